What follows belongs to an exercise in optimizing a design on an open flow for small area, a short achievable clock period and few clock cycles per item; a production flow would make more cautious choices. Where RTL was checked, it was by simulation tests only, not by an equivalence proof against the original. Order is by start time. A run may have started before the one above it ended, and the first run may already hold edits. The series may have gaps, and a smaller design here may also do less where the tests do not look. For runs 5 to 7, 10 to 12, 16, 17, 20 and 22, only the layout was checked, not whether the RTL still works. No activity file was given, so power comes from the tool's default toggle rates. The clock port is modelled as an ideal driver; clocking choices that lean on that would not hold on a real chip.

[design.v]
`timescale 1ns/100ps
package cache_pkg;
    localparam int DATA_WIDTH   = 32;
    localparam int ADDRESS_BITS = 32;
    localparam int BYTE_LANES   = DATA_WIDTH / 8;
    typedef logic [DATA_WIDTH-1:0]   word_t;
    typedef logic [ADDRESS_BITS-1:0] addr_t;
    typedef logic [BYTE_LANES-1:0]   byte_en_t;
    typedef logic [3:0]              msg_t;
    localparam msg_t NO_REQ   = 4'd0;
    localparam msg_t R_REQ    = 4'd1;
    localparam msg_t WB_REQ   = 4'd2;
    localparam msg_t FLUSH    = 4'd3;
    localparam msg_t MEM_RESP = 4'd4;
    typedef enum logic [3:0] {
        RESET,
        IDLE,
        CACHE_ACCESS,
        WRITE_BACK,
        WB_WAIT,
        READ_STATE,
        WAIT,
        UPDATE,
        SRV_FLUSH_REQ,
        WAIT_FLUSH_REQ
    } ctrl_state_t;
endpackage
`timescale 1ns/100ps
import cache_pkg::*;
module cache_arrays #(
    parameter int INDEX_BITS = 4,
    parameter int TAG_BITS   = cache_pkg::ADDRESS_BITS - 2 - INDEX_BITS
) (
    input  logic                          clock,
    input  logic                          arst_n,
    input  logic                          bus_lookup,
    input  logic                          bus_write_en,
    input  logic                          bus_invalidate,
    input  logic [INDEX_BITS-1:0]         bus_index,
    input  logic [TAG_BITS-1:0]           bus_tag,
    input  logic [cache_pkg::DATA_WIDTH-1:0] bus_wdata,
    input  logic                          bus_dirty_in,
    output logic [cache_pkg::DATA_WIDTH-1:0] bus_rdata,
    output logic [TAG_BITS-1:0]           bus_tag_out,
    output logic                          bus_hit,
    output logic                          bus_dirty_out
);
    localparam int DEPTH    = 1 << INDEX_BITS;
    logic [DEPTH-1:0]    valid_bits;
    logic [DEPTH-1:0]    dirty_bits;
    logic [TAG_BITS-1:0] tag_mem [0:DEPTH-1];
    cache_pkg::word_t               data_mem [0:DEPTH-1];
    logic                entry_valid;
    logic                tag_match;
    assign entry_valid = valid_bits[bus_index];
    assign tag_match   = (tag_mem[bus_index] == bus_tag);
    always_ff @(posedge clock or negedge arst_n) begin
        if (!arst_n) begin
            valid_bits <= '0;
        end else if (bus_invalidate) begin
            valid_bits[bus_index] <= 1'b0;
        end else if (bus_write_en) begin
            valid_bits[bus_index] <= 1'b1;
        end
    end
    always_ff @(posedge clock) begin
        if (bus_write_en) begin
            tag_mem[bus_index]    <= bus_tag;
            data_mem[bus_index]   <= bus_wdata;
            dirty_bits[bus_index] <= bus_dirty_in;
        end
    end
    always_ff @(posedge clock or negedge arst_n) begin
        if (!arst_n) begin
            bus_hit       <= 1'b0;
            bus_dirty_out <= 1'b0;
        end else if (bus_lookup) begin
            bus_hit       <= entry_valid & tag_match;
            bus_dirty_out <= entry_valid & dirty_bits[bus_index];
        end
    end
    always_ff @(posedge clock) begin
        if (bus_lookup) begin
            bus_rdata   <= data_mem[bus_index];
            bus_tag_out <= tag_mem[bus_index];
        end
    end
endmodule
`timescale 1ns/100ps
import cache_pkg::*;
module cache_controller #(
    parameter int INDEX_BITS = 4,
    parameter int TAG_BITS   = cache_pkg::ADDRESS_BITS - 2 - INDEX_BITS
) (
    input  logic              clock,
    input  logic              arst_n,
    input  logic              read,
    input  logic              write,
    input  logic              flush,
    input  cache_pkg::addr_t             address,
    input  cache_pkg::word_t             data_in,
    input  cache_pkg::byte_en_t          byte_en,
    output logic              ready,
    output logic              valid,
    output cache_pkg::word_t             data_out,
    output cache_pkg::msg_t              cache2mem_msg,
    output cache_pkg::addr_t             cache2mem_address,
    output cache_pkg::word_t             cache2mem_data,
    input  cache_pkg::msg_t              mem2cache_msg,
    input  cache_pkg::word_t             mem2cache_data,
    output logic              bus_lookup,
    output logic              bus_write_en,
    output logic              bus_invalidate,
    output logic [INDEX_BITS-1:0] bus_index,
    output logic [TAG_BITS-1:0]   bus_tag,
    output cache_pkg::word_t  bus_wdata,
    output logic              bus_dirty_in,
    input  cache_pkg::word_t  bus_rdata,
    input  logic [TAG_BITS-1:0]   bus_tag_out,
    input  logic              bus_hit,
    input  logic              bus_dirty_out
);
    cache_pkg::ctrl_state_t           state;
    logic [INDEX_BITS-1:0] reset_counter;
    logic                  req_read;
    logic                  req_write;
    logic                  req_flush;
    cache_pkg::addr_t                 req_address;
    cache_pkg::word_t                 req_data;
    cache_pkg::byte_en_t              req_byte_en;
    logic                  victim_dirty;
    logic [TAG_BITS-1:0]   victim_tag;
    cache_pkg::word_t                 victim_data;
    cache_pkg::word_t                 mem_word;
    logic                  one_request;
    logic                  accept;
    logic                  mem_resp;
    logic                  read_hit;
    logic [INDEX_BITS-1:0] address_index;
    logic [TAG_BITS-1:0]   address_tag;
    logic [INDEX_BITS-1:0] req_index;
    logic [TAG_BITS-1:0]   req_tag;
    cache_pkg::addr_t                 req_line_address;
    cache_pkg::word_t                 merge_base;
    assign address_index    = address[2 +: INDEX_BITS];
    assign address_tag      = address[ADDRESS_BITS-1 -: TAG_BITS];
    assign req_index        = req_address[2 +: INDEX_BITS];
    assign req_tag          = req_address[ADDRESS_BITS-1 -: TAG_BITS];
    assign req_line_address = {req_address[ADDRESS_BITS-1:2], 2'b00};
    assign one_request = (read & ~write & ~flush) | (~read & write & ~flush) |
                         (~read & ~write & flush);
    assign mem_resp    = (mem2cache_msg == MEM_RESP);
    assign read_hit = (state == CACHE_ACCESS) & req_read & bus_hit;
    assign ready    = (state == IDLE) | read_hit;
    assign accept   = ready & one_request;
    assign valid    = read_hit | ((state == UPDATE) & req_read);
    assign data_out = !valid ? '0 : (state == UPDATE) ? mem_word : bus_rdata;
    always_ff @(posedge clock or negedge arst_n) begin
        if (!arst_n) begin
            state         <= RESET;
            reset_counter <= '0;
            req_read      <= 1'b0;
            req_write     <= 1'b0;
            req_flush     <= 1'b0;
            victim_dirty  <= 1'b0;
            cache2mem_msg <= NO_REQ;
        end else begin
            if (accept) begin
                req_read  <= read;
                req_write <= write;
                req_flush <= flush;
            end
            case (state)
                RESET: begin
                    reset_counter <= reset_counter + 1'b1;
                    if (&reset_counter) begin
                        state <= IDLE;
                    end
                end
                IDLE: begin
                    if (accept) begin
                        state <= CACHE_ACCESS;
                    end
                end
                CACHE_ACCESS: begin
                    victim_dirty <= bus_dirty_out;
                    if (req_flush) begin
                        state <= bus_hit ? SRV_FLUSH_REQ : IDLE;
                    end else if (bus_hit) begin
                        state <= accept ? CACHE_ACCESS : IDLE;
                    end else begin
                        state <= bus_dirty_out ? WRITE_BACK : READ_STATE;
                    end
                end
                WRITE_BACK: begin
                    cache2mem_msg <= WB_REQ;
                    state         <= WB_WAIT;
                end
                WB_WAIT: begin
                    if (mem_resp) begin
                        cache2mem_msg <= NO_REQ;
                        state         <= READ_STATE;
                    end
                end
                READ_STATE: begin
                    cache2mem_msg <= R_REQ;
                    state         <= WAIT;
                end
                WAIT: begin
                    if (mem_resp) begin
                        cache2mem_msg <= NO_REQ;
                        state         <= UPDATE;
                    end
                end
                UPDATE: begin
                    state <= IDLE;
                end
                SRV_FLUSH_REQ: begin
                    if (victim_dirty) begin
                        cache2mem_msg <= FLUSH;
                        state         <= WAIT_FLUSH_REQ;
                    end else begin
                        state <= IDLE;
                    end
                end
                WAIT_FLUSH_REQ: begin
                    if (mem_resp) begin
                        cache2mem_msg <= NO_REQ;
                        state         <= IDLE;
                    end
                end
                default: begin
                    state <= IDLE;
                end
            endcase
        end
    end
    always_ff @(posedge clock) begin
        if (accept) begin
            req_address <= address;
            req_data    <= data_in;
            req_byte_en <= byte_en;
        end
        if (state == CACHE_ACCESS) begin
            victim_tag  <= bus_tag_out;
            victim_data <= bus_rdata;
        end
        if ((state == WAIT) && mem_resp) begin
            mem_word <= mem2cache_data;
        end
        if (state == WRITE_BACK) begin
            cache2mem_address <= {victim_tag, req_index, 2'b00};
            cache2mem_data    <= victim_data;
        end else if (state == READ_STATE) begin
            cache2mem_address <= req_line_address;
            cache2mem_data    <= '0;
        end else if ((state == SRV_FLUSH_REQ) && victim_dirty) begin
            cache2mem_address <= req_line_address;
            cache2mem_data    <= victim_data;
        end
    end
    assign bus_lookup     = accept;
    assign bus_write_en   = ((state == CACHE_ACCESS) & req_write & bus_hit) |
                            (state == UPDATE);
    assign bus_invalidate = (state == RESET) |
                            ((state == SRV_FLUSH_REQ) & ~victim_dirty) |
                            ((state == WAIT_FLUSH_REQ) & mem_resp);
    assign bus_dirty_in   = req_write;
    assign bus_index = (state == RESET) ? reset_counter :
                       accept ? address_index : req_index;
    assign bus_tag   = accept ? address_tag : req_tag;
    assign merge_base = (state == UPDATE) ? mem_word : bus_rdata;
    always_comb begin
        bus_wdata = merge_base;
        for (int i = 0; i < BYTE_LANES; i++) begin
            if (req_write && req_byte_en[i]) begin
                bus_wdata[8*i +: 8] = req_data[8*i +: 8];
            end
        end
    end
endmodule
`timescale 1ns/100ps
module l1_cache #(
    parameter int INDEX_BITS = 4
) (
    input  logic        clock,
    input  logic        arst_n,
    input  logic        read,
    input  logic        write,
    input  logic        flush,
    input  logic [31:0] address,
    input  logic [31:0] data_in,
    input  logic [3:0]  byte_en,
    input  logic [3:0]  mem2cache_msg,
    input  logic [31:0] mem2cache_data,
    output logic        ready,
    output logic        valid,
    output logic [31:0] data_out,
    output logic [3:0]  cache2mem_msg,
    output logic [31:0] cache2mem_address,
    output logic [31:0] cache2mem_data
);
    localparam int TAG_BITS = cache_pkg::ADDRESS_BITS - 2 - INDEX_BITS;
    logic                  array_lookup;
    logic                  array_write_en;
    logic                  array_invalidate;
    logic [INDEX_BITS-1:0] array_index;
    logic [TAG_BITS-1:0]   array_tag;
    logic [31:0]           array_wdata;
    logic                  array_dirty_in;
    logic [31:0]           array_rdata;
    logic [TAG_BITS-1:0]   array_tag_out;
    logic                  array_hit;
    logic                  array_dirty_out;
    cache_controller #(
        .INDEX_BITS(INDEX_BITS)
    ) controller_inst (
        .clock             (clock),
        .arst_n            (arst_n),
        .read              (read),
        .write             (write),
        .flush             (flush),
        .address           (address),
        .data_in           (data_in),
        .byte_en           (byte_en),
        .ready             (ready),
        .valid             (valid),
        .data_out          (data_out),
        .cache2mem_msg     (cache2mem_msg),
        .cache2mem_address (cache2mem_address),
        .cache2mem_data    (cache2mem_data),
        .mem2cache_msg     (mem2cache_msg),
        .mem2cache_data    (mem2cache_data),
        .bus_lookup        (array_lookup),
        .bus_write_en      (array_write_en),
        .bus_invalidate    (array_invalidate),
        .bus_index         (array_index),
        .bus_tag           (array_tag),
        .bus_wdata         (array_wdata),
        .bus_dirty_in      (array_dirty_in),
        .bus_rdata         (array_rdata),
        .bus_tag_out       (array_tag_out),
        .bus_hit           (array_hit),
        .bus_dirty_out     (array_dirty_out)
    );
    cache_arrays #(
        .INDEX_BITS(INDEX_BITS)
    ) arrays_inst (
        .clock          (clock),
        .arst_n         (arst_n),
        .bus_lookup     (array_lookup),
        .bus_write_en   (array_write_en),
        .bus_invalidate (array_invalidate),
        .bus_index      (array_index),
        .bus_tag        (array_tag),
        .bus_wdata      (array_wdata),
        .bus_dirty_in   (array_dirty_in),
        .bus_rdata      (array_rdata),
        .bus_tag_out    (array_tag_out),
        .bus_hit        (array_hit),
        .bus_dirty_out  (array_dirty_out)
    );
endmodule
[run.sh]
#!/bin/bash
# synth_recipe.tcl (not shown) runs the flow's synth.tcl, then flattens the netlist and writes it again
# the make line also repeats each setting of config.mk as NAME=value (left out here)
make -C /OpenROAD-flow-scripts/flow DESIGN_CONFIG=/design/flow/config.mk WORK_HOME=/design/flow/orfs CLKGATE_MAP_FILE= SYNTH_SCRIPT=/design/flow/synth_recipe.tcl finish
[config.mk]
export PLATFORM = sky130hd
export DESIGN_NAME = l1_cache
export DESIGN_NICKNAME = l1_cache
export VERILOG_FILES = /design/flow/design.v
export SDC_FILE = /design/flow/constraint.sdc
export NUM_CORES = 4
export LEC_CHECK = 0
export CAP_MARGIN = 20
export CORE_MARGIN = 2
export CORE_UTILIZATION = 40
export SLEW_MARGIN = 20
[constraint.sdc]
create_clock -name core_clock -period 5.0 [get_ports {clock}]
set_input_delay 1.0000 -clock core_clock [delete_from_list [all_inputs] [get_ports {clock}]]
set_output_delay 1.0000 -clock core_clock [all_outputs]
set_load 0.01 [all_outputs]
==> impl_summary.log, run 1 <==
[metrics] buffer levels on the longest clock path: 3
[metrics] detailed-route via count: 32700
[metrics] Overall Power: 0.0402 W
[metrics] critical setup path kind: in -> reg
[metrics] post-layout worst setup margin: 0.264 ns
[metrics] yosys synthesis warning count: 2
[metrics] largest net degree at the start of global routing: 190
[metrics] final worst-path cycle share: 94.7%
[metrics] achievable clock frequency: 211 MHz
[metrics] area growth from synthesis to layout: 21.9%
[metrics] number of buffers inserted by post-CTS setup repair: 0
[metrics] headroom to the max-slew limit: 25.7%
[metrics] Die Wd: 360 um
[metrics] Clock Latency Late Sink: 0.77 ns
[metrics] reg2reg setup slack: 0.44 ns
[metrics] Port-buffer cells: 204
[metrics] number of clock sinks: 1252
[metrics] worst setup slack after placement: -0.447 ns
[metrics] Area after DPL: 0.0577 sq mm
[metrics] launch point of the worst path: read
[metrics] asr flop ratio synth: 2.56%
[metrics] DRC violations left: 0
[metrics] Final Hold Violating Endpoints: 0
[metrics] TritonCTS buffer count: 136
[metrics] vias per inst: 5.56
[metrics] Netlist Area Pre-Place: 0.0508 sq mm
[metrics] Crit path required time: 5.71 ns
[metrics] vias in the first global route: 31600
[metrics] reported leakage power: 21.8 nW
[metrics] CTS Root Cell: sky130_fd_sc_hd__clkbuf_16
[metrics] share of Yosys cell area claimed by the top area cell type: 72.2%
[metrics] worst hold path depth: 0
[metrics] Die Y-Extent: 360 um
[metrics] crit path time final: 4.74 ns
[metrics] Unique masters post-synth: 83
[metrics] proportion of layout cells with a drive suffix above 1: 16.0%
[metrics] crit end category: flip-flop
[metrics] total of fill cells in the finished design: 10700
[metrics] Final Routed Wirelength: 141000 um
[metrics] # IOs: 211
[metrics] number of rows in the core area: 130
[metrics] unrepaired setup endpoints after global routing: no
[metrics] Hold Path Class: reg -> reg
[metrics] Slew @ Worst Pin: 1.11 ns
[metrics] number of DRC markers after the initial detailed-route iteration: 3535
[metrics] initial antenna violation count: 5
[metrics] Core ar.: 0.126 sq mm
[metrics] maximum fanout count along the critical path: 6
[metrics] first-pass GRT wire length: 208000 um
[metrics] H-tree depth: 4
[metrics] largest cells by area after synthesis: sky130_fd_sc_hd__edfxtp_1 (72%), sky130_fd_sc_hd__nand2_1 (5.6%), sky130_fd_sc_hd__nand3_1 (3.0%)
[metrics] GRT Total Usage: 21.4%
[metrics] Most used DFF post-synth: sky130_fd_sc_hd__edfxtp_1
[metrics] area of all placed cells without fillers: 0.0619 sq mm
[metrics] total of cells resized after clock tree synthesis: 0
[metrics] type of element launching the critical path: input port
[metrics] end of the critical path: arrays_inst.bus_hit$_DFFE_PN0N_
[metrics] clock tree from TritonCTS: built
[metrics] Post-Route Skew: 0.0273 ns
[metrics] sequential cell area fraction in the yosys report: 73.7%
[metrics] number of enable flip-flop cells after synthesis: 1220
[metrics] routed len/inst: 23.9 um
[metrics] Slew Limit Fails: 0
[metrics] post-synthesis sequential element count: 1252
[metrics] run status: timing/DRC/antenna clean
[metrics] setup-violating endpoint count in the final report: 0
[metrics] data arrival time of the worst path: 5.44 ns
[metrics] max-capacitance violation count: 0
[metrics] DR pass1 iterations: 6
[metrics] post-detailed-placement half-perimeter wirelength: 86200 um
[metrics] hold-fix buffer count after cts: 0
[metrics] die footprint: 0.130 sq mm
[metrics] number of instances in the synthesized netlist: 3644
[metrics] leftover overflow at the end of global routing: 0
[metrics] fin util: 49.2%
[metrics] net total in the final layout: 4234
[metrics] P per Cell Area: 649 mW/mm^2
[metrics] remaining number of nets flagged by the antenna check after routing: 0
[metrics] Setup TNS Final: 0 ns
[metrics] end of the worst register-to-register path: arrays_inst.bus_hit$_DFFE_PN0N_
[metrics] area taken by multi-input logic gates: 0.0125 sq mm
[metrics] combined flip-flop and latch cell area: 0.0374 sq mm
[metrics] average size of a mapped cell: 13.9 sq um
[metrics] final weighted congestion in routability-driven placement: 0.957
[metrics] startpoint of the lowest-slack register-to-register path: controller_inst.state[1]$_DFFE_PN0P_
[metrics] leading area contributor after synthesis: sky130_fd_sc_hd__edfxtp_1
[metrics] length in cells of the worst reg-to-reg path: 15
[metrics] IR Drop Worst-Case VDD: 0.444 mV
[metrics] effective utilization at floorplan: 40.4%
[metrics] Clk pin slew, worst setup/hold paths: 0.06 ns
layer usage:
layer | wire length [um] | global-route usage, %
met5 | 0 | 0
met4 | 3850 | 6.89
met3 | 10400 | 3.95
met2 | 63500 | 32.7
met1 | 62700 | 31.1
worst min-delay path by stage:
| stage | from | endpoint |
|---|---|---|
| final | arrays_inst.bus_tag_out[9]$_DFFE_PN_ | controller_inst.victim_tag[9]$_DFFE_PN_ |
| after CTS | arrays_inst.bus_tag_out[9]$_DFFE_PN_ | controller_inst.victim_tag[9]$_DFFE_PN_ |
| after floorplan | arrays_inst.bus_tag_out[0]$_DFFE_PN_ | controller_inst.victim_tag[0]$_DFFE_PN_ |
| after global routing | arrays_inst.bus_tag_out[21]$_DFFE_PN_ | controller_inst.victim_tag[21]$_DFFE_PN_ |
| after global placement | arrays_inst.bus_tag_out[1]$_DFFE_PN_ | controller_inst.victim_tag[1]$_DFFE_PN_ |
| after detailed placement | arrays_inst.bus_tag_out[7]$_DFFE_PN_ | controller_inst.victim_tag[7]$_DFFE_PN_ |
synthesized netlist by cell type (4+ instances only):
| cell | n |
|---|---|
| sky130_fd_sc_hd__a221o_1 | 6 |
| sky130_fd_sc_hd__a221oi_2 | 4 |
| sky130_fd_sc_hd__a21oi_1 | 100 |
| sky130_fd_sc_hd__o211ai_1 | 8 |
| sky130_fd_sc_hd__o221ai_1 | 5 |
| sky130_fd_sc_hd__nor4_1 | 6 |
| sky130_fd_sc_hd__mux2i_1 | 151 |
| sky130_fd_sc_hd__buf_2 | 42 |
| sky130_fd_sc_hd__o21ai_0 | 38 |
| sky130_fd_sc_hd__o2111ai_1 | 5 |
| sky130_fd_sc_hd__a221oi_1 | 28 |
| sky130_fd_sc_hd__o22ai_1 | 6 |
| sky130_fd_sc_hd__a32o_1 | 16 |
| sky130_fd_sc_hd__a2111oi_0 | 10 |
| sky130_fd_sc_hd__xnor2_1 | 23 |
| sky130_fd_sc_hd__mux2_2 | 47 |
| sky130_fd_sc_hd__a22o_1 | 21 |
| sky130_fd_sc_hd__xor2_1 | 6 |
| sky130_fd_sc_hd__nand4_1 | 7 |
| sky130_fd_sc_hd__and3_1 | 74 |
| sky130_fd_sc_hd__a22oi_1 | 10 |
| sky130_fd_sc_hd__nor3_1 | 17 |
| sky130_fd_sc_hd__ha_1 | 6 |
| sky130_fd_sc_hd__a311oi_1 | 70 |
| sky130_fd_sc_hd__mux2_1 | 4 |
| sky130_fd_sc_hd__clkbuf_1 | 148 |
| sky130_fd_sc_hd__or4_1 | 6 |
| sky130_fd_sc_hd__a21o_1 | 4 |
| sky130_fd_sc_hd__a32oi_1 | 7 |
| sky130_fd_sc_hd__a31o_2 | 5 |
| sky130_fd_sc_hd__edfxtp_1 | 1220 |
| sky130_fd_sc_hd__o21a_1 | 6 |
| sky130_fd_sc_hd__inv_1 | 23 |
| sky130_fd_sc_hd__nor2_1 | 144 |
| sky130_fd_sc_hd__a31oi_1 | 79 |
| sky130_fd_sc_hd__nand2_1 | 761 |
| sky130_fd_sc_hd__nor2b_1 | 35 |
| sky130_fd_sc_hd__buf_1 | 30 |
| sky130_fd_sc_hd__nand3_1 | 307 |
| sky130_fd_sc_hd__or2_2 | 4 |
| sky130_fd_sc_hd__a211oi_1 | 36 |
| sky130_fd_sc_hd__dfrtp_1 | 32 |
| sky130_fd_sc_hd__o32ai_1 | 6 |
| sky130_fd_sc_hd__buf_4 | 10 |
| sky130_fd_sc_hd__buf_6 | 6 |
kinds of logic after synthesis:
family / after synthesis / share of synthesized area [%]
muxes: 203 / 4.14
DFF: 1252 / 73.7
xor gates and xnor gates: 29 / 0.500
adders and majority gates: 6 / 0.148
AOI/OAI and AO/OA: 507 / 7.33
buffers and inverters: 264 / 2.28
other: 1 / 0.00739
and+or+nand+nor: 1382 / 11.9
flip-flops by register name, summed over array words and instances (netlist names), 2 cells and up, named ones only:
name                               cells
arrays_inst.tag_mem                  416
controller_inst.cache2mem_data        32
arrays_inst.bus_rdata                 32
arrays_inst.data_mem                 512
controller_inst.req_data              32
controller_inst.req_address           30
controller_inst.req_byte_en            4
arrays_inst.dirty_bits                16
controller_inst.reset_counter          4
controller_inst.victim_tag            26
controller_inst.cache2mem_address     30
controller_inst.victim_data           32
controller_inst.cache2mem_msg          2
controller_inst.state                  4
controller_inst.mem_word              32
arrays_inst.bus_tag_out               26
worst max-delay path: stages:
cell,delay (ns)
sky130_fd_sc_hd__clkdlybuf4s50_1,0.45
sky130_fd_sc_hd__xor2_1,0.19
sky130_fd_sc_hd__o21a_1,0.26
sky130_fd_sc_hd__buf_12,0.17
sky130_fd_sc_hd__a31o_4,0.23
sky130_fd_sc_hd__nor2_4,0.40
sky130_fd_sc_hd__buf_4,0.23
sky130_fd_sc_hd__nor2_2,0.10
sky130_fd_sc_hd__a32o_1,0.29
sky130_fd_sc_hd__o21ai_0,0.40
sky130_fd_sc_hd__buf_4,0.19
sky130_fd_sc_hd__o21ai_0,0.06
sky130_fd_sc_hd__or4_1,0.61
sky130_fd_sc_hd__a2111o_1,0.44
sky130_fd_sc_hd__o31ai_1,0.23
sky130_fd_sc_hd__buf_4,0.16
power by group:
group          total [W]  switching (W)  internal [W]
combinational     0.0167         0.0107       0.00605
sequential        0.0142       0.000343        0.0138
clock            0.00932        0.00411       0.00521
total             0.0402         0.0151        0.0251
through the flow:
step,hold slack [ns],cells
floorplan,0.400,3647
global placement,0.402,5627
detailed placement,0.405,5628
CTS,0.417,5874
global route,0.424,5877
finish,0.414,5878
cell usage in the layout, fill, tap and decap left out, types with 8 or more instances in the layout:
cell type / netlist / routed
sky130_fd_sc_hd__a21oi_1: 100 / 84
sky130_fd_sc_hd__a311oi_1: 70 / 70
sky130_fd_sc_hd__nor3_1: 17 / 14
sky130_fd_sc_hd__nor2b_1: 35 / 35
sky130_fd_sc_hd__nand3_1: 307 / 306
sky130_fd_sc_hd__buf_12: 2 / 71
sky130_fd_sc_hd__nand2_1: 761 / 756
sky130_fd_sc_hd__o211ai_1: 8 / 8
sky130_fd_sc_hd__and3_1: 74 / 74
sky130_fd_sc_hd__xnor2_1: 23 / 23
sky130_fd_sc_hd__a2111oi_0: 10 / 10
sky130_fd_sc_hd__nor2_4: 2 / 19
sky130_fd_sc_hd__clkinv_1: 0 / 36
sky130_fd_sc_hd__mux2_2: 47 / 47
sky130_fd_sc_hd__clkdlybuf4s50_1: 0 / 204
sky130_fd_sc_hd__clkbuf_16: 0 / 136
sky130_fd_sc_hd__clkinv_2: 0 / 17
sky130_fd_sc_hd__inv_1: 23 / 22
sky130_fd_sc_hd__mux2i_1: 151 / 151
sky130_fd_sc_hd__nor2_1: 144 / 123
sky130_fd_sc_hd__a22oi_1: 10 / 10
sky130_fd_sc_hd__o21ai_0: 38 / 38
sky130_fd_sc_hd__a32o_1: 16 / 16
sky130_fd_sc_hd__a221oi_1: 28 / 28
sky130_fd_sc_hd__edfxtp_1: 1220 / 1220
sky130_fd_sc_hd__a31oi_1: 79 / 78
sky130_fd_sc_hd__a22o_1: 21 / 21
sky130_fd_sc_hd__a211oi_1: 36 / 36
sky130_fd_sc_hd__a21oi_2: 0 / 16
sky130_fd_sc_hd__dfrtp_1: 32 / 32
sky130_fd_sc_hd__clkbuf_1: 148 / 32
sky130_fd_sc_hd__buf_4: 10 / 294
area by class of cell:
class / count / share of cell area [%]
clock inverter: 74 / 0.863
clock buffer: 172 / 5.78
multi-input combinational: 2131 / 20.2
sequential: 1252 / 60.5
tap: 1650 / 3.34
inverter: 26 / 0.186
antenna: 1 / 0.00404
timing repair buffer: 572 / 9.19
Testbench counts, summed over its fixed seeds: cycles 75,710, items 12,000.
==> inputs of run 2 (changes only) <==
==> design.v (replaced) <==
`timescale 1ns/100ps
package cache_pkg;
    localparam int DATA_WIDTH   = 32;
    localparam int ADDRESS_BITS = 32;
    localparam int BYTE_LANES   = DATA_WIDTH / 8;
    typedef logic [DATA_WIDTH-1:0]   word_t;
    typedef logic [ADDRESS_BITS-1:0] addr_t;
    typedef logic [BYTE_LANES-1:0]   byte_en_t;
    typedef logic [3:0]              msg_t;
    localparam msg_t NO_REQ   = 4'd0;
    localparam msg_t R_REQ    = 4'd1;
    localparam msg_t WB_REQ   = 4'd2;
    localparam msg_t FLUSH    = 4'd3;
    localparam msg_t MEM_RESP = 4'd4;
    typedef enum logic [3:0] {
        RESET,
        IDLE,
        CACHE_ACCESS,
        WRITE_BACK,
        WB_WAIT,
        READ_STATE,
        WAIT,
        UPDATE,
        SRV_FLUSH_REQ,
        WAIT_FLUSH_REQ
    } ctrl_state_t;
endpackage
`timescale 1ns/100ps
`timescale 1ns/100ps
`timescale 1ns/100ps
module l1_cache #(
    parameter int INDEX_BITS = 4
) (
    input  logic        clock,
    input  logic        arst_n,
    input  logic        read,
    input  logic        write,
    input  logic        flush,
    input  logic [31:0] address,
    input  logic [31:0] data_in,
    input  logic [3:0]  byte_en,
    input  logic [3:0]  mem2cache_msg,
    input  logic [31:0] mem2cache_data,
    output logic        ready,
    output logic        valid,
    output logic [31:0] data_out,
    output logic [3:0]  cache2mem_msg,
    output logic [31:0] cache2mem_address,
    output logic [31:0] cache2mem_data
);
    localparam int DEPTH    = 1 << INDEX_BITS;
    localparam int TAG_BITS = 32 - 2 - INDEX_BITS;
    localparam logic [1:0] M_NONE  = 2'd0;
    localparam logic [1:0] M_READ  = 2'd1;    
    localparam logic [1:0] M_WB    = 2'd2;    
    localparam logic [1:0] M_FLUSH = 2'd3;    
    logic [DEPTH-1:0]    valid_bits;
    logic [DEPTH-1:0]    dirty_bits;
    logic [TAG_BITS-1:0] tag_mem  [0:DEPTH-1];
    logic [31:0]         data_mem [0:DEPTH-1];
    logic                  s1_v;
    logic                  s1_rd, s1_wr, s1_fl;
    logic [TAG_BITS-1:0]   s1_tag;
    logic [INDEX_BITS-1:0] s1_idx;
    logic [31:0]           s1_data;
    logic [3:0]            s1_be;
    logic [INDEX_BITS-1:0] lk_idx;
    logic [1:0]            msg_q;
    logic                  m_gap;       
    logic [INDEX_BITS-1:0] m_idx;
    logic                  m_rd;
    logic [3:0]            m_keep;      
    logic [29:0]           maddr_q;
    logic [31:0]           out_q;       
    logic                  valid_q;
    logic                  ready_q;
    logic one_request, accept, mem_resp, m_busy, fire;
    logic [TAG_BITS-1:0] tag_sel;
    logic [31:0]         data_sel;
    logic                v_sel, d_sel, hit, victim_dirty;
    logic                s1_v_next, m_busy_next;
    logic [1:0]          msg_next;
    logic                m_gap_next;
    assign one_request = (read & ~write & ~flush) | (~read & write & ~flush) |
                         (~read & ~write & flush);
    assign accept   = ready_q & one_request;
    assign mem_resp = (mem2cache_msg == 4'd4);
    assign m_busy   = (msg_q != M_NONE) | m_gap;
    assign fire     = s1_v & ~m_busy;
    assign tag_sel  = tag_mem[lk_idx];
    assign data_sel = data_mem[lk_idx];
    assign v_sel    = valid_bits[lk_idx];
    assign d_sel    = dirty_bits[lk_idx];
    assign hit      = v_sel & (tag_sel == s1_tag);
    assign victim_dirty = v_sel & d_sel;
    always_comb begin
        msg_next   = msg_q;
        m_gap_next = m_gap;
        if (fire) begin
            if (s1_fl) begin
                if (hit & d_sel) msg_next = M_FLUSH;
            end else if (!hit) begin
                msg_next = victim_dirty ? M_WB : M_READ;
            end
        end else if (m_gap) begin
            msg_next   = M_READ;
            m_gap_next = 1'b0;
        end else if (mem_resp) begin
            msg_next   = M_NONE;
            m_gap_next = (msg_q == M_WB);
        end
    end
    assign m_busy_next = (msg_next != M_NONE) | m_gap_next;
    assign s1_v_next   = ready_q ? one_request : (s1_v & ~fire);
    always_ff @(posedge clock or negedge arst_n) begin
        if (!arst_n) begin
            ready_q <= 1'b1;
            s1_v    <= 1'b0;
            msg_q   <= M_NONE;
            m_gap   <= 1'b0;
            valid_q <= 1'b0;
        end else begin
            ready_q <= ~(s1_v_next & m_busy_next);
            s1_v    <= s1_v_next;
            msg_q   <= msg_next;
            m_gap   <= m_gap_next;
            valid_q <= (fire & s1_rd & hit) |
                       ((msg_q == M_READ) & mem_resp & m_rd);
        end
    end
    always_ff @(posedge clock) begin
        if (ready_q) begin
            s1_rd   <= read;
            s1_wr   <= write;
            s1_fl   <= flush;
            s1_tag  <= address[31 -: TAG_BITS];
            s1_idx  <= address[2 +: INDEX_BITS];
            s1_data <= data_in;
            s1_be   <= byte_en;
        end
        if (mem_resp & (msg_q == M_WB)) begin
            lk_idx <= m_idx;
        end else if (ready_q) begin
            lk_idx <= address[2 +: INDEX_BITS];
        end else if (m_gap) begin
            lk_idx <= s1_idx;
        end
    end
    always_ff @(posedge clock) begin
        if (fire & ~s1_fl & ~hit) begin
            m_idx  <= s1_idx;
            m_rd   <= s1_rd;
            m_keep <= s1_wr ? s1_be : 4'b0000;
        end
        if (fire) begin
            maddr_q <= (~s1_fl & ~hit & victim_dirty) ? {tag_sel, s1_idx}
                                                      : {s1_tag, s1_idx};
        end else if (m_gap) begin
            maddr_q <= {tag_sel, m_idx};
        end
        if (fire) begin
            out_q <= data_sel;
        end else if (mem_resp & (msg_q == M_READ)) begin
            out_q <= mem2cache_data;
        end
    end
    always_ff @(posedge clock or negedge arst_n) begin
        if (!arst_n) begin
            valid_bits <= '0;
        end else if (fire) begin
            if (s1_fl) begin
                if (hit) valid_bits[s1_idx] <= 1'b0;
            end else begin
                valid_bits[s1_idx] <= 1'b1;
            end
        end
    end
    logic        fill;
    logic [31:0] wdata;
    assign fill  = (msg_q == M_READ) & mem_resp;
    assign wdata = m_busy ? mem2cache_data : s1_data;
    always_ff @(posedge clock) begin
        if (fire & ~s1_fl) begin
            tag_mem[s1_idx]    <= s1_tag;
            dirty_bits[s1_idx] <= s1_wr | (hit & d_sel);
        end
        for (int j = 0; j < DEPTH; j++) begin
            for (int i = 0; i < 4; i++) begin
                if ((fire & s1_wr & (s1_idx == j) & s1_be[i]) |
                    (fill & (m_idx == j) & ~m_keep[i])) begin
                    data_mem[j][8*i +: 8] <= wdata[8*i +: 8];
                end
            end
        end
    end
    assign ready             = ready_q;
    assign valid             = valid_q;
    assign data_out          = out_q;
    assign cache2mem_msg     = {2'b00, msg_q};
    assign cache2mem_address = {maddr_q, 2'b00};
    assign cache2mem_data    = out_q;
endmodule
==> run 2 against run 1 <==
- largest power group is now sequential cells
- highest routed layer is now met5
- still clean on timing, DRC and antenna
- flip-flop and latch count fell by 138
- critical endpoint is now maddr_q[29]$_DFFE_PP_
- non-clock buffer count is 237 lower
- register-to-register slack improved by 0.25 ns
- count of clock-buffer cells in the layout fell by 38
- worst setup slack improved by 0.42 ns
- first-iteration DRC count down 15%
==> impl_summary.log, run 2 <==
[metrics] CTS Root Cell: sky130_fd_sc_hd__clkbuf_16
[metrics] final worst-path cycle share: 86.2%
[metrics] most used standard cell by instance count after synthesis: sky130_fd_sc_hd__edfxtp_1
[metrics] reported leakage power: 16.9 nW
[metrics] Hold Path Class: in -> async
[metrics] # IOs: 211
[metrics] Setup TNS Final: 0 ns
[metrics] vias per inst: 5.73
[metrics] Post-Route Skew: 0.0432 ns
[metrics] area of all placed cells without fillers: 0.0519 sq mm
[metrics] total of cells resized after clock tree synthesis: 0
[metrics] number of enable flip-flop cells after synthesis: 1088
[metrics] net total in the final layout: 2936
[metrics] GRT Total Usage: 21.3%
[metrics] Clk pin slew, worst setup/hold paths: 0.06 ns
[metrics] Largest regs: data_mem x512, tag_mem x416
[metrics] number of clock sinks: 1114
[metrics] Most used DFF post-synth: sky130_fd_sc_hd__edfxtp_1
[metrics] P per Cell Area: 543 mW/mm^2
[metrics] top post-synthesis cells by count: sky130_fd_sc_hd__edfxtp_1 (1088), sky130_fd_sc_hd__nand2_1 (186), sky130_fd_sc_hd__a22oi_1 (181)
[metrics] TritonCTS buffer count: 113
[metrics] Crit path required time: 5.46 ns
[metrics] die footprint: 0.113 sq mm
[metrics] Slew Limit Fails: 0
[metrics] setup-violating endpoint count in the final report: 0
[metrics] number of rows in the core area: 121
[metrics] number of inserted diodes: 0
[metrics] maximum fanout count along the critical path: 26
[metrics] Netlist Area Pre-Place: 0.0441 sq mm
[metrics] area growth from synthesis to layout: 17.7%
[metrics] vias in the first global route: 25100
[metrics] initial antenna violation count: 3
[metrics] hold-fix buffer count after cts: 0
[metrics] detailed-route via count: 25200
[metrics] type of element launching the critical path: flip-flop
[metrics] area taken by multi-input logic gates: 0.00990 sq mm
[metrics] achievable clock frequency: 232 MHz
[metrics] post-detailed-placement half-perimeter wirelength: 72700 um
[metrics] combined flip-flop and latch cell area: 0.0333 sq mm
[metrics] number of flip-flops in the largest register: 512
[metrics] top library cells by usage in the layout, fill and taps aside: sky130_fd_sc_hd__edfxtp_1 (1088), sky130_fd_sc_hd__clkdlybuf4s50_1 (203), sky130_fd_sc_hd__nand2_1 (184), sky130_fd_sc_hd__a22oi_1 (181), sky130_fd_sc_hd__o21ai_0 (146)
[metrics] largest net degree at the start of global routing: 74
[metrics] number of instances in the synthesized netlist: 2545
[metrics] share of Yosys cell area claimed by the top area cell type: 74.1%
[metrics] IR Drop Worst-Case VDD: 0.365 mV
[metrics] Port-buffer cells: 204
[metrics] data arrival time of the worst path: 4.77 ns
[metrics] largest cells by area after synthesis: sky130_fd_sc_hd__edfxtp_1 (74%), sky130_fd_sc_hd__mux4_2 (4.7%), sky130_fd_sc_hd__a22oi_1 (3.1%)
[metrics] Die Wd: 336 um
[metrics] number of DRC markers after the initial detailed-route iteration: 3015
[metrics] most frequent standard cell in the layout excluding fill and tap cells: sky130_fd_sc_hd__edfxtp_1
[metrics] run status: timing/DRC/antenna clean
[metrics] average size of a mapped cell: 17.3 sq um
[metrics] effective utilization at floorplan: 40.4%
[metrics] clock tree from TritonCTS: built
[metrics] Slew @ Worst Pin: 1.16 ns
[metrics] Unique masters post-synth: 73
[metrics] crit path time final: 4.31 ns
[metrics] Final Routed Wirelength: 121000 um
[metrics] routed len/inst: 27.6 um
[metrics] asr flop ratio synth: 1.97%
[metrics] first-pass GRT wire length: 173000 um
[metrics] yosys synthesis warning count: 2
[metrics] leftover overflow at the end of global routing: 0
[metrics] Final Hold Violating Endpoints: 0
[metrics] crit end category: flip-flop
[metrics] post-synthesis sequential element count: 1114
[metrics] DRC violations left: 0
[metrics] Die Y-Extent: 336 um
[metrics] Worst Hold Margin: 0.270 ns
[metrics] Core ar.: 0.109 sq mm
[metrics] leading area contributor after synthesis: sky130_fd_sc_hd__edfxtp_1
[metrics] sequential cell area fraction in the yosys report: 75.5%
[metrics] DR pass1 iterations: 6
[metrics] max-capacitance violation count: 0
[metrics] proportion of layout cells with a drive suffix above 1: 18.2%
[metrics] Clock Latency Late Sink: 0.71 ns
[metrics] largest reg by FF count: data_mem
[metrics] final weighted congestion in routability-driven placement: 0.901
[metrics] H-tree depth: 3
[metrics] unrepaired setup endpoints after global routing: no
[metrics] headroom to the max-slew limit: 22.9%
[metrics] remaining number of nets flagged by the antenna check after routing: 0
[metrics] number of buffers inserted by post-CTS setup repair: 0
[metrics] total of fill cells in the finished design: 9100
[metrics] Area after DPL: 0.0482 sq mm
[metrics] buffer levels on the longest clock path: 3
[metrics] critical setup path kind: reg -> reg
## run 2: cell types whose count changed after synthesis, moves of 53 or more
| cell | before | now |
|---|---|---|
| sky130_fd_sc_hd__nand2_1 | 761 | 186 |
| sky130_fd_sc_hd__nand3_1 | 307 | 44 |
| sky130_fd_sc_hd__a22oi_1 | 10 | 181 |
| sky130_fd_sc_hd__edfxtp_1 | 1220 | 1088 |
| sky130_fd_sc_hd__o21ai_0 | 38 | 146 |
| sky130_fd_sc_hd__mux4_2 | 0 | 93 |
| sky130_fd_sc_hd__nor2_1 | 144 | 57 |
| sky130_fd_sc_hd__mux2i_1 | 151 | 71 |
| sky130_fd_sc_hd__a31oi_1 | 79 | 5 |
| sky130_fd_sc_hd__a311oi_1 | 70 | 0 |
| sky130_fd_sc_hd__clkbuf_1 | 148 | 86 |
| sky130_fd_sc_hd__a21oi_1 | 100 | 45 |
| sky130_fd_sc_hd__and3_1 | 74 | 21 |
## run 2: final timing paths
check	from	endpoint	slack [ns]	cells past startpoint
max in group asynchronous	arst_n	ready_q$_DFF_PN1_	4.35	1
max	flip-flop	maddr_q[29]$_DFFE_PP_	0.69	11
min in group core_clock	m_rd$_DFFE_PP_	valid_q$_DFF_PN0_	0.51	1
max reg2reg	flip-flop	maddr_q[29]$_DFFE_PP_	0.69	11
min	arst_n	async pin	0.27	1
min reg2reg	m_rd$_DFFE_PP_	valid_q$_DFF_PN0_	0.51	1
## run 2: cell families (layout without fill, tap and decap cells)
kind of cell / Yosys count / count (layout) / synth area share [%]
xor gates and xnor gates: 35 / 35 / 0.712
buffers and inverters: 189 / 558 / 2.34
adders and majority gates: 5 / 5 / 0.142
and+or+nand+nor: 444 / 444 / 4.90
muxes: 242 / 242 / 8.50
other: 1 / 4 / 0.00850
AOI/OAI and AO/OA: 515 / 515 / 7.89
DFF: 1114 / 1114 / 75.5
## run 2: cell type report
cell class,count,share of cell area (%)
Multi-Input combinational cell,1245,19.1
Clock buffer,134,5.70
Timing Repair Buffer,335,5.96
Clock inverter,76,1.44
Sequential cell,1114,64.2
Tap cell,1476,3.56
Inverter,13,0.0940
## run 2: power breakdown
group / switching (W) / total [W] / internal, W
registers: 0.000791 / 0.0125 / 0.0118
logic: 0.00433 / 0.00728 / 0.00295
clock network: 0.00364 / 0.00837 / 0.00472
## run 2: per-layer routing
layer / share of wire, % / track usage (%) / routed length [um]
met1: 43 / 30.0 / 51700
met2: 47 / 33.6 / 56700
met3: 7.9 / 4.05 / 9550
met4: 2.7 / 6.58 / 3270
met5: 0.019 / 0 / 23
## run 2: through the flow
stage / power [W] / cells / setup slack (ns) / utilization, %
floorplan: 0.0171 / 2548 / 1.37 / -
global placement: 0.0199 / 4183 / 0.752 / 44.2
detailed placement: 0.0200 / 4183 / 0.710 / 44.2
CTS: 0.0284 / 4393 / 0.710 / 47.6
global route: 0.0293 / 4393 / 0.497 / 47.6
finish: 0.0282 / 4393 / 0.688 / 47.6
## run 2: worst max-delay path, cell delays in order (launching register included)
cell and delay, ns:
sky130_fd_sc_hd__dfxtp_4 0.56, sky130_fd_sc_hd__buf_12 0.23, sky130_fd_sc_hd__mux4_2 0.52, sky130_fd_sc_hd__mux2i_1 0.41
sky130_fd_sc_hd__xnor2_1 0.27, sky130_fd_sc_hd__a221oi_1 0.09, sky130_fd_sc_hd__a31oi_1 0.46, sky130_fd_sc_hd__and4b_1 0.37
sky130_fd_sc_hd__and3_1 0.27, sky130_fd_sc_hd__o21ai_4 0.20, sky130_fd_sc_hd__buf_12 0.29, sky130_fd_sc_hd__mux2_2 0.37
Testbench counts for the RTL of run 2, summed over its fixed seeds: cycles 51,789, items 12,000.
==> inputs of run 3 (changes only) <==
--- a/design.v
+++ b/design.v
@@ -162,3 +162,3 @@
             out_q <= data_sel;
-        end else if (mem_resp & (msg_q == M_READ)) begin
+        end else if (msg_q == M_READ) begin
             out_q <= mem2cache_data;
@@ -179,3 +179,3 @@
     logic [31:0] wdata;
-    assign fill  = (msg_q == M_READ) & mem_resp;
+    assign fill  = (msg_q == M_READ);
     assign wdata = m_busy ? mem2cache_data : s1_data;
==> run 3 against run 2 <==
- still clean on timing, DRC and antenna
- sequential power increased by 6%
- via count decreased by 0.60%
- critical path depth unchanged
- combinational power grew 19%
- worst setup slack lost 0.20 ns
- register-to-register slack got worse by 0.20 ns
- synthesized cell count decreased by 0.86%
- total power up 7.3%
- hold slack lost 0.012 ns
- highest routed layer is now met4
==> impl_summary.log, run 3 <==
[metrics] reg2reg setup slack: 0.49 ns
[metrics] effective utilization at floorplan: 40.3%
[metrics] Final Routed Wirelength: 120000 um
[metrics] die footprint: 0.112 sq mm
[metrics] initial antenna violation count: 1
[metrics] leftover overflow at the end of global routing: 0
[metrics] final weighted congestion in routability-driven placement: 0.904
[metrics] Net Switching: 0.00976 W
[metrics] Post-Route Skew: 0.0381 ns
[metrics] crit end category: flip-flop
[metrics] Clk pin slew, worst setup/hold paths: 0.06 ns
[metrics] most frequent standard cell in the layout excluding fill and tap cells: sky130_fd_sc_hd__edfxtp_1
[metrics] vias per inst: 5.84
[metrics] max-capacitance violation count: 0
[metrics] Core ar.: 0.109 sq mm
[metrics] critical setup path kind: reg -> reg
[metrics] Die Wd: 335 um
[metrics] P per Cell Area: 588 mW/mm^2
[metrics] largest net degree at the start of global routing: 51
[metrics] length in cells of the worst reg-to-reg path: 11
[metrics] Netlist Area Pre-Place: 0.0439 sq mm
[metrics] Largest regs: data_mem x512, tag_mem x416
[metrics] first-pass GRT wire length: 172000 um
[metrics] most used standard cell by instance count after synthesis: sky130_fd_sc_hd__edfxtp_1
[metrics] IR Drop Worst-Case VDD: 0.369 mV
[metrics] routed len/inst: 28.1 um
[metrics] number of rows in the core area: 121
[metrics] vias in the first global route: 24700
[metrics] Comb pwr share: 28.6%
[metrics] Port-buffer cells: 204
[metrics] Crit path required time: 5.53 ns
[metrics] maximum fanout count along the critical path: 27
[metrics] area taken by multi-input logic gates: 0.00984 sq mm
[metrics] crit path time final: 4.51 ns
[metrics] clock tree from TritonCTS: built
[metrics] detailed-route via count: 25000
[metrics] number of buffers inserted by post-CTS setup repair: 0
[metrics] top library cells by usage in the layout, fill and taps aside: sky130_fd_sc_hd__edfxtp_1 (1088), sky130_fd_sc_hd__clkdlybuf4s50_1 (203), sky130_fd_sc_hd__a22oi_1 (199), sky130_fd_sc_hd__nand2_1 (181), sky130_fd_sc_hd__clkbuf_16 (117)
[metrics] leading area contributor after synthesis: sky130_fd_sc_hd__edfxtp_1
[metrics] type of element launching the critical path: flip-flop
[metrics] GRT Total Usage: 21.1%
[metrics] Clock Latency Late Sink: 0.71 ns
[metrics] remaining number of nets flagged by the antenna check after routing: 0
[metrics] net total in the final layout: 2889
[metrics] number of inserted diodes: 0
[metrics] largest reg by FF count: data_mem
[metrics] number of enable flip-flop cells after synthesis: 1088
[metrics] Slew Limit Fails: 0
[metrics] sequential group share of total power: 43.7%
[metrics] post-detailed-placement half-perimeter wirelength: 71100 um
[metrics] Die Y-Extent: 335 um
[metrics] number of flip-flops in the largest register: 512
[metrics] Most used DFF post-synth: sky130_fd_sc_hd__edfxtp_1
[metrics] run status: timing/DRC/antenna clean
[metrics] DR pass1 iterations: 6
[metrics] reported leakage power: 16.7 nW
[metrics] CTS Root Cell: sky130_fd_sc_hd__clkbuf_16
[metrics] largest cells by area after synthesis: sky130_fd_sc_hd__edfxtp_1 (74%), sky130_fd_sc_hd__mux4_2 (4.6%), sky130_fd_sc_hd__a22oi_1 (3.4%)
[metrics] sequential cell area fraction in the yosys report: 75.8%
[metrics] achievable clock frequency: 222 MHz
[metrics] hold-fix buffer count after cts: 0
[metrics] share of Yosys cell area claimed by the top area cell type: 74.4%
[metrics] setup-violating endpoint count in the final report: 0
[metrics] Final Hold Violating Endpoints: 0
[metrics] Internal: 0.0205 W
[metrics] proportion of layout cells with a drive suffix above 1: 16.9%
[metrics] buffer levels on the longest clock path: 3
[metrics] headroom to the max-slew limit: 19.5%
[metrics] Setup TNS Final: 0 ns
[metrics] top post-synthesis cells by count: sky130_fd_sc_hd__edfxtp_1 (1088), sky130_fd_sc_hd__a22oi_1 (199), sky130_fd_sc_hd__nand2_1 (184)
[metrics] Slew @ Worst Pin: 1.20 ns
[metrics] DRC violations left: 0
[metrics] combined flip-flop and latch cell area: 0.0333 sq mm
[metrics] # IOs: 211
[metrics] asr flop ratio synth: 1.97%
[metrics] data arrival time of the worst path: 5.04 ns
[metrics] Net Sw Frac: 32.3%
[metrics] final worst-path cycle share: 90.2%
[metrics] Unique masters post-synth: 61
[metrics] Clock Power Share: 27.7%
[metrics] number of instances in the synthesized netlist: 2523
[metrics] number of DRC markers after the initial detailed-route iteration: 2934
[metrics] TritonCTS buffer count: 115
[metrics] Hold Path Class: in -> async
[metrics] H-tree depth: 3
[metrics] post-synthesis sequential element count: 1114
[metrics] total of cells resized after clock tree synthesis: 0
[metrics] fin util: 47.3%
[metrics] area growth from synthesis to layout: 17.2%
[metrics] number of clock sinks: 1114
[metrics] unrepaired setup endpoints after global routing: no
[metrics] yosys synthesis warning count: 2
[metrics] total of fill cells in the finished design: 9068
[metrics] average size of a mapped cell: 17.4 sq um
[run 3: area by class of cell]
cell class / count / share of cell area [%]
clock buffer: 147 / 5.90
clock inverter: 61 / 1.21
sequential: 1114 / 64.7
timing repair buffer: 301 / 5.51
inverter: 19 / 0.139
tap: 1414 / 3.44
multi-input combinational: 1224 / 19.1
[run 3: critical path: stages (launching register included)]
cell and delay [ns]:
sky130_fd_sc_hd__dfxtp_4 0.70, sky130_fd_sc_hd__buf_4 0.48, sky130_fd_sc_hd__mux4_2 0.56, sky130_fd_sc_hd__mux2i_1 0.16
sky130_fd_sc_hd__mux2i_1 0.14, sky130_fd_sc_hd__xnor2_1 0.48, sky130_fd_sc_hd__nand4_1 0.25, sky130_fd_sc_hd__nor4_2 0.48
sky130_fd_sc_hd__buf_4 0.21, sky130_fd_sc_hd__nand3_1 0.36, sky130_fd_sc_hd__o21ai_0 0.35, sky130_fd_sc_hd__o21ai_0 0.16
[run 3: how the worst max path moves through the flow]
stage	from	to	slack (ns)	cells past startpoint
finish	flip-flop	flip-flop	0.49	11
global route	flip-flop	flip-flop	0.25	11
CTS	flip-flop	flip-flop	0.46	11
detailed placement	flip-flop	flip-flop	0.49	11
global placement	flip-flop	dirty_bits[5]$_DFFE_PP_	0.61	11
floorplan	msg_q[1]$_DFF_PN0_	tag_mem[11][0]$_DFFE_PP_	1.56	6
[run 3: stage by stage]
step | hold slack, ns | total power (W) | std cells | cell area (sq um) | setup WS [ns]
6_report | 0.258 | 0.0303 | 4280 | 51500 | 0.489
5_1_grt | 0.276 | 0.0315 | 4280 | 51500 | 0.248
4_1_cts | 0.508 | 0.0305 | 4278 | 51500 | 0.459
3_5_place_dp | 0.495 | 0.0221 | 4070 | 47800 | 0.492
3_3_place_gp | 0.482 | 0.0219 | 4069 | 47700 | 0.614
2_1_floorplan | 0.427 | 0.0184 | 2526 | 43900 | 1.56
[run 3: per-layer routing]
layer | wire [um] | track usage (%)
met1 | 49700 | 29.3
met2 | 58300 | 34.7
met3 | 9160 | 3.27
met4 | 2970 | 5.78
met5 | 0 | 0
[run 3: cells by family (layout without fill, tap and decap cells)]
group                      count (synthesis)  count (layout)  synth area share, %
DFF                                     1114            1114                 75.8
buffers and inverters                    188             528                 2.26
xor gates and xnor gates                  29              29                0.578
AOI/OAI and AO/OA                        502             502                 7.61
and+or+nand+nor                          427             427                 4.73
other                                      1               4              0.00854
adders and majority gates                  5               5                0.142
muxes                                    257             257                 8.85
[run 3: power by group through the flow]
stage,clock network (W),logic (W),registers [W]
finish,0.00839,0.00865,0.0132
floorplan,0,0.00555,0.0129
global route,0.00885,0.00924,0.0134
CTS,0.00851,0.00870,0.0132
global placement,0,0.00853,0.0133
detailed placement,0,0.00867,0.0134
Testbench counts for the RTL of run 3, summed over its fixed seeds: cycles 51,789, items 12,000.
==> inputs of run 4 (changes only) <==
--- a/config.mk
+++ b/config.mk
@@ -7,2 +7,3 @@
 export LEC_CHECK = 0
+export ABC_CLOCK_PERIOD_IN_PS = 2400
 export CAP_MARGIN = 20
@@ -10,2 +11,3 @@
 export CORE_UTILIZATION = 40
+export SETUP_SLACK_MARGIN = 2.6
 export SLEW_MARGIN = 20
==> run 4 against run 3 <==
- largest power group unchanged
- clock power fell by 3.8%
- synthesized cell count did not move
- area after synthesis did not move
- sequential power barely moved
==> impl_summary.log, run 4 <==
[metrics] vias in the first global route: 26500
[metrics] vias per inst: 5.96
[metrics] number of flip-flops in the largest register: 512
[metrics] Setup TNS Final: 0 ns
[metrics] maximum fanout count along the critical path: 6
[metrics] DR pass1 iterations: 6
[metrics] post-detailed-placement half-perimeter wirelength: 70100 um
[metrics] Largest regs: data_mem x512, tag_mem x416
[metrics] setup-violating endpoint count in the final report: 0
[metrics] asr flop ratio synth: 1.97%
[metrics] Port-buffer cells: 204
[metrics] Die Y-Extent: 335 um
[metrics] max-capacitance violation count: 0
[metrics] GRT Total Usage: 23.7%
[metrics] Clk pin slew, worst setup/hold paths: 0.06 ns
[metrics] Core ar.: 0.109 sq mm
[metrics] total of fill cells in the finished design: 8348
[metrics] crit path time final: 3.78 ns
[metrics] number of DRC markers after the initial detailed-route iteration: 3421
[metrics] Hold Path Class: in -> async
[metrics] routed len/inst: 30.6 um
[metrics] Slew @ Worst Pin: 0.952 ns
[metrics] achievable clock frequency: 264 MHz
[metrics] hold-fix buffer count after cts: 0
[metrics] Worst Hold Margin: 0.268 ns
[metrics] area taken by multi-input logic gates: 0.0118 sq mm
[metrics] top post-synthesis cells by count: sky130_fd_sc_hd__edfxtp_1 (1088), sky130_fd_sc_hd__a22oi_1 (199), sky130_fd_sc_hd__nand2_1 (184)
[metrics] # IOs: 211
[metrics] area growth from synthesis to layout: 30.4%
[metrics] area of all placed cells without fillers: 0.0573 sq mm
[metrics] initial antenna violation count: 7
[metrics] net total in the final layout: 3166
[metrics] Die Wd: 335 um
[metrics] cells along the critical path: buf_12 -> mux4_2 -> mux2i_1 -> mux2i_2 -> xor2_2 -> or4_4 -> nor4_4 -> nand3_2 -> a21oi_4 -> buf_12 -> buf_8 -> buf_16 -> mux2_4
[metrics] buffer levels on the longest clock path: 3
[metrics] Crit path required time: 5.44 ns
[metrics] number of clock sinks: 1114
[metrics] data arrival time of the worst path: 4.22 ns
[metrics] largest net degree at the start of global routing: 71
[metrics] detailed-route via count: 27200
[metrics] fin util: 52.6%
[metrics] H-tree depth: 3
[metrics] number of enable flip-flop cells after synthesis: 1088
[metrics] type of element launching the critical path: flip-flop
[metrics] Netlist Area Pre-Place: 0.0439 sq mm
[metrics] crit-path most repeated cell: sky130_fd_sc_hd__buf_12
[metrics] TritonCTS buffer count: 112
[metrics] crit end category: flip-flop
[metrics] critical setup path kind: reg -> reg
[metrics] IR Drop Worst-Case VDD: 0.317 mV
[metrics] share of Yosys cell area claimed by the top area cell type: 74.4%
[metrics] reported leakage power: 19.1 nW
[metrics] Overall Power: 0.0336 W
[metrics] Unique masters post-synth: 61
[metrics] number of instances in the synthesized netlist: 2523
[metrics] most used standard cell by instance count after synthesis: sky130_fd_sc_hd__edfxtp_1
[metrics] effective utilization at floorplan: 40.3%
[metrics] CTS Root Cell: sky130_fd_sc_hd__clkbuf_16
[metrics] top library cells by usage in the layout, fill and taps aside: sky130_fd_sc_hd__edfxtp_1 (1088), sky130_fd_sc_hd__nand2_1 (172), sky130_fd_sc_hd__buf_4 (163), sky130_fd_sc_hd__a22oi_1 (153), sky130_fd_sc_hd__clkbuf_16 (124)
[metrics] remaining number of nets flagged by the antenna check after routing: 0
[metrics] first-pass GRT wire length: 190000 um
[metrics] final worst-path cycle share: 75.6%
[metrics] master of the slowest instance on the critical path: sky130_fd_sc_hd__or4_4
[metrics] average size of a mapped cell: 17.4 sq um
[metrics] clock tree from TritonCTS: built
[metrics] yosys synthesis warning count: 2
[metrics] Most used DFF post-synth: sky130_fd_sc_hd__edfxtp_1
[metrics] post-synthesis sequential element count: 1114
[metrics] run status: timing/DRC/antenna clean
[metrics] largest reg by FF count: data_mem
[metrics] Final Hold Violating Endpoints: 0
[metrics] number of rows in the core area: 121
[metrics] combined flip-flop and latch cell area: 0.0333 sq mm
[metrics] largest cells by area after synthesis: sky130_fd_sc_hd__edfxtp_1 (74%), sky130_fd_sc_hd__mux4_2 (4.6%), sky130_fd_sc_hd__a22oi_1 (3.4%)
[metrics] unrepaired setup endpoints after global routing: yes
[metrics] Final Routed Wirelength: 140000 um
[metrics] most frequent standard cell in the layout excluding fill and tap cells: sky130_fd_sc_hd__edfxtp_1
[metrics] Post-Route Skew: 0.0247 ns
[metrics] die footprint: 0.112 sq mm
[metrics] DRC violations left: 0
[metrics] leftover overflow at the end of global routing: 0
[metrics] Slowest Stage Delay on Critical Path: 0.58 ns
[metrics] leading area contributor after synthesis: sky130_fd_sc_hd__edfxtp_1
[metrics] final weighted congestion in routability-driven placement: 0.903
[metrics] P per Cell Area: 586 mW/mm^2
[metrics] Clock Latency Late Sink: 0.71 ns
[metrics] headroom to the max-slew limit: 36.5%
[metrics] sequential cell area fraction in the yosys report: 75.8%
[metrics] Slew Limit Fails: 0
[metrics] length in cells of the worst reg-to-reg path: 13
[metrics] proportion of layout cells with a drive suffix above 1: 32.6%
[metrics] Area after DPL: 0.0478 sq mm
==> run 4: cell count changes in the layout (fill, tap and decap cells not counted), moves of 51 or more <==
| cell | before | now |
|---|---|---|
| sky130_fd_sc_hd__buf_12 | 5 | 109 |
| sky130_fd_sc_hd__clkdlybuf4s50_1 | 203 | 105 |
| sky130_fd_sc_hd__buf_4 | 91 | 163 |
| sky130_fd_sc_hd__o21ai_0 | 89 | 29 |
| sky130_fd_sc_hd__buf_6 | 0 | 53 |
| sky130_fd_sc_hd__clkdlybuf4s15_1 | 0 | 51 |
==> run 4: critical path, delay by kind of cell, from the launching register on <==
family / cells / cell delay, ns
AO/OA/AOI/OAI: 1 / 0.21
buffers and inverters: 4 / 0.56
XOR/XNOR: 1 / 0.18
AND/OR/NAND/NOR: 3 / 0.95
flip-flops: 1 / 0.45
multiplexers: 4 / 1.14
==> run 4: repair_timing <==
action,CTS,global route
gates resized for setup,607,227
endpoints found under the setup margin,1220,1035
cloned,28,8
setup buffers,173,84
pin swaps,64,138
==> run 4: metal layers <==
metal	track usage (%)	up-vias	wire length [um]
met2	39.4	1602	67900
met1	30.9	14000	52600
met3	4.98	337	13500
met4	8.43	2	5560
li1	-	11300	-
met5	0	-	13
==> run 4: final timing paths <==
path	to	slack (ns)
min in group core_clock	m_rd$_DFFE_PP_	0.47
setup / recovery	maddr_q[24]$_DFFE_PP_	1.22
hold reg to reg	m_rd$_DFFE_PP_	0.47
setup reg to reg	maddr_q[24]$_DFFE_PP_	1.22
hold / removal	async pin	0.27
max in group asynchronous	msg_q[1]$_DFF_PN0_	4.35
==> run 4: logic make-up (layout without fill, tap and decap cells) <==
logic type,after synthesis,in the layout,share of synthesized area [%]
AOI/OAI and AO/OA,502,502,7.61
buffers and inverters,188,787,2.26
xor gates and xnor gates,29,29,0.578
muxes,257,257,8.85
other,1,7,0.00854
adders and majority gates,5,5,0.142
and+or+nand+nor,427,441,4.73
DFF,1114,1114,75.8
==> run 4: metrics by stage <==
step / cells / setup slack [ns]
after floorplan: 2526 / 1.62
after global placement: 4055 / 0.624
after detailed placement: 4057 / 0.550
after CTS: 4459 / 1.29
after global routing: 4555 / 1.12
final: 4556 / 1.22
==> run 4: report_power, final <==
| part | total (W) | internal [W] | switching (W) |
|---|---|---|---|
| sequential | 0.0130 | 0.0121 | 0.000812 |
| clock | 0.00807 | 0.00452 | 0.00355 |
| combinational | 0.0126 | 0.00558 | 0.00698 |
==> run 4: cell type report <==
type                    count  area share [%]
diodes                      3          0.0131
clock buffers             139            5.18
clock inverters            62           0.928
inverters                  19           0.153
multi-input cells        1238            20.6
flip-flops and latches   1114            58.2
well taps                1414            3.09
repair buffers            567            11.8
==> inputs of run 5 (changes only) <==
--- a/design.v
+++ b/design.v
@@ -66,3 +66,4 @@
     logic [3:0]            s1_be;
-    logic [INDEX_BITS-1:0] lk_idx;
+    logic [TAG_BITS-1:0]   tsel_q;
+    logic                  vsel_q, dsel_q;
     logic [1:0]            msg_q;
@@ -76,12 +77,11 @@
     logic                  ready_q;
-    logic one_request, accept, mem_resp, m_busy, fire;
-    logic [TAG_BITS-1:0] tag_sel;
-    logic [31:0]         data_sel;
-    logic                v_sel, d_sel, hit, victim_dirty;
-    logic                s1_v_next, m_busy_next;
-    logic [1:0]          msg_next;
-    logic                m_gap_next;
+    logic one_request, mem_resp, m_busy, fire, hit, victim_dirty;
+    logic s1_v_next, m_busy_next, m_gap_next;
+    logic [1:0] msg_next;
+    logic [INDEX_BITS-1:0] idx_sel;
+    logic [TAG_BITS-1:0]   tag_rd;
+    logic [31:0]           data_sel;
+    logic                  same_line;
     assign one_request = (read & ~write & ~flush) | (~read & write & ~flush) |
                          (~read & ~write & flush);
-    assign accept   = ready_q & one_request;
     assign mem_resp = (mem2cache_msg == 4'd4);
@@ -89,8 +89,19 @@
     assign fire     = s1_v & ~m_busy;
-    assign tag_sel  = tag_mem[lk_idx];
-    assign data_sel = data_mem[lk_idx];
-    assign v_sel    = valid_bits[lk_idx];
-    assign d_sel    = dirty_bits[lk_idx];
-    assign hit      = v_sel & (tag_sel == s1_tag);
-    assign victim_dirty = v_sel & d_sel;
+    assign hit          = vsel_q & (tsel_q == s1_tag);
+    assign victim_dirty = vsel_q & dsel_q;
+    assign idx_sel   = m_gap   ? m_idx :
+                       ready_q ? address[2 +: INDEX_BITS] : s1_idx;
+    assign tag_rd    = tag_mem[idx_sel];
+    assign same_line = fire & (idx_sel == s1_idx);
+    assign data_sel  = data_mem[s1_idx];
+    always_ff @(posedge clock) begin
+        tsel_q <= tag_rd;
+        if (same_line) begin
+            vsel_q <= s1_fl ? (vsel_q & ~hit) : 1'b1;
+            dsel_q <= s1_fl ? dsel_q : (s1_wr | dsel_q);
+        end else begin
+            vsel_q <= valid_bits[idx_sel];
+            dsel_q <= dirty_bits[idx_sel];
+        end
+    end
     always_comb begin
@@ -100,3 +111,3 @@
             if (s1_fl) begin
-                if (hit & d_sel) msg_next = M_FLUSH;
+                if (hit & dsel_q) msg_next = M_FLUSH;
             end else if (!hit) begin
@@ -122,3 +133,3 @@
         end else begin
-            ready_q <= ~(s1_v_next & m_busy_next);
+            ready_q <= ~(s1_v_next & m_busy_next) & ~m_gap_next;
             s1_v    <= s1_v_next;
@@ -140,12 +151,5 @@
         end
-        if (mem_resp & (msg_q == M_WB)) begin
-            lk_idx <= m_idx;
-        end else if (ready_q) begin
-            lk_idx <= address[2 +: INDEX_BITS];
-        end else if (m_gap) begin
-            lk_idx <= s1_idx;
-        end
-    end
-    always_ff @(posedge clock) begin
-        if (fire & ~s1_fl & ~hit) begin
+    end
+    always_ff @(posedge clock) begin
+        if (fire) begin
             m_idx  <= s1_idx;
@@ -155,6 +159,5 @@
         if (fire) begin
-            maddr_q <= (~s1_fl & ~hit & victim_dirty) ? {tag_sel, s1_idx}
-                                                      : {s1_tag, s1_idx};
+            maddr_q <= {(victim_dirty ? tsel_q : s1_tag), s1_idx};
         end else if (m_gap) begin
-            maddr_q <= {tag_sel, m_idx};
+            maddr_q <= {tag_rd, m_idx};
         end
@@ -169,8 +172,4 @@
             valid_bits <= '0;
-        end else if (fire) begin
-            if (s1_fl) begin
-                if (hit) valid_bits[s1_idx] <= 1'b0;
-            end else begin
-                valid_bits[s1_idx] <= 1'b1;
-            end
+        end else if (fire & (~s1_fl | hit)) begin
+            valid_bits[s1_idx] <= ~s1_fl;
         end
@@ -184,3 +183,3 @@
             tag_mem[s1_idx]    <= s1_tag;
-            dirty_bits[s1_idx] <= s1_wr | (hit & d_sel);
+            dirty_bits[s1_idx] <= s1_wr | (hit & dsel_q);
         end
==> run 5 against run 4 <==
- via count increased by 6.5%
- largest cell class unchanged
- register-to-register slack improved by 1.1 ns
- synthesized cell count increased by 0.91%
- highest routed layer unchanged
- critical path depth decreased by 6
- die area increased by 1.3%
- worst setup slack improved by 1.1 ns
==> impl_summary.log, run 5 <==
[metrics] worst setup slack after placement: 0.849 ns
[metrics] launch point of the worst path: ready_q$_DFF_PN1_
[metrics] leading area contributor after synthesis: sky130_fd_sc_hd__edfxtp_1
[metrics] top library cells by usage in the layout, fill and taps aside: sky130_fd_sc_hd__edfxtp_1 (1081), sky130_fd_sc_hd__buf_4 (231), sky130_fd_sc_hd__nand2_1 (173), sky130_fd_sc_hd__clkbuf_16 (138), sky130_fd_sc_hd__buf_12 (119)
[metrics] first-pass GRT wire length: 206000 um
[metrics] run status: timing/DRC/antenna clean
[metrics] number of rows in the core area: 122
[metrics] TritonCTS buffer count: 115
[metrics] kind of cell with the highest combined delay on the critical path: multiplexers
[metrics] sum of buffers and inverters on the critical path: 1
[metrics] number of enable flip-flop cells after synthesis: 1081
[metrics] number of instances in the synthesized netlist: 2546
[metrics] Clock Latency Late Sink: 0.72 ns
[metrics] Hold Path Class: in -> async
[metrics] Netlist Area Pre-Place: 0.0445 sq mm
[metrics] most frequent standard cell in the layout excluding fill and tap cells: sky130_fd_sc_hd__edfxtp_1
[metrics] vias per inst: 6.08
[metrics] master of the slowest instance on the critical path: sky130_fd_sc_hd__dfstp_4
[metrics] routed len/inst: 32.7 um
[metrics] Crit path required time: 5.46 ns
[metrics] initial antenna violation count: 10
[metrics] GRT Total Usage: 25.6%
[metrics] Slew Limit Fails: 0
[metrics] post-layout worst setup margin: 2.29 ns
[metrics] end of the worst register-to-register path: maddr_q[28]$_DFFE_PP_
[metrics] crit end category: flip-flop
[metrics] length in cells of the worst reg-to-reg path: 7
[metrics] number of DRC markers after the initial detailed-route iteration: 4198
[metrics] number of clock sinks: 1134
[metrics] Setup TNS Final: 0 ns
[metrics] H-tree depth: 3
[metrics] cells along the critical path: mux2_4 -> mux2_8 -> buf_6 -> mux4_2 -> mux2i_2 -> a32oi_1 -> o31a_1
[metrics] final worst-path cycle share: 54.2%
[metrics] type of element launching the critical path: flip-flop
[metrics] length of routed met2 wiring: 73300 um
[metrics] leftover overflow at the end of global routing: 0
[metrics] Clk pin slew, worst setup/hold paths: 0.07 ns
[metrics] post-detailed-placement half-perimeter wirelength: 79100 um
[metrics] combined flip-flop and latch cell area: 0.0337 sq mm
[metrics] share of Yosys cell area claimed by the top area cell type: 72.9%
[metrics] unrepaired setup endpoints after global routing: yes
[metrics] largest net degree at the start of global routing: 50
[metrics] highest metal layer with signal wires: met5
[metrics] data arrival time of the worst path: 3.18 ns
[metrics] CTS Root Cell: sky130_fd_sc_hd__clkbuf_16
[metrics] buffer levels on the longest clock path: 3
[metrics] Final Hold Violating Endpoints: 0
[metrics] reported leakage power: 20.1 nW
[metrics] proportion of layout cells with a drive suffix above 1: 37.4%
[metrics] Largest regs: data_mem x512, tag_mem x416
[metrics] startpoint of the lowest-slack register-to-register path: ready_q$_DFF_PN1_
[metrics] most used standard cell by instance count after synthesis: sky130_fd_sc_hd__edfxtp_1
[metrics] Post-Route Skew: 0.0309 ns
[metrics] number of flip-flops in the largest register: 512
[metrics] detailed-route via count: 28900
[metrics] total of fill cells in the finished design: 8538
[metrics] Unique masters post-synth: 74
[metrics] final weighted congestion in routability-driven placement: 0.948
[metrics] Final Routed Wirelength: 155000 um
[metrics] critical setup path kind: reg -> reg
[metrics] headroom to the max-slew limit: 29.6%
[metrics] top post-synthesis cells by count: sky130_fd_sc_hd__edfxtp_1 (1081), sky130_fd_sc_hd__nand2_1 (193), sky130_fd_sc_hd__mux4_2 (105)
[metrics] reg2reg setup slack: 2.29 ns
[metrics] crit path time final: 2.71 ns
[metrics] area growth from synthesis to layout: 34.8%
[metrics] DR pass1 iterations: 7
[metrics] # IOs: 211
[metrics] average size of a mapped cell: 17.5 sq um
[metrics] post-synthesis sequential element count: 1134
[metrics] Core ar.: 0.111 sq mm
[metrics] asr flop ratio synth: 1.94%
[metrics] achievable clock frequency: 369 MHz
[metrics] IR Drop Worst-Case VDD: 0.416 mV
[metrics] Die Wd: 338 um
[metrics] yosys synthesis warning count: 2
[metrics] setup-violating endpoint count in the final report: 0
[metrics] net total in the final layout: 3277
[metrics] Slew @ Worst Pin: 1.04 ns
[metrics] max-capacitance violation count: 0
[metrics] area taken by multi-input logic gates: 0.0128 sq mm
[metrics] die footprint: 0.114 sq mm
[metrics] Die Y-Extent: 338 um
[metrics] vias in the first global route: 27600
[metrics] Port-buffer cells: 204
[metrics] Most used DFF post-synth: sky130_fd_sc_hd__edfxtp_1
[metrics] sequential cell area fraction in the yosys report: 75.6%
[metrics] DRT met1 WL: 57200 um
[metrics] routed length on met3: 17100 um
[metrics] P per Cell Area: 580 mW/mm^2
[metrics] clock tree from TritonCTS: built
[metrics] DRC violations left: 0
[metrics] effective utilization at floorplan: 40.3%
[metrics] largest cells by area after synthesis: sky130_fd_sc_hd__edfxtp_1 (73%), sky130_fd_sc_hd__mux4_2 (5.3%), sky130_fd_sc_hd__mux2i_1 (2.3%)
[metrics] Slowest Stage Delay on Critical Path: 0.69 ns
[metrics] largest reg by FF count: data_mem
[metrics] remaining number of nets flagged by the antenna check after routing: 0
[metrics] maximum fanout count along the critical path: 6
==> run 5: cell families (layout without fill, tap and decap cells) <==
logic type / after synthesis / count (layout) / synth area share (%)
multiplexers: 262 / 273 / 9.06
AO/OA/AOI/OAI: 496 / 499 / 8.07
AND/OR/NAND/NOR: 411 / 414 / 4.26
buffers and inverters: 204 / 902 / 2.25
flip-flops: 1134 / 1134 / 75.6
other: 1 / 6 / 0.00842
XOR/XNOR: 32 / 32 / 0.630
adder cells (fa/ha/maj): 6 / 6 / 0.169
==> run 5: final cells by class <==
| cell class | instances | share of cell area, % |
|---|---|---|
| clock buffer | 163 | 5.45 |
| sequential | 1134 | 56.1 |
| clock inverter | 56 | 0.970 |
| multi-input combinational | 1228 | 21.4 |
| timing repair buffer | 668 | 12.8 |
| inverter | 15 | 0.150 |
| tap | 1488 | 3.10 |
| antenna | 2 | 0.00834 |
==> run 5: worst max path at each step <==
stage	to	slack, ns	depth (start not counted)
floorplan	dsel_q$_DFFE_PP_	1.93	10
global placement	maddr_q[4]$_DFFE_PP_	0.90	7
detailed placement	maddr_q[10]$_DFFE_PP_	0.85	7
CTS	maddr_q[28]$_DFFE_PP_	2.33	8
global route	maddr_q[28]$_DFFE_PP_	2.24	7
finish	maddr_q[28]$_DFFE_PP_	2.29	7
==> run 5: repair_timing <==
item | in CTS | in global routing
cloned | 24 | 25
setup buffers | 233 | 96
hold buffers | 0 | 0
gates resized for setup | 714 | 216
pin swaps | 142 | 124
setup endpoints to repair | 1230 | 1476
endpoints found under the hold margin | 0 | 0
==> run 5: layer usage <==
metal  track usage, %  vias up
met5                0        -
met4             8.17        8
met3             5.64      442
met2             42.1     1995
met1             33.9    14800
li1                 -    11700
==> run 5: power by group <==
| part | total (W) | internal, W | switching (W) |
|---|---|---|---|
| clock network | 0.00879 | 0.00508 | 0.00371 |
| logic | 0.0127 | 0.00522 | 0.00749 |
| registers | 0.0133 | 0.0125 | 0.000772 |
| total | 0.0348 | 0.0228 | 0.0120 |
==> run 5: metrics by stage <==
step / area [sq um] / total power, W / hold WS (ns) / cells / utilization [%]
after floorplan: 45100 / 0.0183 / 0.427 / 2549 / -
after global placement: 49000 / 0.0220 / 0.438 / 4151 / 44.3
after detailed placement: 49000 / 0.0223 / 0.459 / 4151 / 44.3
after CTS: 57600 / 0.0335 / 0.473 / 4627 / 52.1
after global routing: 60000 / 0.0358 / 0.277 / 4752 / 54.3
final: 60000 / 0.0348 / 0.279 / 4754 / 54.3
==> inputs of run 6 (changes only) <==
--- a/design.v
+++ b/design.v
@@ -70,2 +70,3 @@
     logic                  m_gap;       
+    logic                  m_wbp;       
     logic [INDEX_BITS-1:0] m_idx;
@@ -78,3 +79,3 @@
     logic one_request, mem_resp, m_busy, fire, hit, victim_dirty;
-    logic s1_v_next, m_busy_next, m_gap_next;
+    logic s1_v_next, m_busy_next, m_gap_next, m_wbp_next;
     logic [1:0] msg_next;
@@ -91,3 +92,3 @@
     assign victim_dirty = vsel_q & dsel_q;
-    assign idx_sel   = m_gap   ? m_idx :
+    assign idx_sel   = m_wbp   ? m_idx :
                        ready_q ? address[2 +: INDEX_BITS] : s1_idx;
@@ -124,2 +125,3 @@
     assign m_busy_next = (msg_next != M_NONE) | m_gap_next;
+    assign m_wbp_next  = (msg_next == M_WB) | m_gap_next;
     assign s1_v_next   = ready_q ? one_request : (s1_v & ~fire);
@@ -127,3 +129,3 @@
         if (!arst_n) begin
-            ready_q <= 1'b1;
+            ready_q <= 1'b0;
             s1_v    <= 1'b0;
@@ -131,5 +133,6 @@
             m_gap   <= 1'b0;
+            m_wbp   <= 1'b0;
             valid_q <= 1'b0;
         end else begin
-            ready_q <= ~(s1_v_next & m_busy_next) & ~m_gap_next;
+            ready_q <= ~(s1_v_next & m_busy_next) & ~m_wbp_next;
             s1_v    <= s1_v_next;
@@ -137,2 +140,3 @@
             m_gap   <= m_gap_next;
+            m_wbp   <= m_wbp_next;
             valid_q <= (fire & s1_rd & hit) |
@@ -161,3 +165,3 @@
         end else if (m_gap) begin
-            maddr_q <= {tag_rd, m_idx};
+            maddr_q <= {tsel_q, m_idx};
         end
--- a/config.mk
+++ b/config.mk
@@ -7,3 +7,2 @@
 export LEC_CHECK = 0
-export ABC_CLOCK_PERIOD_IN_PS = 2400
 export CAP_MARGIN = 20
@@ -11,3 +10,6 @@
 export CORE_UTILIZATION = 40
-export SETUP_SLACK_MARGIN = 2.6
+export CTS_BUF_LIST = sky130_fd_sc_hd__clkbuf_4 sky130_fd_sc_hd__clkbuf_8
+export CTS_CLUSTER_SIZE = 30
+export SETUP_SLACK_MARGIN = 2.5
 export SLEW_MARGIN = 20
+export TNS_END_PERCENT = 10
==> run 6 against run 5 <==
- cell count is 3.1% lower
- hold slack improved by 0.23 ns
- still clean on timing, DRC and antenna
- global-route usage fell by 2.5 points
- flip-flop and latch count increased by 1
==> impl_summary.log, run 6 <==
[metrics] master of the slowest instance on the critical path: sky130_fd_sc_hd__buf_4
[metrics] TritonCTS buffer count: 182
[metrics] asr flop ratio synth: 2.03%
[metrics] Net Sw Frac: 35.1%
[metrics] number of instances in the placed design: 4110
[metrics] vias per inst: 5.78
[metrics] Final Hold Violating Endpoints: 0
[metrics] most used standard cell by instance count after synthesis: sky130_fd_sc_hd__edfxtp_1
[metrics] leading area contributor after synthesis: sky130_fd_sc_hd__edfxtp_1
[metrics] crit path time final: 2.68 ns
[metrics] post-detailed-placement half-perimeter wirelength: 73800 um
[metrics] number of DRC markers after the initial detailed-route iteration: 3173
[metrics] Slowest Stage Delay on Critical Path: 0.54 ns
[metrics] share of Yosys cell area claimed by the top area cell type: 73.5%
[metrics] headroom to the max-slew limit: 32.1%
[metrics] data arrival time of the worst path: 3.15 ns
[metrics] most frequent standard cell in the layout excluding fill and tap cells: sky130_fd_sc_hd__edfxtp_1
[metrics] Slew Limit Fails: 0
[metrics] Port-buffer cells: 204
[metrics] buffer levels on the longest clock path: 3
[metrics] number of instances in the synthesized netlist: 2474
[metrics] DRC violations left: 0
[metrics] CTS Root Cell: sky130_fd_sc_hd__clkbuf_8
[metrics] final weighted congestion in routability-driven placement: 0.879
[metrics] total of fill cells in the finished design: 8917
[metrics] reported leakage power: 18.2 nW
[metrics] Net Switching: 0.0118 W
[metrics] initial antenna violation count: 4
[metrics] number of enable flip-flop cells after synthesis: 1081
[metrics] post-layout worst setup margin: 2.32 ns
[metrics] setup-violating endpoint count in the final report: 0
[metrics] IR Drop Worst-Case VDD: 0.357 mV
[metrics] crit end category: flip-flop
[metrics] area growth from synthesis to layout: 23.7%
[metrics] largest cells by area after synthesis: sky130_fd_sc_hd__edfxtp_1 (74%), sky130_fd_sc_hd__mux4_2 (5.0%), sky130_fd_sc_hd__mux2_2 (1.8%)
[metrics] sequential cell area fraction in the yosys report: 76.2%
[metrics] Largest regs: data_mem x512, tag_mem x416
[metrics] Clk pin slew, worst setup/hold paths: 0.06 ns
[metrics] Setup TNS Final: 0 ns
[metrics] maximum fanout count along the critical path: 26
[metrics] Core ar.: 0.109 sq mm
[metrics] number of clock sinks: 1135
[metrics] number of flip-flops in the largest register: 512
[metrics] Die Y-Extent: 336 um
[metrics] effective utilization at floorplan: 40.4%
[metrics] routed len/inst: 29.0 um
[metrics] H-tree depth: 4
[metrics] remaining number of nets flagged by the antenna check after routing: 0
[metrics] proportion of layout cells with a drive suffix above 1: 29.4%
[metrics] max-capacitance violation count: 0
[metrics] cells along the critical path: buf_4 -> nor2_4 -> nand2_1 -> nor2_4 -> buf_4
[metrics] Internal: 0.0218 W
[metrics] average size of a mapped cell: 17.8 sq um
[metrics] achievable clock frequency: 374 MHz
[metrics] DR pass1 iterations: 6
[metrics] number of cells in the finished layout apart from fillers: 4606
[metrics] clock tree from TritonCTS: built
[metrics] detailed-route via count: 26600
[metrics] number of rows in the core area: 121
[metrics] final worst-path cycle share: 53.5%
[metrics] Clock Power Share: 24.1%
[metrics] Most used DFF post-synth: sky130_fd_sc_hd__edfxtp_1
[metrics] Post-Route Skew: 0.0556 ns
[metrics] Final Routed Wirelength: 133000 um
[metrics] critical setup path kind: reg -> reg
[metrics] Die Wd: 336 um
[metrics] Netlist Area Pre-Place: 0.0441 sq mm
[metrics] top library cells by usage in the layout, fill and taps aside: sky130_fd_sc_hd__edfxtp_1 (1081), sky130_fd_sc_hd__buf_4 (225), sky130_fd_sc_hd__clkbuf_8 (190), sky130_fd_sc_hd__nand2_1 (139), sky130_fd_sc_hd__clkdlybuf4s50_1 (106)
[metrics] P per Cell Area: 616 mW/mm^2
[metrics] run status: timing/DRC/antenna clean
[metrics] type of element launching the critical path: flip-flop
[metrics] largest reg by FF count: data_mem
[metrics] post-synthesis sequential element count: 1135
[metrics] net total in the final layout: 3096
[metrics] die footprint: 0.113 sq mm
[metrics] # IOs: 211
[metrics] first-pass GRT wire length: 186000 um
[metrics] Hold Path Class: reg -> reg
[metrics] vias in the first global route: 26400
[metrics] sequential group share of total power: 38.9%
[metrics] Comb pwr share: 37.0%
[metrics] largest net degree at the start of global routing: 79
[metrics] Unique masters post-synth: 71
[metrics] leftover overflow at the end of global routing: 0
[metrics] GRT Total Usage: 23.1%
[metrics] unrepaired setup endpoints after global routing: yes
[metrics] Slew @ Worst Pin: 1.00 ns
[metrics] top post-synthesis cells by count: sky130_fd_sc_hd__edfxtp_1 (1081), sky130_fd_sc_hd__nand2_1 (149), sky130_fd_sc_hd__a22oi_1 (102)
[metrics] yosys synthesis warning count: 2
[metrics] worst setup slack after placement: 0.908 ns
[metrics] Clock Latency Late Sink: 0.89 ns
[metrics] Crit path required time: 5.47 ns
[run 6: cell types whose count changed after synthesis, sizes merged, moves of 8 or more]
cell / previous run / this run
mux2i: 102 / 46
o41ai: 10 / 0
o22ai: 78 / 86
a211oi: 5 / 32
a221oi: 46 / 16
a21oi: 44 / 72
and3: 33 / 5
nor2: 64 / 48
buf: 86 / 98
nor2b: 8 / 33
mux2: 54 / 72
o31ai: 11 / 23
clkbuf: 103 / 87
nand2: 193 / 150
[run 6: worst max-delay path, delay by kind of cell, from the launching register on]
family / cells / cell delay (ns)
and+or+nand+nor: 3 / 1.04
buffers and inverters: 2 / 0.79
DFF: 1 / 0.41
[run 6: repair_timing]
item,CTS,global route
setup buffers,110,38
resized for setup,270,56
gates cloned,7,8
pin swaps,29,15
endpoints found under the setup margin,1166,892
hold buffers,0,0
[run 6: layout make-up]
type                       instances  area (sq um)  area share (%)
tap                             1476          1850            3.38
timing repair buffer             504          5010            9.16
antenna                            2          5.00         0.00916
inverter                          15          81.3           0.149
multi-input combinational       1143         10300            18.9
clock inverter                    75           589            1.08
sequential                      1135         33700            61.7
clock buffer                     256          3110            5.69
[run 6: stage by stage]
| step | power [W] | instance area, sq um | util (%) | hold slack, ns |
|---|---|---|---|---|
| after floorplan | 0.0194 | 44300 | - | 0.406 |
| after global placement | 0.0235 | 48400 | 44.4 | 0.473 |
| after detailed placement | 0.0236 | 48500 | 44.4 | 0.465 |
| after CTS | 0.0330 | 53900 | 49.4 | 0.473 |
| after global routing | 0.0350 | 54600 | 50.0 | 0.513 |
| final | 0.0337 | 54600 | 50.0 | 0.506 |
[run 6: logic make-up after synthesis]
family,after synthesis,synth area share [%]
flip-flops,1135,76.2
AO/OA/AOI/OAI,525,8.38
AND/OR/NAND/NOR,350,3.80
multiplexers,224,8.38
buffers and inverters,200,2.36
XOR/XNOR,33,0.655
adder cells (fa/ha/maj),6,0.170
other,1,0.00850
[run 6: power by group through the flow]
stage | clock network, W | registers, W | logic, W
after global routing | 0.00867 | 0.0132 | 0.0131
after floorplan | 0 | 0.0132 | 0.00624
after detailed placement | 0 | 0.0135 | 0.0101
final | 0.00812 | 0.0131 | 0.0125
after global placement | 0 | 0.0135 | 0.0100
after CTS | 0.00826 | 0.0131 | 0.0116
[run 6: routing by layer]
| metal | routed length, um | global-route usage, % | part of all wire [%] | vias up |
|---|---|---|---|---|
| met4 | 4270 | 8.11 | 3.2 | 2 |
| met1 | 53100 | 31.4 | 40 | 13700 |
| met3 | 13000 | 5.39 | 9.8 | 287 |
| met2 | 63000 | 36.5 | 47 | 1477 |
| li1 | - | - | - | 11100 |
| met5 | 13 | 0 | 0.0097 | - |
[run 6: worst paths after layout]
check | startpoint | end | slack [ns] | depth (start not counted)
min in group asynchronous | arst_n | valid_bits[9]$_DFFE_PN0P_ | 0.53 | 2
max | s1_idx[3]$_DFF_P_ | tag_mem[2][14]$_DFFE_PP_ | 2.32 | 5
max in group asynchronous | arst_n | ready_q$_DFF_PN0_ | 4.18 | 2
min | valid_bits[15]$_DFFE_PN0P_ | valid_bits[15]$_DFFE_PN0P_ | 0.51 | 2
min reg2reg | valid_bits[15]$_DFFE_PN0P_ | valid_bits[15]$_DFFE_PN0P_ | 0.51 | 2
max reg2reg | s1_idx[3]$_DFF_P_ | tag_mem[2][14]$_DFFE_PP_ | 2.32 | 5
==> inputs of run 7 (changes only) <==
--- a/config.mk
+++ b/config.mk
@@ -10,4 +10,2 @@
 export CORE_UTILIZATION = 40
-export CTS_BUF_LIST = sky130_fd_sc_hd__clkbuf_4 sky130_fd_sc_hd__clkbuf_8
-export CTS_CLUSTER_SIZE = 30
 export SETUP_SLACK_MARGIN = 2.5
==> run 7 against run 6 <==
- still clean on timing, DRC and antenna
- combinational power is 8% higher
- via count decreased by 0.41%
- register-to-register slack better by 0.03 ns
- critical path type unchanged
==> impl_summary.log, run 7 <==
[metrics] Final Routed Wirelength: 135000 um
[metrics] Unique masters post-synth: 71
[metrics] proportion of layout cells with a drive suffix above 1: 27.7%
[metrics] number of enable flip-flop cells after synthesis: 1081
[metrics] crit-path most repeated cell: sky130_fd_sc_hd__buf_6
[metrics] Largest regs: data_mem x512, tag_mem x416
[metrics] grt met1 use: 32.3%
[metrics] number of clock sinks: 1135
[metrics] crit path time final: 2.65 ns
[metrics] sequential cell area fraction in the yosys report: 76.2%
[metrics] most used standard cell by instance count after synthesis: sky130_fd_sc_hd__edfxtp_1
[metrics] master of the slowest instance on the critical path: sky130_fd_sc_hd__dfrtp_4
[metrics] unrepaired setup endpoints after global routing: yes
[metrics] vias in the first global route: 26200
[metrics] buffer levels on the longest clock path: 3
[metrics] share of Yosys cell area claimed by the top area cell type: 73.5%
[metrics] most frequent standard cell in the layout excluding fill and tap cells: sky130_fd_sc_hd__edfxtp_1
[metrics] post-synthesis sequential element count: 1135
[metrics] Port-buffer cells: 204
[metrics] CTS Root Cell: sky130_fd_sc_hd__clkbuf_16
[metrics] number of instances in the placed design: 4110
[metrics] clock tree from TritonCTS: built
[metrics] critical setup path kind: reg -> reg
[metrics] remaining number of nets flagged by the antenna check after routing: 0
[metrics] largest reg by FF count: data_mem
[metrics] top post-synthesis cells by count: sky130_fd_sc_hd__edfxtp_1 (1081), sky130_fd_sc_hd__nand2_1 (149), sky130_fd_sc_hd__a22oi_1 (102)
[metrics] Netlist Area Pre-Place: 0.0441 sq mm
[metrics] met3 track demand over resource: 4.88%
[metrics] Hold Path Class: reg -> reg
[metrics] GRT Total Usage: 23.5%
[metrics] setup-violating endpoint count in the final report: 0
[metrics] Clock Latency Late Sink: 0.73 ns
[metrics] number of rows in the core area: 121
[metrics] DRC violations left: 0
[metrics] effective utilization at floorplan: 40.4%
[metrics] final worst-path cycle share: 53.0%
[metrics] final weighted congestion in routability-driven placement: 0.879
[metrics] DR pass1 iterations: 6
[metrics] IR Drop Worst-Case VDD: 0.391 mV
[metrics] Slowest Stage Delay on Critical Path: 0.50 ns
[metrics] headroom to the max-slew limit: 31.6%
[metrics] worst setup slack after placement: 0.908 ns
[metrics] Slew Limit Fails: 0
[metrics] initial antenna violation count: 2
[metrics] achievable clock frequency: 377 MHz
[metrics] vias per inst: 5.85
[metrics] number of cells in the finished layout apart from fillers: 4535
[metrics] TritonCTS buffer count: 115
[metrics] asr flop ratio synth: 2.03%
[metrics] P per Cell Area: 645 mW/mm^2
[metrics] yosys synthesis warning count: 2
[metrics] Most used DFF post-synth: sky130_fd_sc_hd__edfxtp_1
[metrics] reported leakage power: 18.6 nW
[metrics] area of all placed cells without fillers: 0.0560 sq mm
[metrics] number of instances in the synthesized netlist: 2474
[metrics] net total in the final layout: 3071
[metrics] area growth from synthesis to layout: 26.8%
[metrics] Setup TNS Final: 0 ns
[metrics] leftover overflow at the end of global routing: 0
[metrics] data arrival time of the worst path: 3.22 ns
[metrics] run status: timing/DRC/antenna clean
[metrics] H-tree depth: 3
[metrics] type of element launching the critical path: flip-flop
[metrics] Clk pin slew, worst setup/hold paths: 0.06 ns
[metrics] cells along the critical path: buf_6 -> mux2i_4 -> inv_2 -> o21ai_4 -> buf_4 -> buf_12 -> buf_16 -> buf_6 -> clkbuf_16 -> mux4_2 -> mux2i_1 -> a21oi_1
[metrics] met2 usage in global routing: 37.5%
[metrics] leading area contributor after synthesis: sky130_fd_sc_hd__edfxtp_1
[metrics] Die Y-Extent: 336 um
[metrics] largest cells by area after synthesis: sky130_fd_sc_hd__edfxtp_1 (74%), sky130_fd_sc_hd__mux4_2 (5.0%), sky130_fd_sc_hd__mux2_2 (1.8%)
[metrics] Final Hold Violating Endpoints: 0
[metrics] first-pass GRT wire length: 189000 um
[metrics] maximum fanout count along the critical path: 6
[metrics] routed len/inst: 29.7 um
[metrics] crit end category: flip-flop
[metrics] die footprint: 0.113 sq mm
[metrics] # IOs: 211
[metrics] total of fill cells in the finished design: 8681
[metrics] largest net degree at the start of global routing: 53
[metrics] Core ar.: 0.109 sq mm
[metrics] average size of a mapped cell: 17.8 sq um
[metrics] top library cells by usage in the layout, fill and taps aside: sky130_fd_sc_hd__edfxtp_1 (1081), sky130_fd_sc_hd__buf_4 (245), sky130_fd_sc_hd__clkdlybuf4s50_1 (181), sky130_fd_sc_hd__nand2_1 (138), sky130_fd_sc_hd__clkbuf_16 (118)
[metrics] Crit path required time: 5.57 ns
[metrics] Post-Route Skew: 0.0400 ns
[metrics] number of flip-flops in the largest register: 512
[metrics] Area after DPL: 0.0485 sq mm
[metrics] post-detailed-placement half-perimeter wirelength: 73800 um
[metrics] number of DRC markers after the initial detailed-route iteration: 3437
[metrics] most used routing layer: met2
[metrics] max-capacitance violation count: 0
[metrics] Slew @ Worst Pin: 1.01 ns
[metrics] detailed-route via count: 26500
[metrics] post-layout worst setup margin: 2.35 ns
[metrics] Die Wd: 336 um
-- run 7: repair_timing --
action | in CTS | in global routing
setup endpoints to repair | 1166 | 817
pin swaps | 55 | 20
hold buffers | 0 | 0
cloned | 20 | 4
gates resized for setup | 225 | 31
setup buffers | 151 | 30
-- run 7: cell type report --
class | instances | area, sq um | share of cell area [%]
antenna | 1 | 2.50 | 0.00447
multi-input combinational | 1144 | 10400 | 18.5
timing repair buffer | 545 | 5750 | 10.3
clock buffer | 136 | 2980 | 5.32
tap | 1476 | 1850 | 3.30
sequential | 1135 | 33700 | 60.2
clock inverter | 83 | 1250 | 2.24
inverter | 15 | 81.3 | 0.145
-- run 7: kinds of logic (layout without fill, tap and decap cells) --
group / after synthesis / count (layout) / synth area share [%]
other: 1 / 5 / 0.00850
XOR/XNOR: 33 / 33 / 0.655
buffers and inverters: 200 / 779 / 2.36
multiplexers: 224 / 224 / 8.38
adder cells (fa/ha/maj): 6 / 6 / 0.170
flip-flops: 1135 / 1135 / 76.2
AND/OR/NAND/NOR: 350 / 352 / 3.80
AO/OA/AOI/OAI: 525 / 525 / 8.38
-- run 7: layer usage --
| layer | wire, um | up-vias |
|---|---|---|
| li1 | - | 11100 |
| met1 | 53500 | 13700 |
| met2 | 63700 | 1485 |
| met3 | 13200 | 270 |
| met4 | 4300 | 0 |
| met5 | 0 | - |
-- run 7: power breakdown --
group | total [W] | switching, W | internal [W]
Sequential | 0.0131 | 0.000690 | 0.0124
Combinational | 0.0135 | 0.00769 | 0.00584
Clock | 0.00949 | 0.00376 | 0.00573
Total | 0.0361 | 0.0121 | 0.0240
-- run 7: per-stage QoR --
stage | utilization, % | total power (W) | hold slack (ns)
floorplan | - | 0.0194 | 0.406
global placement | 44.4 | 0.0235 | 0.473
detailed placement | 44.4 | 0.0236 | 0.465
CTS | 50.8 | 0.0358 | 0.493
global route | 51.3 | 0.0374 | 0.522
finish | 51.3 | 0.0361 | 0.506
-- run 7: final timing paths --
check / depth (start not counted) / to / slack, ns / from
worst min-delay path: 2 / valid_bits[15]$_DFFE_PN0P_ / 0.51 / valid_bits[15]$_DFFE_PN0P_
worst min register to register: 2 / valid_bits[15]$_DFFE_PN0P_ / 0.51 / valid_bits[15]$_DFFE_PN0P_
max in group asynchronous: 2 / ready_q$_DFF_PN0_ / 4.08 / arst_n
min in group asynchronous: 2 / valid_bits[9]$_DFFE_PN0P_ / 0.65 / arst_n
worst max register to register: 12 / tsel_q[7]$_DFF_P_ / 2.35 / ready_q$_DFF_PN0_
worst max-delay path: 12 / tsel_q[7]$_DFF_P_ / 2.35 / ready_q$_DFF_PN0_
-- run 7: worst max-delay path, delay by kind of cell, from the launching register on --
family          cells  cell delay (ns)
mux                 3             0.87
buf+inv             7             0.89
compound gates      2             0.23
flops               1             0.50
==> inputs of run 8 (changes only) <==
--- a/design.v
+++ b/design.v
@@ -78,2 +78,3 @@
     logic                  ready_q;
+    logic                  fire_q;      
     logic one_request, mem_resp, m_busy, fire, hit, victim_dirty;
@@ -89,3 +90,3 @@
     assign m_busy   = (msg_q != M_NONE) | m_gap;
-    assign fire     = s1_v & ~m_busy;
+    assign fire     = fire_q;
     assign hit          = vsel_q & (tsel_q == s1_tag);
@@ -130,2 +131,3 @@
             ready_q <= 1'b0;
+            fire_q  <= 1'b0;
             s1_v    <= 1'b0;
@@ -137,2 +139,3 @@
             ready_q <= ~(s1_v_next & m_busy_next) & ~m_wbp_next;
+            fire_q  <= s1_v_next & ~m_busy_next;
             s1_v    <= s1_v_next;
--- a/config.mk
+++ b/config.mk
@@ -10,2 +10,4 @@
 export CORE_UTILIZATION = 40
+export CTS_BUF_LIST = sky130_fd_sc_hd__clkbuf_4 sky130_fd_sc_hd__clkbuf_8
+export CTS_CLUSTER_SIZE = 30
 export SETUP_SLACK_MARGIN = 2.5
==> run 8 against run 7 <==
- die area fell by 0.77%
- first-iteration DRC count fell by 6.3%
- worst setup slack got worse by 0.11 ns
- cell count fell by 4.0%
- via count fell by 4.1%
- routed wire length fell by 6.3%
- largest cell class unchanged
==> impl_summary.log, run 8 <==
[metrics] run status: timing/DRC/antenna clean
[metrics] Comb pwr share: 29.4%
[metrics] largest reg by FF count: data_mem
[metrics] achievable clock frequency: 362 MHz
[metrics] area growth from synthesis to layout: 21.0%
[metrics] Hold Path Class: in -> async
[metrics] detailed-route via count: 25400
[metrics] sequential cell area fraction in the yosys report: 76.9%
[metrics] P per Cell Area: 553 mW/mm^2
[metrics] Slowest Stage Delay on Critical Path: 0.55 ns
[metrics] Internal: 0.0200 W
[metrics] unrepaired setup endpoints after global routing: yes
[metrics] stages on the worst setup path: 1
[metrics] number of DRC markers after the initial detailed-route iteration: 3221
[metrics] routed len/inst: 29.0 um
[metrics] effective utilization at floorplan: 40.3%
[metrics] Final Routed Wirelength: 126000 um
[metrics] first-pass GRT wire length: 175000 um
[metrics] final weighted congestion in routability-driven placement: 0.880
[metrics] headroom to the max-slew limit: 33.3%
[metrics] buffer levels on the longest clock path: 3
[metrics] post-detailed-placement half-perimeter wirelength: 68400 um
[metrics] IR Drop Worst-Case VDD: 0.276 mV
[metrics] reg2reg setup slack: 2.30 ns
[metrics] Clock Power Share: 26.4%
[metrics] sequential group share of total power: 44.2%
[metrics] Unique masters post-synth: 63
[metrics] Net Switching: 0.00928 W
[metrics] final worst-path cycle share: 55.3%
[metrics] number of rows in the core area: 121
[metrics] # IOs: 211
[metrics] average size of a mapped cell: 18.5 sq um
[metrics] top library cells by usage in the layout, fill and taps aside: sky130_fd_sc_hd__edfxtp_1 (1081), sky130_fd_sc_hd__clkbuf_8 (193), sky130_fd_sc_hd__buf_4 (170), sky130_fd_sc_hd__clkdlybuf4s50_1 (164), sky130_fd_sc_hd__nand2_1 (106)
[metrics] CTS Root Cell: sky130_fd_sc_hd__clkbuf_8
[metrics] leading area contributor after synthesis: sky130_fd_sc_hd__edfxtp_1
[metrics] most used standard cell by instance count after synthesis: sky130_fd_sc_hd__edfxtp_1
[metrics] Clock Latency Late Sink: 0.87 ns
[metrics] type of element launching the critical path: flip-flop
[metrics] vias per inst: 5.84
[metrics] end of the worst register-to-register path: tsel_q[15]$_DFF_P_
[metrics] H-tree depth: 4
[metrics] Largest regs: data_mem x512, tag_mem x416
[metrics] Port-buffer cells: 204
[metrics] number of clock sinks: 1136
[metrics] initial antenna violation count: 5
[metrics] number of enable flip-flop cells after synthesis: 1081
[metrics] Crit path required time: 4.00 ns
[metrics] Setup TNS Final: 0 ns
[metrics] critical setup path kind: reg -> out
[metrics] number of instances in the synthesized netlist: 2365
[metrics] share of Yosys cell area claimed by the top area cell type: 74.1%
[metrics] crit end category: output port
[metrics] most frequent standard cell in the layout excluding fill and tap cells: sky130_fd_sc_hd__edfxtp_1
[metrics] largest net degree at the start of global routing: 52
[metrics] TritonCTS buffer count: 180
[metrics] vias in the first global route: 24900
[metrics] yosys synthesis warning count: 2
[metrics] Most used DFF post-synth: sky130_fd_sc_hd__edfxtp_1
[metrics] net total in the final layout: 2912
[metrics] Net Sw Frac: 31.7%
[metrics] Netlist Area Pre-Place: 0.0438 sq mm
[metrics] DRC violations left: 0
[metrics] top post-synthesis cells by count: sky130_fd_sc_hd__edfxtp_1 (1081), sky130_fd_sc_hd__nand2_1 (107), sky130_fd_sc_hd__mux4_2 (98)
[metrics] area of all placed cells without fillers: 0.0530 sq mm
[metrics] sum of buffers and inverters on the critical path: 1
[metrics] Die Y-Extent: 335 um
[metrics] Slew Limit Fails: 0
[metrics] length in cells of the worst reg-to-reg path: 11
[metrics] cells along the critical path: clkdlybuf4s50_1
[metrics] kind of cell with the highest combined delay on the critical path: buffers and inverters
[metrics] fin util: 48.8%
[metrics] Final Hold Violating Endpoints: 0
[metrics] leftover overflow at the end of global routing: 0
[metrics] DR pass1 iterations: 6
[metrics] clock tree from TritonCTS: built
[metrics] Clk pin slew, worst setup/hold paths: 0.07 ns
[metrics] max-capacitance violation count: 0
[metrics] Area after DPL: 0.0478 sq mm
[metrics] hold-fix buffer count after cts: 0
[metrics] Die Wd: 335 um
[metrics] reported leakage power: 17.4 nW
[metrics] data arrival time of the worst path: 1.77 ns
[metrics] GRT Total Usage: 21.8%
[metrics] master of the slowest instance on the critical path: sky130_fd_sc_hd__clkdlybuf4s50_1
[metrics] number of cells in the finished layout apart from fillers: 4352
[metrics] remaining number of nets flagged by the antenna check after routing: 0
[metrics] asr flop ratio synth: 2.11%
[metrics] largest cells by area after synthesis: sky130_fd_sc_hd__edfxtp_1 (74%), sky130_fd_sc_hd__mux4_2 (5.0%), sky130_fd_sc_hd__mux2_2 (1.9%)
[metrics] Slew @ Worst Pin: 1.00 ns
[metrics] post-synthesis sequential element count: 1136
[metrics] number of instances in the placed design: 3920
[metrics] number of flip-flops in the largest register: 512
[metrics] startpoint of the lowest-slack register-to-register path: ready_q$_DFF_PN0_
[metrics] Core ar.: 0.109 sq mm
[metrics] crit path time final: 2.77 ns
[metrics] proportion of layout cells with a drive suffix above 1: 26.6%
[metrics] Post-Route Skew: 0.0550 ns
[metrics] setup-violating endpoint count in the final report: 0
[metrics] die footprint: 0.112 sq mm
[metrics] maximum fanout count along the critical path: 2
==> run 8: routing by layer <==
| metal | track usage (%) | routed length [um] |
|---|---|---|
| met1 | 29.0 | 49800 |
| met3 | 4.45 | 10900 |
| met5 | 0 | 11 |
| met2 | 35.5 | 61200 |
| met4 | 8.05 | 4270 |
==> run 8: power groups by stage <==
| stage | logic, W | clock network (W) | registers, W |
|---|---|---|---|
| 3_5_place_dp | 0.00718 | 0 | 0.0134 |
| 3_3_place_gp | 0.00709 | 0 | 0.0133 |
| 5_1_grt | 0.00912 | 0.00830 | 0.0130 |
| 4_1_cts | 0.00795 | 0.00789 | 0.0130 |
| 6_report | 0.00862 | 0.00774 | 0.0129 |
| 2_1_floorplan | 0.00462 | 0 | 0.0131 |
==> run 8: worst register-to-register path, cell delays in order, from the launching register on <==
cell and delay (ns):
sky130_fd_sc_hd__dfrtp_4 0.50, sky130_fd_sc_hd__buf_6 0.14, sky130_fd_sc_hd__buf_6 0.12, sky130_fd_sc_hd__mux2_4 0.31, sky130_fd_sc_hd__o21ba_4 0.22, sky130_fd_sc_hd__buf_12 0.15
sky130_fd_sc_hd__buf_8 0.14, sky130_fd_sc_hd__buf_16 0.16, sky130_fd_sc_hd__buf_4 0.14, sky130_fd_sc_hd__mux4_2 0.40, sky130_fd_sc_hd__mux2i_1 0.18, sky130_fd_sc_hd__a21oi_1 0.09
==> run 8: worst max path at each step <==
stage / start / end
finish: out_q[21]$_DFFE_PP_ / cache2mem_data[21]
CTS: out_q[17]$_DFFE_PP_ / cache2mem_data[17]
global placement: address[2] / tsel_q[16]$_DFF_P_
detailed placement: address[2] / tsel_q[19]$_DFF_P_
global route: out_q[21]$_DFFE_PP_ / cache2mem_data[21]
floorplan: fire_q$_DFF_PN0_ / tag_mem[12][0]$_DFFE_PP_
==> run 8: kinds of logic (layout without fill, tap and decap cells) <==
family | after synthesis | in the layout | share of synthesized area [%]
AO/OA/AOI/OAI | 473 | 473 | 8.30
XOR/XNOR | 33 | 33 | 0.660
adder cells (fa/ha/maj) | 6 | 6 | 0.171
buffers and inverters | 189 | 754 | 2.19
flip-flops | 1136 | 1136 | 76.9
multiplexers | 217 | 217 | 8.32
other | 1 | 7 | 0.00856
AND/OR/NAND/NOR | 310 | 312 | 3.45
==> run 8: area by class of cell <==
cell class / count / area (sq um)
Tap cell: 1414 / 1770
Sequential cell: 1136 / 33700
Inverter: 14 / 57.6
Fill cell: 8935 / 55700
Clock inverter: 74 / 458
Clock buffer: 246 / 3050
Antenna cell: 3 / 7.51
Multi-Input combinational cell: 1045 / 9760
Timing Repair Buffer: 419 / 4200
Timing Repair inverter: 1 / 5.00
==> run 8: repair_timing <==
item,CTS,global route
resized for setup,113,68
pin swaps,22,13
hold endpoints to repair,0,0
endpoints found under the setup margin,919,627
cloned,7,8
setup buffers,67,26
==> run 8: per-stage QoR <==
stage	power (W)	hold WS, ns	setup WS [ns]
finish	0.0293	0.138	2.23
global placement	0.0204	0.453	1.12
CTS	0.0288	0.485	2.18
global route	0.0305	0.135	2.16
floorplan	0.0177	0.425	2.20
detailed placement	0.0205	0.463	1.12
Testbench counts for the RTL of run 8, summed over its fixed seeds: cycles 51,789, items 12,000.
==> inputs of run 9 (changes only) <==
==> flow/run.sh (new file) <==
#!/bin/bash
# The standard layout, with two changes:
#  - port buffers are buf_2 cells rather than the default delay buffers;
#  - the clock tree uses clkbuf_4/clkbuf_8 in clusters of up to 30 sinks,
#    without dummy loads.
# make's full output goes to standard.log; each ORFS step keeps its own log
# under orfs/logs/.
set -euo pipefail
cd "$(dirname "$0")/.."
bash standard.sh \
  "BUFFER_PORTS_ARGS=-buffer_cell sky130_fd_sc_hd__buf_2" \
  "CTS_ARGS=-sink_clustering_enable -repair_clock_nets -dont_use_dummy_load -sink_clustering_size 30 -buf_list {sky130_fd_sc_hd__clkbuf_4 sky130_fd_sc_hd__clkbuf_8}" \
  finish > standard.log 2>&1
==> standard.sh (new file) <==
#!/bin/bash
# synth_recipe.tcl (not shown) runs the flow's synth.tcl, then flattens the netlist and writes it again
# the make line also repeats each setting of config.mk as NAME=value (left out here)
make -C /OpenROAD-flow-scripts/flow DESIGN_CONFIG=/design/flow/config.mk WORK_HOME=/design/flow/orfs CLKGATE_MAP_FILE= SYNTH_SCRIPT=/design/flow/synth_recipe.tcl "${@:-finish}"
--- a/config.mk
+++ b/config.mk
@@ -10,4 +10,2 @@
 export CORE_UTILIZATION = 40
-export CTS_BUF_LIST = sky130_fd_sc_hd__clkbuf_4 sky130_fd_sc_hd__clkbuf_8
-export CTS_CLUSTER_SIZE = 30
 export SETUP_SLACK_MARGIN = 2.5
removed: run.sh
==> run 9 against run 8 <==
- hold slack improved by 0.011 ns
- sequential power about the same
- global-route usage decreased by 0.45 points
- via count decreased by 1.7%
- flip-flop and latch count unchanged
- largest cell class unchanged
==> impl_summary.log, run 9 <==
[metrics] run status: timing/DRC/antenna clean
[metrics] post-synthesis sequential element count: 1136
[metrics] routed len/inst: 29.7 um
[metrics] Most used DFF post-synth: sky130_fd_sc_hd__edfxtp_1
[metrics] Die Y-Extent: 335 um
[metrics] combined flip-flop and latch cell area: 0.0337 sq mm
[metrics] reg2reg setup slack: 2.40 ns
[metrics] length in cells of the worst reg-to-reg path: 9
[metrics] sum of buffers and inverters on the critical path: 2
[metrics] largest cells by area after synthesis: sky130_fd_sc_hd__edfxtp_1 (74%), sky130_fd_sc_hd__mux4_2 (5.0%), sky130_fd_sc_hd__mux2_2 (1.9%)
[metrics] master of the slowest instance on the critical path: sky130_fd_sc_hd__dfrtp_4
[metrics] number of cells in the finished layout apart from fillers: 4225
[metrics] sequential cell area fraction in the yosys report: 76.9%
[metrics] DRC violations left: 0
[metrics] average size of a mapped cell: 18.5 sq um
[metrics] area of all placed cells without fillers: 0.0510 sq mm
[metrics] number of flip-flops in the largest register: 512
[metrics] maximum fanout count along the critical path: 8
[metrics] final worst-path cycle share: 53.4%
[metrics] buffer levels on the longest clock path: 3
[metrics] Die Wd: 335 um
[metrics] asr flop ratio synth: 2.11%
[metrics] GRT Total Usage: 21.4%
[metrics] largest net degree at the start of global routing: 64
[metrics] largest reg by FF count: data_mem
[metrics] P per Cell Area: 541 mW/mm^2
[metrics] clock tree from TritonCTS: built
[metrics] Slew @ Worst Pin: 1.01 ns
[metrics] final weighted congestion in routability-driven placement: 0.905
[metrics] Slew Limit Fails: 0
[metrics] effective utilization at floorplan: 40.3%
[metrics] crit end category: output port
[metrics] initial antenna violation count: 10
[metrics] vias per inst: 5.92
[metrics] type of element launching the critical path: flip-flop
[metrics] unrepaired setup endpoints after global routing: yes
[metrics] number of rows in the core area: 121
[metrics] number of enable flip-flop cells after synthesis: 1081
[metrics] number of DRC markers after the initial detailed-route iteration: 3395
[metrics] share of Yosys cell area claimed by the top area cell type: 74.1%
[metrics] Setup TNS Final: 0 ns
[metrics] end of the worst register-to-register path: fire_q$_DFF_PN0_
[metrics] detailed-route via count: 25000
[metrics] top post-synthesis cells by count: sky130_fd_sc_hd__edfxtp_1 (1081), sky130_fd_sc_hd__nand2_1 (107), sky130_fd_sc_hd__mux4_2 (98)
[metrics] yosys synthesis warning count: 2
[metrics] # IOs: 211
[metrics] leading area contributor after synthesis: sky130_fd_sc_hd__edfxtp_1
[metrics] DR pass1 iterations: 5
[metrics] Final Hold Violating Endpoints: 0
[metrics] startpoint of the lowest-slack register-to-register path: s1_tag[2]$_DFFE_PP_
[metrics] net total in the final layout: 2925
[metrics] post-detailed-placement half-perimeter wirelength: 68300 um
[metrics] Final Routed Wirelength: 125000 um
[metrics] setup-violating endpoint count in the final report: 0
[metrics] Hold Path Class: in -> async
[metrics] number of instances in the synthesized netlist: 2365
[metrics] most frequent standard cell in the layout excluding fill and tap cells: sky130_fd_sc_hd__edfxtp_1
[metrics] TritonCTS buffer count: 181
[metrics] H-tree depth: 4
[metrics] most used standard cell by instance count after synthesis: sky130_fd_sc_hd__edfxtp_1
[metrics] area growth from synthesis to layout: 16.5%
[metrics] stages on the worst setup path: 2
[metrics] critical setup path kind: reg -> out
[metrics] achievable clock frequency: 374 MHz
[metrics] Crit path required time: 4.00 ns
[metrics] CTS Root Cell: sky130_fd_sc_hd__clkbuf_8
[metrics] Netlist Area Pre-Place: 0.0438 sq mm
[metrics] total of fill cells in the finished design: 9040
[metrics] leftover overflow at the end of global routing: 0
[metrics] die footprint: 0.112 sq mm
[metrics] kind of cell with the highest combined delay on the critical path: flip-flops
[metrics] Clk pin slew, worst setup/hold paths: 0.05 ns
[metrics] vias in the first global route: 24500
[metrics] crit path time final: 2.67 ns
[metrics] Core ar.: 0.109 sq mm
[metrics] Post-Route Skew: 0.0781 ns
[metrics] max-capacitance violation count: 0
[metrics] remaining number of nets flagged by the antenna check after routing: 0
[metrics] top library cells by usage in the layout, fill and taps aside: sky130_fd_sc_hd__edfxtp_1 (1081), sky130_fd_sc_hd__buf_2 (203), sky130_fd_sc_hd__clkbuf_8 (181), sky130_fd_sc_hd__buf_4 (180), sky130_fd_sc_hd__nand2_1 (106)
[metrics] cells along the critical path: buf_16 -> buf_6
[metrics] Area after DPL: 0.0468 sq mm
[metrics] Unique masters post-synth: 63
[metrics] Slowest Stage Delay on Critical Path: 0.54 ns
[metrics] proportion of layout cells with a drive suffix above 1: 31.8%
[metrics] Largest regs: data_mem x512, tag_mem x416
[metrics] first-pass GRT wire length: 171000 um
[metrics] IR Drop Worst-Case VDD: 0.314 mV
[metrics] number of clock sinks: 1136
[metrics] area taken by multi-input logic gates: 0.00969 sq mm
[metrics] headroom to the max-slew limit: 32.8%
[metrics] Clock Latency Late Sink: 0.85 ns
[metrics] reported leakage power: 16.8 nW
[metrics] Port-buffer cells: 204
[metrics] data arrival time of the worst path: 1.67 ns
[metrics] number of instances in the placed design: 3920
[run 9: cell counts after synthesis]
Identical to the previous run, type by type.
[run 9: metrics by stage]
stage / util (%) / hold WS [ns] / setup WS [ns] / power (W)
floorplan: - / 0.425 / 2.20 / 0.0177
global placement: 43.1 / 0.455 / 1.40 / 0.0201
detailed placement: 43.1 / 0.459 / 1.42 / 0.0202
CTS: 46.2 / 0.0853 / 2.21 / 0.0270
global route: 47.0 / 0.144 / 2.25 / 0.0287
finish: 47.0 / 0.150 / 2.33 / 0.0276
[run 9: power by group]
part / internal [W] / total (W) / leakage, nW / switching, W
clock: 0.00317 / 0.00635 / 1.30 / 0.00318
combinational: 0.00330 / 0.00831 / 5.10 / 0.00501
sequential: 0.0123 / 0.0129 / 10.4 / 0.000629
[run 9: cell families (layout without fill, tap and decap cells)]
family	Yosys count	after routing	share of synthesized area (%)
flops	1136	1136	76.9
compound gates	473	473	8.30
simple gates	310	310	3.45
mux	217	218	8.32
buf+inv	189	628	2.19
xor+xnor	33	33	0.660
fa+ha+maj	6	6	0.171
other cells	1	7	0.00856
[run 9: repair_timing]
item | in CTS | in global routing
endpoints found under the setup margin | 891 | 435
pin swaps | 19 | 4
resized for setup | 73 | 42
setup buffers | 67 | 36
hold buffers | 0 | 0
cloned | 4 | 13
endpoints found under the hold margin | 0 | 0
[run 9: worst reg2reg max path, stage by stage, from the launching register on]
cell	delay, ns
sky130_fd_sc_hd__edfxtp_1	0.47
sky130_fd_sc_hd__xnor2_2	0.32
sky130_fd_sc_hd__nand4_1	0.21
sky130_fd_sc_hd__nor4_4	0.31
sky130_fd_sc_hd__buf_4	0.18
sky130_fd_sc_hd__and2_4	0.17
sky130_fd_sc_hd__mux2i_1	0.10
sky130_fd_sc_hd__a211oi_2	0.31
sky130_fd_sc_hd__buf_4	0.18
sky130_fd_sc_hd__and4b_1	0.18
[run 9: routing by layer]
layer	up-vias	global-route usage, %	part of all wire [%]
met3	238	4.22	8.4
li1	10500	-	-
met5	-	0	0.022
met2	1306	35.0	49
met4	4	7.69	3.2
met1	12900	28.4	40
[run 9: how the worst max path moves through the flow]
stage,startpoint,endpoint,slack [ns]
after CTS,msg_q[0]$_DFF_PN0_,data_mem[10][25]$_DFFE_PP_,2.21
final,ready_q$_DFF_PN0_,ready,2.33
after global placement,s1_idx[0]$_DFF_P_,out_q[30]$_DFFE_PP_,1.40
after floorplan,fire_q$_DFF_PN0_,tag_mem[12][0]$_DFFE_PP_,2.20
after detailed placement,s1_idx[0]$_DFF_P_,out_q[30]$_DFFE_PP_,1.42
after global routing,s1_tag[2]$_DFFE_PP_,dirty_bits[13]$_DFFE_PP_,2.25
[run 9: final cells by class]
cell class,count,share of cell area (%)
Antenna cell,3,0.0147
Clock buffer,181,4.88
Inverter,14,0.127
Multi-Input combinational cell,1044,19.0
Sequential cell,1136,66.0
Tap cell,1414,3.47
Timing Repair Buffer,432,6.50
Timing Repair inverter,1,0.00980
==> inputs of run 10 (changes only) <==
--- a/design.v
+++ b/design.v
@@ -64,4 +64,5 @@
     logic [INDEX_BITS-1:0] s1_idx;
+    logic [DEPTH-1:0]      s1_oh;       
     logic [31:0]           s1_data;
-    logic [3:0]            s1_be;
+    logic [3:0]            s1_wbe;      
     logic [TAG_BITS-1:0]   tsel_q;
@@ -97,3 +98,8 @@
     assign same_line = fire & (idx_sel == s1_idx);
-    assign data_sel  = data_mem[s1_idx];
+    always_comb begin
+        data_sel = '0;
+        for (int j = 0; j < DEPTH; j++) begin
+            data_sel = data_sel | (data_mem[j] & {32{s1_oh[j]}});
+        end
+    end
     always_ff @(posedge clock) begin
@@ -149,3 +155,3 @@
     always_ff @(posedge clock) begin
-        if (ready_q) begin
+        if (~s1_v | fire) begin
             s1_rd   <= read;
@@ -156,3 +162,6 @@
             s1_data <= data_in;
-            s1_be   <= byte_en;
+            s1_wbe  <= write ? byte_en : 4'b0000;
+            for (int j = 0; j < DEPTH; j++) begin
+                s1_oh[j] <= (address[2 +: INDEX_BITS] == j);
+            end
         end
@@ -163,3 +172,3 @@
             m_rd   <= s1_rd;
-            m_keep <= s1_wr ? s1_be : 4'b0000;
+            m_keep <= s1_wbe;
         end
@@ -179,4 +188,6 @@
             valid_bits <= '0;
-        end else if (fire & (~s1_fl | hit)) begin
-            valid_bits[s1_idx] <= ~s1_fl;
+        end else begin
+            for (int j = 0; j < DEPTH; j++) begin
+                if (fire & s1_oh[j] & (~s1_fl | hit)) valid_bits[j] <= ~s1_fl;
+            end
         end
@@ -188,9 +199,9 @@
     always_ff @(posedge clock) begin
-        if (fire & ~s1_fl) begin
-            tag_mem[s1_idx]    <= s1_tag;
-            dirty_bits[s1_idx] <= s1_wr | (hit & dsel_q);
-        end
         for (int j = 0; j < DEPTH; j++) begin
+            if (fire & ~s1_fl & s1_oh[j]) begin
+                tag_mem[j]    <= s1_tag;
+                dirty_bits[j] <= s1_wr | (hit & dsel_q);
+            end
             for (int i = 0; i < 4; i++) begin
-                if ((fire & s1_wr & (s1_idx == j) & s1_be[i]) |
+                if ((fire & s1_oh[j] & s1_wbe[i]) |
                     (fill & (m_idx == j) & ~m_keep[i])) begin
--- a/config.mk
+++ b/config.mk
@@ -10,3 +10,3 @@
 export CORE_UTILIZATION = 40
-export SETUP_SLACK_MARGIN = 2.5
+export SETUP_SLACK_MARGIN = 2.8
 export SLEW_MARGIN = 20
==> run 10 against run 9 <==
- cell count increased by 11%
- via count increased by 12%
- design area increased by 4.0%
==> impl_summary.log, run 10 <==
[metrics] remaining number of nets flagged by the antenna check after routing: 0
[metrics] Die Wd: 337 um
[metrics] Final Routed Wirelength: 139000 um
[metrics] top library cells by usage in the layout, fill and taps aside: sky130_fd_sc_hd__edfxtp_1 (1101), sky130_fd_sc_hd__buf_2 (203), sky130_fd_sc_hd__a22oi_1 (188), sky130_fd_sc_hd__buf_4 (186), sky130_fd_sc_hd__clkbuf_8 (181)
[metrics] leading area contributor after synthesis: sky130_fd_sc_hd__edfxtp_1
[metrics] reported leakage power: 17.7 nW
[metrics] buffer levels on the longest clock path: 3
[metrics] vias in the first global route: 27900
[metrics] number of DRC markers after the initial detailed-route iteration: 3421
[metrics] crit end category: flip-flop
[metrics] Port-buffer cells: 204
[metrics] Slew Limit Fails: 0
[metrics] Die Y-Extent: 337 um
[metrics] Most used DFF post-synth: sky130_fd_sc_hd__edfxtp_1
[metrics] area growth from synthesis to layout: 20.0%
[metrics] number of clock sinks: 1152
[metrics] max-capacitance violation count: 0
[metrics] GRT Total Usage: 24.2%
[metrics] Clk pin slew, worst setup/hold paths: 0.06 ns
[metrics] largest reg by FF count: data_mem
[metrics] Crit path required time: 5.70 ns
[metrics] post-synthesis sequential element count: 1152
[metrics] number of rows in the core area: 122
[metrics] combined flip-flop and latch cell area: 0.0342 sq mm
[metrics] final worst-path cycle share: 52.3%
[metrics] met3 track demand over resource: 5.03%
[metrics] # IOs: 211
[metrics] Setup TNS Final: 0 ns
[metrics] Final Hold Violating Endpoints: 0
[metrics] yosys synthesis warning count: 3
[metrics] startpoint of the lowest-slack register-to-register path: ready_q$_DFF_PN0_
[metrics] Unique masters post-synth: 75
[metrics] H-tree depth: 4
[metrics] Clock Latency Late Sink: 0.86 ns
[metrics] routed len/inst: 29.9 um
[metrics] grt met1 use: 30.0%
[metrics] largest cells by area after synthesis: sky130_fd_sc_hd__edfxtp_1 (75%), sky130_fd_sc_hd__a22oi_1 (3.3%), sky130_fd_sc_hd__mux2_2 (1.7%)
[metrics] Worst Hold Margin: 0.173 ns
[metrics] vias per inst: 6.01
[metrics] number of instances in the synthesized netlist: 2705
[metrics] number of flip-flops in the largest register: 512
[metrics] Largest regs: data_mem x512, tag_mem x416
[metrics] asr flop ratio synth: 2.08%
[metrics] area taken by multi-input logic gates: 0.0102 sq mm
[metrics] Netlist Area Pre-Place: 0.0443 sq mm
[metrics] die footprint: 0.113 sq mm
[metrics] proportion of layout cells with a drive suffix above 1: 29.7%
[metrics] average size of a mapped cell: 16.4 sq um
[metrics] initial antenna violation count: 4
[metrics] CTS Root Cell: sky130_fd_sc_hd__clkbuf_8
[metrics] effective utilization at floorplan: 40.2%
[metrics] met2 usage in global routing: 41.3%
[metrics] final weighted congestion in routability-driven placement: 0.812
[metrics] Hold Path Class: in -> async
[metrics] achievable clock frequency: 383 MHz
[metrics] net total in the final layout: 3292
[metrics] number of enable flip-flop cells after synthesis: 1101
[metrics] run status: timing/DRC/antenna clean
[metrics] Post-Route Skew: 0.0709 ns
[metrics] unrepaired setup endpoints after global routing: yes
[metrics] data arrival time of the worst path: 3.31 ns
[metrics] Slew @ Worst Pin: 1.05 ns
[metrics] crit path time final: 2.61 ns
[metrics] first-pass GRT wire length: 195000 um
[metrics] DR pass1 iterations: 8
[metrics] leftover overflow at the end of global routing: 0
[metrics] detailed-route via count: 28100
[metrics] most frequent standard cell in the layout excluding fill and tap cells: sky130_fd_sc_hd__edfxtp_1
[metrics] largest net degree at the start of global routing: 87
[metrics] critical setup path kind: reg -> reg
[metrics] total of fill cells in the finished design: 9206
[metrics] IR Drop Worst-Case VDD: 0.316 mV
[metrics] hold-fix buffer count after cts: 0
[metrics] clock tree from TritonCTS: built
[metrics] launch point of the worst path: ready_q$_DFF_PN0_
[metrics] share of Yosys cell area claimed by the top area cell type: 74.7%
[metrics] headroom to the max-slew limit: 29.8%
[metrics] DRC violations left: 0
[metrics] maximum fanout count along the critical path: 6
[metrics] top post-synthesis cells by count: sky130_fd_sc_hd__edfxtp_1 (1101), sky130_fd_sc_hd__a22oi_1 (195), sky130_fd_sc_hd__nand2_1 (167)
[metrics] type of element launching the critical path: flip-flop
[metrics] post-detailed-placement half-perimeter wirelength: 75300 um
[metrics] most used routing layer: met2
[metrics] TritonCTS buffer count: 181
[metrics] Core ar.: 0.110 sq mm
[metrics] P per Cell Area: 603 mW/mm^2
[metrics] setup-violating endpoint count in the final report: 0
[metrics] sequential cell area fraction in the yosys report: 77.3%
[metrics] most used standard cell by instance count after synthesis: sky130_fd_sc_hd__edfxtp_1
==> run 10: changes by cell type after synthesis, sizes merged, moves of 27 or more <==
cell / change
o22ai: -49
buf: +30
a222oi: -27
nand3: +65
nand2: +63
a22oi: +131
nor2: +90
mux4: -93
and2: -35
a21oi: +42
o21ai: +95
==> run 10: area by class of cell <==
cell class              count  area share, %
flip-flops and latches   1152           64.4
multi-input cells        1357           19.3
repair buffers            487           8.06
clock buffers             181           4.69
well taps                1488           3.51
inverters                   4         0.0401
diodes                      1        0.00471
==> run 10: where the power goes <==
part / internal (W) / switching, W
combinational: 0.00429 / 0.00716
sequential: 0.0131 / 0.000974
clock: 0.00318 / 0.00331
==> run 10: cells by family after synthesis <==
logic type	share of synthesized area [%]
other	0.00847
AO/OA/AOI/OAI	10.7
multiplexers	3.36
XOR/XNOR	0.633
buffers and inverters	2.40
flip-flops	77.3
AND/OR/NAND/NOR	5.63
==> run 10: critical path: stages, from the launching register on <==
cell and delay (ns):
sky130_fd_sc_hd__dfrtp_2 0.44, sky130_fd_sc_hd__buf_12 0.16, sky130_fd_sc_hd__buf_12 0.12, sky130_fd_sc_hd__mux2i_4 0.19
sky130_fd_sc_hd__o21a_4 0.26, sky130_fd_sc_hd__buf_12 0.15, sky130_fd_sc_hd__buf_12 0.13, sky130_fd_sc_hd__mux2_4 0.30
sky130_fd_sc_hd__a32oi_2 0.19, sky130_fd_sc_hd__o22ai_2 0.13, sky130_fd_sc_hd__a2111oi_4 0.30, sky130_fd_sc_hd__a21oi_1 0.11
==> run 10: stage by stage <==
| stage | cells | setup slack (ns) | area [sq um] | util [%] | total power (W) |
|---|---|---|---|---|---|
| floorplan | 2708 | 2.38 | 44400 | - | 0.0192 |
| global placement | 4286 | 1.09 | 47000 | 42.6 | 0.0227 |
| detailed placement | 4288 | 1.06 | 47000 | 42.7 | 0.0230 |
| CTS | 4632 | 2.30 | 52400 | 47.5 | 0.0316 |
| global route | 4670 | 2.30 | 53100 | 48.2 | 0.0331 |
| finish | 4670 | 2.39 | 53100 | 48.2 | 0.0320 |
==> run 10: path summary, 6_finish.rpt <==
check / end / slack (ns) / depth (start not counted)
hold reg to reg: m_rd$_DFFE_PP_ / 0.46 / 0
max in group asynchronous: fire_q$_DFF_PN0_ / 4.37 / 1
setup reg to reg: tsel_q[10]$_DFF_P_ / 2.39 / 11
min in group core_clock: s1_data[11]$_DFFE_PN_ / 0.32 / 1
hold / removal: valid_bits[11]$_DFFE_PN0P_ / 0.17 / 1
setup / recovery: tsel_q[10]$_DFF_P_ / 2.39 / 11
==> run 10: per-layer routing <==
metal | up-vias | routed length, um
li1 | 11700 | -
met1 | 14200 | 51600
met2 | 1806 | 69200
met3 | 380 | 13100
met4 | 4 | 5550
met5 | - | 21
==> run 10: what timing repair did <==
item                       in CTS  in global routing
pin swaps                      69                 22
gates resized for setup       243                 60
hold endpoints to repair        0                  0
cloned                         21                  0
setup buffers                 142                 37
setup endpoints to repair    1126                876
==> inputs of run 11 (changes only) <==
--- a/config.mk
+++ b/config.mk
@@ -9,3 +9,3 @@
 export CORE_MARGIN = 2
-export CORE_UTILIZATION = 40
+export CORE_UTILIZATION = 55
 export SETUP_SLACK_MARGIN = 2.8
==> run 11 against run 10 <==
- design area fell by 0.16%
- hold slack better by 0.019 ns
- via count rose by 0.15%
- routed wire length down 1.6%
- non-clock buffer count increased by 60
- total power rose by 0.45%
- synthesized cell count unchanged
- register-to-register slack is essentially flat
- area after synthesis is the same
- clock power shrank 1%
- critical endpoint is now tsel_q[5]$_DFF_P_
==> impl_summary.log, run 11 <==
[metrics] Port-buffer cells: 204
[metrics] area growth from synthesis to layout: 19.8%
[metrics] most used standard cell by instance count after synthesis: sky130_fd_sc_hd__edfxtp_1
[metrics] number of clock sinks: 1152
[metrics] average size of a mapped cell: 16.4 sq um
[metrics] Slew @ Worst Pin: 1.11 ns
[metrics] Die Wd: 288 um
[metrics] yosys synthesis warning count: 3
[metrics] DRC violations left: 0
[metrics] headroom to the max-slew limit: 25.8%
[metrics] data arrival time of the worst path: 3.25 ns
[metrics] startpoint of the lowest-slack register-to-register path: ready_q$_DFF_PN0_
[metrics] number of rows in the core area: 104
[metrics] Final Routed Wirelength: 137000 um
[metrics] remaining number of nets flagged by the antenna check after routing: 0
[metrics] effective utilization at floorplan: 55.2%
[metrics] maximum fanout count along the critical path: 8
[metrics] largest reg by FF count: data_mem
[metrics] buffer levels on the longest clock path: 3
[metrics] Unique masters post-synth: 75
[metrics] Crit path required time: 5.64 ns
[metrics] length in cells of the worst reg-to-reg path: 9
[metrics] IR Drop Worst-Case VDD: 0.294 mV
[metrics] net total in the final layout: 3358
[metrics] Core ar.: 0.0802 sq mm
[metrics] most frequent standard cell in the layout excluding fill and tap cells: sky130_fd_sc_hd__edfxtp_1
[metrics] Final Hold Violating Endpoints: 0
[metrics] asr flop ratio synth: 2.08%
[metrics] final worst-path cycle share: 52.2%
[metrics] detailed-route via count: 28100
[metrics] vias per inst: 6.52
[metrics] DR pass1 iterations: 7
[metrics] reported leakage power: 17.9 nW
[metrics] Netlist Area Pre-Place: 0.0443 sq mm
[metrics] end of the worst register-to-register path: tsel_q[5]$_DFF_P_
[metrics] H-tree depth: 4
[metrics] proportion of layout cells with a drive suffix above 1: 32.2%
[metrics] TritonCTS buffer count: 181
[metrics] final weighted congestion in routability-driven placement: 0.858
[metrics] top library cells by usage in the layout, fill and taps aside: sky130_fd_sc_hd__edfxtp_1 (1101), sky130_fd_sc_hd__buf_4 (246), sky130_fd_sc_hd__buf_2 (201), sky130_fd_sc_hd__clkbuf_8 (181), sky130_fd_sc_hd__a22oi_1 (178)
[metrics] number of enable flip-flop cells after synthesis: 1101
[metrics] critical setup path kind: reg -> reg
[metrics] setup-violating endpoint count in the final report: 0
[metrics] Die Y-Extent: 288 um
[metrics] fin util: 66.1%
[metrics] first-pass GRT wire length: 191000 um
[metrics] reg2reg setup slack: 2.39 ns
[metrics] Largest regs: data_mem x512, tag_mem x416
[metrics] initial antenna violation count: 5
[metrics] leading area contributor after synthesis: sky130_fd_sc_hd__edfxtp_1
[metrics] post-detailed-placement half-perimeter wirelength: 75500 um
[metrics] GRT Total Usage: 32.6%
[metrics] Slew Limit Fails: 0
[metrics] unrepaired setup endpoints after global routing: yes
[metrics] type of element launching the critical path: flip-flop
[metrics] Hold Path Class: in -> async
[metrics] achievable clock frequency: 383 MHz
[metrics] largest net degree at the start of global routing: 56
[metrics] Clk pin slew, worst setup/hold paths: 0.06 ns
[metrics] Setup TNS Final: 0 ns
[metrics] die footprint: 0.0828 sq mm
[metrics] routed len/inst: 31.9 um
[metrics] Clock Latency Late Sink: 0.85 ns
[metrics] vias in the first global route: 27400
[metrics] top post-synthesis cells by count: sky130_fd_sc_hd__edfxtp_1 (1101), sky130_fd_sc_hd__a22oi_1 (195), sky130_fd_sc_hd__nand2_1 (167)
[metrics] Most used DFF post-synth: sky130_fd_sc_hd__edfxtp_1
[metrics] crit path time final: 2.61 ns
[metrics] number of flip-flops in the largest register: 512
[metrics] run status: timing/DRC/antenna clean
[metrics] number of DRC markers after the initial detailed-route iteration: 3499
[metrics] share of Yosys cell area claimed by the top area cell type: 74.7%
[metrics] CTS Root Cell: sky130_fd_sc_hd__clkbuf_8
[metrics] max-capacitance violation count: 0
[metrics] sequential cell area fraction in the yosys report: 77.3%
[metrics] P per Cell Area: 606 mW/mm^2
[metrics] largest cells by area after synthesis: sky130_fd_sc_hd__edfxtp_1 (75%), sky130_fd_sc_hd__a22oi_1 (3.3%), sky130_fd_sc_hd__mux2_2 (1.7%)
[metrics] leftover overflow at the end of global routing: 0
[metrics] number of instances in the synthesized netlist: 2705
[metrics] # IOs: 211
[metrics] post-synthesis sequential element count: 1152
[metrics] Post-Route Skew: 0.0834 ns
[metrics] clock tree from TritonCTS: built
[metrics] crit end category: flip-flop
[metrics] hold-fix buffer count after cts: 0
## run 11: cell counts after synthesis
No cell type changed its count.
## run 11: repair_timing
action,CTS,global route
pin swaps,52,77
setup buffers,122,94
cloned,11,4
gates resized for setup,208,184
setup endpoints to repair,1265,1126
## run 11: metal layers
| layer | GRT usage (%) | up-vias | wire [um] |
|---|---|---|---|
| met5 | 0 | - | 13 |
| met4 | 15.6 | 2 | 6950 |
| met3 | 6.14 | 383 | 12400 |
| met2 | 54.4 | 1753 | 67900 |
| met1 | 41.4 | 14100 | 50000 |
| li1 | - | 11800 | - |
## run 11: stage by stage
stage | hold WS (ns) | setup slack, ns | total power, W | cell area [sq um] | std cells
6_report | 0.192 | 2.39 | 0.0322 | 53000 | 4310
5_1_grt | 0.208 | 2.38 | 0.0332 | 53000 | 4308
4_1_cts | 0.159 | 2.38 | 0.0309 | 51300 | 4209
3_5_place_dp | 0.447 | 1.15 | 0.0230 | 46600 | 3895
3_3_place_gp | 0.434 | 1.20 | 0.0228 | 46600 | 3894
2_1_floorplan | 0.424 | 2.38 | 0.0192 | 44400 | 2708
## run 11: layout make-up
type	instances	area, sq um
clock buffer	181	2490
inverter	4	22.5
timing repair buffer	547	4480
multi-input combinational	1363	10500
fill	5671	27100
tap	1060	1330
sequential	1152	34200
antenna	3	7.51
## run 11: report_power, final
| group | internal (W) | leakage, nW | switching [W] |
|---|---|---|---|
| Clock | 0.00317 | 1.30 | 0.00324 |
| Combinational | 0.00439 | 6.01 | 0.00737 |
| Sequential | 0.0131 | 10.6 | 0.000887 |
## run 11: logic make-up after synthesis
family	Yosys count	share of synthesized area (%)
other	1	0.00847
flip-flops	1152	77.3
AND/OR/NAND/NOR	532	5.63
multiplexers	120	3.36
buffers and inverters	204	2.40
XOR/XNOR	32	0.633
AO/OA/AOI/OAI	664	10.7
## run 11: worst max-delay path by stage
stage / startpoint / end / slack, ns / cells after the start
global placement: address[4] / tsel_q[20]$_DFF_P_ / 1.20 / 10
floorplan: address[3] / dsel_q$_DFFE_PP_ / 2.38 / 8
detailed placement: address[4] / tsel_q[20]$_DFF_P_ / 1.15 / 10
finish: ready_q$_DFF_PN0_ / tsel_q[5]$_DFF_P_ / 2.39 / 9
CTS: ready_q$_DFF_PN0_ / tsel_q[6]$_DFF_P_ / 2.38 / 10
global route: ready_q$_DFF_PN0_ / tsel_q[5]$_DFF_P_ / 2.38 / 9
## run 11: critical path, cell delays in order, from the launching register on
cell	delay (ns)
sky130_fd_sc_hd__dfrtp_4	0.59
sky130_fd_sc_hd__mux2i_4	0.25
sky130_fd_sc_hd__o21ai_4	0.19
sky130_fd_sc_hd__buf_6	0.22
sky130_fd_sc_hd__buf_6	0.21
sky130_fd_sc_hd__nor3_4	0.09
sky130_fd_sc_hd__buf_4	0.17
sky130_fd_sc_hd__a221oi_1	0.26
sky130_fd_sc_hd__nor2_1	0.11
sky130_fd_sc_hd__o32a_1	0.36
==> inputs of run 12 (changes only) <==
--- a/design.v
+++ b/design.v
@@ -83,3 +83,2 @@
     logic [1:0] msg_next;
-    logic [INDEX_BITS-1:0] idx_sel;
     logic [TAG_BITS-1:0]   tag_rd;
@@ -94,6 +93,35 @@
     assign victim_dirty = vsel_q & dsel_q;
-    assign idx_sel   = m_wbp   ? m_idx :
-                       ready_q ? address[2 +: INDEX_BITS] : s1_idx;
-    assign tag_rd    = tag_mem[idx_sel];
-    assign same_line = fire & (idx_sel == s1_idx);
+    logic                  take_addr;
+    logic [DEPTH-1:0]      addr_oh, sel_oh, hold_oh, hold_oh_next;
+    logic [INDEX_BITS-1:0] s1_idx_next, m_idx_next, hold_idx_next;
+    logic                  v_rd, d_rd;
+    assign take_addr = (~s1_v | fire) & ~m_wbp;
+    always_comb begin
+        for (int j = 0; j < DEPTH; j++) begin
+            addr_oh[j] = (address[2 +: INDEX_BITS] == j);
+        end
+    end
+    assign sel_oh = take_addr ? addr_oh : hold_oh;
+    always_comb begin
+        tag_rd = '0;
+        v_rd   = 1'b0;
+        d_rd   = 1'b0;
+        for (int j = 0; j < DEPTH; j++) begin
+            tag_rd = tag_rd | (tag_mem[j] & {TAG_BITS{sel_oh[j]}});
+            v_rd   = v_rd | (valid_bits[j] & sel_oh[j]);
+            d_rd   = d_rd | (dirty_bits[j] & sel_oh[j]);
+        end
+    end
+    assign same_line = fire & |(sel_oh & s1_oh);
+    assign s1_idx_next   = (~s1_v | fire) ? address[2 +: INDEX_BITS] : s1_idx;
+    assign m_idx_next    = fire ? s1_idx : m_idx;
+    assign hold_idx_next = m_wbp_next ? m_idx_next : s1_idx_next;
+    always_comb begin
+        for (int j = 0; j < DEPTH; j++) begin
+            hold_oh_next[j] = (hold_idx_next == j);
+        end
+    end
+    always_ff @(posedge clock) begin
+        hold_oh <= hold_oh_next;
+    end
     always_comb begin
@@ -110,4 +138,4 @@
         end else begin
-            vsel_q <= valid_bits[idx_sel];
-            dsel_q <= dirty_bits[idx_sel];
+            vsel_q <= v_rd;
+            dsel_q <= d_rd;
         end
--- a/config.mk
+++ b/config.mk
@@ -9,4 +9,4 @@
 export CORE_MARGIN = 2
-export CORE_UTILIZATION = 55
-export SETUP_SLACK_MARGIN = 2.8
+export CORE_UTILIZATION = 40
+export SETUP_SLACK_MARGIN = 2.6
 export SLEW_MARGIN = 20
==> run 12 against run 11 <==
- design area is 4.3% lower
- non-clock buffer count down 143
- first-iteration DRC count is 6.3% higher
- largest power group unchanged
- critical path depth is 6 lower
- via count is 5.8% lower
- highest routed layer unchanged
==> impl_summary.log, run 12 <==
[metrics] run status: timing/DRC/antenna clean
[metrics] die footprint: 0.111 sq mm
[metrics] Slew @ Worst Pin: 1.06 ns
[metrics] Die Y-Extent: 333 um
[metrics] top post-synthesis cells by count: sky130_fd_sc_hd__edfxtp_1 (1093), sky130_fd_sc_hd__a22oi_1 (166), sky130_fd_sc_hd__a22o_1 (161)
[metrics] crit end category: flip-flop
[metrics] critical setup path kind: reg -> reg
[metrics] number of instances in the synthesized netlist: 2507
[metrics] leading area contributor after synthesis: sky130_fd_sc_hd__edfxtp_1
[metrics] CTS Root Cell: sky130_fd_sc_hd__clkbuf_8
[metrics] achievable clock frequency: 374 MHz
[metrics] vias per inst: 6.13
[metrics] reported leakage power: 16.8 nW
[metrics] number of flip-flops in the largest register: 512
[metrics] Net Sw Frac: 33.6%
[metrics] yosys synthesis warning count: 3
[metrics] Clk pin slew, worst setup/hold paths: 0.07 ns
[metrics] Final Hold Violating Endpoints: 0
[metrics] hold-fix buffer count after cts: 0
[metrics] number of enable flip-flop cells after synthesis: 1093
[metrics] buffer levels on the longest clock path: 3
[metrics] number of clock sinks: 1168
[metrics] vias in the first global route: 26100
[metrics] net total in the final layout: 3025
[metrics] unrepaired setup endpoints after global routing: yes
[metrics] Clock Latency Late Sink: 0.86 ns
[metrics] H-tree depth: 4
[metrics] proportion of layout cells with a drive suffix above 1: 27.0%
[metrics] crit path time final: 2.67 ns
[metrics] clock tree from TritonCTS: built
[metrics] final worst-path cycle share: 53.5%
[metrics] # IOs: 211
[metrics] DRC violations left: 0
[metrics] Die Wd: 333 um
[metrics] P per Cell Area: 573 mW/mm^2
[metrics] total of fill cells in the finished design: 8903
[metrics] sequential group share of total power: 49.7%
[metrics] largest net degree at the start of global routing: 101
[metrics] detailed-route via count: 26500
[metrics] DR pass1 iterations: 8
[metrics] max-capacitance violation count: 0
[metrics] setup-violating endpoint count in the final report: 0
[metrics] Hold Path Class: in -> async
[metrics] Largest regs: data_mem x512, tag_mem x416
[metrics] Core ar.: 0.107 sq mm
[metrics] leftover overflow at the end of global routing: 0
[metrics] Clock Power Share: 22.2%
[metrics] most used standard cell by instance count after synthesis: sky130_fd_sc_hd__edfxtp_1
[metrics] maximum fanout count along the critical path: 20
[metrics] share of Yosys cell area claimed by the top area cell type: 75.6%
[metrics] Slowest Stage Delay on Critical Path: 0.76 ns
[metrics] Netlist Area Pre-Place: 0.0434 sq mm
[metrics] Comb pwr share: 28.0%
[metrics] cells along the critical path: buf_4 -> nor2_4 -> buf_4
[metrics] largest cells by area after synthesis: sky130_fd_sc_hd__edfxtp_1 (76%), sky130_fd_sc_hd__a22o_1 (3.2%), sky130_fd_sc_hd__a221oi_1 (3.2%)
[metrics] initial antenna violation count: 8
[metrics] type of element launching the critical path: flip-flop
[metrics] Net Switching: 0.00976 W
[metrics] post-synthesis sequential element count: 1168
[metrics] routed len/inst: 30.7 um
[metrics] GRT Total Usage: 23.4%
[metrics] area growth from synthesis to layout: 16.9%
[metrics] headroom to the max-slew limit: 29.2%
[metrics] Setup TNS Final: 0 ns
[metrics] largest reg by FF count: data_mem
[metrics] first-pass GRT wire length: 185000 um
[metrics] IR Drop Worst-Case VDD: 0.312 mV
[metrics] Post-Route Skew: 0.0961 ns
[metrics] length in cells of the worst reg-to-reg path: 3
[metrics] Port-buffer cells: 204
[metrics] effective utilization at floorplan: 40.4%
[metrics] data arrival time of the worst path: 3.13 ns
[metrics] startpoint of the lowest-slack register-to-register path: s1_fl$_DFFE_PN_
[metrics] Final Routed Wirelength: 133000 um
[metrics] number of instances in the placed design: 4015
[metrics] crit-path most repeated cell: sky130_fd_sc_hd__buf_4
[metrics] sequential cell area fraction in the yosys report: 79.4%
[metrics] Slew Limit Fails: 0
[metrics] number of cells in the finished layout apart from fillers: 4319
[metrics] average size of a mapped cell: 17.3 sq um
[metrics] remaining number of nets flagged by the antenna check after routing: 0
[metrics] asr flop ratio synth: 2.05%
[metrics] most frequent standard cell in the layout excluding fill and tap cells: sky130_fd_sc_hd__edfxtp_1
[metrics] post-detailed-placement half-perimeter wirelength: 67000 um
[metrics] Most used DFF post-synth: sky130_fd_sc_hd__edfxtp_1
[metrics] Crit path required time: 5.46 ns
[metrics] Internal: 0.0193 W
[metrics] number of DRC markers after the initial detailed-route iteration: 3719
[metrics] number of rows in the core area: 120
[metrics] end of the worst register-to-register path: tag_mem[0][8]$_DFFE_PP_
[metrics] Unique masters post-synth: 52
[metrics] reg2reg setup slack: 2.33 ns
[metrics] TritonCTS buffer count: 183
[metrics] top library cells by usage in the layout, fill and taps aside: sky130_fd_sc_hd__edfxtp_1 (1093), sky130_fd_sc_hd__buf_2 (204), sky130_fd_sc_hd__clkbuf_8 (183), sky130_fd_sc_hd__a22oi_1 (165), sky130_fd_sc_hd__buf_4 (163)
[metrics] master of the slowest instance on the critical path: sky130_fd_sc_hd__edfxtp_1
[metrics] final weighted congestion in routability-driven placement: 0.828
## run 12: cell count changes after synthesis, moves of 26 or more
cell,change
sky130_fd_sc_hd__nand2_1,-99
sky130_fd_sc_hd__a22oi_1,-29
sky130_fd_sc_hd__a221oi_1,+91
sky130_fd_sc_hd__a22o_1,+93
sky130_fd_sc_hd__a21oi_1,-64
sky130_fd_sc_hd__nor2_1,-27
sky130_fd_sc_hd__xnor2_1,-30
sky130_fd_sc_hd__mux2i_1,-26
## run 12: how the worst max path moves through the flow
stage	start	to	slack, ns	cells past startpoint
2_1_floorplan	mem2cache_msg[3]	hold_oh[0]$_DFF_P_	2.28	9
6_report	s1_fl$_DFFE_PN_	tag_mem[0][8]$_DFFE_PP_	2.33	3
4_1_cts	s1_fl$_DFFE_PN_	tag_mem[4][3]$_DFFE_PP_	2.34	3
3_3_place_gp	fire_q$_DFF_PN0_	dsel_q$_DFFE_PP_	1.29	8
3_5_place_dp	s1_tag[13]$_DFFE_PN_	hold_oh[3]$_DFF_P_	1.23	7
5_1_grt	s1_tag[14]$_DFFE_PN_	hold_oh[9]$_DFF_P_	2.29	9
## run 12: power groups by stage
stage / registers (W) / clock network (W) / logic, W
final: 0.0145 / 0.00646 / 0.00815
after global routing: 0.0146 / 0.00696 / 0.00858
after CTS: 0.0144 / 0.00655 / 0.00795
after detailed placement: 0.0148 / 0 / 0.00683
after global placement: 0.0147 / 0 / 0.00671
after floorplan: 0.0144 / 0 / 0.00419
## run 12: logic make-up after synthesis
kind of cell | synth area share [%]
AND/OR/NAND/NOR | 4.05
multiplexers | 2.15
XOR/XNOR | 0.545
AO/OA/AOI/OAI | 11.6
other | 0.00864
buffers and inverters | 2.26
flip-flops | 79.4
## run 12: area by class of cell
cell class                 count  area, sq um  area share [%]
antenna                        2         5.00         0.00986
clock buffer                 183         2520            4.96
inverter                      15         63.8           0.126
multi-input combinational   1144         8990            17.7
sequential                  1168        34400            67.9
tap                         1403         1760            3.46
timing repair buffer         404         2970            5.85
## run 12: worst max-delay path: cells and delay by family (launching register included)
kind | cells | cell delay [ns]
buf+inv | 2 | 0.89
flops | 1 | 0.76
simple gates | 1 | 0.58
## run 12: metal layers
metal	wire, um	global-route usage (%)	share of wire [%]
met4	4320	8.62	3.3
met5	59	0	0.044
met2	61400	36.6	46
met3	15300	6.38	12
met1	51500	31.5	39
## run 12: stage by stage
step                power [W]  util (%)  setup slack [ns]  hold slack, ns  cell area [sq um]
floorplan              0.0185         -              2.28           0.424              43600
global placement       0.0214      43.0              1.29           0.443              46100
detailed placement     0.0216      43.0              1.23           0.461              46200
CTS                    0.0289      46.9              2.34          0.0667              50300
global route           0.0301      47.3              2.29           0.125              50700
finish                 0.0291      47.3              2.33           0.131              50700
## run 12: timing repair
item	4_1_cts	5_1_grt
setup buffers	76	28
hold endpoints to repair	0	0
cloned	15	0
setup endpoints to repair	1054	765
resized for setup	127	12
pin swaps	34	15
==> inputs of run 13 (changes only) <==
--- a/design.v
+++ b/design.v
@@ -114,3 +114,3 @@
     end
-    assign same_line = fire & |(sel_oh & s1_oh);
+    assign same_line = fire & (address[2 +: INDEX_BITS] == s1_idx);
     assign s1_idx_next   = (~s1_v | fire) ? address[2 +: INDEX_BITS] : s1_idx;
@@ -135,4 +135,4 @@
         if (same_line) begin
-            vsel_q <= s1_fl ? (vsel_q & ~hit) : 1'b1;
-            dsel_q <= s1_fl ? dsel_q : (s1_wr | dsel_q);
+            vsel_q <= ~s1_fl | (vsel_q & ~hit);
+            dsel_q <= s1_wr | dsel_q;
         end else begin
==> run 13 against run 12 <==
- critical path depth rose by 6
- still clean
- design area fell by 1.7%
- worst setup slack improved by 0.053 ns
- core utilization fell by 0.73 points
- critical endpoint is now hold_oh[15]$_DFF_P_
- combinational power rose by 3.3%
- via count fell by 2.3%
==> impl_summary.log, run 13 <==
[metrics] max-capacitance violation count: 0
[metrics] crit path time final: 2.62 ns
[metrics] Unique masters post-synth: 52
[metrics] vias in the first global route: 25800
[metrics] Most used DFF post-synth: sky130_fd_sc_hd__edfxtp_1
[metrics] average size of a mapped cell: 17.4 sq um
[metrics] detailed-route via count: 25900
[metrics] initial antenna violation count: 5
[metrics] final weighted congestion in routability-driven placement: 0.808
[metrics] kind of cell with the highest combined delay on the critical path: simple AND/OR/NAND/NOR gates
[metrics] most frequent standard cell in the layout excluding fill and tap cells: sky130_fd_sc_hd__edfxtp_1
[metrics] H-tree depth: 4
[metrics] Clk pin slew, worst setup/hold paths: 0.06 ns
[metrics] area growth from synthesis to layout: 15.1%
[metrics] Port-buffer cells: 204
[metrics] vias per inst: 6.04
[metrics] die footprint: 0.111 sq mm
[metrics] yosys synthesis warning count: 3
[metrics] maximum fanout count along the critical path: 5
[metrics] sum of buffers and inverters on the critical path: 2
[metrics] end of the worst register-to-register path: hold_oh[15]$_DFF_P_
[metrics] crit end category: flip-flop
[metrics] P per Cell Area: 587 mW/mm^2
[metrics] Crit path required time: 5.72 ns
[metrics] Hold Path Class: in -> async
[metrics] number of enable flip-flop cells after synthesis: 1092
[metrics] Post-Route Skew: 0.0825 ns
[metrics] startpoint of the lowest-slack register-to-register path: s1_tag[4]$_DFFE_PN_
[metrics] top post-synthesis cells by count: sky130_fd_sc_hd__edfxtp_1 (1092), sky130_fd_sc_hd__a22oi_1 (160), sky130_fd_sc_hd__a221oi_1 (159), sky130_fd_sc_hd__a22o_1 (159), sky130_fd_sc_hd__o21ai_0 (104)
[metrics] reported leakage power: 16.5 nW
[metrics] post-detailed-placement half-perimeter wirelength: 66600 um
[metrics] cells along the critical path: xor2_1 -> nor4_2 -> buf_4 -> nor3b_4 -> nand3_4 -> mux2i_4 -> a31oi_4 -> buf_6 -> mux2i_1
[metrics] critical setup path kind: reg -> reg
[metrics] number of flip-flops in the largest register: 512
[metrics] CTS Root Cell: sky130_fd_sc_hd__clkbuf_8
[metrics] remaining number of nets flagged by the antenna check after routing: 0
[metrics] data arrival time of the worst path: 3.34 ns
[metrics] net total in the final layout: 2989
[metrics] IR Drop Worst-Case VDD: 0.391 mV
[metrics] share of Yosys cell area claimed by the top area cell type: 75.7%
[metrics] DRC violations left: 0
[metrics] # IOs: 211
[metrics] Clock Latency Late Sink: 0.86 ns
[metrics] unrepaired setup endpoints after global routing: yes
[metrics] sequential cell area fraction in the yosys report: 79.5%
[metrics] Largest regs: data_mem x512, tag_mem x416
[metrics] Die Y-Extent: 333 um
[metrics] Final Hold Violating Endpoints: 0
[metrics] setup-violating endpoint count in the final report: 0
[metrics] buffer levels on the longest clock path: 3
[metrics] Core ar.: 0.107 sq mm
[metrics] clock tree from TritonCTS: built
[metrics] number of instances in the placed design: 4025
[metrics] number of instances in the synthesized netlist: 2492
[metrics] Die Wd: 333 um
[metrics] GRT Total Usage: 22.7%
[metrics] headroom to the max-slew limit: 16.9%
[metrics] leftover overflow at the end of global routing: 0
[metrics] DR pass1 iterations: 6
[metrics] Final Routed Wirelength: 128000 um
[metrics] effective utilization at floorplan: 40.4%
[metrics] routed len/inst: 30.0 um
[metrics] first-pass GRT wire length: 181000 um
[metrics] achievable clock frequency: 382 MHz
[metrics] number of DRC markers after the initial detailed-route iteration: 3318
[metrics] type of element launching the critical path: flip-flop
[metrics] master of the slowest instance on the critical path: sky130_fd_sc_hd__edfxtp_1
[metrics] most used standard cell by instance count after synthesis: sky130_fd_sc_hd__edfxtp_1
[metrics] TritonCTS buffer count: 182
[metrics] number of cells in the finished layout apart from fillers: 4282
[metrics] largest net degree at the start of global routing: 98
[metrics] Setup TNS Final: 0 ns
[metrics] largest reg by FF count: data_mem
[metrics] Slowest Stage Delay on Critical Path: 0.52 ns
[metrics] asr flop ratio synth: 2.05%
[metrics] hold-fix buffer count after cts: 0
[metrics] Netlist Area Pre-Place: 0.0433 sq mm
[metrics] total of fill cells in the finished design: 9038
[metrics] largest cells by area after synthesis: sky130_fd_sc_hd__edfxtp_1 (76%), sky130_fd_sc_hd__a221oi_1 (3.2%), sky130_fd_sc_hd__a22o_1 (3.2%)
[metrics] post-synthesis sequential element count: 1168
[metrics] Slew Limit Fails: 0
[metrics] Slew @ Worst Pin: 1.23 ns
[metrics] final worst-path cycle share: 52.4%
[metrics] reg2reg setup slack: 2.38 ns
[metrics] proportion of layout cells with a drive suffix above 1: 24.4%
[metrics] top library cells by usage in the layout, fill and taps aside: sky130_fd_sc_hd__edfxtp_1 (1092), sky130_fd_sc_hd__buf_2 (203), sky130_fd_sc_hd__clkbuf_8 (182), sky130_fd_sc_hd__a22oi_1 (160), sky130_fd_sc_hd__a22o_1 (159)
[metrics] number of rows in the core area: 120
[metrics] leading area contributor after synthesis: sky130_fd_sc_hd__edfxtp_1
[metrics] length in cells of the worst reg-to-reg path: 9
[metrics] run status: timing/DRC/antenna clean
[metrics] number of clock sinks: 1168
## run 13: per-stage QoR
| stage | power [W] | instance area [sq um] | hold WS (ns) | util, % | setup WS (ns) |
|---|---|---|---|---|---|
| floorplan | 0.0189 | 43400 | 0.424 | - | 2.41 |
| global placement | 0.0220 | 46200 | 0.462 | 43.1 | 1.62 |
| detailed placement | 0.0222 | 46200 | 0.465 | 43.1 | 1.52 |
| CTS | 0.0293 | 49700 | 0.143 | 46.4 | 2.39 |
| global route | 0.0304 | 49900 | 0.216 | 46.5 | 2.33 |
| finish | 0.0293 | 49900 | 0.212 | 46.5 | 2.38 |
## run 13: worst max path at each step
stage	depth (start not counted)	slack, ns	to	startpoint
3_3_place_gp	8	1.62	hold_oh[9]$_DFF_P_	s1_tag[1]$_DFFE_PN_
4_1_cts	1	2.39	data_out[25]	out_q[25]$_DFFE_PP_
2_1_floorplan	8	2.41	dsel_q$_DFF_P_	address[5]
6_report	9	2.38	hold_oh[15]$_DFF_P_	s1_tag[4]$_DFFE_PN_
5_1_grt	9	2.33	hold_oh[11]$_DFF_P_	s1_tag[4]$_DFFE_PN_
3_5_place_dp	8	1.52	hold_oh[15]$_DFF_P_	s1_tag[1]$_DFFE_PN_
## run 13: cell type report
class / count / area, sq um / share of cell area (%)
antenna: 1 / 2.50 / 0.00502
clock buffer: 182 / 2500 / 5.02
inverter: 13 / 52.6 / 0.105
multi-input combinational: 1147 / 8690 / 17.4
sequential: 1168 / 34400 / 69.0
tap: 1403 / 1760 / 3.52
timing repair buffer: 368 / 2450 / 4.92
## run 13: kinds of logic (layout without fill, tap and decap cells)
kind of cell | after synthesis | in the layout | share of synthesized area [%]
AO/OA/AOI/OAI | 632 | 632 | 11.1
XOR/XNOR | 28 | 28 | 0.566
buffers and inverters | 190 | 563 | 2.08
flip-flops | 1168 | 1168 | 79.5
multiplexers | 98 | 106 | 2.52
other | 1 | 5 | 0.00865
AND/OR/NAND/NOR | 375 | 377 | 4.22
## run 13: power by group
group          total (W)  switching (W)  internal (W)
combinational    0.00842        0.00575       0.00267
clock            0.00644        0.00326       0.00319
sequential        0.0144       0.000930        0.0135
total             0.0293        0.00994        0.0193
## run 13: what timing repair did
| action | CTS | global route |
|---|---|---|
| setup endpoints to repair | 1039 | 442 |
| pin swaps | 11 | 5 |
| resized for setup | 75 | 12 |
| gates cloned | 12 | 1 |
| setup buffers | 54 | 7 |
## run 13: metal layers
layer  routed length, um  GRT usage (%)  up-vias
met3               11700           4.78      294
met2               61900           37.3     1509
met4                4780           9.57        2
met1               50000           29.2    13200
met5                   8              0        -
li1                    -              -    10800
## run 13: worst reg2reg max path: stages (launching register included)
cell and delay, ns:
sky130_fd_sc_hd__edfxtp_1 0.52, sky130_fd_sc_hd__xor2_1 0.21, sky130_fd_sc_hd__nor4_2 0.30, sky130_fd_sc_hd__buf_4 0.18
sky130_fd_sc_hd__nor3b_4 0.24, sky130_fd_sc_hd__nand3_4 0.13, sky130_fd_sc_hd__mux2i_4 0.22, sky130_fd_sc_hd__a31oi_4 0.28
sky130_fd_sc_hd__buf_6 0.18, sky130_fd_sc_hd__mux2i_1 0.22
Testbench counts for the RTL of run 13, summed over its fixed seeds: cycles 51,789, items 12,000.
==> inputs of run 14 (changes only) <==
==> flow/run.sh (replaced) <==
#!/bin/bash
# The standard layout, with two changes:
#  - port buffers are buf_2 cells rather than the default delay buffers;
#  - the clock tree uses clkbuf_16 in clusters of up to 30 sinks and 80 um,
#    without dummy loads.
# make's full output goes to standard.log; each ORFS step keeps its own log
# under orfs/logs/.
set -euo pipefail
cd "$(dirname "$0")/.."
bash standard.sh \
  "BUFFER_PORTS_ARGS=-buffer_cell sky130_fd_sc_hd__buf_2" \
  "CTS_ARGS=-sink_clustering_enable -repair_clock_nets -dont_use_dummy_load -sink_clustering_size 30 -sink_clustering_max_diameter 80 -buf_list {sky130_fd_sc_hd__clkbuf_16}" \
  finish > standard.log 2>&1
==> run 14 against run 13 <==
- register-to-register slack worse by 0.04 ns
- clock skew down 0.00091 ns
- sequential share of layout area up 2.1 points
- sequential power about the same
- worst setup slack worse by 0.044 ns
- via count down 3.3%
- clock power down 29%
- design area down 2.9%
- critical endpoint is now out_q[28]$_DFFE_PP_
==> impl_summary.log, run 14 <==
[metrics] number of inserted diodes: 0
[metrics] top library cells by usage in the layout, fill and taps aside: sky130_fd_sc_hd__edfxtp_1 (1092), sky130_fd_sc_hd__buf_2 (204), sky130_fd_sc_hd__a22oi_1 (160), sky130_fd_sc_hd__a22o_1 (159), sky130_fd_sc_hd__a221oi_1 (159)
[metrics] number of flip-flops in the largest register: 512
[metrics] DR pass1 iterations: 6
[metrics] most used standard cell by instance count after synthesis: sky130_fd_sc_hd__edfxtp_1
[metrics] die footprint: 0.111 sq mm
[metrics] Final Hold Violating Endpoints: 0
[metrics] leading area contributor after synthesis: sky130_fd_sc_hd__edfxtp_1
[metrics] Most used DFF post-synth: sky130_fd_sc_hd__edfxtp_1
[metrics] number of enable flip-flop cells after synthesis: 1092
[metrics] buffer levels on the longest clock path: 3
[metrics] post-detailed-placement half-perimeter wirelength: 66600 um
[metrics] Clk pin slew, worst setup/hold paths: 0.12 ns
[metrics] Compound-Gate Fraction of Synth Area: 11.1%
[metrics] H-tree depth: 2
[metrics] number of DRC markers after the initial detailed-route iteration: 3173
[metrics] unrepaired setup endpoints after global routing: yes
[metrics] yosys synthesis warning count: 3
[metrics] proportion of layout cells with a drive suffix above 1: 20.4%
[metrics] Netlist Area Pre-Place: 0.0433 sq mm
[metrics] Die Y-Extent: 333 um
[metrics] post-synthesis sequential element count: 1168
[metrics] sum of buffers and inverters on the critical path: 1
[metrics] number of clock sinks: 1168
[metrics] largest net degree at the start of global routing: 98
[metrics] asr flop ratio synth: 2.05%
[metrics] Post-Route Skew: 0.0815 ns
[metrics] achievable clock frequency: 375 MHz
[metrics] GRT Total Usage: 21.8%
[metrics] Slowest Stage Delay on Critical Path: 1.02 ns
[metrics] sequential cell area fraction in the yosys report: 79.5%
[metrics] max-capacitance violation count: 0
[metrics] number of rows in the core area: 120
[metrics] critical setup path kind: reg -> reg
[metrics] Unique masters post-synth: 52
[metrics] top post-synthesis cells by count: sky130_fd_sc_hd__edfxtp_1 (1092), sky130_fd_sc_hd__a22oi_1 (160), sky130_fd_sc_hd__a221oi_1 (159), sky130_fd_sc_hd__a22o_1 (159), sky130_fd_sc_hd__o21ai_0 (104)
[metrics] leftover overflow at the end of global routing: 0
[metrics] crit path time final: 2.66 ns
[metrics] headroom to the max-slew limit: 25.1%
[metrics] Largest regs: data_mem x512, tag_mem x416
[metrics] fin util: 45.2%
[metrics] area share of xor/xnor cells in the synthesized design: 0.566%
[metrics] end of the worst register-to-register path: out_q[28]$_DFFE_PP_
[metrics] Crit path required time: 5.40 ns
[metrics] crit end category: flip-flop
[metrics] TritonCTS buffer count: 50
[metrics] length in cells of the worst reg-to-reg path: 4
[metrics] detailed-route via count: 25000
[metrics] dominant combinational cell family by area after synthesis: compound AO/OA/AOI/OAI gates
[metrics] Setup TNS Final: 0 ns
[metrics] Port-buffer cells: 204
[metrics] P per Cell Area: 561 mW/mm^2
[metrics] DRC violations left: 0
[metrics] Final Routed Wirelength: 124000 um
[metrics] hold-fix buffer count after cts: 0
[metrics] largest reg by FF count: data_mem
[metrics] setup-violating endpoint count in the final report: 0
[metrics] reported leakage power: 15.7 nW
[metrics] multiplexer area fraction after synthesis: 2.52%
[metrics] vias in the first global route: 24600
[metrics] number of instances in the synthesized netlist: 2492
[metrics] Slew Limit Fails: 0
[metrics] largest cells by area after synthesis: sky130_fd_sc_hd__edfxtp_1 (76%), sky130_fd_sc_hd__a221oi_1 (3.2%), sky130_fd_sc_hd__a22o_1 (3.2%)
[metrics] run status: timing/DRC/antenna clean
[metrics] initial antenna violation count: 4
[metrics] kind of cell with the highest combined delay on the critical path: flip-flops
[metrics] data arrival time of the worst path: 3.07 ns
[metrics] average size of a mapped cell: 17.4 sq um
[metrics] type of element launching the critical path: flip-flop
[metrics] Clock Latency Late Sink: 0.69 ns
[metrics] adder and majority cell fraction of the synthesized area: 0%
[metrics] routed len/inst: 29.9 um
[metrics] clock tree from TritonCTS: built
[metrics] final worst-path cycle share: 53.3%
[metrics] startpoint of the lowest-slack register-to-register path: s1_oh[13]$_DFFE_PN_
[metrics] Hold Path Class: in -> async
[metrics] IR Drop Worst-Case VDD: 0.423 mV
[metrics] Core ar.: 0.107 sq mm
[metrics] maximum fanout count along the critical path: 24
[metrics] cells along the critical path: buf_4 -> a22oi_1 -> and3_1 -> a41oi_1
[metrics] final weighted congestion in routability-driven placement: 0.808
[metrics] area growth from synthesis to layout: 11.8%
[metrics] effective utilization at floorplan: 40.4%
[metrics] share of Yosys cell area claimed by the top area cell type: 75.7%
[metrics] master of the slowest instance on the critical path: sky130_fd_sc_hd__edfxtp_1
[metrics] CTS Root Cell: sky130_fd_sc_hd__clkbuf_16
[metrics] reg2reg setup slack: 2.34 ns
[metrics] # IOs: 211
[metrics] remaining number of nets flagged by the antenna check after routing: 0
[metrics] net total in the final layout: 2849
[metrics] first-pass GRT wire length: 175000 um
[metrics] share of synthesized cell area in and, or, nand and nor gates: 4.22%
[metrics] Slew @ Worst Pin: 1.12 ns
[metrics] most frequent standard cell in the layout excluding fill and tap cells: sky130_fd_sc_hd__edfxtp_1
[metrics] Worst Hold Margin: 0.313 ns
[metrics] Die Wd: 333 um
[metrics] vias per inst: 6.04
[run 14: timing repair]
item	CTS	global route
gates resized for setup	68	11
pin swaps	9	6
gates cloned	9	0
setup buffers	52	5
setup endpoints to repair	972	451
[run 14: cells by family (layout without fill, tap and decap cells)]
group	Yosys count	after routing
other	1	4
AOI/OAI and AO/OA	632	632
xor gates and xnor gates	28	28
buffers and inverters	190	427
DFF	1168	1168
and+or+nand+nor	375	376
muxes	98	103
[run 14: report_power, final]
group / total (W) / switching, W / leakage (nW) / internal [W]
Sequential: 0.0144 / 0.000922 / 10.7 / 0.0135
Combinational: 0.00822 / 0.00563 / 4.39 / 0.00259
Clock: 0.00460 / 0.00280 / 0.616 / 0.00179
Total: 0.0272 / 0.00936 / 15.7 / 0.0178
[run 14: through the flow]
| step | setup slack, ns | total power (W) | area (sq um) | cells |
|---|---|---|---|---|
| 2_1_floorplan | 2.41 | 0.0189 | 43400 | 2495 |
| 3_3_place_gp | 1.62 | 0.0220 | 46200 | 4024 |
| 3_5_place_dp | 1.52 | 0.0222 | 46200 | 4025 |
| 4_1_cts | 2.34 | 0.0272 | 48300 | 4136 |
| 5_1_grt | 2.29 | 0.0282 | 48400 | 4141 |
| 6_report | 2.34 | 0.0272 | 48400 | 4141 |
[run 14: worst max path at each step]
stage	startpoint	to	slack (ns)	depth (start not counted)
after floorplan	address[5]	dsel_q$_DFF_P_	2.41	8
final	s1_oh[13]$_DFFE_PN_	out_q[28]$_DFFE_PP_	2.34	4
after global placement	s1_tag[1]$_DFFE_PN_	hold_oh[9]$_DFF_P_	1.62	8
after global routing	s1_tag[18]$_DFFE_PN_	hold_oh[11]$_DFF_P_	2.29	9
after CTS	msg_q[1]$_DFF_PN0_	data_mem[13][31]$_DFFE_PP_	2.34	4
after detailed placement	s1_tag[1]$_DFFE_PN_	hold_oh[15]$_DFF_P_	1.52	8
[run 14: area by class of cell]
class	instances	area [sq um]
Clock buffer	50	1250
Multi-Input combinational cell	1143	8600
Inverter	13	56.3
Timing Repair Buffer	364	2330
Tap cell	1403	1760
Sequential cell	1168	34400
Fill cell	9152	58800
[run 14: layer usage]
layer / GRT usage (%) / routed length, um / vias up
li1: - / - / 10600
met1: 29.1 / 48800 / 12900
met2: 36.6 / 60500 / 1325
met3: 3.75 / 11000 / 211
met4: 6.69 / 3670 / 2
met5: 0 / 8 / -
==> inputs of run 15 (changes only) <==
==> flow/run.sh (replaced) <==
#!/bin/bash
# The standard layout, with two changes:
#  - port buffers are buf_2 cells rather than the default delay buffers;
#  - the clock tree uses clkbuf_4/clkbuf_8 in clusters of up to 30 sinks,
#    without dummy loads.
# make's full output goes to standard.log; each ORFS step keeps its own log
# under orfs/logs/.
set -euo pipefail
cd "$(dirname "$0")/.."
bash standard.sh \
  "BUFFER_PORTS_ARGS=-buffer_cell sky130_fd_sc_hd__buf_2" \
  "CTS_ARGS=-sink_clustering_enable -repair_clock_nets -dont_use_dummy_load -sink_clustering_size 30 -buf_list {sky130_fd_sc_hd__clkbuf_4 sky130_fd_sc_hd__clkbuf_8}" \
  finish > standard.log 2>&1
--- a/config.mk
+++ b/config.mk
@@ -10,4 +10,4 @@
 export CORE_UTILIZATION = 40
-export SETUP_SLACK_MARGIN = 2.6
+export SETUP_SLACK_MARGIN = 2.45
 export SLEW_MARGIN = 20
-export TNS_END_PERCENT = 10
+export TNS_END_PERCENT = 100
==> run 15 against run 14 <==
- largest cell class unchanged
- highest routed layer unchanged
- maximum frequency grew 1.3%
- critical path depth increased by 4
- clock power increased by 38%
- cell count increased by 3.3%
- core utilization up 1.2 points
- sequential power about the same
- count of clock-buffer cells in the layout up 131
- design area up 2.6%
- global-route usage increased by 0.16 points
==> impl_summary.log, run 15 <==
[metrics] Net Switching: 0.00976 W
[metrics] clock tree from TritonCTS: built
[metrics] die footprint: 0.111 sq mm
[metrics] Comb pwr share: 28.5%
[metrics] largest cells by area after synthesis: sky130_fd_sc_hd__edfxtp_1 (76%), sky130_fd_sc_hd__a221oi_1 (3.2%), sky130_fd_sc_hd__a22o_1 (3.2%)
[metrics] share of Yosys cell area claimed by the top area cell type: 75.7%
[metrics] first-pass GRT wire length: 175000 um
[metrics] TritonCTS buffer count: 181
[metrics] # IOs: 211
[metrics] launch point of the worst path: s1_tag[17]$_DFFE_PN_
[metrics] DR pass1 iterations: 8
[metrics] number of rows in the core area: 120
[metrics] number of flip-flops in the largest register: 512
[metrics] run status: timing/DRC/antenna clean
[metrics] asr flop ratio synth: 2.05%
[metrics] P per Cell Area: 584 mW/mm^2
[metrics] reported leakage power: 16.4 nW
[metrics] crit path time final: 2.63 ns
[metrics] Clock Latency Late Sink: 0.84 ns
[metrics] GRT Total Usage: 22.0%
[metrics] Setup TNS Final: 0 ns
[metrics] detailed-route via count: 25600
[metrics] number of clock sinks: 1168
[metrics] Netlist Area Pre-Place: 0.0433 sq mm
[metrics] total of fill cells in the finished design: 9091
[metrics] sequential group share of total power: 49.6%
[metrics] crit end category: flip-flop
[metrics] type of element launching the critical path: flip-flop
[metrics] vias in the first global route: 25500
[metrics] leftover overflow at the end of global routing: 0
[metrics] H-tree depth: 4
[metrics] remaining number of nets flagged by the antenna check after routing: 0
[metrics] Post-Route Skew: 0.0889 ns
[metrics] most frequent standard cell in the layout excluding fill and tap cells: sky130_fd_sc_hd__edfxtp_1
[metrics] Overall Power: 0.0290 W
[metrics] final weighted congestion in routability-driven placement: 0.803
[metrics] unrepaired setup endpoints after global routing: yes
[metrics] Die Wd: 333 um
[metrics] Final Hold Violating Endpoints: 0
[metrics] yosys synthesis warning count: 3
[metrics] IR Drop Worst-Case VDD: 0.342 mV
[metrics] Internal: 0.0193 W
[metrics] most used standard cell by instance count after synthesis: sky130_fd_sc_hd__edfxtp_1
[metrics] Hold Path Class: in -> async
[metrics] top post-synthesis cells by count: sky130_fd_sc_hd__edfxtp_1 (1092), sky130_fd_sc_hd__a22oi_1 (160), sky130_fd_sc_hd__a221oi_1 (159), sky130_fd_sc_hd__a22o_1 (159), sky130_fd_sc_hd__o21ai_0 (104)
[metrics] routed len/inst: 29.1 um
[metrics] Port-buffer cells: 204
[metrics] top library cells by usage in the layout, fill and taps aside: sky130_fd_sc_hd__edfxtp_1 (1092), sky130_fd_sc_hd__buf_2 (204), sky130_fd_sc_hd__clkbuf_8 (181), sky130_fd_sc_hd__a22oi_1 (160)
[metrics] buffer levels on the longest clock path: 3
[metrics] reg2reg setup slack: 2.37 ns
[metrics] DRC violations left: 0
[metrics] CTS Root Cell: sky130_fd_sc_hd__clkbuf_8
[metrics] Final Routed Wirelength: 124000 um
[metrics] Clk pin slew, worst setup/hold paths: 0.06 ns
[metrics] Unique masters post-synth: 52
[metrics] largest net degree at the start of global routing: 96
[metrics] average size of a mapped cell: 17.4 sq um
[metrics] proportion of layout cells with a drive suffix above 1: 24.3%
[metrics] Slew @ Worst Pin: 1.10 ns
[metrics] sequential cell area fraction in the yosys report: 79.5%
[metrics] post-detailed-placement half-perimeter wirelength: 66600 um
[metrics] critical setup path kind: reg -> reg
[metrics] number of DRC markers after the initial detailed-route iteration: 3278
[metrics] max-capacitance violation count: 0
[metrics] Die Y-Extent: 333 um
[metrics] number of instances in the synthesized netlist: 2492
[metrics] Net Sw Frac: 33.6%
[metrics] setup-violating endpoint count in the final report: 0
[metrics] leading area contributor after synthesis: sky130_fd_sc_hd__edfxtp_1
[metrics] Slew Limit Fails: 0
[metrics] headroom to the max-slew limit: 27.0%
[metrics] data arrival time of the worst path: 3.31 ns
[metrics] maximum fanout count along the critical path: 4
[metrics] post-synthesis sequential element count: 1168
[metrics] Core ar.: 0.107 sq mm
[metrics] Largest regs: data_mem x512, tag_mem x416
[metrics] effective utilization at floorplan: 40.4%
[metrics] area growth from synthesis to layout: 14.7%
[metrics] end of the worst register-to-register path: hold_oh[4]$_DFF_P_
[metrics] startpoint of the lowest-slack register-to-register path: s1_tag[17]$_DFFE_PN_
[metrics] Crit path required time: 5.68 ns
[metrics] largest reg by FF count: data_mem
[metrics] vias per inst: 5.98
[metrics] final worst-path cycle share: 52.6%
[metrics] Most used DFF post-synth: sky130_fd_sc_hd__edfxtp_1
[metrics] number of enable flip-flop cells after synthesis: 1092
[metrics] net total in the final layout: 2984
[metrics] Clock Power Share: 21.9%
[metrics] initial antenna violation count: 7
[metrics] length in cells of the worst reg-to-reg path: 8
[metrics] achievable clock frequency: 380 MHz
[run 15: timing repair]
item                                    CTS  global route
gates resized for setup                  49            14
cloned                                    1             3
endpoints found under the setup margin  906           187
hold buffers                              0             0
setup buffers                            35            35
pin swaps                                 8             5
[run 15: logic make-up (layout without fill, tap and decap cells)]
family	count (synthesis)	count (layout)	synth area share (%)
and+or+nand+nor	375	376	4.22
buffers and inverters	190	567	2.08
other	1	6	0.00865
AOI/OAI and AO/OA	632	632	11.1
xor gates and xnor gates	28	28	0.566
muxes	98	98	2.52
DFF	1168	1168	79.5
[run 15: final cells by class]
| cell class | instances | area, sq um | share of cell area [%] |
|---|---|---|---|
| diodes | 2 | 5.00 | 0.0101 |
| repair buffers | 373 | 2450 | 4.93 |
| multi-input cells | 1138 | 8500 | 17.1 |
| flip-flops and latches | 1168 | 34400 | 69.3 |
| well taps | 1403 | 1760 | 3.53 |
| inverters | 13 | 52.6 | 0.106 |
| clock buffers | 181 | 2490 | 5.01 |
[run 15: power by group through the flow]
stage / combinational (W) / clock [W] / sequential (W)
after floorplan: 0.00450 / 0 / 0.0144
after global placement: 0.00724 / 0 / 0.0148
after detailed placement: 0.00738 / 0 / 0.0149
after CTS: 0.00791 / 0.00650 / 0.0145
after global routing: 0.00881 / 0.00687 / 0.0145
final: 0.00828 / 0.00637 / 0.0144
[run 15: worst max path at each step]
| stage | endpoint | depth (start not counted) |
|---|---|---|
| 3_3_place_gp | hold_oh[15]$_DFF_P_ | 7 |
| 6_report | hold_oh[4]$_DFF_P_ | 8 |
| 2_1_floorplan | hold_oh[0]$_DFF_P_ | 8 |
| 5_1_grt | hold_oh[14]$_DFF_P_ | 10 |
| 3_5_place_dp | hold_oh[10]$_DFF_P_ | 7 |
| 4_1_cts | data_mem[2][6]$_DFFE_PP_ | 5 |
[run 15: critical path, stage by stage, from the launching register on]
cell and delay, ns:
sky130_fd_sc_hd__edfxtp_1 0.49, sky130_fd_sc_hd__xor2_2 0.21, sky130_fd_sc_hd__nor4_4 0.43, sky130_fd_sc_hd__nor3b_4 0.31, sky130_fd_sc_hd__and2_4 0.21, sky130_fd_sc_hd__o21ai_2 0.09
sky130_fd_sc_hd__a31oi_4 0.34, sky130_fd_sc_hd__clkbuf_16 0.22, sky130_fd_sc_hd__mux2i_1 0.18
[run 15: metal layers]
layer / vias up / GRT usage [%] / wire length, um
met5: - / 0 / 10
met4: 2 / 7.77 / 3620
met3: 256 / 4.79 / 11900
met2: 1480 / 36.0 / 59900
met1: 13000 / 28.9 / 49000
li1: 10800 / - / -
[run 15: per-stage QoR]
step	setup slack, ns	hold WS, ns	utilization [%]	std cells	area (sq um)
2_1_floorplan	2.44	0.424	-	2495	43500
3_5_place_dp	1.49	0.467	43.1	4021	46200
4_1_cts	2.23	0.162	46.0	4238	49300
6_report	2.37	0.217	46.4	4278	49700
5_1_grt	2.28	0.214	46.4	4277	49700
3_3_place_gp	1.26	0.454	43.1	4017	46200
==> inputs of run 16 (changes only) <==
--- a/design.v
+++ b/design.v
@@ -209,3 +209,3 @@
             out_q <= data_sel;
-        end else if (msg_q == M_READ) begin
+        end else if (rph_q) begin
             out_q <= mem2cache_data;
@@ -218,13 +218,34 @@
             for (int j = 0; j < DEPTH; j++) begin
-                if (fire & s1_oh[j] & (~s1_fl | hit)) valid_bits[j] <= ~s1_fl;
-            end
-        end
-    end
-    logic        fill;
-    logic [31:0] wdata;
-    assign fill  = (msg_q == M_READ);
-    assign wdata = m_busy ? mem2cache_data : s1_data;
-    always_ff @(posedge clock) begin
-        for (int j = 0; j < DEPTH; j++) begin
-            if (fire & ~s1_fl & s1_oh[j]) begin
+                if (wr_oh_q[j]) begin
+                    valid_bits[j] <= 1'b1;
+                end else if (fire & s1_fl & s1_oh[j] & hit) begin
+                    valid_bits[j] <= 1'b0;
+                end
+            end
+        end
+    end
+    logic [DEPTH-1:0] wr_oh_q, fill_oh_q;
+    logic             rph_q;       
+    logic [31:0]      wdata;
+    logic             cap, rw_next;
+    assign cap     = ~s1_v | fire;
+    assign rw_next = cap ? (read | write) : (s1_rd | s1_wr);
+    always_ff @(posedge clock or negedge arst_n) begin
+        if (!arst_n) begin
+            wr_oh_q   <= '0;
+            fill_oh_q <= '0;
+            rph_q     <= 1'b0;
+        end else begin
+            for (int j = 0; j < DEPTH; j++) begin
+                wr_oh_q[j]   <= s1_v_next & ~m_busy_next & rw_next &
+                                (cap ? addr_oh[j] : s1_oh[j]);
+                fill_oh_q[j] <= (msg_next == M_READ) & (m_idx_next == j);
+            end
+            rph_q <= (msg_next == M_READ);
+        end
+    end
+    assign wdata = rph_q ? mem2cache_data : s1_data;
+    always_ff @(posedge clock) begin
+        for (int j = 0; j < DEPTH; j++) begin
+            if (wr_oh_q[j]) begin
                 tag_mem[j]    <= s1_tag;
@@ -233,4 +254,3 @@
             for (int i = 0; i < 4; i++) begin
-                if ((fire & s1_oh[j] & s1_wbe[i]) |
-                    (fill & (m_idx == j) & ~m_keep[i])) begin
+                if ((wr_oh_q[j] & s1_wbe[i]) | (fill_oh_q[j] & ~m_keep[i])) begin
                     data_mem[j][8*i +: 8] <= wdata[8*i +: 8];
==> flow/run.sh (replaced) <==
#!/bin/bash
# The standard layout, with two changes:
#  - port buffers are buf_2 cells rather than the default delay buffers;
#  - the clock tree uses clkbuf_16 in clusters of up to 25 sinks and 70 um,
#    without dummy loads.
# make's full output goes to standard.log; each ORFS step keeps its own log
# under orfs/logs/.
set -euo pipefail
cd "$(dirname "$0")/.."
bash standard.sh \
  "BUFFER_PORTS_ARGS=-buffer_cell sky130_fd_sc_hd__buf_2" \
  "CTS_ARGS=-sink_clustering_enable -repair_clock_nets -dont_use_dummy_load -sink_clustering_size 25 -sink_clustering_max_diameter 70 -buf_list {sky130_fd_sc_hd__clkbuf_16}" \
  finish > standard.log 2>&1
--- a/config.mk
+++ b/config.mk
@@ -10,4 +10,4 @@
 export CORE_UTILIZATION = 40
-export SETUP_SLACK_MARGIN = 2.45
+export SETUP_SLACK_MARGIN = 2.6
 export SLEW_MARGIN = 20
-export TNS_END_PERCENT = 100
+export TNS_END_PERCENT = 10
==> run 16 against run 15 <==
- still clean on timing, DRC and antenna
- via count down 0.23%
- area after synthesis up 2.3%
- global-route usage down 0.099 points
==> impl_summary.log, run 16 <==
[metrics] end of the worst register-to-register path: wr_oh_q[12]$_DFF_PN0_
[metrics] reg2reg setup slack: 2.21 ns
[metrics] leftover overflow at the end of global routing: 0
[metrics] max-capacitance violation count: 0
[metrics] largest cells by area after synthesis: sky130_fd_sc_hd__edfxtp_1 (73%), sky130_fd_sc_hd__dfrtp_1 (3.2%), sky130_fd_sc_hd__a221oi_1 (3.2%)
[metrics] reported leakage power: 16.4 nW
[metrics] data arrival time of the worst path: 3.38 ns
[metrics] Final Hold Violating Endpoints: 0
[metrics] GRT Total Usage: 21.9%
[metrics] vias per inst: 5.89
[metrics] number of instances in the synthesized netlist: 2574
[metrics] final worst-path cycle share: 55.7%
[metrics] Die Y-Extent: 337 um
[metrics] Hold Path Class: reg -> reg
[metrics] total of fill cells in the finished design: 9434
[metrics] headroom to the max-slew limit: 22.9%
[metrics] Port-buffer cells: 204
[metrics] DRC violations left: 0
[metrics] post-synthesis sequential element count: 1201
[metrics] length in cells of the worst reg-to-reg path: 8
[metrics] Worst Hold Margin: 0.461 ns
[metrics] most frequent standard cell in the layout excluding fill and tap cells: sky130_fd_sc_hd__edfxtp_1
[metrics] remaining number of nets flagged by the antenna check after routing: 0
[metrics] first-pass GRT wire length: 178000 um
[metrics] average size of a mapped cell: 17.2 sq um
[metrics] worst hold path depth: 2
[metrics] # IOs: 211
[metrics] most used standard cell by instance count after synthesis: sky130_fd_sc_hd__edfxtp_1
[metrics] crit end category: flip-flop
[metrics] largest reg by FF count: data_mem
[metrics] Netlist Area Pre-Place: 0.0443 sq mm
[metrics] Core ar.: 0.110 sq mm
[metrics] largest net degree at the start of global routing: 59
[metrics] final weighted congestion in routability-driven placement: 0.850
[metrics] Crit path required time: 5.59 ns
[metrics] Slew @ Worst Pin: 1.15 ns
[metrics] Clock Latency Late Sink: 0.67 ns
[metrics] share of Yosys cell area claimed by the top area cell type: 72.9%
[metrics] cells along the critical path: xor2_2 -> nor4_4 -> nand4_1 -> buf_6 -> nor2_4 -> mux2_4 -> or4_4 -> nor3b_2
[metrics] master of the slowest instance on the critical path: sky130_fd_sc_hd__or4_4
[metrics] buffer levels on the longest clock path: 3
[metrics] run status: timing/DRC/antenna clean
[metrics] H-tree depth: 3
[metrics] Post-Route Skew: 0.0856 ns
[metrics] unrepaired setup endpoints after global routing: yes
[metrics] Slowest Stage Delay on Critical Path: 0.62 ns
[metrics] vias in the first global route: 25000
[metrics] yosys synthesis warning count: 3
[metrics] maximum fanout count along the critical path: 5
[metrics] Die Wd: 337 um
[metrics] type of element launching the critical path: flip-flop
[metrics] effective utilization at floorplan: 40.2%
[metrics] Slew Limit Fails: 0
[metrics] leading area contributor after synthesis: sky130_fd_sc_hd__edfxtp_1
[metrics] routed len/inst: 29.0 um
[metrics] setup-violating endpoint count in the final report: 0
[metrics] net total in the final layout: 2953
[metrics] Final Routed Wirelength: 126000 um
[metrics] top library cells by usage in the layout, fill and taps aside: sky130_fd_sc_hd__edfxtp_1 (1076), sky130_fd_sc_hd__buf_2 (204), sky130_fd_sc_hd__buf_4 (162), sky130_fd_sc_hd__a22o_1 (161), sky130_fd_sc_hd__a221oi_1 (161)
[metrics] critical setup path kind: reg -> reg
[metrics] number of rows in the core area: 122
[metrics] crit path time final: 2.79 ns
[metrics] Largest regs: data_mem x512, tag_mem x416
[metrics] hold_sp: tag_mem[11][1]$_DFFE_PP_
[metrics] clock tree from TritonCTS: built
[metrics] sequential cell area fraction in the yosys report: 79.2%
[metrics] area growth from synthesis to layout: 12.7%
[metrics] top post-synthesis cells by count: sky130_fd_sc_hd__edfxtp_1 (1076), sky130_fd_sc_hd__a221oi_1 (161), sky130_fd_sc_hd__a22o_1 (161)
[metrics] number of clock sinks: 1201
[metrics] Setup TNS Final: 0 ns
[metrics] startpoint of the lowest-slack register-to-register path: s1_tag[3]$_DFFE_PN_
[metrics] number of flip-flops in the largest register: 512
[metrics] number of DRC markers after the initial detailed-route iteration: 3143
[metrics] die footprint: 0.114 sq mm
[metrics] Unique masters post-synth: 64
[metrics] TritonCTS buffer count: 74
[metrics] detailed-route via count: 25500
[metrics] launch point of the worst path: s1_tag[3]$_DFFE_PN_
[metrics] asr flop ratio synth: 4.75%
[metrics] worst hold endpoint: tsel_q[1]$_DFF_P_
[metrics] P per Cell Area: 521 mW/mm^2
[metrics] number of inserted diodes: 0
[metrics] CTS Root Cell: sky130_fd_sc_hd__clkbuf_16
[metrics] achievable clock frequency: 359 MHz
[metrics] DR pass1 iterations: 6
[metrics] initial antenna violation count: 1
[metrics] Clk pin slew, worst setup/hold paths: 0.10 ns
[metrics] Most used DFF post-synth: sky130_fd_sc_hd__edfxtp_1
[metrics] proportion of layout cells with a drive suffix above 1: 21.3%
[metrics] post-detailed-placement half-perimeter wirelength: 71800 um
[metrics] IR Drop Worst-Case VDD: 0.262 mV
[metrics] number of enable flip-flop cells after synthesis: 1076
run 16: per-stage QoR:
stage	cell area [sq um]	cells	power, W	utilization (%)	setup WS, ns
2_1_floorplan	44400	2577	0.0176	-	2.08
3_3_place_gp	47400	4206	0.0200	43.0	1.28
3_5_place_dp	47500	4207	0.0202	43.0	1.18
4_1_cts	49900	4326	0.0261	45.2	2.23
5_1_grt	50000	4330	0.0270	45.3	2.16
6_report	50000	4330	0.0260	45.3	2.21
run 16: worst max-delay path by stage:
stage,to,depth (start not counted)
detailed placement,wr_oh_q[12]$_DFF_PN0_,7
floorplan,wr_oh_q[0]$_DFF_PN0_,8
finish,wr_oh_q[12]$_DFF_PN0_,8
global placement,dsel_q$_DFF_P_,7
CTS,wr_oh_q[12]$_DFF_PN0_,8
global route,wr_oh_q[15]$_DFF_PN0_,8
run 16: worst max-delay path: cells and delay by family, from the launching register on:
| kind | cells | cell delay [ns] |
|---|---|---|
| and+or+nand+nor | 5 | 1.48 |
| xor gates and xnor gates | 1 | 0.25 |
| buffers and inverters | 1 | 0.18 |
| DFF | 1 | 0.49 |
| muxes | 1 | 0.35 |
run 16: cells by family (layout without fill, tap and decap cells):
logic type	after synthesis	after routing	synth area share, %
AND/OR/NAND/NOR	384	386	4.24
multiplexers	80	80	1.98
AO/OA/AOI/OAI	663	663	11.7
flip-flops	1201	1201	79.2
XOR/XNOR	28	28	0.553
other	1	4	0.00846
buffers and inverters	217	480	2.41
run 16: layout make-up:
class                   count  area [sq um]  area share, %
flip-flops and latches   1201         35100           70.3
multi-input cells        1161          8580           17.2
repair buffers            377          2410           4.82
well taps                1488          1860           3.73
clock buffers              74          1850           3.71
inverters                  29           121          0.243
run 16: repair_timing:
item	in CTS	in global routing
gates resized for setup	35	8
pin swaps	15	9
gates cloned	2	0
hold buffers	0	0
setup buffers	43	4
endpoints found under the setup margin	166	157
run 16: routing by layer:
metal | global-route usage, % | share of wire (%) | vias up
met5 | 0 | 0.0072 | -
met2 | 36.9 | 49 | 1280
li1 | - | - | 10800
met1 | 29.2 | 40 | 13200
met4 | 5.97 | 2.6 | 2
met3 | 3.74 | 8.2 | 197
run 16: report_power, final:
group,switching (W),internal [W]
Clock,0.00303,0.00263
Combinational,0.00427,0.00192
Sequential,0.000813,0.0134
Total,0.00811,0.0179
==> inputs of run 17 (changes only) <==
==> flow/run.sh (replaced) <==
#!/bin/bash
# The standard layout, with two changes:
#  - port buffers are buf_2 cells rather than the default delay buffers;
#  - the clock tree uses clkbuf_4/clkbuf_8 in clusters of up to 30 sinks,
#    without dummy loads.
# make's full output goes to standard.log; each ORFS step keeps its own log
# under orfs/logs/.
set -euo pipefail
cd "$(dirname "$0")/.."
bash standard.sh \
  "BUFFER_PORTS_ARGS=-buffer_cell sky130_fd_sc_hd__buf_2" \
  "CTS_ARGS=-sink_clustering_enable -repair_clock_nets -dont_use_dummy_load -sink_clustering_size 30 -buf_list {sky130_fd_sc_hd__clkbuf_4 sky130_fd_sc_hd__clkbuf_8}" \
  finish > standard.log 2>&1
==> run 17 against run 16 <==
- still clean
- worst setup slack improved by 0.013 ns
- sequential power barely moved
- register-to-register slack barely moved
- clock skew fell by 0.0094 ns
- via count rose by 2.9%
- non-clock buffer count rose by 12
- critical path depth fell by 4
- highest routed layer unchanged
==> impl_summary.log, run 17 <==
[metrics] Final Routed Wirelength: 127000 um
[metrics] detailed-route via count: 26300
[metrics] Slew Limit Fails: 0
[metrics] Setup TNS Final: 0 ns
[metrics] unrepaired setup endpoints after global routing: yes
[metrics] length of routed met2 wiring: 62000 um
[metrics] worst hold path depth: 1
[metrics] buffer levels on the longest clock path: 3
[metrics] vias in the first global route: 25900
[metrics] largest cells by area after synthesis: sky130_fd_sc_hd__edfxtp_1 (73%), sky130_fd_sc_hd__dfrtp_1 (3.2%), sky130_fd_sc_hd__a221oi_1 (3.2%)
[metrics] routed length on met3: 12100 um
[metrics] asr flop ratio synth: 4.75%
[metrics] final worst-path cycle share: 55.4%
[metrics] type of element launching the critical path: flip-flop
[metrics] data arrival time of the worst path: 3.26 ns
[metrics] die footprint: 0.114 sq mm
[metrics] Clock Power Share: 24.6%
[metrics] most frequent standard cell in the layout excluding fill and tap cells: sky130_fd_sc_hd__edfxtp_1
[metrics] IR Drop Worst-Case VDD: 0.303 mV
[metrics] run status: timing/DRC/antenna clean
[metrics] crit end category: flip-flop
[metrics] Overall Power: 0.0272 W
[metrics] Net Sw Frac: 31.1%
[metrics] length in cells of the worst reg-to-reg path: 4
[metrics] number of rows in the core area: 122
[metrics] number of flip-flops in the largest register: 512
[metrics] most used standard cell by instance count after synthesis: sky130_fd_sc_hd__edfxtp_1
[metrics] Post-Route Skew: 0.0762 ns
[metrics] average size of a mapped cell: 17.2 sq um
[metrics] fin util: 46.1%
[metrics] crit path time final: 2.77 ns
[metrics] Comb pwr share: 23.1%
[metrics] # IOs: 211
[metrics] Clk pin slew, worst setup/hold paths: 0.06 ns
[metrics] setup-violating endpoint count in the final report: 0
[metrics] Net Switching: 0.00845 W
[metrics] hold-fix buffer count after cts: 0
[metrics] remaining number of nets flagged by the antenna check after routing: 0
[metrics] Hold Path Class: in -> reg
[metrics] number of DRC markers after the initial detailed-route iteration: 3332
[metrics] sequential cell area fraction in the yosys report: 79.2%
[metrics] initial antenna violation count: 4
[metrics] Netlist Area Pre-Place: 0.0443 sq mm
[metrics] Port-buffer cells: 204
[metrics] H-tree depth: 4
[metrics] reported leakage power: 16.9 nW
[metrics] maximum fanout count along the critical path: 21
[metrics] highest metal layer with signal wires: met5
[metrics] P per Cell Area: 534 mW/mm^2
[metrics] largest net degree at the start of global routing: 59
[metrics] DR pass1 iterations: 8
[metrics] Clock Latency Late Sink: 0.86 ns
[metrics] proportion of layout cells with a drive suffix above 1: 24.7%
[metrics] Largest regs: data_mem x512, tag_mem x416
[metrics] Slew @ Worst Pin: 1.19 ns
[metrics] share of Yosys cell area claimed by the top area cell type: 72.9%
[metrics] clock tree from TritonCTS: built
[metrics] post-detailed-placement half-perimeter wirelength: 71800 um
[metrics] area growth from synthesis to layout: 14.8%
[metrics] Crit path required time: 5.49 ns
[metrics] top library cells by usage in the layout, fill and taps aside: sky130_fd_sc_hd__edfxtp_1 (1076), sky130_fd_sc_hd__buf_2 (204), sky130_fd_sc_hd__clkbuf_8 (192), sky130_fd_sc_hd__buf_4 (171)
[metrics] max-capacitance violation count: 0
[metrics] headroom to the max-slew limit: 20.7%
[metrics] Core ar.: 0.110 sq mm
[metrics] leading area contributor after synthesis: sky130_fd_sc_hd__edfxtp_1
[metrics] Internal: 0.0187 W
[metrics] yosys synthesis warning count: 3
[metrics] vias per inst: 5.88
[metrics] net total in the final layout: 3083
[metrics] post-synthesis sequential element count: 1201
[metrics] DRC violations left: 0
[metrics] achievable clock frequency: 361 MHz
[metrics] Worst Hold Margin: 0.324 ns
[metrics] routed len/inst: 28.5 um
[metrics] Die Y-Extent: 337 um
[metrics] sequential group share of total power: 52.3%
[metrics] DRT met1 WL: 49600 um
[metrics] number of instances in the synthesized netlist: 2574
[metrics] final weighted congestion in routability-driven placement: 0.850
[metrics] critical setup path kind: reg -> reg
[metrics] TritonCTS buffer count: 192
[metrics] GRT Total Usage: 22.2%
[metrics] Unique masters post-synth: 64
[metrics] effective utilization at floorplan: 40.2%
[metrics] largest reg by FF count: data_mem
[metrics] first-pass GRT wire length: 180000 um
[metrics] Die Wd: 337 um
[metrics] number of enable flip-flop cells after synthesis: 1076
[metrics] Final Hold Violating Endpoints: 0
[metrics] leftover overflow at the end of global routing: 0
[metrics] Most used DFF post-synth: sky130_fd_sc_hd__edfxtp_1
[metrics] CTS Root Cell: sky130_fd_sc_hd__clkbuf_8
[metrics] top post-synthesis cells by count: sky130_fd_sc_hd__edfxtp_1 (1076), sky130_fd_sc_hd__a221oi_1 (161), sky130_fd_sc_hd__a22o_1 (161)
[metrics] number of clock sinks: 1201
## run 17: cell families after synthesis
family | count (synthesis) | synth area share, %
multiplexers | 80 | 1.98
AO/OA/AOI/OAI | 663 | 11.7
XOR/XNOR | 28 | 0.553
flip-flops | 1201 | 79.2
AND/OR/NAND/NOR | 384 | 4.24
other | 1 | 0.00846
buffers and inverters | 217 | 2.41
## run 17: layout make-up
class                      count  area (sq um)
sequential                  1201         35100
tap                         1488          1860
inverter                      29           121
antenna                        6          15.0
multi-input combinational   1161          8600
timing repair buffer         389          2520
clock buffer                 192          2640
fill                        9351         59500
## run 17: metal layers
layer	GRT usage, %	vias to the layer above
li1	-	11100
met1	29.3	13400
met2	36.9	1490
met3	4.59	275
met4	7.37	2
met5	0	-
## run 17: worst paths after layout
| kind | from | endpoint | slack, ns |
|---|---|---|---|
| setup reg to reg | s1_oh[8]$_DFF_P_ | out_q[25]$_DFFE_PP_ | 2.23 |
| hold reg to reg | tag_mem[12][9]$_DFFE_PP_ | tsel_q[9]$_DFF_P_ | 0.45 |
| max in group asynchronous | arst_n | fire_q$_DFF_PN0_ | 4.04 |
| setup / recovery | s1_oh[8]$_DFF_P_ | out_q[25]$_DFFE_PP_ | 2.23 |
| hold / removal | data_in[15] | s1_data[15]$_DFFE_PN_ | 0.32 |
| min in group asynchronous | arst_n | fill_oh_q[9]$_DFF_PN0_ | 0.33 |
## run 17: power by group through the flow
stage	clock network (W)	registers, W	logic, W
2_1_floorplan	0	0.0143	0.00335
3_3_place_gp	0	0.0145	0.00548
3_5_place_dp	0	0.0146	0.00558
4_1_cts	0.00682	0.0142	0.00617
5_1_grt	0.00724	0.0143	0.00674
6_report	0.00669	0.0142	0.00628
## run 17: metrics by stage
stage          instance area, sq um  cells  setup slack (ns)
2_1_floorplan                 44400   2577              2.08
3_3_place_gp                  47400   4206              1.28
3_5_place_dp                  47500   4207              1.18
4_1_cts                       50600   4440              2.20
5_1_grt                       50900   4465              2.16
6_report                      50900   4466              2.23
## run 17: repair_timing
action,CTS,global route
gates resized for setup,36,14
endpoints found under the hold margin,0,0
pin swaps,20,16
cloned,2,0
setup buffers,39,19
endpoints found under the setup margin,216,205
## run 17: critical path, cell delays in order (launching register included)
cell and delay [ns]:
sky130_fd_sc_hd__dfxtp_1 1.00, sky130_fd_sc_hd__buf_4 0.52, sky130_fd_sc_hd__a22o_1 0.22, sky130_fd_sc_hd__a221oi_1 0.05
sky130_fd_sc_hd__a41oi_1 0.63
==> inputs of run 18 (changes only) <==
--- a/design.v
+++ b/design.v
@@ -209,3 +209,3 @@
             out_q <= data_sel;
-        end else if (rph_q) begin
+        end else if (msg_q == M_READ) begin
             out_q <= mem2cache_data;
@@ -218,34 +218,13 @@
             for (int j = 0; j < DEPTH; j++) begin
-                if (wr_oh_q[j]) begin
-                    valid_bits[j] <= 1'b1;
-                end else if (fire & s1_fl & s1_oh[j] & hit) begin
-                    valid_bits[j] <= 1'b0;
-                end
-            end
-        end
-    end
-    logic [DEPTH-1:0] wr_oh_q, fill_oh_q;
-    logic             rph_q;       
-    logic [31:0]      wdata;
-    logic             cap, rw_next;
-    assign cap     = ~s1_v | fire;
-    assign rw_next = cap ? (read | write) : (s1_rd | s1_wr);
-    always_ff @(posedge clock or negedge arst_n) begin
-        if (!arst_n) begin
-            wr_oh_q   <= '0;
-            fill_oh_q <= '0;
-            rph_q     <= 1'b0;
-        end else begin
-            for (int j = 0; j < DEPTH; j++) begin
-                wr_oh_q[j]   <= s1_v_next & ~m_busy_next & rw_next &
-                                (cap ? addr_oh[j] : s1_oh[j]);
-                fill_oh_q[j] <= (msg_next == M_READ) & (m_idx_next == j);
-            end
-            rph_q <= (msg_next == M_READ);
-        end
-    end
-    assign wdata = rph_q ? mem2cache_data : s1_data;
-    always_ff @(posedge clock) begin
-        for (int j = 0; j < DEPTH; j++) begin
-            if (wr_oh_q[j]) begin
+                if (fire & s1_oh[j] & (~s1_fl | hit)) valid_bits[j] <= ~s1_fl;
+            end
+        end
+    end
+    logic        fill;
+    logic [31:0] wdata;
+    assign fill  = (msg_q == M_READ);
+    assign wdata = m_busy ? mem2cache_data : s1_data;
+    always_ff @(posedge clock) begin
+        for (int j = 0; j < DEPTH; j++) begin
+            if (fire & ~s1_fl & s1_oh[j]) begin
                 tag_mem[j]    <= s1_tag;
@@ -254,3 +233,4 @@
             for (int i = 0; i < 4; i++) begin
-                if ((wr_oh_q[j] & s1_wbe[i]) | (fill_oh_q[j] & ~m_keep[i])) begin
+                if ((fire & s1_oh[j] & s1_wbe[i]) |
+                    (fill & (m_idx == j) & ~m_keep[i])) begin
                     data_mem[j][8*i +: 8] <= wdata[8*i +: 8];
==> flow/run.sh (replaced) <==
#!/bin/bash
# The standard layout, with two changes:
#  - port buffers are buf_2 cells rather than the default delay buffers;
#  - the clock tree uses clkbuf_16 in clusters of up to 30 sinks and 80 um,
#    without dummy loads.
# make's full output goes to standard.log; each ORFS step keeps its own log
# under orfs/logs/.
set -euo pipefail
cd "$(dirname "$0")/.."
bash standard.sh \
  "BUFFER_PORTS_ARGS=-buffer_cell sky130_fd_sc_hd__buf_2" \
  "CTS_ARGS=-sink_clustering_enable -repair_clock_nets -dont_use_dummy_load -sink_clustering_size 30 -sink_clustering_max_diameter 80 -buf_list {sky130_fd_sc_hd__clkbuf_16}" \
  finish > standard.log 2>&1
--- a/config.mk
+++ b/config.mk
@@ -10,4 +10,4 @@
 export CORE_UTILIZATION = 40
-export SETUP_SLACK_MARGIN = 2.6
+export SETUP_SLACK_MARGIN = 2.45
 export SLEW_MARGIN = 20
-export TNS_END_PERCENT = 10
+export TNS_END_PERCENT = 100
==> run 18 against run 17 <==
- still clean on timing, DRC and antenna
- synthesized cell count down 3.2%
- cell count down 7.3%
- total power barely moved
- critical path type unchanged
- critical endpoint is now hold_oh[10]$_DFF_P_
- largest cell class unchanged
==> impl_summary.log, run 18 <==
[metrics] first-pass GRT wire length: 173000 um
[metrics] Comb pwr share: 30.5%
[metrics] reg2reg setup slack: 2.48 ns
[metrics] GRT Total Usage: 21.5%
[metrics] Largest regs: data_mem x512, tag_mem x416
[metrics] sequential group share of total power: 52.8%
[metrics] proportion of layout cells with a drive suffix above 1: 20.5%
[metrics] Port-buffer cells: 204
[metrics] share of Yosys cell area claimed by the top area cell type: 75.7%
[metrics] number of clock sinks: 1168
[metrics] leading area contributor after synthesis: sky130_fd_sc_hd__edfxtp_1
[metrics] effective utilization at floorplan: 40.4%
[metrics] TritonCTS buffer count: 49
[metrics] headroom to the max-slew limit: 26.0%
[metrics] number of instances in the synthesized netlist: 2492
[metrics] number of enable flip-flop cells after synthesis: 1092
[metrics] Post-Route Skew: 0.0602 ns
[metrics] run status: timing/DRC/antenna clean
[metrics] post-synthesis sequential element count: 1168
[metrics] clock tree from TritonCTS: built
[metrics] Netlist Area Pre-Place: 0.0433 sq mm
[metrics] post-detailed-placement half-perimeter wirelength: 66600 um
[metrics] Internal: 0.0178 W
[metrics] Die Wd: 333 um
[metrics] vias in the first global route: 24400
[metrics] asr flop ratio synth: 2.05%
[metrics] type of element launching the critical path: flip-flop
[metrics] net total in the final layout: 2845
[metrics] data arrival time of the worst path: 3.10 ns
[metrics] Core ar.: 0.107 sq mm
[metrics] reported leakage power: 15.7 nW
[metrics] Slew @ Worst Pin: 1.09 ns
[metrics] Net Switching: 0.00936 W
[metrics] Clk pin slew, worst setup/hold paths: 0.12 ns
[metrics] H-tree depth: 2
[metrics] Final Routed Wirelength: 122000 um
[metrics] area growth from synthesis to layout: 11.9%
[metrics] Clock Power Share: 16.7%
[metrics] Final Hold Violating Endpoints: 0
[metrics] crit path time final: 2.52 ns
[metrics] Net Sw Frac: 34.4%
[metrics] leftover overflow at the end of global routing: 0
[metrics] sequential cell area fraction in the yosys report: 79.5%
[metrics] largest reg by FF count: data_mem
[metrics] number of instances in the placed design: 4021
[metrics] maximum fanout count along the critical path: 9
[metrics] # IOs: 211
[metrics] final weighted congestion in routability-driven placement: 0.803
[metrics] number of rows in the core area: 120
[metrics] Most used DFF post-synth: sky130_fd_sc_hd__edfxtp_1
[metrics] max-capacitance violation count: 0
[metrics] crit end category: flip-flop
[metrics] DRC violations left: 0
[metrics] Hold Path Class: in -> async
[metrics] most frequent standard cell in the layout excluding fill and tap cells: sky130_fd_sc_hd__edfxtp_1
[metrics] top post-synthesis cells by count: sky130_fd_sc_hd__edfxtp_1 (1092), sky130_fd_sc_hd__a22oi_1 (160), sky130_fd_sc_hd__a221oi_1 (159), sky130_fd_sc_hd__a22o_1 (159), sky130_fd_sc_hd__o21ai_0 (104)
[metrics] Die Y-Extent: 333 um
[metrics] top library cells by usage in the layout, fill and taps aside: sky130_fd_sc_hd__edfxtp_1 (1092), sky130_fd_sc_hd__buf_2 (204), sky130_fd_sc_hd__a22oi_1 (160), sky130_fd_sc_hd__a22o_1 (159), sky130_fd_sc_hd__a221oi_1 (159)
[metrics] CTS Root Cell: sky130_fd_sc_hd__clkbuf_16
[metrics] detailed-route via count: 25100
[metrics] Clock Latency Late Sink: 0.66 ns
[metrics] final worst-path cycle share: 50.5%
[metrics] unrepaired setup endpoints after global routing: yes
[metrics] Setup TNS Final: 0 ns
[metrics] largest cells by area after synthesis: sky130_fd_sc_hd__edfxtp_1 (76%), sky130_fd_sc_hd__a221oi_1 (3.2%), sky130_fd_sc_hd__a22o_1 (3.2%)
[metrics] average size of a mapped cell: 17.4 sq um
[metrics] number of flip-flops in the largest register: 512
[metrics] yosys synthesis warning count: 3
[metrics] Slew Limit Fails: 0
[metrics] die footprint: 0.111 sq mm
[metrics] buffer levels on the longest clock path: 3
[metrics] initial antenna violation count: 7
[metrics] routed len/inst: 29.6 um
[metrics] number of cells in the finished layout apart from fillers: 4140
[metrics] DR pass1 iterations: 8
[metrics] achievable clock frequency: 396 MHz
[metrics] P per Cell Area: 560 mW/mm^2
[metrics] vias per inst: 6.05
[metrics] Unique masters post-synth: 52
[metrics] IR Drop Worst-Case VDD: 0.322 mV
[metrics] largest net degree at the start of global routing: 96
[metrics] remaining number of nets flagged by the antenna check after routing: 0
[metrics] hold-fix buffer count after cts: 0
[metrics] critical setup path kind: reg -> reg
[metrics] Crit path required time: 5.58 ns
[metrics] most used standard cell by instance count after synthesis: sky130_fd_sc_hd__edfxtp_1
[metrics] number of DRC markers after the initial detailed-route iteration: 3434
[metrics] setup-violating endpoint count in the final report: 0
run 18: cell count changes after synthesis, sizes merged, moves of 15 or more:
cell,previous run,this run
edfxtp,1076,1092
xnor2,0,22
nor2,83,102
a21o,16,1
clkbuf,130,68
dfxtp,68,52
nand2,152,72
xor2,28,6
o31ai,19,0
mux2,59,78
nand3,30,95
buf,58,109
nor3b,19,2
dfrtp,57,24
run 18: final timing paths:
path	cells past startpoint	end	start
setup / recovery	8	hold_oh[10]$_DFF_P_	s1_tag[17]$_DFFE_PN_
hold / removal	1	valid_bits[7]$_DFFE_PN0P_	arst_n
setup reg to reg	8	hold_oh[10]$_DFF_P_	s1_tag[17]$_DFFE_PN_
hold reg to reg	2	tsel_q[23]$_DFF_P_	tag_mem[0][23]$_DFFE_PP_
max in group asynchronous	1	fire_q$_DFF_PN0_	arst_n
min in group core_clock	2	tsel_q[23]$_DFF_P_	tag_mem[0][23]$_DFFE_PP_
run 18: through the flow:
| stage | hold slack [ns] | util, % | power [W] | worst slack (ns) | cell area, sq um |
|---|---|---|---|---|---|
| global placement | 0.454 | 43.1 | 0.0220 | 1.26 | 46200 |
| global route | 0.351 | 45.2 | 0.0282 | 2.38 | 48500 |
| finish | 0.333 | 45.2 | 0.0272 | 2.48 | 48500 |
| detailed placement | 0.467 | 43.1 | 0.0223 | 1.49 | 46200 |
| CTS | 0.319 | 44.9 | 0.0271 | 2.25 | 48200 |
| floorplan | 0.424 | - | 0.0189 | 2.44 | 43500 |
run 18: cells by family after synthesis:
| kind of cell | count (synthesis) | share of synthesized area [%] |
|---|---|---|
| other cells | 1 | 0.00865 |
| xor+xnor | 28 | 0.566 |
| buf+inv | 190 | 2.08 |
| simple gates | 375 | 4.22 |
| flops | 1168 | 79.5 |
| mux | 98 | 2.52 |
| compound gates | 632 | 11.1 |
run 18: timing repair:
action	CTS	global route
pin swaps	12	6
setup buffers	50	14
cloned	1	2
endpoints found under the setup margin	922	219
gates resized for setup	49	27
run 18: worst max-delay path: stages (launching register included):
cell	delay [ns]
sky130_fd_sc_hd__edfxtp_1	0.51
sky130_fd_sc_hd__xor2_2	0.20
sky130_fd_sc_hd__nor4_4	0.40
sky130_fd_sc_hd__nor3b_4	0.31
sky130_fd_sc_hd__nand3_4	0.11
sky130_fd_sc_hd__mux2i_1	0.19
sky130_fd_sc_hd__a31oi_4	0.28
sky130_fd_sc_hd__buf_12	0.19
sky130_fd_sc_hd__mux2i_2	0.22
run 18: area by class of cell:
type | count | area [sq um]
fillers | 9140 | 58700
flip-flops and latches | 1168 | 34400
multi-input cells | 1138 | 8590
repair buffers | 366 | 2420
well taps | 1403 | 1760
clock buffers | 49 | 1230
inverters | 13 | 52.6
diodes | 3 | 7.51
run 18: power by group through the flow:
stage / clock, W / sequential, W / combinational, W
2_1_floorplan: 0 / 0.0144 / 0.00450
3_3_place_gp: 0 / 0.0148 / 0.00724
3_5_place_dp: 0 / 0.0149 / 0.00738
4_1_cts: 0.00462 / 0.0144 / 0.00807
5_1_grt: 0.00491 / 0.0145 / 0.00882
6_report: 0.00454 / 0.0143 / 0.00829
run 18: layer usage:
metal  part of all wire (%)  vias up  GRT usage [%]
li1                       -    10500              -
met1                     40    12900           29.0
met2                     49     1374           36.2
met3                    8.8      221           3.56
met4                    2.8        2           5.88
met5                 0.0082        -              0
Testbench counts for the RTL of run 18, summed over its fixed seeds: cycles 51,789, items 12,000.
==> inputs of run 19 (changes only) <==
==> flow/run.sh (replaced) <==
#!/bin/bash
# The standard layout, with two changes:
#  - port buffers are buf_2 cells rather than the default delay buffers;
#  - the clock tree uses clkbuf_16 in clusters of up to 25 sinks and 70 um,
#    without dummy loads.
# make's full output goes to standard.log; each ORFS step keeps its own log
# under orfs/logs/.
set -euo pipefail
cd "$(dirname "$0")/.."
bash standard.sh \
  "BUFFER_PORTS_ARGS=-buffer_cell sky130_fd_sc_hd__buf_2" \
  "CTS_ARGS=-sink_clustering_enable -repair_clock_nets -dont_use_dummy_load -sink_clustering_size 25 -sink_clustering_max_diameter 70 -buf_list {sky130_fd_sc_hd__clkbuf_16}" \
  finish > standard.log 2>&1
==> run 19 against run 18 <==
- clock skew increased by 0.051 ns
- via count grew 0.78%
- clock power rose by about 20%
- routed wire length grew 2.4%
- area after synthesis unchanged
- core utilization rose by 0.68 points
- largest cell class unchanged
- highest routed layer unchanged
==> impl_summary.log, run 19 <==
[metrics] run status: timing/DRC/antenna clean
[metrics] CTS Root Cell: sky130_fd_sc_hd__clkbuf_16
[metrics] met2 usage in global routing: 35.9%
[metrics] sum of buffers and inverters on the critical path: 1
[metrics] critical setup path kind: in -> reg
[metrics] Unique masters post-synth: 52
[metrics] Core ar.: 0.107 sq mm
[metrics] headroom to the max-slew limit: 26.3%
[metrics] most frequent standard cell in the layout excluding fill and tap cells: sky130_fd_sc_hd__edfxtp_1
[metrics] type of element launching the critical path: input port
[metrics] crit end category: flip-flop
[metrics] number of enable flip-flop cells after synthesis: 1092
[metrics] first-pass GRT wire length: 173000 um
[metrics] Port-buffer cells: 204
[metrics] grt met1 use: 29.3%
[metrics] reported leakage power: 16.1 nW
[metrics] final weighted congestion in routability-driven placement: 0.803
[metrics] leading area contributor after synthesis: sky130_fd_sc_hd__edfxtp_1
[metrics] combined flip-flop and latch cell area: 0.0344 sq mm
[metrics] Post-Route Skew: 0.111 ns
[metrics] H-tree depth: 3
[metrics] clock tree from TritonCTS: built
[metrics] total of fill cells in the finished design: 9057
[metrics] post-layout worst setup margin: 2.40 ns
[metrics] Most used DFF post-synth: sky130_fd_sc_hd__edfxtp_1
[metrics] length in cells of the worst reg-to-reg path: 9
[metrics] worst setup slack after placement: 1.49 ns
[metrics] P per Cell Area: 574 mW/mm^2
[metrics] number of flip-flops in the largest register: 512
[metrics] number of rows in the core area: 120
[metrics] most used standard cell by instance count after synthesis: sky130_fd_sc_hd__edfxtp_1
[metrics] asr flop ratio synth: 2.05%
[metrics] Die Wd: 333 um
[metrics] post-synthesis sequential element count: 1168
[metrics] reg2reg setup slack: 2.44 ns
[metrics] vias per inst: 6.05
[metrics] buffer levels on the longest clock path: 3
[metrics] IR Drop Worst-Case VDD: 0.330 mV
[metrics] most used routing layer: met2
[metrics] average size of a mapped cell: 17.4 sq um
[metrics] TritonCTS buffer count: 70
[metrics] largest cells by area after synthesis: sky130_fd_sc_hd__edfxtp_1 (76%), sky130_fd_sc_hd__a221oi_1 (3.2%), sky130_fd_sc_hd__a22o_1 (3.2%)
[metrics] Crit path required time: 5.61 ns
[metrics] Netlist Area Pre-Place: 0.0433 sq mm
[metrics] Slew Limit Fails: 0
[metrics] detailed-route via count: 25300
[metrics] area growth from synthesis to layout: 13.6%
[metrics] achievable clock frequency: 385 MHz
[metrics] share of Yosys cell area claimed by the top area cell type: 75.7%
[metrics] data arrival time of the worst path: 3.21 ns
[metrics] Final Routed Wirelength: 125000 um
[metrics] DR pass1 iterations: 6
[metrics] sequential cell area fraction in the yosys report: 79.5%
[metrics] routed len/inst: 30.0 um
[metrics] unrepaired setup endpoints after global routing: yes
[metrics] remaining number of nets flagged by the antenna check after routing: 0
[metrics] startpoint of the lowest-slack register-to-register path: s1_tag[17]$_DFFE_PN_
[metrics] top library cells by usage in the layout, fill and taps aside: sky130_fd_sc_hd__edfxtp_1 (1092), sky130_fd_sc_hd__buf_2 (204), sky130_fd_sc_hd__a22oi_1 (160), sky130_fd_sc_hd__a22o_1 (159), sky130_fd_sc_hd__a221oi_1 (159)
[metrics] number of instances in the synthesized netlist: 2492
[metrics] net total in the final layout: 2882
[metrics] final worst-path cycle share: 52.0%
[metrics] Die Y-Extent: 333 um
[metrics] top post-synthesis cells by count: sky130_fd_sc_hd__edfxtp_1 (1092), sky130_fd_sc_hd__a22oi_1 (160), sky130_fd_sc_hd__a221oi_1 (159), sky130_fd_sc_hd__a22o_1 (159), sky130_fd_sc_hd__o21ai_0 (104)
[metrics] Clk pin slew, worst setup/hold paths: 0.10 ns
[metrics] vias in the first global route: 24600
[metrics] proportion of layout cells with a drive suffix above 1: 21.7%
[metrics] maximum fanout count along the critical path: 28
[metrics] Largest regs: data_mem x512, tag_mem x416
[metrics] cells along the critical path: buf_2 -> nand2_1 -> nor2_1 -> mux2_2 -> a221oi_1 -> and3_1 -> a31oi_1
[metrics] effective utilization at floorplan: 40.4%
[metrics] GRT Total Usage: 21.7%
[metrics] initial antenna violation count: 7
[metrics] Hold Path Class: in -> async
[metrics] area taken by multi-input logic gates: 0.00863 sq mm
[metrics] Slew @ Worst Pin: 1.09 ns
[metrics] # IOs: 211
[metrics] Setup TNS Final: 0 ns
[metrics] met3 track demand over resource: 3.67%
[metrics] setup-violating endpoint count in the final report: 0
[metrics] crit path time final: 2.60 ns
[metrics] Slowest Stage Delay on Critical Path: 0.91 ns
[metrics] post-detailed-placement half-perimeter wirelength: 66600 um
[metrics] yosys synthesis warning count: 3
[metrics] die footprint: 0.111 sq mm
[metrics] end of the worst register-to-register path: hold_oh[0]$_DFF_P_
[metrics] max-capacitance violation count: 0
[metrics] largest reg by FF count: data_mem
[metrics] kind of cell with the highest combined delay on the critical path: multiplexers
[metrics] largest net degree at the start of global routing: 96
[metrics] Final Hold Violating Endpoints: 0
[metrics] number of DRC markers after the initial detailed-route iteration: 3367
[metrics] leftover overflow at the end of global routing: 0
[metrics] number of clock sinks: 1168
[metrics] Clock Latency Late Sink: 0.67 ns
[metrics] master of the slowest instance on the critical path: sky130_fd_sc_hd__mux2_2
[metrics] DRC violations left: 0
## run 19: cell counts after synthesis
No cell type changed its count.
## run 19: worst max path at each step
| stage | from | depth (start not counted) | to |
|---|---|---|---|
| floorplan | mem2cache_msg[1] | 8 | hold_oh[0]$_DFF_P_ |
| global placement | s1_tag[1]$_DFFE_PN_ | 7 | hold_oh[15]$_DFF_P_ |
| detailed placement | s1_tag[1]$_DFFE_PN_ | 7 | hold_oh[10]$_DFF_P_ |
| CTS | msg_q[0]$_DFF_PN0_ | 4 | data_mem[15][8]$_DFFE_PP_ |
| global route | s1_tag[1]$_DFFE_PN_ | 9 | hold_oh[10]$_DFF_P_ |
| finish | address[4] | 7 | vsel_q$_DFF_P_ |
## run 19: kinds of logic (layout without fill, tap and decap cells)
family          Yosys count  after routing  synth area share (%)
buf+inv                 190            460                  2.08
xor+xnor                 28             28                 0.566
other cells               1              7               0.00865
simple gates            375            376                  4.22
mux                      98            103                  2.52
compound gates          632            632                  11.1
flops                  1168           1168                  79.5
## run 19: area by class of cell
| class | count | share of cell area, % |
|---|---|---|
| inverters | 13 | 0.107 |
| diodes | 3 | 0.0153 |
| flip-flops and latches | 1168 | 70.0 |
| repair buffers | 377 | 5.25 |
| well taps | 1403 | 3.57 |
| multi-input cells | 1143 | 17.5 |
| clock buffers | 70 | 3.56 |
## run 19: what timing repair did
action | in CTS | in global routing
hold buffers | 0 | 0
gates cloned | 1 | 6
gates resized for setup | 43 | 33
setup endpoints to repair | 916 | 232
setup buffers | 56 | 20
pin swaps | 14 | 7
## run 19: power breakdown
group,leakage [nW],internal (W),switching [W]
logic,4.50,0.00269,0.00576
registers,10.7,0.0135,0.000908
clock network,0.863,0.00249,0.00294
## run 19: metrics by stage
| step | power [W] | hold WS (ns) | instances | util, % | cell area [sq um] |
|---|---|---|---|---|---|
| 2_1_floorplan | 0.0189 | 0.424 | 2495 | - | 43500 |
| 3_3_place_gp | 0.0220 | 0.454 | 4017 | 43.1 | 46200 |
| 3_5_place_dp | 0.0223 | 0.467 | 4021 | 43.1 | 46200 |
| 4_1_cts | 0.0280 | 0.313 | 4148 | 45.5 | 48700 |
| 5_1_grt | 0.0293 | 0.352 | 4174 | 45.9 | 49200 |
| 6_report | 0.0282 | 0.329 | 4177 | 45.9 | 49200 |
## run 19: per-layer routing
| metal | wire length (um) | share of wire [%] |
|---|---|---|
| met4 | 3640 | 2.9 |
| met5 | 10 | 0.0080 |
| met3 | 11400 | 9.1 |
| met1 | 49900 | 40 |
| met2 | 60500 | 48 |
==> inputs of run 20 (changes only) <==
--- a/design.v
+++ b/design.v
@@ -182,11 +182,18 @@
     end
-    always_ff @(posedge clock) begin
-        if (~s1_v | fire) begin
-            s1_rd   <= read;
-            s1_wr   <= write;
-            s1_fl   <= flush;
-            s1_tag  <= address[31 -: TAG_BITS];
-            s1_idx  <= address[2 +: INDEX_BITS];
-            s1_data <= data_in;
-            s1_wbe  <= write ? byte_en : 4'b0000;
+    always_ff @(posedge clock or negedge arst_n) begin
+        if (!arst_n) begin
+            s1_rd  <= 1'b0;
+            s1_wr  <= 1'b0;
+            s1_fl  <= 1'b0;
+            s1_tag <= '0;
+            s1_idx <= '0;
+            s1_wbe <= '0;
+            s1_oh  <= '0;
+        end else if (~s1_v | fire) begin
+            s1_rd  <= read;
+            s1_wr  <= write;
+            s1_fl  <= flush;
+            s1_tag <= address[31 -: TAG_BITS];
+            s1_idx <= address[2 +: INDEX_BITS];
+            s1_wbe <= write ? byte_en : 4'b0000;
             for (int j = 0; j < DEPTH; j++) begin
@@ -194,2 +201,7 @@
             end
+        end
+    end
+    always_ff @(posedge clock) begin
+        if (~s1_v | fire) begin
+            s1_data <= data_in;
         end
==> flow/run.sh (replaced) <==
#!/bin/bash
# The standard layout, with two changes:
#  - port buffers are buf_2 cells rather than the default delay buffers;
#  - the clock tree uses clkbuf_16 in clusters of up to 30 sinks and 80 um,
#    without dummy loads.
# make's full output goes to standard.log; each ORFS step keeps its own log
# under orfs/logs/.
set -euo pipefail
cd "$(dirname "$0")/.."
bash standard.sh \
  "BUFFER_PORTS_ARGS=-buffer_cell sky130_fd_sc_hd__buf_2" \
  "CTS_ARGS=-sink_clustering_enable -repair_clock_nets -dont_use_dummy_load -sink_clustering_size 30 -sink_clustering_max_diameter 80 -buf_list {sky130_fd_sc_hd__clkbuf_16}" \
  finish > standard.log 2>&1
==> run 20 against run 19 <==
- still clean
- clock power shrank 14%
- routed wire length shrank 0.43%
- sequential share of layout area down 0.13 points
- hold slack improved by 0.042 ns
- die area increased by 0.67%
- highest routed layer unchanged
==> impl_summary.log, run 20 <==
[metrics] Largest regs: data_mem x512, tag_mem x416
[metrics] proportion of layout cells with a drive suffix above 1: 21.4%
[metrics] Setup TNS Final: 0 ns
[metrics] CTS Root Cell: sky130_fd_sc_hd__clkbuf_16
[metrics] headroom to the max-slew limit: 26.2%
[metrics] Slew Limit Fails: 0
[metrics] setup-violating endpoint count in the final report: 0
[metrics] achievable clock frequency: 373 MHz
[metrics] IR Drop Worst-Case VDD: 0.347 mV
[metrics] Clock Power Share: 18.7%
[metrics] H-tree depth: 2
[metrics] vias in the first global route: 25200
[metrics] Die Y-Extent: 334 um
[metrics] fin util: 45.2%
[metrics] area growth from synthesis to layout: 12.4%
[metrics] maximum fanout count along the critical path: 8
[metrics] first-pass GRT wire length: 177000 um
[metrics] sequential cell area fraction in the yosys report: 78.4%
[metrics] vias per inst: 6.04
[metrics] detailed-route via count: 25700
[metrics] length in cells of the worst reg-to-reg path: 10
[metrics] type of element launching the critical path: flip-flop
[metrics] net total in the final layout: 2952
[metrics] share of Yosys cell area claimed by the top area cell type: 71.8%
[metrics] sequential group share of total power: 55.6%
[metrics] unrepaired setup endpoints after global routing: yes
[metrics] Port-buffer cells: 204
[metrics] Crit path required time: 5.53 ns
[metrics] top post-synthesis cells by count: sky130_fd_sc_hd__edfxtp_1 (1043), sky130_fd_sc_hd__nand2_1 (192), sky130_fd_sc_hd__a22o_1 (163)
[metrics] worst setup slack after placement: 1.31 ns
[metrics] launch point of the worst path: s1_tag[3]$_DFFE_PN0N_
[metrics] crit end category: flip-flop
[metrics] Most used DFF post-synth: sky130_fd_sc_hd__edfxtp_1
[metrics] routed len/inst: 29.3 um
[metrics] top library cells by usage in the layout, fill and taps aside: sky130_fd_sc_hd__edfxtp_1 (1043), sky130_fd_sc_hd__buf_2 (203), sky130_fd_sc_hd__nand2_1 (191), sky130_fd_sc_hd__a22o_1 (163), sky130_fd_sc_hd__a221oi_1 (160)
[metrics] Slew @ Worst Pin: 1.10 ns
[metrics] worst hold path depth: 2
[metrics] P per Cell Area: 511 mW/mm^2
[metrics] worst hold endpoint: tsel_q[17]$_DFF_P_
[metrics] reported leakage power: 15.9 nW
[metrics] final worst-path cycle share: 53.6%
[metrics] number of rows in the core area: 121
[metrics] max-capacitance violation count: 0
[metrics] DR pass1 iterations: 6
[metrics] final weighted congestion in routability-driven placement: 0.800
[metrics] DRC violations left: 0
[metrics] Final Routed Wirelength: 125000 um
[metrics] yosys synthesis warning count: 3
[metrics] remaining number of nets flagged by the antenna check after routing: 0
[metrics] Netlist Area Pre-Place: 0.0436 sq mm
[metrics] Unique masters post-synth: 51
[metrics] number of instances in the synthesized netlist: 2639
[metrics] largest cells by area after synthesis: sky130_fd_sc_hd__edfxtp_1 (72%), sky130_fd_sc_hd__dfrtp_1 (4.4%), sky130_fd_sc_hd__a22o_1 (3.3%)
[metrics] Internal: 0.0169 W
[metrics] asr flop ratio synth: 6.59%
[metrics] Core ar.: 0.109 sq mm
[metrics] TritonCTS buffer count: 52
[metrics] Die Wd: 334 um
[metrics] effective utilization at floorplan: 40.2%
[metrics] data arrival time of the worst path: 3.21 ns
[metrics] hold_sp: tag_mem[13][17]$_DFFE_PP_
[metrics] reg2reg setup slack: 2.32 ns
[metrics] most used standard cell by instance count after synthesis: sky130_fd_sc_hd__edfxtp_1
[metrics] post-synthesis sequential element count: 1168
[metrics] post-detailed-placement half-perimeter wirelength: 68300 um
[metrics] Comb pwr share: 25.7%
[metrics] clock tree from TritonCTS: built
[metrics] Final Hold Violating Endpoints: 0
[metrics] initial antenna violation count: 4
[metrics] number of DRC markers after the initial detailed-route iteration: 3251
[metrics] # IOs: 211
[metrics] number of flip-flops in the largest register: 512
[metrics] Overall Power: 0.0251 W
[metrics] run status: timing/DRC/antenna clean
[metrics] Post-Route Skew: 0.123 ns
[metrics] die footprint: 0.112 sq mm
[metrics] largest reg by FF count: data_mem
[metrics] average size of a mapped cell: 16.5 sq um
[metrics] most frequent standard cell in the layout excluding fill and tap cells: sky130_fd_sc_hd__edfxtp_1
[metrics] largest net degree at the start of global routing: 93
[metrics] end of the worst register-to-register path: hold_oh[11]$_DFF_P_
[metrics] critical setup path kind: reg -> reg
[metrics] hold-fix buffer count after cts: 0
[metrics] leading area contributor after synthesis: sky130_fd_sc_hd__edfxtp_1
[metrics] Clk pin slew, worst setup/hold paths: 0.11 ns
[metrics] Net Switching: 0.00817 W
[metrics] crit path time final: 2.68 ns
[metrics] number of enable flip-flop cells after synthesis: 1043
[metrics] startpoint of the lowest-slack register-to-register path: s1_tag[3]$_DFFE_PN0N_
[metrics] buffer levels on the longest clock path: 3
[metrics] number of clock sinks: 1168
[metrics] Net Sw Frac: 32.6%
[metrics] post-layout worst setup margin: 2.32 ns
[metrics] leftover overflow at the end of global routing: 0
[metrics] Hold Path Class: reg -> reg
[metrics] GRT Total Usage: 21.8%
[metrics] Clock Latency Late Sink: 0.69 ns
[run 20: area by class of cell]
cell class,instances,area (sq um)
Clock buffer,52,1300
Tap cell,1414,1770
Multi-Input combinational cell,1265,9300
Antenna cell,1,2.50
Fill cell,9213,59500
Timing Repair Buffer,341,2330
Sequential cell,1168,34200
Inverter,15,87.6
[run 20: stage by stage]
stage	hold WS (ns)	instances	cell area [sq um]
CTS	0.371	4242	48600
finish	0.371	4256	49000
detailed placement	0.471	4149	46400
floorplan	0.423	2642	43700
global route	0.378	4256	49000
global placement	0.457	4147	46300
[run 20: how the worst max path moves through the flow]
stage,endpoint,slack [ns]
after floorplan,dirty_bits[0]$_DFFE_PP_,2.31
after global placement,hold_oh[12]$_DFF_P_,1.47
after detailed placement,hold_oh[8]$_DFF_P_,1.31
after CTS,data_mem[10][25]$_DFFE_PP_,2.13
after global routing,hold_oh[11]$_DFF_P_,2.20
final,hold_oh[11]$_DFF_P_,2.32
[run 20: logic make-up (layout without fill, tap and decap cells)]
family	after synthesis	count (layout)	synth area share, %
compound gates	687	687	12.1
xor+xnor	31	31	0.622
buf+inv	210	408	2.23
flops	1168	1168	78.4
mux	67	67	1.71
other cells	1	5	0.00859
simple gates	475	476	4.92
[run 20: worst max-delay path, stage by stage (launching register included)]
cell,delay [ns]
sky130_fd_sc_hd__dfrtp_2,0.49
sky130_fd_sc_hd__xor2_2,0.19
sky130_fd_sc_hd__nor4_4,0.33
sky130_fd_sc_hd__nand4_1,0.25
sky130_fd_sc_hd__nor2_4,0.26
sky130_fd_sc_hd__buf_12,0.14
sky130_fd_sc_hd__mux2i_4,0.32
sky130_fd_sc_hd__buf_6,0.14
sky130_fd_sc_hd__buf_6,0.08
sky130_fd_sc_hd__and2_4,0.21
sky130_fd_sc_hd__o32ai_1,0.11
[run 20: timing repair]
item                                    in CTS  in global routing
endpoints found under the setup margin     713                364
cloned                                       2                  1
pin swaps                                   14                 20
setup buffers                               39                 12
gates resized for setup                    118                 48
endpoints found under the hold margin        0                  0
[run 20: power by group through the flow]
stage          registers (W)  clock network (W)  logic (W)
5_1_grt               0.0140            0.00508    0.00690
4_1_cts               0.0139            0.00477    0.00621
2_1_floorplan         0.0140                  0    0.00333
6_report              0.0139            0.00469    0.00645
3_3_place_gp          0.0143                  0    0.00534
3_5_place_dp          0.0144                  0    0.00546
[run 20: routing by layer]
layer  global-route usage [%]  routed length (um)  vias up
li1                         -                   -    10900
met5                        0                  18        -
met1                     29.2               49200    13300
met2                     37.4               62000     1296
met4                     4.67                2560        4
met3                     3.46               11100      187
==> inputs of run 21 (changes only) <==
--- a/design.v
+++ b/design.v
@@ -182,18 +182,11 @@
     end
-    always_ff @(posedge clock or negedge arst_n) begin
-        if (!arst_n) begin
-            s1_rd  <= 1'b0;
-            s1_wr  <= 1'b0;
-            s1_fl  <= 1'b0;
-            s1_tag <= '0;
-            s1_idx <= '0;
-            s1_wbe <= '0;
-            s1_oh  <= '0;
-        end else if (~s1_v | fire) begin
-            s1_rd  <= read;
-            s1_wr  <= write;
-            s1_fl  <= flush;
-            s1_tag <= address[31 -: TAG_BITS];
-            s1_idx <= address[2 +: INDEX_BITS];
-            s1_wbe <= write ? byte_en : 4'b0000;
+    always_ff @(posedge clock) begin
+        if (~s1_v | fire) begin
+            s1_rd   <= read;
+            s1_wr   <= write;
+            s1_fl   <= flush;
+            s1_tag  <= address[31 -: TAG_BITS];
+            s1_idx  <= address[2 +: INDEX_BITS];
+            s1_data <= data_in;
+            s1_wbe  <= write ? byte_en : 4'b0000;
             for (int j = 0; j < DEPTH; j++) begin
@@ -201,7 +194,2 @@
             end
-        end
-    end
-    always_ff @(posedge clock) begin
-        if (~s1_v | fire) begin
-            s1_data <= data_in;
         end
--- a/config.mk
+++ b/config.mk
@@ -10,3 +10,3 @@
 export CORE_UTILIZATION = 40
-export SETUP_SLACK_MARGIN = 2.45
+export SETUP_SLACK_MARGIN = 2.65
 export SLEW_MARGIN = 20
==> run 21 against run 20 <==
- still clean
- core utilization is 1.9 points higher
- area after synthesis down 0.68%
- largest power group unchanged
- hold slack worse by 0.055 ns
- global-route usage grew 0.72 points
- clock power shrank 2%
- clock skew decreased by 0.037 ns
- non-clock buffer count grew 95
- largest cell class unchanged
- synthesized cell count down 5.6%
- critical endpoint is now hold_oh[6]$_DFF_P_
- first-iteration DRC count up 17%
- die area down 0.67%
==> impl_summary.log, run 21 <==
[metrics] top post-synthesis cells by count: sky130_fd_sc_hd__edfxtp_1 (1092), sky130_fd_sc_hd__a22oi_1 (160), sky130_fd_sc_hd__a221oi_1 (159), sky130_fd_sc_hd__a22o_1 (159), sky130_fd_sc_hd__o21ai_0 (104)
[metrics] average size of a mapped cell: 17.4 sq um
[metrics] Largest regs: data_mem x512, tag_mem x416
[metrics] number of DRC markers after the initial detailed-route iteration: 3795
[metrics] headroom to the max-slew limit: 35.6%
[metrics] leftover overflow at the end of global routing: 0
[metrics] Netlist Area Pre-Place: 0.0433 sq mm
[metrics] detailed-route via count: 25800
[metrics] sum of buffers and inverters on the critical path: 2
[metrics] fin util: 47.1%
[metrics] type of element launching the critical path: flip-flop
[metrics] number of flip-flops in the largest register: 512
[metrics] effective utilization at floorplan: 40.4%
[metrics] largest cells by area after synthesis: sky130_fd_sc_hd__edfxtp_1 (76%), sky130_fd_sc_hd__a221oi_1 (3.2%), sky130_fd_sc_hd__a22o_1 (3.2%)
[metrics] share of Yosys cell area claimed by the top area cell type: 75.7%
[metrics] Slew @ Worst Pin: 0.966 ns
[metrics] kind of cell with the highest combined delay on the critical path: simple AND/OR/NAND/NOR gates
[metrics] Final Hold Violating Endpoints: 0
[metrics] cells along the critical path: xnor2_1 -> nand4_1 -> nor4_4 -> buf_6 -> nand3_4 -> mux2i_4 -> a31oi_4 -> buf_6 -> mux2i_1
[metrics] Clock Power Share: 16.3%
[metrics] total of fill cells in the finished design: 8961
[metrics] unrepaired setup endpoints after global routing: yes
[metrics] adder and majority cell fraction of the synthesized area: 0%
[metrics] Post-Route Skew: 0.0858 ns
[metrics] max-capacitance violation count: 0
[metrics] setup-violating endpoint count in the final report: 0
[metrics] # IOs: 211
[metrics] Die Y-Extent: 333 um
[metrics] vias in the first global route: 24600
[metrics] sequential group share of total power: 50.7%
[metrics] die footprint: 0.111 sq mm
[metrics] crit end category: flip-flop
[metrics] asr flop ratio synth: 2.05%
[metrics] Slew Limit Fails: 0
[metrics] Comb pwr share: 33.0%
[metrics] Core ar.: 0.107 sq mm
[metrics] hold-fix buffer count after cts: 0
[metrics] multiplexer area fraction after synthesis: 2.52%
[metrics] CTS Root Cell: sky130_fd_sc_hd__clkbuf_16
[metrics] area growth from synthesis to layout: 16.4%
[metrics] first-pass GRT wire length: 179000 um
[metrics] Net Switching: 0.00990 W
[metrics] DR pass1 iterations: 6
[metrics] Most used DFF post-synth: sky130_fd_sc_hd__edfxtp_1
[metrics] reported leakage power: 16.5 nW
[metrics] post-synthesis sequential element count: 1168
[metrics] number of enable flip-flop cells after synthesis: 1092
[metrics] Die Wd: 333 um
[metrics] Hold Path Class: in -> async
[metrics] most frequent standard cell in the layout excluding fill and tap cells: sky130_fd_sc_hd__edfxtp_1
[metrics] Clk pin slew, worst setup/hold paths: 0.11 ns
[metrics] area share of xor/xnor cells in the synthesized design: 0.566%
[metrics] Crit path required time: 5.59 ns
[metrics] H-tree depth: 2
[metrics] leading area contributor after synthesis: sky130_fd_sc_hd__edfxtp_1
[metrics] number of rows in the core area: 120
[metrics] Clock Latency Late Sink: 0.71 ns
[metrics] vias per inst: 6.11
[metrics] final weighted congestion in routability-driven placement: 0.804
[metrics] data arrival time of the worst path: 3.13 ns
[metrics] initial antenna violation count: 6
[metrics] critical setup path kind: reg -> reg
[metrics] TritonCTS buffer count: 50
[metrics] number of clock sinks: 1168
[metrics] largest net degree at the start of global routing: 98
[metrics] DRC violations left: 0
[metrics] post-detailed-placement half-perimeter wirelength: 65500 um
[metrics] net total in the final layout: 2929
[metrics] sequential cell area fraction in the yosys report: 79.5%
[metrics] buffer levels on the longest clock path: 3
[metrics] Port-buffer cells: 204
[metrics] P per Cell Area: 562 mW/mm^2
[metrics] maximum fanout count along the critical path: 5
[metrics] crit-path most repeated cell: sky130_fd_sc_hd__buf_6
[metrics] Unique masters post-synth: 52
[metrics] final worst-path cycle share: 50.9%
[metrics] Slowest Stage Delay on Critical Path: 0.47 ns
[metrics] routed len/inst: 31.5 um
[metrics] remaining number of nets flagged by the antenna check after routing: 0
[metrics] GRT Total Usage: 22.5%
[metrics] Final Routed Wirelength: 133000 um
[metrics] Overall Power: 0.0283 W
[metrics] Setup TNS Final: 0 ns
[metrics] Net Sw Frac: 34.9%
[metrics] achievable clock frequency: 393 MHz
[metrics] clock tree from TritonCTS: built
[metrics] share of synthesized cell area in and, or, nand and nor gates: 4.22%
[metrics] IR Drop Worst-Case VDD: 0.409 mV
[metrics] worst setup slack after placement: 1.72 ns
[metrics] post-layout worst setup margin: 2.45 ns
[metrics] yosys synthesis warning count: 3
[metrics] master of the slowest instance on the critical path: sky130_fd_sc_hd__edfxtp_1
[metrics] top library cells by usage in the layout, fill and taps aside: sky130_fd_sc_hd__edfxtp_1 (1092), sky130_fd_sc_hd__buf_2 (202), sky130_fd_sc_hd__buf_4 (171), sky130_fd_sc_hd__a22oi_1 (160), sky130_fd_sc_hd__a22o_1 (159)
[metrics] crit path time final: 2.55 ns
[metrics] run status: timing/DRC/antenna clean
[metrics] dominant combinational cell family by area after synthesis: compound AO/OA/AOI/OAI gates
[metrics] largest reg by FF count: data_mem
[metrics] Compound-Gate Fraction of Synth Area: 11.1%
[metrics] proportion of layout cells with a drive suffix above 1: 26.0%
[metrics] Internal: 0.0184 W
[metrics] most used standard cell by instance count after synthesis: sky130_fd_sc_hd__edfxtp_1
[metrics] number of instances in the synthesized netlist: 2492
==> run 21: cell types whose count changed after synthesis, sizes merged, moves of 19 or more <==
cell and change:
edfxtp +49, clkbuf -32, xnor2 +21, dfrtp -53, mux2 +19, xor2 -24
nand2 -120, o21ai -40
==> run 21: final timing paths <==
check,start,to,slack [ns],depth (start not counted)
worst max-delay path,s1_tag[12]$_DFFE_PN_,hold_oh[6]$_DFF_P_,2.45,9
worst min-delay path,arst_n,valid_bits[9]$_DFFE_PN0P_,0.32,1
worst max register to register,s1_tag[12]$_DFFE_PN_,hold_oh[6]$_DFF_P_,2.45,9
worst min register to register,tag_mem[5][6]$_DFFE_PP_,tsel_q[6]$_DFF_P_,0.44,2
max in group asynchronous,arst_n,valid_q$_DFF_PN0_,4.20,1
min in group core_clock,tag_mem[5][6]$_DFFE_PP_,tsel_q[6]$_DFF_P_,0.44,2
==> run 21: cells by family (layout without fill, tap and decap cells) <==
group	count (synthesis)	after routing
XOR/XNOR	28	28
AO/OA/AOI/OAI	632	632
AND/OR/NAND/NOR	375	375
other	1	6
multiplexers	98	112
flip-flops	1168	1168
buffers and inverters	190	499
==> run 21: final cells by class <==
cell class / instances / area, sq um / share of cell area (%)
inverters: 13 / 52.6 / 0.104
diodes: 2 / 5.00 / 0.00992
clock buffers: 50 / 1250 / 2.48
well taps: 1403 / 1760 / 3.48
multi-input cells: 1151 / 9490 / 18.8
repair buffers: 436 / 3450 / 6.84
flip-flops and latches: 1168 / 34400 / 68.3
==> run 21: timing repair <==
action / in CTS / in global routing
setup endpoints to repair: 1171 / 148
setup buffers: 75 / 68
gates resized for setup: 118 / 64
cloned: 12 / 8
endpoints found under the hold margin: 0 / 0
pin swaps: 23 / 19
==> run 21: routing by layer <==
| metal | GRT usage [%] | wire length, um |
|---|---|---|
| met5 | 0 | 0 |
| met3 | 3.38 | 12300 |
| met1 | 29.8 | 50800 |
| met4 | 7.34 | 5330 |
| met2 | 38.1 | 64800 |
==> run 21: worst register-to-register path: cells and delay by family, from the launching register on <==
family          cells  cell delay, ns
simple gates        3            0.65
buf+inv             2            0.36
xor+xnor            1            0.30
compound gates      1            0.25
flops               1            0.47
mux                 2            0.45
==> run 21: metrics by stage <==
step           cell area (sq um)  hold slack, ns  std cells
2_1_floorplan              43800           0.424       2495
3_3_place_gp               46300           0.454       4007
3_5_place_dp               46300           0.467       4007
4_1_cts                    49200           0.301       4144
5_1_grt                    50400           0.334       4222
6_report                   50400           0.315       4223
==> run 21: power groups by stage <==
| stage | logic (W) | registers (W) | clock network (W) |
|---|---|---|---|
| floorplan | 0.00461 | 0.0144 | 0 |
| global placement | 0.00727 | 0.0148 | 0 |
| detailed placement | 0.00740 | 0.0149 | 0 |
| CTS | 0.00861 | 0.0143 | 0.00466 |
| global route | 0.00980 | 0.0145 | 0.00496 |
| finish | 0.00936 | 0.0144 | 0.00461 |
Testbench counts for the RTL of run 21, summed over its fixed seeds: cycles 51,789, items 12,000.
==> inputs of run 22 (changes only) <==
--- a/design.v
+++ b/design.v
@@ -182,11 +182,18 @@
     end
-    always_ff @(posedge clock) begin
-        if (~s1_v | fire) begin
-            s1_rd   <= read;
-            s1_wr   <= write;
-            s1_fl   <= flush;
-            s1_tag  <= address[31 -: TAG_BITS];
-            s1_idx  <= address[2 +: INDEX_BITS];
-            s1_data <= data_in;
-            s1_wbe  <= write ? byte_en : 4'b0000;
+    always_ff @(posedge clock or negedge arst_n) begin
+        if (!arst_n) begin
+            s1_rd  <= 1'b0;
+            s1_wr  <= 1'b0;
+            s1_fl  <= 1'b0;
+            s1_tag <= '0;
+            s1_idx <= '0;
+            s1_wbe <= '0;
+            s1_oh  <= '0;
+        end else if (~s1_v | fire) begin
+            s1_rd  <= read;
+            s1_wr  <= write;
+            s1_fl  <= flush;
+            s1_tag <= address[31 -: TAG_BITS];
+            s1_idx <= address[2 +: INDEX_BITS];
+            s1_wbe <= write ? byte_en : 4'b0000;
             for (int j = 0; j < DEPTH; j++) begin
@@ -194,2 +201,7 @@
             end
+        end
+    end
+    always_ff @(posedge clock) begin
+        if (~s1_v | fire) begin
+            s1_data <= data_in;
         end
--- a/config.mk
+++ b/config.mk
@@ -10,3 +10,4 @@
 export CORE_UTILIZATION = 40
-export SETUP_SLACK_MARGIN = 2.65
+export PLACE_DENSITY = 0.75
+export SETUP_SLACK_MARGIN = 2.45
 export SLEW_MARGIN = 20
==> run 22 against run 21 <==
- still clean
- cell count up 1.0%
- die area up 0.67%
- sequential share of layout area up 1.8 points
- sequential power down 3%
- critical path type unchanged
==> impl_summary.log, run 22 <==
[metrics] sequential cell area fraction in the yosys report: 78.4%
[metrics] Core ar.: 0.109 sq mm
[metrics] crit path time final: 2.74 ns
[metrics] crit-path most repeated cell: sky130_fd_sc_hd__buf_12
[metrics] remaining number of nets flagged by the antenna check after routing: 0
[metrics] DRC violations left: 0
[metrics] worst setup slack after placement: 1.18 ns
[metrics] cells along the critical path: xor2_1 -> nor4_4 -> nand4_1 -> buf_4 -> nor2_4 -> buf_12 -> mux2i_4 -> a21oi_4 -> buf_12 -> buf_16 -> o32ai_2
[metrics] net total in the final layout: 2960
[metrics] highest metal layer with signal wires: met5
[metrics] critical setup path kind: reg -> reg
[metrics] Overall Power: 0.0249 W
[metrics] Final Routed Wirelength: 118000 um
[metrics] IR Drop Worst-Case VDD: 0.560 mV
[metrics] most frequent standard cell in the layout excluding fill and tap cells: sky130_fd_sc_hd__edfxtp_1
[metrics] Final Hold Violating Endpoints: 0
[metrics] total of fill cells in the finished design: 9088
[metrics] Hold Path Class: in -> async
[metrics] Slowest Stage Delay on Critical Path: 0.53 ns
[metrics] startpoint of the lowest-slack register-to-register path: s1_tag[3]$_DFFE_PN0N_
[metrics] crit end category: flip-flop
[metrics] data arrival time of the worst path: 3.31 ns
[metrics] buffer levels on the longest clock path: 3
[metrics] end of the worst register-to-register path: hold_oh[9]$_DFF_P_
[metrics] die footprint: 0.112 sq mm
[metrics] maximum fanout count along the critical path: 19
[metrics] largest cells by area after synthesis: sky130_fd_sc_hd__edfxtp_1 (72%), sky130_fd_sc_hd__dfrtp_1 (4.4%), sky130_fd_sc_hd__a22o_1 (3.3%)
[metrics] reported leakage power: 15.9 nW
[metrics] routed len/inst: 27.7 um
[metrics] proportion of layout cells with a drive suffix above 1: 20.8%
[metrics] TritonCTS buffer count: 51
[metrics] headroom to the max-slew limit: 24.7%
[metrics] share of Yosys cell area claimed by the top area cell type: 71.8%
[metrics] Netlist Area Pre-Place: 0.0436 sq mm
[metrics] detailed-route via count: 26200
[metrics] Most used DFF post-synth: sky130_fd_sc_hd__edfxtp_1
[metrics] hold-fix buffer count after cts: 0
[metrics] number of clock sinks: 1168
[metrics] area taken by multi-input logic gates: 0.00915 sq mm
[metrics] number of DRC markers after the initial detailed-route iteration: 3910
[metrics] Die Y-Extent: 334 um
[metrics] Unique masters post-synth: 51
[metrics] post-layout worst setup margin: 2.26 ns
[metrics] Die Wd: 334 um
[metrics] area growth from synthesis to layout: 12.1%
[metrics] combined flip-flop and latch cell area: 0.0343 sq mm
[metrics] vias in the first global route: 24800
[metrics] sum of buffers and inverters on the critical path: 4
[metrics] type of element launching the critical path: flip-flop
[metrics] setup-violating endpoint count in the final report: 0
[metrics] most used standard cell by instance count after synthesis: sky130_fd_sc_hd__edfxtp_1
[metrics] master of the slowest instance on the critical path: sky130_fd_sc_hd__dfrtp_2
[metrics] Crit path required time: 5.57 ns
[metrics] number of flip-flops in the largest register: 512
[metrics] Post-Route Skew: 0.129 ns
[metrics] clock tree from TritonCTS: built
[metrics] final worst-path cycle share: 54.9%
[metrics] final weighted congestion in routability-driven placement: 0.826
[metrics] initial antenna violation count: 7
[metrics] area of all placed cells without fillers: 0.0489 sq mm
[metrics] Largest regs: data_mem x512, tag_mem x416
[metrics] GRT Total Usage: 20.5%
[metrics] Setup TNS Final: 0 ns
[metrics] Slew @ Worst Pin: 1.13 ns
[metrics] effective utilization at floorplan: 40.2%
[metrics] kind of cell with the highest combined delay on the critical path: simple AND/OR/NAND/NOR gates
[metrics] largest reg by FF count: data_mem
[metrics] max-capacitance violation count: 0
[metrics] DR pass1 iterations: 6
[metrics] routed length on met3: 14400 um
[metrics] number of instances in the placed design: 4176
[metrics] leftover overflow at the end of global routing: 0
[metrics] number of cells in the finished layout apart from fillers: 4266
[metrics] Clk pin slew, worst setup/hold paths: 0.11 ns
[metrics] length in cells of the worst reg-to-reg path: 11
[metrics] post-detailed-placement half-perimeter wirelength: 65200 um
[metrics] unrepaired setup endpoints after global routing: yes
[metrics] CTS Root Cell: sky130_fd_sc_hd__clkbuf_16
[metrics] H-tree depth: 2
[metrics] average size of a mapped cell: 16.5 sq um
[metrics] asr flop ratio synth: 6.59%
[metrics] top library cells by usage in the layout, fill and taps aside: sky130_fd_sc_hd__edfxtp_1 (1043), sky130_fd_sc_hd__buf_2 (203), sky130_fd_sc_hd__nand2_1 (191), sky130_fd_sc_hd__a22o_1 (163), sky130_fd_sc_hd__a221oi_1 (158)
[metrics] Clock Latency Late Sink: 0.71 ns
[metrics] vias per inst: 6.14
[metrics] length of routed met2 wiring: 55800 um
[metrics] run status: timing/DRC/antenna clean
[metrics] # IOs: 211
[metrics] leading area contributor after synthesis: sky130_fd_sc_hd__edfxtp_1
[metrics] number of enable flip-flop cells after synthesis: 1043
[metrics] largest net degree at the start of global routing: 104
[metrics] number of instances in the synthesized netlist: 2639
[metrics] Port-buffer cells: 204
[metrics] achievable clock frequency: 364 MHz
[metrics] first-pass GRT wire length: 168000 um
[metrics] P per Cell Area: 508 mW/mm^2
[metrics] post-synthesis sequential element count: 1168
[metrics] number of rows in the core area: 121
[metrics] Area after DPL: 0.0467 sq mm
[metrics] yosys synthesis warning count: 3
[metrics] top post-synthesis cells by count: sky130_fd_sc_hd__edfxtp_1 (1043), sky130_fd_sc_hd__nand2_1 (192), sky130_fd_sc_hd__a22o_1 (163)
[metrics] Slew Limit Fails: 0
[metrics] reg2reg setup slack: 2.26 ns
[metrics] DRT met1 WL: 44200 um
-- run 22: cell types whose count changed in the layout (fill, tap and decap cells not counted), moves of 13 or more --
cell	previous run	this run
sky130_fd_sc_hd__a221oi_1	105	158
sky130_fd_sc_hd__nand2_1	70	191
sky130_fd_sc_hd__xnor2_1	19	1
sky130_fd_sc_hd__dfrtp_2	3	39
sky130_fd_sc_hd__edfxtp_1	1092	1043
sky130_fd_sc_hd__nand3_1	90	105
sky130_fd_sc_hd__xor2_1	6	29
sky130_fd_sc_hd__dfrtp_1	20	36
sky130_fd_sc_hd__mux2_4	14	1
sky130_fd_sc_hd__a221oi_2	54	3
sky130_fd_sc_hd__buf_4	171	122
sky130_fd_sc_hd__o21ai_0	66	109
sky130_fd_sc_hd__buf_12	40	5
sky130_fd_sc_hd__mux2_8	16	0
-- run 22: what timing repair did --
item | CTS | global route
resized for setup | 78 | 54
gates cloned | 2 | 1
pin swaps | 18 | 8
endpoints found under the setup margin | 635 | 148
endpoints found under the hold margin | 0 | 0
setup buffers | 19 | 13
-- run 22: cell families (layout without fill, tap and decap cells) --
logic type | Yosys count | after routing | share of synthesized area [%]
multiplexers | 67 | 67 | 1.71
XOR/XNOR | 31 | 31 | 0.622
other | 1 | 7 | 0.00859
buffers and inverters | 210 | 416 | 2.23
AND/OR/NAND/NOR | 475 | 476 | 4.92
flip-flops | 1168 | 1168 | 78.4
AO/OA/AOI/OAI | 687 | 687 | 12.1
-- run 22: final cells by class --
class / instances / share of cell area (%)
timing repair buffer: 350 / 4.85
antenna: 3 / 0.0154
clock buffer: 51 / 2.61
multi-input combinational: 1265 / 18.7
sequential: 1168 / 70.1
inverter: 15 / 0.130
tap: 1414 / 3.62
-- run 22: where the power goes --
group          switching (W)  internal (W)
logic                0.00432       0.00192
registers           0.000947        0.0131
clock network        0.00279       0.00182
-- run 22: layer usage --
metal | track usage (%) | up-vias
li1 | - | 10900
met1 | 27.6 | 13100
met2 | 33.0 | 1854
met3 | 4.39 | 242
met4 | 6.92 | 4
met5 | 0 | -
-- run 22: how the worst max path moves through the flow --
stage / start / slack (ns) / end / cells past startpoint
3_3_place_gp: s1_tag[21]$_DFFE_PN0N_ / 1.31 / hold_oh[14]$_DFF_P_ / 7
5_1_grt: s1_tag[3]$_DFFE_PN0N_ / 2.27 / hold_oh[9]$_DFF_P_ / 11
6_report: s1_tag[3]$_DFFE_PN0N_ / 2.26 / hold_oh[9]$_DFF_P_ / 11
2_1_floorplan: fire_q$_DFF_PN0_ / 2.31 / dirty_bits[0]$_DFFE_PP_ / 5
3_5_place_dp: s1_tag[21]$_DFFE_PN0N_ / 1.18 / ready_q$_DFF_PN0_ / 7
4_1_cts: s1_tag[2]$_DFFE_PN0N_ / 2.30 / ready_q$_DFF_PN0_ / 7
-- run 22: stage by stage --
step | hold WS (ns) | utilization (%)
4_1_cts | 0.328 | 44.6
3_5_place_dp | 0.460 | 43.0
5_1_grt | 0.358 | 45.1
3_3_place_gp | 0.452 | 42.9
2_1_floorplan | 0.423 | -
6_report | 0.337 | 45.1
-- run 22: worst register-to-register path, stage by stage (launching register included) --
cell and delay (ns):
sky130_fd_sc_hd__dfrtp_2 0.53, sky130_fd_sc_hd__xor2_1 0.26, sky130_fd_sc_hd__nor4_4 0.32, sky130_fd_sc_hd__nand4_1 0.15, sky130_fd_sc_hd__buf_4 0.18, sky130_fd_sc_hd__nor2_4 0.21
sky130_fd_sc_hd__buf_12 0.14, sky130_fd_sc_hd__mux2i_4 0.33, sky130_fd_sc_hd__a21oi_4 0.11, sky130_fd_sc_hd__buf_12 0.15, sky130_fd_sc_hd__buf_16 0.15, sky130_fd_sc_hd__o32ai_2 0.11
==> inputs of run 23 (changes only) <==
--- a/design.v
+++ b/design.v
@@ -182,18 +182,11 @@
     end
-    always_ff @(posedge clock or negedge arst_n) begin
-        if (!arst_n) begin
-            s1_rd  <= 1'b0;
-            s1_wr  <= 1'b0;
-            s1_fl  <= 1'b0;
-            s1_tag <= '0;
-            s1_idx <= '0;
-            s1_wbe <= '0;
-            s1_oh  <= '0;
-        end else if (~s1_v | fire) begin
-            s1_rd  <= read;
-            s1_wr  <= write;
-            s1_fl  <= flush;
-            s1_tag <= address[31 -: TAG_BITS];
-            s1_idx <= address[2 +: INDEX_BITS];
-            s1_wbe <= write ? byte_en : 4'b0000;
+    always_ff @(posedge clock) begin
+        if (~s1_v | fire) begin
+            s1_rd   <= read;
+            s1_wr   <= write;
+            s1_fl   <= flush;
+            s1_tag  <= address[31 -: TAG_BITS];
+            s1_idx  <= address[2 +: INDEX_BITS];
+            s1_data <= data_in;
+            s1_wbe  <= write ? byte_en : 4'b0000;
             for (int j = 0; j < DEPTH; j++) begin
@@ -201,7 +194,2 @@
             end
-        end
-    end
-    always_ff @(posedge clock) begin
-        if (~s1_v | fire) begin
-            s1_data <= data_in;
         end
==> run 23 against run 22 <==
- still clean
- sequential share of layout area grew 0.64 points
- clock skew is 0.085 ns lower
- design area shrank 0.40%
- critical path depth shrank 2
- critical path type unchanged
==> impl_summary.log, run 23 <==
[metrics] run status: timing/DRC/antenna clean
[metrics] number of flip-flops in the largest register: 512
[metrics] Most used DFF post-synth: sky130_fd_sc_hd__edfxtp_1
[metrics] crit path time final: 2.57 ns
[metrics] unrepaired setup endpoints after global routing: no
[metrics] leading area contributor after synthesis: sky130_fd_sc_hd__edfxtp_1
[metrics] Port-buffer cells: 204
[metrics] number of clock sinks: 1168
[metrics] Compound-Gate Fraction of Synth Area: 11.1%
[metrics] buffer levels on the longest clock path: 3
[metrics] adder and majority cell fraction of the synthesized area: 0%
[metrics] maximum fanout count along the critical path: 11
[metrics] Worst Hold Margin: 0.352 ns
[metrics] Slowest Stage Delay on Critical Path: 0.57 ns
[metrics] DR pass1 iterations: 5
[metrics] IR Drop Worst-Case VDD: 0.388 mV
[metrics] area growth from synthesis to layout: 12.4%
[metrics] max-capacitance violation count: 0
[metrics] share of Yosys cell area claimed by the top area cell type: 75.7%
[metrics] CTS Root Cell: sky130_fd_sc_hd__clkbuf_16
[metrics] length in cells of the worst reg-to-reg path: 9
[metrics] asr flop ratio synth: 2.05%
[metrics] Final Hold Violating Endpoints: 0
[metrics] final weighted congestion in routability-driven placement: 0.847
[metrics] Unique masters post-synth: 52
[metrics] vias per inst: 6.20
[metrics] remaining number of nets flagged by the antenna check after routing: 0
[metrics] Post-Route Skew: 0.0448 ns
[metrics] die footprint: 0.111 sq mm
[metrics] proportion of layout cells with a drive suffix above 1: 21.1%
[metrics] first-pass GRT wire length: 167000 um
[metrics] average size of a mapped cell: 17.4 sq um
[metrics] number of instances in the synthesized netlist: 2492
[metrics] TritonCTS buffer count: 45
[metrics] stages on the worst setup path: 9
[metrics] largest cells by area after synthesis: sky130_fd_sc_hd__edfxtp_1 (76%), sky130_fd_sc_hd__a221oi_1 (3.2%), sky130_fd_sc_hd__a22o_1 (3.2%)
[metrics] Setup TNS Final: 0 ns
[metrics] DRC violations left: 0
[metrics] launch point of the worst path: fire_q$_DFF_PN0_
[metrics] P per Cell Area: 560 mW/mm^2
[metrics] critical setup path kind: reg -> reg
[metrics] sequential cell area fraction in the yosys report: 79.5%
[metrics] post-detailed-placement half-perimeter wirelength: 65900 um
[metrics] share of synthesized cell area in and, or, nand and nor gates: 4.22%
[metrics] startpoint of the lowest-slack register-to-register path: fire_q$_DFF_PN0_
[metrics] GRT Total Usage: 20.5%
[metrics] Die Wd: 333 um
[metrics] fin util: 45.4%
[metrics] number of enable flip-flop cells after synthesis: 1092
[metrics] initial antenna violation count: 12
[metrics] multiplexer area fraction after synthesis: 2.52%
[metrics] achievable clock frequency: 389 MHz
[metrics] most frequent standard cell in the layout excluding fill and tap cells: sky130_fd_sc_hd__edfxtp_1
[metrics] crit-path most repeated cell: sky130_fd_sc_hd__buf_12
[metrics] crit end category: flip-flop
[metrics] dominant combinational cell family by area after synthesis: compound AO/OA/AOI/OAI gates
[metrics] net total in the final layout: 2883
[metrics] largest reg by FF count: data_mem
[metrics] leftover overflow at the end of global routing: 0
[metrics] final worst-path cycle share: 51.4%
[metrics] number of DRC markers after the initial detailed-route iteration: 4000
[metrics] kind of cell with the highest combined delay on the critical path: compound AO/OA/AOI/OAI gates
[metrics] vias in the first global route: 24200
[metrics] H-tree depth: 2
[metrics] yosys synthesis warning count: 3
[metrics] Hold Path Class: in -> async
[metrics] total of fill cells in the finished design: 8994
[metrics] Largest regs: data_mem x512, tag_mem x416
[metrics] Slew @ Worst Pin: 1.10 ns
[metrics] post-synthesis sequential element count: 1168
[metrics] number of rows in the core area: 120
[metrics] data arrival time of the worst path: 3.07 ns
[metrics] Crit path required time: 5.50 ns
[metrics] Final Routed Wirelength: 124000 um
[metrics] area share of xor/xnor cells in the synthesized design: 0.566%
[metrics] top post-synthesis cells by count: sky130_fd_sc_hd__edfxtp_1 (1092), sky130_fd_sc_hd__a22oi_1 (160), sky130_fd_sc_hd__a221oi_1 (159), sky130_fd_sc_hd__a22o_1 (159), sky130_fd_sc_hd__o21ai_0 (104)
[metrics] Die Y-Extent: 333 um
[metrics] Netlist Area Pre-Place: 0.0433 sq mm
[metrics] Slew Limit Fails: 0
[metrics] most used standard cell by instance count after synthesis: sky130_fd_sc_hd__edfxtp_1
[metrics] reg2reg setup slack: 2.43 ns
[metrics] Clk pin slew, worst setup/hold paths: 0.11 ns
[metrics] end of the worst register-to-register path: tsel_q[24]$_DFF_P_
[metrics] # IOs: 211
[metrics] routed len/inst: 29.5 um
[metrics] Core ar.: 0.107 sq mm
[metrics] Clock Latency Late Sink: 0.66 ns
[metrics] master of the slowest instance on the critical path: sky130_fd_sc_hd__dfrtp_4
[metrics] type of element launching the critical path: flip-flop
[metrics] effective utilization at floorplan: 40.4%
[metrics] cells along the critical path: nor2b_4 -> nor2_4 -> buf_4 -> buf_12 -> buf_12 -> mux2_4 -> a22o_1 -> a221oi_1 -> nand4_1
[metrics] setup-violating endpoint count in the final report: 0
[metrics] largest net degree at the start of global routing: 108
[metrics] clock tree from TritonCTS: built
[metrics] end of the critical path: tsel_q[24]$_DFF_P_
[metrics] detailed-route via count: 25900
[metrics] reported leakage power: 15.8 nW
[metrics] sum of buffers and inverters on the critical path: 3
[metrics] top library cells by usage in the layout, fill and taps aside: sky130_fd_sc_hd__edfxtp_1 (1092), sky130_fd_sc_hd__buf_2 (204), sky130_fd_sc_hd__buf_4 (175), sky130_fd_sc_hd__a22oi_1 (160), sky130_fd_sc_hd__a22o_1 (159)
[metrics] headroom to the max-slew limit: 26.4%
-- run 23: how the worst min path moves through the flow --
stage                                        from                         end  slack [ns]
after floorplan           s1_wbe[0]$_SDFFCE_PN0N_         m_keep[0]$_DFFE_PP_        0.42
after global placement            s1_rd$_DFFE_PN_              m_rd$_DFFE_PP_        0.43
after detailed placement          s1_rd$_DFFE_PN_              m_rd$_DFFE_PP_        0.43
after CTS                                  arst_n   valid_bits[3]$_DFFE_PN0P_        0.34
after global routing                       arst_n          msg_q[0]$_DFF_PN0_        0.36
final                                      arst_n  valid_bits[10]$_DFFE_PN0P_        0.35
-- run 23: cell families after synthesis --
| kind of cell | Yosys count |
|---|---|
| AO/OA/AOI/OAI | 632 |
| XOR/XNOR | 28 |
| buffers and inverters | 190 |
| flip-flops | 1168 |
| multiplexers | 98 |
| other | 1 |
| AND/OR/NAND/NOR | 375 |
-- run 23: what timing repair did --
item,4_1_cts,5_1_grt
setup buffers,43,39
hold buffers,0,0
setup endpoints to repair,378,130
gates resized for setup,39,23
pin swaps,11,8
cloned,5,11
-- run 23: power breakdown --
| part | leakage, nW | switching [W] | internal (W) |
|---|---|---|---|
| combinational | 4.58 | 0.00577 | 0.00273 |
| sequential | 10.7 | 0.000930 | 0.0135 |
| clock | 0.555 | 0.00275 | 0.00163 |
-- run 23: routing by layer --
metal,share of wire [%],global-route usage [%],wire length [um],vias up
met5,0.048,0.434,59,-
met4,2.9,5.50,3590,10
met3,15,5.30,18400,266
met2,46,32.8,57200,2043
met1,36,27.8,44300,12900
li1,-,-,-,10700
-- run 23: cell type report --
cell class | instances | area (sq um) | area share, %
clock buffers | 45 | 1130 | 2.31
flip-flops and latches | 1168 | 34400 | 70.7
repair buffers | 395 | 2640 | 5.43
multi-input cells | 1151 | 8680 | 17.8
inverters | 13 | 52.6 | 0.108
diodes | 5 | 12.5 | 0.0257
well taps | 1403 | 1760 | 3.60
-- run 23: metrics by stage --
step,setup slack [ns],cells,instance area [sq um],total power [W]
floorplan,2.44,2495,43500,0.0189
global placement,1.31,4029,46200,0.0218
detailed placement,1.29,4030,46200,0.0221
CTS,2.36,4123,48000,0.0266
global route,2.40,4177,48700,0.0281
finish,2.43,4180,48700,0.0273
Testbench counts for the RTL of run 23, summed over its fixed seeds: cycles 51,789, items 12,000.
==> inputs of run 24 (changes only) <==
==> flow/run.sh (replaced) <==
#!/bin/bash
# The standard layout, with two changes:
#  - port buffers are buf_2 cells rather than the default delay buffers;
#  - the clock tree uses clkbuf_8/clkbuf_16 in clusters of up to 30 sinks and 80 um,
#    without dummy loads.
# make's full output goes to standard.log; each ORFS step keeps its own log
# under orfs/logs/.
set -euo pipefail
cd "$(dirname "$0")/.."
bash standard.sh \
  "BUFFER_PORTS_ARGS=-buffer_cell sky130_fd_sc_hd__buf_2" \
  "CTS_ARGS=-sink_clustering_enable -repair_clock_nets -dont_use_dummy_load -sink_clustering_size 30 -sink_clustering_max_diameter 80 -buf_list {sky130_fd_sc_hd__clkbuf_8 sky130_fd_sc_hd__clkbuf_16}" \
  finish > standard.log 2>&1
--- a/config.mk
+++ b/config.mk
@@ -10,3 +10,2 @@
 export CORE_UTILIZATION = 40
-export PLACE_DENSITY = 0.75
 export SETUP_SLACK_MARGIN = 2.45
==> run 24 against run 23 <==
- still clean
- total power shrank 0.33%
- clock power grew 4%
- design area shrank 0.45%
- core utilization shrank 0.20 points
- global-route usage grew 1.0 points
- sequential power is essentially flat
- via count shrank 3.3%
- first-iteration DRC count shrank 14%
- critical path depth shrank 1
- count of clock-buffer cells in the layout grew 4
- area after synthesis is the same
- hold slack lost 0.018 ns
- critical endpoint is now hold_oh[10]$_DFF_P_
- largest cell class unchanged
==> impl_summary.log, run 24 <==
[metrics] run status: timing/DRC/antenna clean
[metrics] top post-synthesis cells by count: sky130_fd_sc_hd__edfxtp_1 (1092), sky130_fd_sc_hd__a22oi_1 (160), sky130_fd_sc_hd__a221oi_1 (159), sky130_fd_sc_hd__a22o_1 (159), sky130_fd_sc_hd__o21ai_0 (104)
[metrics] buffer levels on the longest clock path: 3
[metrics] Slew @ Worst Pin: 1.09 ns
[metrics] Slew Limit Fails: 0
[metrics] Port-buffer cells: 204
[metrics] setup-violating endpoint count in the final report: 0
[metrics] Setup TNS Final: 0 ns
[metrics] largest net degree at the start of global routing: 96
[metrics] achievable clock frequency: 396 MHz
[metrics] GRT Total Usage: 21.5%
[metrics] die footprint: 0.111 sq mm
[metrics] Largest regs: data_mem x512, tag_mem x416
[metrics] final weighted congestion in routability-driven placement: 0.803
[metrics] first-pass GRT wire length: 173000 um
[metrics] type of element launching the critical path: flip-flop
[metrics] most used standard cell by instance count after synthesis: sky130_fd_sc_hd__edfxtp_1
[metrics] remaining number of nets flagged by the antenna check after routing: 0
[metrics] DR pass1 iterations: 8
[metrics] leading area contributor after synthesis: sky130_fd_sc_hd__edfxtp_1
[metrics] share of Yosys cell area claimed by the top area cell type: 75.7%
[metrics] H-tree depth: 2
[metrics] IR Drop Worst-Case VDD: 0.322 mV
[metrics] post-synthesis sequential element count: 1168
[metrics] largest cells by area after synthesis: sky130_fd_sc_hd__edfxtp_1 (76%), sky130_fd_sc_hd__a221oi_1 (3.2%), sky130_fd_sc_hd__a22o_1 (3.2%)
[metrics] critical setup path kind: reg -> reg
[metrics] headroom to the max-slew limit: 26.0%
[metrics] leftover overflow at the end of global routing: 0
[metrics] crit end category: flip-flop
[metrics] DRC violations left: 0
[metrics] unrepaired setup endpoints after global routing: yes
[metrics] Crit path required time: 5.58 ns
[metrics] fin util: 45.2%
[metrics] data arrival time of the worst path: 3.10 ns
[metrics] area growth from synthesis to layout: 11.9%
[metrics] net total in the final layout: 2845
[metrics] initial antenna violation count: 7
[metrics] Final Routed Wirelength: 122000 um
[metrics] Most used DFF post-synth: sky130_fd_sc_hd__edfxtp_1
[metrics] sequential cell area fraction in the yosys report: 79.5%
[metrics] Clock Latency Late Sink: 0.66 ns
[metrics] Die Wd: 333 um
[metrics] average size of a mapped cell: 17.4 sq um
[metrics] reported leakage power: 15.7 nW
[metrics] hold-fix buffer count after cts: 0
[metrics] Clk pin slew, worst setup/hold paths: 0.12 ns
[metrics] number of DRC markers after the initial detailed-route iteration: 3434
[metrics] Netlist Area Pre-Place: 0.0433 sq mm
[metrics] final worst-path cycle share: 50.5%
[metrics] vias per inst: 6.05
[metrics] maximum fanout count along the critical path: 9
[metrics] number of rows in the core area: 120
[metrics] P per Cell Area: 560 mW/mm^2
[metrics] Worst Hold Margin: 0.333 ns
[metrics] top library cells by usage in the layout, fill and taps aside: sky130_fd_sc_hd__edfxtp_1 (1092), sky130_fd_sc_hd__buf_2 (204), sky130_fd_sc_hd__a22oi_1 (160), sky130_fd_sc_hd__a22o_1 (159), sky130_fd_sc_hd__a221oi_1 (159)
[metrics] Hold Path Class: in -> async
[metrics] Core ar.: 0.107 sq mm
[metrics] Unique masters post-synth: 52
[metrics] number of clock sinks: 1168
[metrics] largest reg by FF count: data_mem
[metrics] TritonCTS buffer count: 49
[metrics] Die Y-Extent: 333 um
[metrics] asr flop ratio synth: 2.05%
[metrics] detailed-route via count: 25100
[metrics] number of flip-flops in the largest register: 512
[metrics] effective utilization at floorplan: 40.4%
[metrics] Overall Power: 0.0272 W
[metrics] max-capacitance violation count: 0
[metrics] clock tree from TritonCTS: built
[metrics] routed len/inst: 29.6 um
[metrics] most frequent standard cell in the layout excluding fill and tap cells: sky130_fd_sc_hd__edfxtp_1
[metrics] post-detailed-placement half-perimeter wirelength: 66600 um
[metrics] vias in the first global route: 24400
[metrics] yosys synthesis warning count: 3
[metrics] CTS Root Cell: sky130_fd_sc_hd__clkbuf_16
[metrics] # IOs: 211
[metrics] total of fill cells in the finished design: 9140
[metrics] number of enable flip-flop cells after synthesis: 1092
[metrics] crit path time final: 2.52 ns
[metrics] proportion of layout cells with a drive suffix above 1: 20.5%
[metrics] number of instances in the synthesized netlist: 2492
[metrics] Final Hold Violating Endpoints: 0
[metrics] Post-Route Skew: 0.0602 ns
## run 24: routing by layer
layer | wire length [um] | global-route usage, % | vias up
met4 | 3480 | 5.88 | 2
met1 | 48700 | 29.0 | 12900
met2 | 59500 | 36.2 | 1374
met5 | 10 | 0 | -
met3 | 10800 | 3.56 | 221
li1 | - | - | 10500
## run 24: layout make-up
class                      instances  area [sq um]  area share, %
sequential                      1168         34400           71.0
multi-input combinational       1138          8590           17.7
timing repair buffer             366          2420           4.99
tap                             1403          1760           3.62
clock buffer                      49          1230           2.53
inverter                          13          52.6          0.108
antenna                            3          7.51         0.0155
## run 24: critical path, cell delays in order, from the launching register on
cell and delay, ns:
sky130_fd_sc_hd__edfxtp_1 0.51, sky130_fd_sc_hd__xor2_2 0.20, sky130_fd_sc_hd__nor4_4 0.40, sky130_fd_sc_hd__nor3b_4 0.31
sky130_fd_sc_hd__nand3_4 0.11, sky130_fd_sc_hd__mux2i_1 0.19, sky130_fd_sc_hd__a31oi_4 0.28, sky130_fd_sc_hd__buf_12 0.19
sky130_fd_sc_hd__mux2i_2 0.22
## run 24: timing repair
action / CTS / global route
gates cloned: 1 / 2
endpoints found under the setup margin: 922 / 219
pin swaps: 12 / 6
setup buffers: 50 / 14
resized for setup: 49 / 27
## run 24: power breakdown
| group | internal, W | switching, W |
|---|---|---|
| combinational | 0.00261 | 0.00568 |
| clock | 0.00176 | 0.00278 |
| sequential | 0.0134 | 0.000897 |
## run 24: cell families after synthesis
kind of cell           count (synthesis)  synth area share, %
XOR/XNOR                              28                0.566
flip-flops                          1168                 79.5
other                                  1              0.00865
AND/OR/NAND/NOR                      375                 4.22
multiplexers                          98                 2.52
buffers and inverters                190                 2.08
AO/OA/AOI/OAI                        632                 11.1
## run 24: through the flow
step	cell area, sq um	instances	setup WS [ns]
after floorplan	43500	2495	2.44
after global placement	46200	4017	1.26
after detailed placement	46200	4021	1.49
after CTS	48200	4121	2.25
after global routing	48500	4137	2.38
final	48500	4140	2.48
## run 24: final timing paths
check / from / to / slack (ns) / cells past startpoint
max: s1_tag[17]$_DFFE_PN_ / hold_oh[10]$_DFF_P_ / 2.48 / 8
min: arst_n / valid_bits[7]$_DFFE_PN0P_ / 0.33 / 1
max reg2reg: s1_tag[17]$_DFFE_PN_ / hold_oh[10]$_DFF_P_ / 2.48 / 8
min reg2reg: tag_mem[0][23]$_DFFE_PP_ / tsel_q[23]$_DFF_P_ / 0.48 / 2
max in group asynchronous: arst_n / fire_q$_DFF_PN0_ / 4.19 / 1
min in group core_clock: tag_mem[0][23]$_DFFE_PP_ / tsel_q[23]$_DFF_P_ / 0.48 / 2
==> inputs of run 25 (changes only) <==
==> flow/run.sh (replaced) <==
#!/bin/bash
# The standard layout, with two changes:
#  - port buffers are buf_2 cells rather than the default delay buffers;
#  - the clock tree uses clkbuf_16 in clusters of up to 30 sinks and 80 um,
#    without dummy loads.
# make's full output goes to standard.log; each ORFS step keeps its own log
# under orfs/logs/.
set -euo pipefail
cd "$(dirname "$0")/.."
bash standard.sh \
  "BUFFER_PORTS_ARGS=-buffer_cell sky130_fd_sc_hd__buf_2" \
  "CTS_ARGS=-sink_clustering_enable -repair_clock_nets -dont_use_dummy_load -sink_clustering_size 30 -sink_clustering_max_diameter 80 -buf_list {sky130_fd_sc_hd__clkbuf_16}" \
  finish > standard.log 2>&1
--- a/config.mk
+++ b/config.mk
@@ -10,3 +10,3 @@
 export CORE_UTILIZATION = 40
-export SETUP_SLACK_MARGIN = 2.45
+export SETUP_SLACK_MARGIN = 2.3
 export SLEW_MARGIN = 20
==> run 25 against run 24 <==
- hold slack worse by 0.016 ns
- die area stayed put
- routed wire length is 0.12% lower
- area after synthesis stayed put
- first-iteration DRC count is 4.1% lower
- global-route usage is 0.072 points lower
- clock power hardly changed
==> impl_summary.log, run 25 <==
[metrics] number of enable flip-flop cells after synthesis: 1092
[metrics] Net Sw Frac: 34.4%
[metrics] buffer levels on the longest clock path: 3
[metrics] Port-buffer cells: 204
[metrics] number of DRC markers after the initial detailed-route iteration: 3293
[metrics] detailed-route via count: 24900
[metrics] Die Wd: 333 um
[metrics] post-detailed-placement half-perimeter wirelength: 66300 um
[metrics] vias in the first global route: 24200
[metrics] Final Routed Wirelength: 122000 um
[metrics] headroom to the max-slew limit: 24.0%
[metrics] area growth from synthesis to layout: 10.9%
[metrics] TritonCTS buffer count: 49
[metrics] Internal: 0.0177 W
[metrics] setup-violating endpoint count in the final report: 0
[metrics] Core ar.: 0.107 sq mm
[metrics] net total in the final layout: 2835
[metrics] number of rows in the core area: 120
[metrics] effective utilization at floorplan: 40.4%
[metrics] Clock Latency Late Sink: 0.68 ns
[metrics] initial antenna violation count: 7
[metrics] most used standard cell by instance count after synthesis: sky130_fd_sc_hd__edfxtp_1
[metrics] Slew @ Worst Pin: 1.14 ns
[metrics] routed len/inst: 29.6 um
[metrics] Setup TNS Final: 0 ns
[metrics] number of instances in the placed design: 4019
[metrics] Most used DFF post-synth: sky130_fd_sc_hd__edfxtp_1
[metrics] Post-Route Skew: 0.0749 ns
[metrics] data arrival time of the worst path: 2.95 ns
[metrics] master of the slowest instance on the critical path: sky130_fd_sc_hd__o21ai_2
[metrics] number of instances in the synthesized netlist: 2492
[metrics] average size of a mapped cell: 17.4 sq um
[metrics] area taken by multi-input logic gates: 0.00838 sq mm
[metrics] type of element launching the critical path: flip-flop
[metrics] CTS Root Cell: sky130_fd_sc_hd__clkbuf_16
[metrics] sequential group share of total power: 52.9%
[metrics] asr flop ratio synth: 2.05%
[metrics] share of Yosys cell area claimed by the top area cell type: 75.7%
[metrics] Hold Path Class: in -> async
[metrics] GRT Total Usage: 21.5%
[metrics] top post-synthesis cells by count: sky130_fd_sc_hd__edfxtp_1 (1092), sky130_fd_sc_hd__a22oi_1 (160), sky130_fd_sc_hd__a221oi_1 (159), sky130_fd_sc_hd__a22o_1 (159), sky130_fd_sc_hd__o21ai_0 (104)
[metrics] largest reg by FF count: data_mem
[metrics] Worst Hold Margin: 0.318 ns
[metrics] Die Y-Extent: 333 um
[metrics] top library cells by usage in the layout, fill and taps aside: sky130_fd_sc_hd__edfxtp_1 (1092), sky130_fd_sc_hd__buf_2 (204), sky130_fd_sc_hd__a22oi_1 (160), sky130_fd_sc_hd__a22o_1 (159), sky130_fd_sc_hd__a221oi_1 (159)
[metrics] H-tree depth: 2
[metrics] clock tree from TritonCTS: built
[metrics] cells along the critical path: nand2b_1 -> nor3_1 -> nand2_1 -> o21ai_2
[metrics] vias per inst: 6.03
[metrics] Area after DPL: 0.0462 sq mm
[metrics] number of flip-flops in the largest register: 512
[metrics] remaining number of nets flagged by the antenna check after routing: 0
[metrics] IR Drop Worst-Case VDD: 0.479 mV
[metrics] reported leakage power: 15.6 nW
[metrics] Comb pwr share: 30.2%
[metrics] fin util: 44.8%
[metrics] DR pass1 iterations: 6
[metrics] first-pass GRT wire length: 173000 um
[metrics] number of cells in the finished layout apart from fillers: 4127
[metrics] unrepaired setup endpoints after global routing: yes
[metrics] Netlist Area Pre-Place: 0.0433 sq mm
[metrics] number of inserted diodes: 0
[metrics] die footprint: 0.111 sq mm
[metrics] yosys synthesis warning count: 3
[metrics] reg2reg setup slack: 2.32 ns
[metrics] Net Switching: 0.00928 W
[metrics] area of all placed cells without fillers: 0.0481 sq mm
[metrics] total of fill cells in the finished design: 9209
[metrics] proportion of layout cells with a drive suffix above 1: 19.6%
[metrics] crit end category: flip-flop
[metrics] maximum fanout count along the critical path: 8
[metrics] # IOs: 211
[metrics] Clk pin slew, worst setup/hold paths: 0.12 ns
[metrics] most frequent standard cell in the layout excluding fill and tap cells: sky130_fd_sc_hd__edfxtp_1
[metrics] Crit path required time: 5.27 ns
[metrics] final worst-path cycle share: 53.7%
[metrics] sequential cell area fraction in the yosys report: 79.5%
[metrics] leftover overflow at the end of global routing: 0
[metrics] number of clock sinks: 1168
[metrics] Slew Limit Fails: 0
[metrics] Clock Power Share: 16.9%
[metrics] Largest regs: data_mem x512, tag_mem x416
[metrics] Slowest Stage Delay on Critical Path: 0.71 ns
[metrics] largest net degree at the start of global routing: 97
[metrics] DRC violations left: 0
[metrics] crit path time final: 2.68 ns
[metrics] run status: timing/DRC/antenna clean
[metrics] post-synthesis sequential element count: 1168
[metrics] leading area contributor after synthesis: sky130_fd_sc_hd__edfxtp_1
[metrics] achievable clock frequency: 373 MHz
[metrics] combined flip-flop and latch cell area: 0.0344 sq mm
[metrics] largest cells by area after synthesis: sky130_fd_sc_hd__edfxtp_1 (76%), sky130_fd_sc_hd__a221oi_1 (3.2%), sky130_fd_sc_hd__a22o_1 (3.2%)
[metrics] max-capacitance violation count: 0
[metrics] P per Cell Area: 561 mW/mm^2
[metrics] Unique masters post-synth: 52
[metrics] final weighted congestion in routability-driven placement: 0.804
[metrics] critical setup path kind: reg -> reg
[metrics] Final Hold Violating Endpoints: 0
## run 25: changes by cell type in the layout (fill, tap and decap cells not counted), moves of 3 or more
cell | before | now
sky130_fd_sc_hd__o21ai_0 | 69 | 80
sky130_fd_sc_hd__mux2_8 | 8 | 1
sky130_fd_sc_hd__o21ai_1 | 14 | 7
sky130_fd_sc_hd__o21ai_4 | 12 | 5
sky130_fd_sc_hd__buf_12 | 11 | 5
sky130_fd_sc_hd__mux2_4 | 8 | 12
sky130_fd_sc_hd__diode_2 | 3 | 0
sky130_fd_sc_hd__mux2_2 | 62 | 65
sky130_fd_sc_hd__mux2i_1 | 17 | 20
sky130_fd_sc_hd__mux2i_2 | 3 | 0
sky130_fd_sc_hd__o21ai_2 | 9 | 12
## run 25: cell type report
class | count | share of cell area (%)
Timing Repair Buffer | 354 | 4.62
Inverter | 13 | 0.109
Clock buffer | 49 | 2.55
Sequential cell | 1168 | 71.6
Tap cell | 1403 | 3.65
Multi-Input combinational cell | 1140 | 17.4
## run 25: per-layer routing
| metal | GRT usage, % | up-vias | wire, um |
|---|---|---|---|
| met5 | 0 | - | 10 |
| met4 | 4.78 | 2 | 2380 |
| li1 | - | 10500 | - |
| met1 | 29.0 | 12900 | 49200 |
| met3 | 3.29 | 146 | 10000 |
| met2 | 36.6 | 1273 | 60700 |
## run 25: per-stage QoR
step	setup WS (ns)	power, W
5_1_grt	2.30	0.0280
6_report	2.32	0.0270
3_5_place_dp	1.48	0.0222
2_1_floorplan	2.37	0.0189
3_3_place_gp	1.59	0.0220
4_1_cts	2.22	0.0269
## run 25: what timing repair did
item	in CTS	in global routing
hold buffers	0	0
gates resized for setup	32	12
pin swaps	5	2
cloned	3	0
endpoints found under the setup margin	744	158
setup buffers	27	29
## run 25: cells by family (layout without fill, tap and decap cells)
kind of cell	count (synthesis)	after routing	synth area share, %
AND/OR/NAND/NOR	375	378	4.22
flip-flops	1168	1168	79.5
buffers and inverters	190	416	2.08
multiplexers	98	98	2.52
XOR/XNOR	28	28	0.566
AO/OA/AOI/OAI	632	632	11.1
other	1	4	0.00865
## run 25: path summary, 6_finish.rpt
kind	depth (start not counted)	endpoint	start
worst max-delay path	4	data_mem[8][26]$_DFFE_PP_	msg_q[1]$_DFF_PN0_
worst min-delay path	1	valid_bits[5]$_DFFE_PN0P_	arst_n
worst max register to register	4	data_mem[8][26]$_DFFE_PP_	msg_q[1]$_DFF_PN0_
worst min register to register	2	tsel_q[0]$_DFF_P_	tag_mem[13][0]$_DFFE_PP_
max in group asynchronous	1	fire_q$_DFF_PN0_	arst_n
min in group core_clock	2	tsel_q[0]$_DFF_P_	tag_mem[13][0]$_DFFE_PP_
## run 25: power groups by stage
stage	sequential (W)	combinational, W	clock [W]
after floorplan	0.0144	0.00447	0
after global placement	0.0148	0.00721	0
after CTS	0.0144	0.00783	0.00462
after detailed placement	0.0149	0.00733	0
after global routing	0.0144	0.00866	0.00493
final	0.0143	0.00816	0.00455
## run 25: critical path, delay by kind of cell, from the launching register on
family	cells	cell delay [ns]
compound gates	1	0.71
flops	1	0.49
simple gates	3	1.08

-- what the ideal ports hide --
In the flow no input, the clock included, has a driving cell. The finished layouts below were timed again as built, in two steps. Step 1 assumes that a clkbuf_16 drives the clock port and a buf_2 every other input. Step 2 moves the port delays by t, midway between the first and last clock arrival at a register: inputs arrive t later, outputs are due t later. That takes back most of the time a late clock gives input paths. Three values: no drivers, after step 1, after step 2; two values: the first two.
run	t, ns	slack for setup (ns)	hold WS [ns]	pins driven straight from the clock port
run 1	0.837	0.264 / 0.310 / -0.527	0.414 / 0.414 / 0.414	1
run 2	0.752	0.688 / 0.688 / 0.688	0.270 / 0.273 / 0.507	1
run 3	0.773	0.489 / 0.489 / 0.489	0.258 / 0.235 / 0.510	1
run 4	0.782	1.218 / 1.218 / 1.218	0.268 / 0.244 / 0.468	1
run 5	0.766	2.288 / 2.288 / 1.592	0.279 / 0.303 / 0.473	1
run 6	0.928	2.323 / 2.288 / 1.494	0.506 / 0.506 / 0.506	1
run 7	0.781	2.348 / 2.279 / 1.717	0.506 / 0.506 / 0.506	1
run 8	0.911	2.235 / 2.162 / 1.512	0.138 / 0.188 / 0.483	1
run 9	0.889	2.328 / 2.254 / 1.780	0.150 / 0.197 / 0.457	1
run 10	0.884	2.386 / 2.329 / 1.775	0.173 / 0.150 / 0.459	1
run 11	0.863	2.389 / 2.381 / 1.830	0.192 / 0.154 / 0.464	1
run 12	0.886	2.327 / 2.327 / 1.494	0.131 / 0.162 / 0.454	1
run 13	0.889	2.380 / 2.380 / 1.566	0.212 / 0.238 / 0.472	1
run 14	0.728	2.337 / 2.337 / 1.882	0.313 / 0.340 / 0.473	1
run 15	0.865	2.372 / 2.372 / 1.680	0.217 / 0.248 / 0.470	1
run 16	0.719	2.215 / 2.215 / 1.589	0.461 / 0.424 / 0.461	1
run 17	0.883	2.228 / 2.228 / 1.498	0.324 / 0.279 / 0.448	1
run 18	0.714	2.476 / 2.476 / 1.837	0.333 / 0.376 / 0.484	1
run 19	0.690	2.400 / 2.412 / 1.722	0.329 / 0.375 / 0.430	1
run 20	0.708	2.320 / 2.320 / 1.863	0.371 / 0.347 / 0.371	1
run 21	0.729	2.453 / 2.453 / 1.918	0.315 / 0.361 / 0.436	1
run 22	0.714	2.255 / 2.255 / 1.827	0.337 / 0.288 / 0.485	1
run 23	0.704	2.431 / 2.431 / 1.811	0.352 / 0.417 / 0.461	1
run 24	0.714	2.476 / 2.476 / 1.837	0.333 / 0.376 / 0.484	1
run 25	0.719	2.316 / 2.316 / 1.837	0.318 / 0.335 / 0.480	1
Met with ideal ports but missed after step 2: setup timing in run 1. The setup slack of run 12, which loses most, moves by 0.000 ns with the drivers and by -0.833 ns with both steps.
